Background: an optimization exercise with open tools, aiming at small area, a short achievable clock period and few clock cycles. Do not read the settings as production practice.
In this exercise RTL edits were held to simulation tests only and were not proved equivalent to the original.
Runs are listed by start time; runs that overlapped did not see each other's results, and the first one shown may already differ from the original design.
Not every run is shown, and edits may drop behaviour that the tests do not exercise.

==> design/flow/design.v <==
package md_pkg;
   typedef enum logic [1:0] {
      MD_MULT  = 2'b00,
      MD_MULTU = 2'b01,
      MD_DIV   = 2'b10,
      MD_DIVU  = 2'b11
   } md_op_e;
   typedef enum logic [1:0] {
      MD_IDLE,
      MD_MUL_WAIT,
      MD_DIV_RUN,
      MD_DIV_FIX
   } md_state_e;
   localparam int unsigned DIV_ITERS = 32;
   localparam int unsigned CNT_W     = 5;
endpackage
module md_div_step #(
   parameter int unsigned DATA_W = 32
) (
   input  logic [DATA_W-1:0] rem_i,
   input  logic [DATA_W-1:0] quo_i,
   input  logic [DATA_W-1:0] dvs_i,
   output logic [DATA_W-1:0] rem_o,
   output logic [DATA_W-1:0] quo_o
);
   logic [DATA_W:0] shifted;
   always_comb begin
      shifted = {rem_i, quo_i[DATA_W-1]};
      if (shifted >= {1'b0, dvs_i}) begin
         rem_o = shifted[DATA_W-1:0] - dvs_i;
         quo_o = {quo_i[DATA_W-2:0], 1'b1};
      end else begin
         rem_o = shifted[DATA_W-1:0];
         quo_o = {quo_i[DATA_W-2:0], 1'b0};
      end
   end
endmodule
import md_pkg::*;
module md_ctrl #(
   parameter int unsigned DATA_W  = 32,
   parameter int unsigned MUL_LAT = 4
) (
   input  logic              clk,
   input  logic              rst_n,
   input  logic              md_start,
   input  logic [1:0]        md_op,
   input  logic [DATA_W-1:0] md_a,
   input  logic [DATA_W-1:0] md_b,
   input  logic              md_flush,
   input  logic              md_rd_hi,
   input  logic              md_rd_lo,
   input  logic              md_wr_hi,
   input  logic              md_wr_lo,
   output logic              md_stall,
   output logic              md_busy,
   output logic              md_done,
   output logic [DATA_W-1:0] hi,
   output logic [DATA_W-1:0] lo
);
   md_pkg::md_state_e         state_q, state_d;
   logic [CNT_W-1:0]    cnt_q, cnt_d;
   logic [DATA_W-1:0]   hi_q, hi_d, lo_q, lo_d;
   logic                done_q, done_d;
   logic [2*DATA_W-1:0] prod_q, prod_d;
   logic [DATA_W-1:0]   rem_q, rem_d, quo_q, quo_d, dvs_q, dvs_d, a_q, a_d;
   logic                qneg_q, qneg_d, rneg_q, rneg_d, dvz_q, dvz_d;
   logic                idle, accept, signed_op;
   logic [DATA_W-1:0]   abs_a, abs_b, rem_nx, quo_nx;
   logic [2*DATA_W-1:0] ext_a, ext_b;
   assign idle      = (state_q == MD_IDLE);
   assign accept    = idle && md_start && !md_flush;
   assign signed_op = (md_op == MD_MULT) || (md_op == MD_DIV);
   assign abs_a = (signed_op && md_a[DATA_W-1]) ? -md_a : md_a;
   assign abs_b = (signed_op && md_b[DATA_W-1]) ? -md_b : md_b;
   assign ext_a = {{DATA_W{signed_op & md_a[DATA_W-1]}}, md_a};
   assign ext_b = {{DATA_W{signed_op & md_b[DATA_W-1]}}, md_b};
   md_div_step #(
      .DATA_W (DATA_W)
   ) u_div_step (
      .rem_i (rem_q),
      .quo_i (quo_q),
      .dvs_i (dvs_q),
      .rem_o (rem_nx),
      .quo_o (quo_nx)
   );
   always_comb begin
      state_d = state_q;
      cnt_d   = cnt_q;
      hi_d    = hi_q;
      lo_d    = lo_q;
      done_d  = 1'b0;
      prod_d  = prod_q;
      rem_d   = rem_q;
      quo_d   = quo_q;
      dvs_d   = dvs_q;
      a_d     = a_q;
      qneg_d  = qneg_q;
      rneg_d  = rneg_q;
      dvz_d   = dvz_q;
      unique case (state_q)
         MD_IDLE: begin
            if (accept) begin
               if (!md_op[1]) begin
                  prod_d  = ext_a * ext_b;
                  cnt_d   = CNT_W'(MUL_LAT - 1);
                  state_d = MD_MUL_WAIT;
               end else begin
                  rem_d   = '0;
                  quo_d   = abs_a;
                  dvs_d   = abs_b;
                  a_d     = md_a;
                  qneg_d  = signed_op && (md_a[DATA_W-1] ^ md_b[DATA_W-1]);
                  rneg_d  = signed_op && md_a[DATA_W-1];
                  dvz_d   = (md_b == '0);
                  cnt_d   = CNT_W'(DIV_ITERS - 1);
                  state_d = MD_DIV_RUN;
               end
            end else if (!md_flush && !md_start) begin
               if (md_wr_hi) hi_d = md_a;
               if (md_wr_lo) lo_d = md_a;
            end
         end
         MD_MUL_WAIT: begin
            if (cnt_q == '0) begin
               {hi_d, lo_d} = prod_q;
               done_d       = 1'b1;
               state_d      = MD_IDLE;
            end else begin
               cnt_d = cnt_q - 1'b1;
            end
         end
         MD_DIV_RUN: begin
            rem_d = rem_nx;
            quo_d = quo_nx;
            if (cnt_q == '0) state_d = MD_DIV_FIX;
            else             cnt_d   = cnt_q - 1'b1;
         end
         MD_DIV_FIX: begin
            if (dvz_q) begin
               lo_d = '1;
               hi_d = a_q;
            end else begin
               lo_d = qneg_q ? -quo_q : quo_q;
               hi_d = rneg_q ? -rem_q : rem_q;
            end
            done_d  = 1'b1;
            state_d = MD_IDLE;
         end
         default: state_d = MD_IDLE;
      endcase
   end
   always_ff @(posedge clk or negedge rst_n) begin
      if (!rst_n) begin
         state_q <= MD_IDLE;
         cnt_q   <= '0;
         hi_q    <= '0;
         lo_q    <= '0;
         done_q  <= 1'b0;
         prod_q  <= '0;
         rem_q   <= '0;
         quo_q   <= '0;
         dvs_q   <= '0;
         a_q     <= '0;
         qneg_q  <= 1'b0;
         rneg_q  <= 1'b0;
         dvz_q   <= 1'b0;
      end else begin
         state_q <= state_d;
         cnt_q   <= cnt_d;
         hi_q    <= hi_d;
         lo_q    <= lo_d;
         done_q  <= done_d;
         prod_q  <= prod_d;
         rem_q   <= rem_d;
         quo_q   <= quo_d;
         dvs_q   <= dvs_d;
         a_q     <= a_d;
         qneg_q  <= qneg_d;
         rneg_q  <= rneg_d;
         dvz_q   <= dvz_d;
      end
   end
   assign md_busy  = !idle;
   assign md_done  = done_q;
   assign hi       = hi_q;
   assign lo       = lo_q;
   assign md_stall = md_busy && (md_start || md_rd_hi || md_rd_lo ||
                     md_wr_hi || md_wr_lo);
endmodule
==> design/flow/run.sh <==
#!/bin/bash
# synth_recipe.tcl (not shown) runs the flow's synth.tcl, then flattens the netlist and writes it again
# the make line also repeats each setting of config.mk as NAME=value (left out here)
make -C /OpenROAD-flow-scripts/flow DESIGN_CONFIG=/design/flow/config.mk WORK_HOME=/design/flow/orfs CLKGATE_MAP_FILE= SYNTH_SCRIPT=/design/flow/synth_recipe.tcl finish
==> design/flow/config.mk <==
export PLATFORM = sky130hd
export DESIGN_NAME = md_ctrl
export DESIGN_NICKNAME = md_ctrl
export VERILOG_FILES = /design/flow/design.v
export SDC_FILE = /design/flow/constraint.sdc
export NUM_CORES = 4
export LEC_CHECK = 0
export CAP_MARGIN = 20
export CORE_MARGIN = 2
export CORE_UTILIZATION = 40
export SLEW_MARGIN = 20
==> design/flow/constraint.sdc <==
create_clock -name core_clock -period 12.0 [get_ports {clk}]
set_input_delay 2.4000 -clock core_clock [delete_from_list [all_inputs] [get_ports {clk}]]
set_output_delay 2.4000 -clock core_clock [all_outputs]
set_load 0.01 [all_outputs]
==> impl_metrics.prom, run 1 <==
# TYPE chip_impl_metric gauge
chip_impl_info{name="grt_setup_unrepaired",value="false"} 1
chip_impl_metric{name="asyncSetResetFlopFracSynth",unit="%"} 100
chip_impl_metric{name="finalNetCount",unit=""} 7492
chip_impl_metric{name="place_hpwl",unit="µm"} 134000
chip_impl_metric{name="critical_path_peak_fanout",unit=""} 14
chip_impl_metric{name="filler_cell_count",unit=""} 13200
chip_impl_info{name="timing.critical_path.slowest_stage_cell",value="sky130_fd_sc_hd__fa_1"} 1
chip_impl_metric{name="number_of_warnings_printed_during_yosys_synthesis",unit=""} 2
chip_impl_metric{name="critical_path_arrival",unit="ns"} 11.43
chip_impl_metric{name="floorplan.die.height",unit="µm"} 370
chip_impl_metric{name="drt_pre_antenna_iters",unit=""} 6
chip_impl_metric{name="path_clk_slew",unit="ns"} 0.07
chip_impl_info{name="critPathLaunch",value="md_op[0]"} 1
chip_impl_info{name="synth.top_cells.by_area",value="sky130_fd_sc_hd__fa_1 (42%), sky130_fd_sc_hd__dfrtp_1 (12%), sky130_fd_sc_hd__inv_1 (8.3%)"} 1
chip_impl_metric{name="route.detailed.wl_per_inst",unit="µm"} 21.5
chip_impl_metric{name="cts.hold.buffers_added",unit=""} 0
chip_impl_info{name="cts-root-buf",value="sky130_fd_sc_hd__clkbuf_16"} 1
chip_impl_info{name="reg2reg_from",value="state_q[1]$_DFFE_PN0P_"} 1
chip_impl_metric{name="design_area",unit="µm²"} 57700
chip_impl_metric{name="ios",unit=""} 141
chip_impl_metric{name="synthesis.nets",unit=""} 7558
chip_impl_metric{name="initial_antenna_violation_count",unit=""} 12
chip_impl_info{name="netlist_top_cells_count",value="sky130_fd_sc_hd__inv_1 (1,189), sky130_fd_sc_hd__fa_1 (1,126), sky130_fd_sc_hd__nand2_1 (1,082)"} 1
chip_impl_metric{name="post_synth_num_cell_types",unit=""} 77
chip_impl_metric{name="synth_enable_flop_cells",unit=""} 0
chip_impl_metric{name="worst_hold_path.num_cells",unit=""} 2
chip_impl_metric{name="finalSetupTns",unit="ns"} 0
chip_impl_metric{name="max_clock_freq",unit="MHz"} 90.9
chip_impl_metric{name="cts_resized",unit=""} 0
chip_impl_metric{name="post-route-util",unit="%"} 43.3
chip_impl_info{name="critical_path.startpoint_type",value="input pin"} 1
chip_impl_metric{name="postCtsSetupRepairBufs",unit=""} 0
chip_impl_metric{name="worst_slew_margin_rel",unit="%"} 23.0
chip_impl_metric{name="dieArea",unit="µm²"} 137000
chip_impl_metric{name="postSynthCellCount",unit=""} 6103
chip_impl_metric{name="io_buffers",unit=""} 140
chip_impl_metric{name="grtUsageTotal",unit="%"} 24.9
chip_impl_metric{name="area.growth.synth_to_final",unit="%"} 7.62
chip_impl_metric{name="regArea",unit="µm²"} 6680
chip_impl_info{name="tritoncts",value="done"} 1
chip_impl_metric{name="finalWirelength",unit="µm"} 168000
chip_impl_info{name="outcome",value="timing/DRC/antenna clean"} 1
chip_impl_info{name="post-synth-top-count-cell",value="sky130_fd_sc_hd__inv_1"} 1
chip_impl_metric{name="multi_input_area",unit="µm²"} 41100
chip_impl_metric{name="report.final.slew_viol_count",unit=""} 0
chip_impl_metric{name="place_area",unit="µm²"} 56800
chip_impl_metric{name="worst-r2r-cell-count",unit=""} 10
chip_impl_metric{name="grt_max_degree",unit=""} 106
chip_impl_metric{name="detail_route.vias_per_cell",unit=""} 5.30
chip_impl_metric{name="vias",unit=""} 41500
chip_impl_metric{name="worst-endpoint-required",unit="ns"} 12.43
chip_impl_metric{name="overflow_after_grt",unit=""} 0
chip_impl_metric{name="yosys_register_bits",unit=""} 267
chip_impl_metric{name="ant_nets",unit=""} 0
chip_impl_metric{name="chipWidth",unit="µm"} 370
chip_impl_metric{name="max-clock-path-buffers",unit=""} 3
chip_impl_metric{name="worst_hold_slack",unit="ns"} 0.476
chip_impl_metric{name="critical_path_buf_inv_count",unit=""} 6
chip_impl_metric{name="critical_path.max_stage_delay",unit="ns"} 0.63
chip_impl_metric{name="drtIter0Drc",unit=""} 3430
chip_impl_metric{name="yosysSeqAreaShare",unit="%"} 12.5
chip_impl_info{name="synth_top_cell_by_area",value="sky130_fd_sc_hd__fa_1"} 1
chip_impl_metric{name="clk-insertion-delay-late",unit="ns"} 0.58
chip_impl_info{name="cp_class",value="input pin to flop"} 1
chip_impl_info{name="hp-start",value="a_q[21]$_DFFE_PN0P_"} 1
chip_impl_metric{name="timing_hold_violations_final",unit=""} 0
chip_impl_metric{name="netlist_area",unit="µm²"} 53700
chip_impl_info{name="worst_setup_path_end_kind",value="flop"} 1
chip_impl_metric{name="initial_core_util",unit="%"} 40.3
chip_impl_metric{name="gp_congestion",unit=""} 0.971
chip_impl_metric{name="min_period",unit="ns"} 11.00
chip_impl_metric{name="avgSynthCellArea",unit="µm²"} 8.79
chip_impl_metric{name="final_skew",unit="ns"} 0.0339
chip_impl_metric{name="worst-slew-pin-transition",unit="ns"} 1.15
chip_impl_metric{name="setup-violations-final",unit=""} 0
chip_impl_info{name="synth_top_flop_cell",value="sky130_fd_sc_hd__dfrtp_1"} 1
chip_impl_metric{name="core_area",unit="µm²"} 133000
chip_impl_metric{name="first_pass_grt_wire_length",unit="µm"} 261000
chip_impl_metric{name="critical_path_cell_count",unit=""} 26
chip_impl_metric{name="cts.sinks",unit=""} 267
chip_impl_metric{name="synth_top_area_share",unit="%"} 42.0
chip_impl_metric{name="std_cell_rows",unit=""} 134
chip_impl_metric{name="drt_drc_violations_left",unit=""} 0
chip_impl_metric{name="numCtsBuffers",unit=""} 28
chip_impl_metric{name="layout-drive-gt1-share",unit="%"} 4.47
chip_impl_info{name="critical-path-top-delay-family",value="adder cells"} 1
chip_impl_metric{name="cts_htree_levels",unit=""} 1
chip_impl_metric{name="via_count_of_the_first_global_routing_pass",unit=""} 42600
chip_impl_metric{name="post-route-period-util",unit="%"} 91.6
chip_impl_info{name="worstHoldPathType",value="flop to flop"} 1
chip_impl_info{name="cp_common_cell",value="sky130_fd_sc_hd__fa_1"} 1
chip_impl_metric{name="max-cap-violations",unit=""} 0
per-stage QoR:
step / instances / worst slack [ns]
2_1_floorplan: 6103 / 1.42
3_3_place_gp: 7775 / 0.597
3_5_place_dp: 7775 / 0.482
4_1_cts: 7824 / 1.09
5_1_grt: 7824 / 0.661
6_report: 7828 / 1.00
cell type report:
class                           count  area share [%]
Multi-Input combinational cell   4263            71.2
Inverter                         1189            7.73
Timing Repair Buffer              288            4.03
Clock inverter                     10           0.256
Tap cell                         1768            3.83
Sequential cell                   267            11.6
Antenna cell                        4          0.0173
Clock buffer                       39            1.39
routing by layer:
layer / up-vias / GRT usage (%) / part of all wire [%]
met5: - / 0 / 0.024
met4: 6 / 7.12 / 3.2
met3: 229 / 4.43 / 9.0
met2: 1687 / 37.5 / 43
met1: 21300 / 36.6 / 45
li1: 18300 / - / -
cell usage in the layout, fill, tap and decap left out, drive strengths merged, types with 7 or more instances in the layout:
master,n
a211oi,8
a21o,48
a21oi,181
a22o,33
a22oi,31
a31oi,42
and2,371
and3,9
buf,192
clkbuf,39
clkdlybuf4s50,96
dfrtp,267
fa,1126
ha,255
inv,1190
mux2i,13
nand2,1082
nand2b,22
nand3,46
nand4,14
nor2,193
nor2b,14
nor3,26
nor4,14
o211ai,10
o21a,8
o21ai,310
o21bai,21
o311ai,15
o31ai,23
o41ai,22
or2,7
or3,19
or4,20
xnor2,134
xor2,76
registers in the layout, indices dropped and copies added (netlist names):
register / cells
state_q: 2
rem_q: 32
cnt_q: 5
qneg_q: 1
rneg_q: 1
done_q: 1
dvs_q: 32
dvz_q: 1
lo_q: 32
prod_q: 64
hi_q: 32
a_q: 32
quo_q: 32
worst paths after layout:
path | end | slack [ns]
max | prod_q[63]$_DFFE_PN0P_ | 1.00
min | a_q[21]$_DFFE_PN0P_ | 0.48
max reg2reg | rem_q[29]$_DFFE_PN0P_ | 8.05
min reg2reg | a_q[21]$_DFFE_PN0P_ | 0.48
max in group asynchronous | prod_q[13]$_DFFE_PN0P_ | 8.11
min in group asynchronous | hi_q[19]$_DFFE_PN0P_ | 1.81
kinds of logic after synthesis:
family	synth area share (%)
XOR/XNOR	3.43
adder cells (fa/ha/maj)	48.0
AND/OR/NAND/NOR	15.6
flip-flops	12.5
multiplexers	0.284
buffers and inverters	11.1
AO/OA/AOI/OAI	9.19
worst min-delay path: cells and delay by family, from the launching register on:
family	cells	cell delay [ns]
DFF	1	0.34
and+or+nand+nor	2	0.10
Testbench counts, summed over its fixed seeds: cycles 61,339.
Power of run 1 is not shown: default switching activity piles up to over one toggle a cycle in this logic, so the estimate is an artifact.
==> run 2, diff against run 1 <==
==> design/flow/design.v (replaced) <==
package md_pkg;
   typedef enum logic [1:0] {
      MD_MULT  = 2'b00,
      MD_MULTU = 2'b01,
      MD_DIV   = 2'b10,
      MD_DIVU  = 2'b11
   } md_op_e;
   localparam int unsigned MUL_R = 8;
endpackage
module md_div_step #(
   parameter int unsigned DATA_W = 32
) (
   input  logic [DATA_W-1:0] rem_i,
   input  logic              bit_i,
   input  logic [DATA_W-1:0] dvs_i,
   input  logic              dneg_i,
   output logic [DATA_W-1:0] rem_o,
   output logic              q_o
);
   logic [DATA_W:0]   shifted;
   logic [DATA_W+1:0] diff;
   always_comb begin
      shifted = {rem_i, bit_i};
      if (dneg_i) diff = {1'b0, shifted} + {2'b11, dvs_i};
      else        diff = {1'b0, shifted} - {2'b00, dvs_i};
      q_o   = !diff[DATA_W+1];
      rem_o = q_o ? diff[DATA_W-1:0] : shifted[DATA_W-1:0];
   end
endmodule
import md_pkg::*;
module md_ctrl (
   input  logic        clk,
   input  logic        rst_n,
   input  logic        md_start,
   input  logic [1:0]  md_op,
   input  logic [31:0] md_a,
   input  logic [31:0] md_b,
   input  logic        md_flush,
   input  logic        md_rd_hi,
   input  logic        md_rd_lo,
   input  logic        md_wr_hi,
   input  logic        md_wr_lo,
   output logic        md_stall,
   output logic        md_busy,
   output logic        md_done,
   output logic [31:0] hi,
   output logic [31:0] lo
);
   localparam int unsigned R     = MUL_R;
   localparam int unsigned NSTEP = 32 / R;
   logic        busy_q, done_q;
   logic        st_mul_q, st_prep_q, st_div_q, st_fix_q;
   logic [4:0]  cnt_q;
   logic        sgn_q, sa_q, sb_q;
   logic [5:0]  lzb_q;
   logic [31:0] hi_q, lo_q, b_q;
   logic        accept, signed_op;
   assign accept    = !busy_q && md_start && !md_flush;
   assign signed_op = !md_op[0];
   function automatic logic [5:0] lzc32(input logic [31:0] x);
      lzc32 = 6'd32;
      for (int i = 0; i < 32; i++) if (x[i]) lzc32 = 31 - i;
   endfunction
   logic        a_neg;
   logic [31:0] a_in;
   assign a_neg = md_op[1] && signed_op && md_a[31];
   assign a_in  = a_neg ? -md_a : md_a;
   logic [5:0]  lzb_in;
   assign lzb_in = lzc32((signed_op && md_b[31]) ? ~md_b : md_b);
   logic                   mul_last;
   logic signed [R:0]      dig;
   logic signed [32:0]     hi_ext, b_ext;
   logic signed [R+33:0]   msum;
   assign mul_last = (cnt_q == 5'd0);
   assign dig      = {mul_last & sgn_q & lo_q[R-1], lo_q[R-1:0]};
   assign hi_ext   = {sgn_q & hi_q[31], hi_q};
   assign b_ext    = {sgn_q & b_q[31], b_q};
   assign msum     = hi_ext + b_ext * dig;
   logic [5:0]  lza;
   logic [6:0]  sdiff;
   logic [5:0]  s;                   
   logic [5:0]  t;
   logic [31:0] rot, mask;
   logic        dvz;
   assign lza   = lzc32(lo_q);
   assign dvz   = (lzb_q == 6'd32) && !sb_q;
   assign sdiff = {1'b0, lzb_q} - {1'b0, lza} + 7'd1;
   always_comb begin
      if (lzb_q == 6'd32)             s = 6'd32;
      else if (sdiff[6] || sdiff == 7'd0) s = 6'd0;
      else                            s = {sdiff[5:1] + {4'd0, sdiff[0]}, 1'b0};
   end
   assign t = 6'd32 - s;
   always_comb begin
      rot = lo_q;
      for (int k = 0; k < 5; k++)
         if (t[k]) rot = (rot << (1 << k)) | (rot >> (32 - (1 << k)));
   end
   assign mask = t[5] ? 32'd0 : (32'hFFFF_FFFF << t[4:0]);
   logic [31:0] r1, r2;
   logic        q1, q2;
   md_div_step #(.DATA_W(32)) u_step1 (
      .rem_i (hi_q), .bit_i (lo_q[31]), .dvs_i (b_q), .dneg_i (sb_q), .rem_o (r1), .q_o (q1));
   md_div_step #(.DATA_W(32)) u_step2 (
      .rem_i (r1), .bit_i (lo_q[30]), .dvs_i (b_q), .dneg_i (sb_q), .rem_o (r2), .q_o (q2));
   logic qneg;
   logic need_fix;
   assign qneg     = (sa_q ^ sb_q) && !dvz;
   assign need_fix = sa_q | qneg;
   always_ff @(posedge clk or negedge rst_n) begin
      if (!rst_n) begin
         busy_q    <= 1'b0;
         done_q    <= 1'b0;
         st_mul_q  <= 1'b0;
         st_prep_q <= 1'b0;
         st_div_q  <= 1'b0;
         st_fix_q  <= 1'b0;
         cnt_q     <= 5'd0;
         hi_q      <= 32'd0;
         lo_q      <= 32'd0;
      end else begin
         done_q <= 1'b0;
         if (!busy_q) begin
            if (accept) begin
               busy_q    <= 1'b1;
               st_mul_q  <= !md_op[1];
               st_prep_q <= md_op[1];
               cnt_q     <= NSTEP - 1;
               hi_q      <= 32'd0;
               lo_q      <= a_in;
            end else if (!md_flush && !md_start) begin
               if (md_wr_hi) hi_q <= md_a;
               if (md_wr_lo) lo_q <= md_a;
            end
         end else if (st_mul_q) begin
            hi_q <= msum[R+31:R];
            lo_q <= {msum[R-1:0], lo_q[31:R]};
            cnt_q <= cnt_q - 5'd1;
            if (mul_last) begin
               st_mul_q <= 1'b0;
               busy_q   <= 1'b0;
               done_q   <= 1'b1;
            end
         end else if (st_prep_q) begin
            st_prep_q <= 1'b0;
            hi_q      <= rot & ~mask;
            lo_q      <= rot & mask;
            cnt_q     <= s[5:1] - 5'd1;
            if (s != 6'd0) begin
               st_div_q <= 1'b1;
            end else if (need_fix) begin
               st_fix_q <= 1'b1;
            end else begin
               busy_q <= 1'b0;
               done_q <= 1'b1;
            end
         end else if (st_div_q) begin
            hi_q  <= r2;
            lo_q  <= {lo_q[29:0], q1, q2};
            cnt_q <= cnt_q - 5'd1;
            if (cnt_q == 5'd0) begin
               st_div_q <= 1'b0;
               if (need_fix) begin
                  st_fix_q <= 1'b1;
               end else begin
                  busy_q <= 1'b0;
                  done_q <= 1'b1;
               end
            end
         end else begin
            lo_q     <= qneg ? -lo_q : lo_q;
            hi_q     <= sa_q ? -hi_q : hi_q;
            st_fix_q <= 1'b0;
            busy_q   <= 1'b0;
            done_q   <= 1'b1;
         end
      end
   end
   always_ff @(posedge clk) begin
      if (accept) begin
         b_q   <= md_b;
         lzb_q <= lzb_in;
         sgn_q <= signed_op;
         sa_q  <= signed_op && md_a[31];
         sb_q  <= signed_op && md_b[31];
      end
   end
   assign md_busy  = busy_q;
   assign md_done  = done_q;
   assign hi       = hi_q;
   assign lo       = lo_q;
   assign md_stall = busy_q && (md_start || md_rd_hi || md_rd_lo || md_wr_hi || md_wr_lo);
endmodule
--- a/design/flow/config.mk
+++ b/design/flow/config.mk
@@ -6,6 +6,8 @@
 export NUM_CORES = 4
 export LEC_CHECK = 0
+export ABC_CLOCK_PERIOD_IN_PS = 6000
 export CAP_MARGIN = 20
 export CORE_MARGIN = 2
 export CORE_UTILIZATION = 40
+export SETUP_SLACK_MARGIN = 5
 export SLEW_MARGIN = 20
==> run 2 against run 1 <==
  * Area after synthesis decreased by 48%
  * Via count decreased by 31%
  * Maximum frequency increased by 48%
  * Worst hold slack improved by 0.12 ns
  * First-iteration DRC count increased by 5.2%
  * Routed wire length decreased by 29%
  * Clock-buffer cell count decreased by 20
  * Non-clock buffer count increased by 70
  * Die area decreased by 48%
  * Register-to-register slack got worse by 3.5 ns
  * Final cell count decreased by 42%
==> impl_metrics.prom, run 2 <==
# TYPE chip_impl_metric gauge
chip_impl_info{name="outcome",value="timing/DRC/antenna clean"} 1
chip_impl_info{name="critical_path.startpoint_type",value="flop"} 1
chip_impl_metric{name="place_hpwl",unit="µm"} 87500
chip_impl_metric{name="min_period",unit="ns"} 7.44
chip_impl_metric{name="detail_route.vias_per_cell",unit=""} 6.29
chip_impl_metric{name="core_area",unit="µm²"} 68700
chip_impl_info{name="synth_top_cell_by_area",value="sky130_fd_sc_hd__fa_1"} 1
chip_impl_metric{name="drtIter0Drc",unit=""} 3608
chip_impl_metric{name="synth_enable_flop_cells",unit=""} 41
chip_impl_metric{name="via_count_of_the_first_global_routing_pass",unit=""} 27600
chip_impl_metric{name="multi_input_area",unit="µm²"} 24200
chip_impl_metric{name="finalNetCount",unit=""} 4135
chip_impl_metric{name="critical_path_peak_fanout",unit=""} 7
chip_impl_metric{name="worst_slew_margin_rel",unit="%"} 26.4
chip_impl_metric{name="finalSetupTns",unit="ns"} 0
chip_impl_metric{name="chipWidth",unit="µm"} 268
chip_impl_metric{name="initial_core_util",unit="%"} 40.4
chip_impl_metric{name="io_buffers",unit=""} 140
chip_impl_metric{name="initial_antenna_violation_count",unit=""} 5
chip_impl_info{name="grt_setup_unrepaired",value="true"} 1
chip_impl_info{name="worstHoldPathType",value="flop to flop"} 1
chip_impl_info{name="worst_setup_path_end_kind",value="flop"} 1
chip_impl_metric{name="critical_path.max_stage_delay",unit="ns"} 0.47
chip_impl_metric{name="number_of_warnings_printed_during_yosys_synthesis",unit=""} 2
chip_impl_info{name="netlist_top_cells_count",value="sky130_fd_sc_hd__nand2_1 (411), sky130_fd_sc_hd__inv_1 (292), sky130_fd_sc_hd__fa_1 (269)"} 1
chip_impl_metric{name="clk-insertion-delay-late",unit="ns"} 0.47
chip_impl_info{name="cp_common_cell",value="sky130_fd_sc_hd__buf_6"} 1
chip_impl_metric{name="grtUsageTotal",unit="%"} 33.2
chip_impl_metric{name="yosys_register_bits",unit=""} 115
chip_impl_metric{name="grt_max_degree",unit=""} 47
chip_impl_info{name="mostFrequentLayoutCell",value="sky130_fd_sc_hd__nand2_1"} 1
chip_impl_metric{name="synth_top_area_share",unit="%"} 19.4
chip_impl_metric{name="std_cell_rows",unit=""} 96
chip_impl_info{name="layout_common_cells",value="sky130_fd_sc_hd__nand2_1 (401), sky130_fd_sc_hd__inv_1 (287), sky130_fd_sc_hd__fa_1 (268)"} 1
chip_impl_metric{name="max_clock_freq",unit="MHz"} 134
chip_impl_info{name="reg.largest.list",value="b_q (32), hi_q (32), lo_q (32)"} 1
chip_impl_metric{name="max-cap-violations",unit=""} 0
chip_impl_info{name="cp_class",value="flop to flop"} 1
chip_impl_metric{name="cts.sinks",unit=""} 115
chip_impl_info{name="post-synth-top-count-cell",value="sky130_fd_sc_hd__nand2_1"} 1
chip_impl_metric{name="worst-endpoint-required",unit="ns"} 12.38
chip_impl_metric{name="worst-slew-pin-transition",unit="ns"} 1.10
chip_impl_metric{name="first_pass_grt_wire_length",unit="µm"} 176000
chip_impl_metric{name="route.detailed.wl_per_inst",unit="µm"} 26.4
chip_impl_info{name="tritoncts",value="done"} 1
chip_impl_metric{name="drt_drc_violations_left",unit=""} 0
chip_impl_metric{name="filler_cell_count",unit=""} 6706
chip_impl_metric{name="regArea",unit="µm²"} 3100
chip_impl_metric{name="final_skew",unit="ns"} 0.0232
chip_impl_metric{name="area.growth.synth_to_final",unit="%"} 21.0
chip_impl_info{name="synth_top_flop_cell",value="sky130_fd_sc_hd__dfrtp_1"} 1
chip_impl_metric{name="postSynthCellCount",unit=""} 3444
chip_impl_metric{name="post_synth_num_cell_types",unit=""} 106
chip_impl_metric{name="asyncSetResetFlopFracSynth",unit="%"} 64.3
chip_impl_metric{name="numCtsBuffers",unit=""} 17
chip_impl_metric{name="ios",unit=""} 141
chip_impl_metric{name="dieArea",unit="µm²"} 71600
chip_impl_metric{name="report.final.slew_viol_count",unit=""} 0
chip_impl_info{name="timing.critical_path.slowest_stage_cell",value="sky130_fd_sc_hd__or4_4"} 1
chip_impl_info{name="cts-root-buf",value="sky130_fd_sc_hd__clkbuf_16"} 1
chip_impl_metric{name="path_clk_slew",unit="ns"} 0.07
chip_impl_metric{name="post-route-period-util",unit="%"} 62.0
chip_impl_metric{name="vias",unit=""} 28600
chip_impl_metric{name="ant_nets",unit=""} 0
chip_impl_metric{name="avgSynthCellArea",unit="µm²"} 8.07
chip_impl_metric{name="cts_htree_levels",unit=""} 4
chip_impl_metric{name="timing_hold_violations_final",unit=""} 0
chip_impl_metric{name="finalWirelength",unit="µm"} 120000
chip_impl_info{name="synth.top_cells.by_area",value="sky130_fd_sc_hd__fa_1 (19%), sky130_fd_sc_hd__ha_1 (8.3%), sky130_fd_sc_hd__dfrtp_1 (6.7%)"} 1
chip_impl_metric{name="floorplan.die.height",unit="µm"} 268
chip_impl_metric{name="yosysSeqAreaShare",unit="%"} 11.1
chip_impl_metric{name="layout-drive-gt1-share",unit="%"} 15.9
chip_impl_metric{name="max-clock-path-buffers",unit=""} 2
chip_impl_metric{name="critical_path_arrival",unit="ns"} 7.82
chip_impl_metric{name="overflow_after_grt",unit=""} 0
chip_impl_metric{name="netlist_area",unit="µm²"} 27800
chip_impl_metric{name="synthesis.nets",unit=""} 3972
chip_impl_metric{name="gp_congestion",unit=""} 1.02
chip_impl_metric{name="drt_pre_antenna_iters",unit=""} 8
chip_impl_metric{name="setup-violations-final",unit=""} 0
==> run 2: cell count changes in the layout (fill, tap and decap cells not counted), sizes merged, moves of 45 or more <==
cell   delta
inv     -894
ha       -70
nand2   -670
o21ai   -134
fa      -857
nor3     +52
mux2i    +60
nand3    +45
dfrtp   -193
nor2     +54
and2    -263
==> run 2: cell families after synthesis <==
family | Yosys count | share of synthesized area (%)
and+or+nand+nor | 1180 | 20.4
AOI/OAI and AO/OA | 821 | 19.6
buffers and inverters | 513 | 7.29
adders and majority gates | 454 | 27.7
xor gates and xnor gates | 214 | 6.84
muxes | 147 | 7.07
DFF | 115 | 11.1
==> run 2: cell type report <==
cell class                 instances  area share (%)
timing repair buffer             358            9.88
antenna                            1         0.00744
inverter                         295            3.38
tap                              931            3.46
multi-input combinational       2819            72.1
clock buffer                      19            1.35
timing repair inverter             1          0.0223
clock inverter                    13           0.581
sequential                       115            9.22
==> run 2: through the flow <==
stage                     hold slack, ns  utilization [%]  area (µm²)  setup slack [ns]  std cells
after floorplan                    0.509                -       27900              5.03       3444
after global placement             0.538             43.8       30100              2.69       4368
after detailed placement           0.543             43.8       30100              2.48       4368
after CTS                          0.603             47.6       32700              4.83       4505
after global routing               0.622             48.9       33600              4.33       4551
final                              0.598             48.9       33600              4.56       4552
==> run 2: worst paths after layout <==
kind / end / slack, ns / cells past startpoint / startpoint
min in group asynchronous: st_div_q$_DFFE_PN0P_ / 1.91 / 1 / rst_n
worst min-delay path: cnt_q[1]$_DFFE_PN0P_ / 0.60 / 2 / cnt_q[1]$_DFFE_PN0P_
worst max-delay path: hi_q[9]$_DFFE_PN0P_ / 4.56 / 34 / b_q[5]$_DFFE_PP_
worst min register to register: cnt_q[1]$_DFFE_PN0P_ / 0.60 / 2 / cnt_q[1]$_DFFE_PN0P_
max in group asynchronous: lo_q[0]$_DFFE_PN0P_ / 9.00 / 2 / rst_n
worst max register to register: hi_q[9]$_DFFE_PN0P_ / 4.56 / 34 / b_q[5]$_DFFE_PP_
==> run 2: critical path: cells and delay by family, from the launching register on <==
kind | cells | cell delay [ns]
AO/OA/AOI/OAI | 9 | 1.39
XOR/XNOR | 2 | 0.47
adder cells (fa/ha/maj) | 2 | 0.63
buffers and inverters | 8 | 1.27
flip-flops | 1 | 0.44
multiplexers | 2 | 0.42
AND/OR/NAND/NOR | 11 | 2.73
==> run 2: metal layers <==
metal | wire [µm] | track usage (%) | vias to the layer above
li1 | - | - | 12400
met1 | 47100 | 43.2 | 14100
met2 | 51600 | 50.3 | 1805
met3 | 14800 | 10.0 | 368
met4 | 6500 | 15.3 | 2
met5 | 15 | 0 | -
==> run 2: repair_timing <==
| item | CTS | global route |
|---|---|---|
| endpoints found under the hold margin | 0 | 0 |
| setup buffers | 98 | 45 |
| resized for setup | 210 | 97 |
| pin swaps | 71 | 38 |
| cloned | 7 | 1 |
| endpoints found under the setup margin | 70 | 62 |
| hold buffers | 0 | 0 |
Testbench counts for the RTL of run 2, summed over its fixed seeds: cycles 24,765.
Power of run 2 is left out for the same reason.
==> run 3, diff against run 2 <==
==> design/flow/design.v (replaced) <==
package md_pkg;
   typedef enum logic [1:0] {
      MD_MULT  = 2'b00,
      MD_MULTU = 2'b01,
      MD_DIV   = 2'b10,
      MD_DIVU  = 2'b11
   } md_op_e;
endpackage
module md_div_step (
   input  logic [33:0] x_i,
   input  logic [31:0] b_i,
   input  logic        sgn_i,
   input  logic [7:0]  y_i,
   input  logic        ym1_i,
   input  logic        top1_i,
   input  logic        cin_i,
   output logic [41:0] sum_o
);
   localparam int W = 42;
   logic [32:0]  bx;
   logic [8:0]   y;
   logic [W-1:0] r0, r1, r2, r3, r4, r5, r6;
   logic [W-1:0] s1a, c1a, s1b, c1b, s2a, c2a, s3, c3, s4, c4;
   logic [34:0]  pp [4];
   function automatic logic [W-1:0] maj(input logic [W-1:0] a, b, c);
      maj = (a & b) | (a & c) | (b & c);
   endfunction
   always_comb begin
      bx = {sgn_i & b_i[31], b_i};
      y  = {y_i, ym1_i};
      for (int i = 0; i < 4; i++) begin
         logic one, two, neg;
         one = y[2*i] ^ y[2*i+1];
         two = (y[2*i+2] & ~y[2*i+1] & ~y[2*i]) | (~y[2*i+2] & y[2*i+1] & y[2*i]);
         neg = y[2*i+2];
         pp[i] = (({35{one}} & {{2{bx[32]}}, bx}) | ({35{two}} & {bx[32], bx, 1'b0})) ^ {35{neg}};
      end
      r0 = '0;  r0[33:0]   = {~x_i[33], x_i[32:0]};
      r1 = '0;  r1[0 +: 35] = {~pp[0][34], pp[0][33:0]};
      r2 = '0;  r2[2 +: 35] = {~pp[1][34], pp[1][33:0]};
      r3 = '0;  r3[4 +: 35] = {~pp[2][34], pp[2][33:0]};
      r4 = '0;  r4[6 +: 35] = {~pp[3][34], pp[3][33:0]};
      r5 = '0;
      if (top1_i) r5[8 +: 33] = bx;
      r5[0] = y[2];
      r6 = (W'(0) - (W'(1) << 33) - (W'(1) << 34) - (W'(1) << 36) - (W'(1) << 38) - (W'(1) << 40));
      r6[0] = cin_i;
      r6[2] = y[4];
      r6[4] = y[6];
      r6[6] = y[8];
      s1a = r0 ^ r1 ^ r2;  c1a = maj(r0, r1, r2) << 1;
      s1b = r3 ^ r4 ^ r5;  c1b = maj(r3, r4, r5) << 1;
      s2a = s1a ^ c1a ^ s1b;  c2a = maj(s1a, c1a, s1b) << 1;
      s3  = s2a ^ c2a ^ c1b;  c3  = maj(s2a, c2a, c1b) << 1;
      s4  = s3 ^ c3 ^ r6;     c4  = maj(s3, c3, r6) << 1;
      sum_o = s4 + c4;
   end
endmodule
import md_pkg::*;
module md_ctrl (
   input  logic        clk,
   input  logic        rst_n,
   input  logic        md_start,
   input  logic [1:0]  md_op,
   input  logic [31:0] md_a,
   input  logic [31:0] md_b,
   input  logic        md_flush,
   input  logic        md_rd_hi,
   input  logic        md_rd_lo,
   input  logic        md_wr_hi,
   input  logic        md_wr_lo,
   output logic        md_stall,
   output logic        md_busy,
   output logic        md_done,
   output logic [31:0] hi,
   output logic [31:0] lo
);
   logic        busy_q, done_q;
   logic        st_mul_q, st_nega_q, st_prep_q, st_div_q, st_fixq_q, st_fixr_q;
   logic [4:0]  cnt_q;
   logic        sgn_q, sa_q, sb_q, ym1_q, hx_q;
   logic [31:0] hi_q, lo_q, b_q;
   logic        accept, signed_op;
   assign accept    = !busy_q && md_start && !md_flush;
   assign signed_op = !md_op[0];
   function automatic logic [5:0] lzc32(input logic [31:0] x);
      lzc32 = 6'd32;
      for (int i = 0; i < 32; i++) if (x[i]) lzc32 = 31 - i;
   endfunction
   logic [33:0] dp_x;
   logic [7:0]  dp_y;
   logic        dp_ym1, dp_top1, dp_cin;
   logic [41:0] dp_sum;
   logic        st_neglo, last;
   assign st_neglo = st_nega_q | st_fixq_q;
   assign last     = (cnt_q == 5'd0);
   always_comb begin
      dp_x    = {2'b11, ~hi_q};                        
      dp_y    = 8'd0;
      dp_ym1  = 1'b0;
      dp_top1 = 1'b0;
      dp_cin  = 1'b0;
      if (st_mul_q) begin
         dp_x    = {hx_q, hx_q, hi_q};
         dp_y    = lo_q[7:0];
         dp_ym1  = ym1_q;
         dp_top1 = last & !sgn_q & lo_q[7];
      end else if (st_div_q) begin
         dp_x    = {1'b0, hi_q, lo_q[31]};
         dp_y    = {8{~sb_q}};
         dp_ym1  = sb_q;
      end else begin
         if (st_neglo) dp_x = {2'b11, ~lo_q};
         dp_cin = 1'b1;
      end
   end
   md_div_step u_step (
      .x_i    (dp_x),
      .b_i    (b_q),
      .sgn_i  (sgn_q),
      .y_i    (dp_y),
      .ym1_i  (dp_ym1),
      .top1_i (dp_top1),
      .cin_i  (dp_cin),
      .sum_o  (dp_sum)
   );
   logic q;
   assign q = !dp_sum[41];
   logic [5:0]  lza, lzb;
   logic [6:0]  sdiff;
   logic [5:0]  s;                   
   logic [5:0]  t;
   logic [31:0] rot, mask;
   logic        dvz, qneg;
   assign lza   = lzc32(lo_q);
   assign lzb   = lzc32(sb_q ? ~b_q : b_q);
   assign dvz   = (b_q == 32'd0);
   assign qneg  = (sa_q ^ sb_q) && !dvz;
   assign sdiff = {1'b0, lzb} - {1'b0, lza} + 7'd1;
   always_comb begin
      if (lzb == 6'd32)                   s = 6'd32;
      else if (sdiff[6] || sdiff == 7'd0) s = 6'd0;
      else                                s = sdiff[5:0];
   end
   assign t = 6'd32 - s;
   always_comb begin
      rot = lo_q;
      for (int k = 0; k < 5; k++)
         if (t[k]) rot = (rot << (1 << k)) | (rot >> (32 - (1 << k)));
   end
   assign mask = t[5] ? 32'd0 : (32'hFFFF_FFFF << t[4:0]);
   always_ff @(posedge clk or negedge rst_n) begin
      if (!rst_n) begin
         busy_q    <= 1'b0;
         done_q    <= 1'b0;
         st_mul_q  <= 1'b0;
         st_nega_q <= 1'b0;
         st_prep_q <= 1'b0;
         st_div_q  <= 1'b0;
         st_fixq_q <= 1'b0;
         st_fixr_q <= 1'b0;
         cnt_q     <= 5'd0;
         hi_q      <= 32'd0;
         lo_q      <= 32'd0;
      end else begin
         done_q <= 1'b0;
         if (!busy_q) begin
            if (accept) begin
               busy_q    <= 1'b1;
               st_mul_q  <= !md_op[1];
               st_nega_q <= md_op[1] && signed_op && md_a[31];
               st_prep_q <= md_op[1] && !(signed_op && md_a[31]);
               cnt_q     <= 5'd3;
               hi_q      <= 32'd0;
               lo_q      <= md_a;
            end else if (!md_flush && !md_start) begin
               if (md_wr_hi) hi_q <= md_a;
               if (md_wr_lo) lo_q <= md_a;
            end
         end else if (st_mul_q) begin
            hi_q  <= dp_sum[39:8];
            lo_q  <= {dp_sum[7:0], lo_q[31:8]};
            cnt_q <= cnt_q - 5'd1;
            if (last) begin
               st_mul_q <= 1'b0;
               busy_q   <= 1'b0;
               done_q   <= 1'b1;
            end
         end else if (st_nega_q) begin
            lo_q      <= dp_sum[31:0];
            st_nega_q <= 1'b0;
            st_prep_q <= 1'b1;
         end else if (st_prep_q) begin
            st_prep_q <= 1'b0;
            hi_q      <= rot & ~mask;
            lo_q      <= rot & mask;
            cnt_q     <= s[4:0] - 5'd1;
            if (s != 6'd0) begin
               st_div_q <= 1'b1;
            end else if (sa_q) begin
               st_fixr_q <= 1'b1;
            end else begin
               busy_q <= 1'b0;
               done_q <= 1'b1;
            end
         end else if (st_div_q) begin
            hi_q  <= q ? dp_sum[31:0] : {hi_q[30:0], lo_q[31]};
            lo_q  <= {lo_q[30:0], q};
            cnt_q <= cnt_q - 5'd1;
            if (last) begin
               st_div_q <= 1'b0;
               if (qneg) begin
                  st_fixq_q <= 1'b1;
               end else if (sa_q) begin
                  st_fixr_q <= 1'b1;
               end else begin
                  busy_q <= 1'b0;
                  done_q <= 1'b1;
               end
            end
         end else if (st_fixq_q) begin
            lo_q      <= dp_sum[31:0];
            st_fixq_q <= 1'b0;
            if (sa_q) begin
               st_fixr_q <= 1'b1;
            end else begin
               busy_q <= 1'b0;
               done_q <= 1'b1;
            end
         end else begin
            hi_q      <= dp_sum[31:0];
            st_fixr_q <= 1'b0;
            busy_q    <= 1'b0;
            done_q    <= 1'b1;
         end
      end
   end
   always_ff @(posedge clk) begin
      if (accept) begin
         b_q   <= md_b;
         sgn_q <= signed_op;
         sa_q  <= signed_op && md_a[31];
         sb_q  <= signed_op && md_b[31];
      end
      if (accept) begin
         ym1_q <= 1'b0;
         hx_q  <= 1'b0;
      end else if (st_mul_q) begin
         ym1_q <= lo_q[7];
         hx_q  <= dp_sum[40];
      end
   end
   assign md_busy  = busy_q;
   assign md_done  = done_q;
   assign hi       = hi_q;
   assign lo       = lo_q;
   assign md_stall = busy_q && (md_start || md_rd_hi || md_rd_lo || md_wr_hi || md_wr_lo);
endmodule
==> run 3 against run 2 <==
  * Register-to-register slack better by 0.49 ns
  * Non-clock buffer count is 33 lower
  * First-iteration DRC count is 16% lower
  * Area after synthesis is 24% lower
  * Synthesized cell count is 24% lower
  * Worst hold slack worse by 0.13 ns
  * Global-route usage is 7.5 points higher
  * Clock-buffer cell count is 2 lower
  * Critical path type unchanged
  * Highest routed layer unchanged
==> impl_metrics.prom, run 3 <==
# TYPE chip_impl_metric gauge
chip_impl_info{name="hold-path-endpoint",value="hx_q$_SDFFE_PP0P_"} 1
chip_impl_metric{name="final_skew",unit="ns"} 0.0138
chip_impl_metric{name="finalSetupTns",unit="ns"} 0
chip_impl_metric{name="cts_htree_levels",unit=""} 4
chip_impl_metric{name="ant_nets",unit=""} 0
chip_impl_metric{name="synth_enable_flop_cells",unit=""} 35
chip_impl_metric{name="drt_drc_violations_left",unit=""} 0
chip_impl_metric{name="place_hpwl",unit="µm"} 83000
chip_impl_metric{name="initial_antenna_violation_count",unit=""} 3
chip_impl_info{name="critical_path.startpoint_type",value="flop"} 1
chip_impl_metric{name="finalNetCount",unit=""} 3050
chip_impl_metric{name="multi_input_area",unit="µm²"} 17000
chip_impl_metric{name="max-clock-path-buffers",unit=""} 2
chip_impl_info{name="worstHoldPathType",value="flop to flop"} 1
chip_impl_metric{name="path_clk_slew",unit="ns"} 0.07
chip_impl_metric{name="drtIter0Drc",unit=""} 3040
chip_impl_metric{name="io_buffers",unit=""} 140
chip_impl_metric{name="worst_hold_path.num_cells",unit=""} 2
chip_impl_info{name="outcome",value="timing/DRC/antenna clean"} 1
chip_impl_info{name="hp-start",value="hx_q$_SDFFE_PP0P_"} 1
chip_impl_metric{name="core_area",unit="µm²"} 52300
chip_impl_metric{name="critical_path_peak_fanout",unit=""} 37
chip_impl_metric{name="worst-r2r-cell-count",unit=""} 22
chip_impl_info{name="timing.rr.end",value="hi_q[28]$_DFFE_PN0P_"} 1
chip_impl_metric{name="dieArea",unit="µm²"} 54600
chip_impl_metric{name="area.growth.synth_to_final",unit="%"} 21.8
chip_impl_metric{name="drt_pre_antenna_iters",unit=""} 8
chip_impl_metric{name="max_clock_freq",unit="MHz"} 144
chip_impl_metric{name="worst-slew-pin-transition",unit="ns"} 1.12
chip_impl_info{name="post-synth-top-count-cell",value="sky130_fd_sc_hd__inv_1"} 1
chip_impl_metric{name="cts.hold.buffers_added",unit=""} 0
chip_impl_metric{name="finalWirelength",unit="µm"} 116000
chip_impl_metric{name="place_area",unit="µm²"} 23100
chip_impl_metric{name="synthesis.nets",unit=""} 2936
chip_impl_info{name="synth.top_cells.by_area",value="sky130_fd_sc_hd__fa_1 (12%), sky130_fd_sc_hd__dfrtp_1 (9.0%), sky130_fd_sc_hd__ha_1 (6.8%)"} 1
chip_impl_metric{name="route.detailed.wl_per_inst",unit="µm"} 33.8
chip_impl_metric{name="regArea",unit="µm²"} 3030
chip_impl_metric{name="grtUsageTotal",unit="%"} 40.6
chip_impl_metric{name="yosys_register_bits",unit=""} 113
chip_impl_metric{name="via_count_of_the_first_global_routing_pass",unit=""} 22100
chip_impl_metric{name="yosysSeqAreaShare",unit="%"} 14.2
chip_impl_metric{name="design_area",unit="µm²"} 25700
chip_impl_metric{name="setup-violations-final",unit=""} 0
chip_impl_metric{name="first_pass_grt_wire_length",unit="µm"} 158000
chip_impl_metric{name="chipWidth",unit="µm"} 234
chip_impl_metric{name="numCtsBuffers",unit=""} 17
chip_impl_metric{name="grt_max_degree",unit=""} 62
chip_impl_metric{name="filler_cell_count",unit=""} 5064
chip_impl_metric{name="number_of_warnings_printed_during_yosys_synthesis",unit=""} 3
chip_impl_metric{name="post-route-period-util",unit="%"} 58.0
chip_impl_metric{name="postSynthCellCount",unit=""} 2617
chip_impl_metric{name="std_cell_rows",unit=""} 84
chip_impl_metric{name="gp_congestion",unit=""} 1.07
chip_impl_metric{name="layout-drive-gt1-share",unit="%"} 15.4
chip_impl_metric{name="post-route-util",unit="%"} 49.1
chip_impl_info{name="layout_common_cells",value="sky130_fd_sc_hd__inv_1 (227), sky130_fd_sc_hd__nand2_1 (180), sky130_fd_sc_hd__xnor2_1 (152)"} 1
chip_impl_metric{name="critical_path_arrival",unit="ns"} 7.40
chip_impl_metric{name="initial_core_util",unit="%"} 40.3
chip_impl_metric{name="min_period",unit="ns"} 6.96
chip_impl_info{name="mostFrequentLayoutCell",value="sky130_fd_sc_hd__inv_1"} 1
chip_impl_metric{name="clk-insertion-delay-late",unit="ns"} 0.51
chip_impl_metric{name="floorplan.die.height",unit="µm"} 234
chip_impl_metric{name="reg2reg_setup_slack",unit="ns"} 5.04
chip_impl_info{name="cp_class",value="flop to flop"} 1
chip_impl_metric{name="max-cap-violations",unit=""} 0
chip_impl_metric{name="layout_setup_ws",unit="ns"} 5.04
chip_impl_metric{name="synth_top_area_share",unit="%"} 12.4
chip_impl_metric{name="ios",unit=""} 141
chip_impl_metric{name="report.final.slew_viol_count",unit=""} 0
chip_impl_metric{name="vias",unit=""} 23400
chip_impl_metric{name="overflow_after_grt",unit=""} 0
chip_impl_metric{name="cts.sinks",unit=""} 113
chip_impl_info{name="synth_top_cell_by_area",value="sky130_fd_sc_hd__fa_1"} 1
chip_impl_info{name="cts-root-buf",value="sky130_fd_sc_hd__clkbuf_16"} 1
chip_impl_info{name="worst_setup_path_end_kind",value="flop"} 1
chip_impl_info{name="reg2reg_from",value="sb_q$_DFFE_PP_"} 1
chip_impl_metric{name="detail_route.vias_per_cell",unit=""} 6.82
chip_impl_metric{name="timing_hold_violations_final",unit=""} 0
chip_impl_metric{name="avgSynthCellArea",unit="µm²"} 8.06
chip_impl_info{name="reg.largest.list",value="b_q (32), hi_q (32), lo_q (32)"} 1
chip_impl_info{name="netlist_top_cells_count",value="sky130_fd_sc_hd__inv_1 (232), sky130_fd_sc_hd__clkbuf_1 (194), sky130_fd_sc_hd__nand2_1 (184)"} 1
chip_impl_metric{name="netlist_area",unit="µm²"} 21100
chip_impl_metric{name="worst-endpoint-required",unit="ns"} 12.45
chip_impl_metric{name="asyncSetResetFlopFracSynth",unit="%"} 67.3
chip_impl_metric{name="post_synth_num_cell_types",unit=""} 95
chip_impl_info{name="tritoncts",value="done"} 1
chip_impl_info{name="synth_top_flop_cell",value="sky130_fd_sc_hd__dfrtp_1"} 1
chip_impl_metric{name="place_worst_setup_slack",unit="ns"} 2.99
chip_impl_metric{name="worst_slew_margin_rel",unit="%"} 24.6
chip_impl_info{name="grt_setup_unrepaired",value="false"} 1
[run 3: per-stage QoR]
stage               hold WS (ns)  std cells
floorplan                  0.432       2617
global placement           0.440       3291
detailed placement         0.449       3291
CTS                        0.459       3366
global route               0.508       3434
finish                     0.466       3436
[run 3: repair_timing]
item | in CTS | in global routing
pin swaps | 10 | 36
endpoints found under the hold margin | 0 | 0
resized for setup | 88 | 126
cloned | 1 | 13
endpoints found under the setup margin | 65 | 59
setup buffers | 42 | 53
[run 3: critical path, cell delays in order (launching register included)]
cell and delay, ns:
sky130_fd_sc_hd__edfxtp_1 0.48, sky130_fd_sc_hd__buf_6 0.19, sky130_fd_sc_hd__a2111o_1 0.30, sky130_fd_sc_hd__a31oi_1 0.19, sky130_fd_sc_hd__o21ai_0 0.12, sky130_fd_sc_hd__a32oi_2 0.32
sky130_fd_sc_hd__nor3_1 0.08, sky130_fd_sc_hd__o21bai_1 0.23, sky130_fd_sc_hd__a221oi_2 0.11, sky130_fd_sc_hd__o2111ai_1 0.21, sky130_fd_sc_hd__nand4_1 0.29, sky130_fd_sc_hd__ha_2 0.28
sky130_fd_sc_hd__ha_2 0.21, sky130_fd_sc_hd__fa_1 0.46, sky130_fd_sc_hd__xnor2_1 0.52, sky130_fd_sc_hd__xor2_2 0.25, sky130_fd_sc_hd__o211ai_4 0.12, sky130_fd_sc_hd__buf_4 0.35
sky130_fd_sc_hd__buf_6 0.40, sky130_fd_sc_hd__mux2_2 0.44, sky130_fd_sc_hd__mux4_2 0.60, sky130_fd_sc_hd__o21ai_1 0.48, sky130_fd_sc_hd__o32a_1 0.25
[run 3: layout make-up]
type,count,area share (%)
well taps,688,3.35
inverters,238,3.60
flip-flops and latches,113,11.8
diodes,4,0.0389
repair buffers,325,12.9
multi-input cells,2036,66.1
clock inverters,15,0.482
clock buffers,17,1.66
[run 3: layer usage]
metal,global-route usage (%),routed length [µm],share of wire [%]
met5,0,13,0.011
met4,27.1,9680,8.3
met3,10.9,12400,11
met2,62.2,50500,43
met1,50.1,43500,37
[run 3: kinds of logic after synthesis]
family	share of synthesized area (%)
xor gates and xnor gates	7.31
muxes	7.61
AOI/OAI and AO/OA	28.4
adders and majority gates	19.2
buffers and inverters	8.55
other	0.0178
and+or+nand+nor	14.7
DFF	14.2
[run 3: worst max-delay path by stage]
stage                              start                   end  slack (ns)  depth (start not counted)
after floorplan           sb_q$_DFFE_PP_  hi_q[26]$_DFFE_PN0P_        5.06                         26
after global placement    sb_q$_DFFE_PP_  hi_q[31]$_DFFE_PN0P_        2.61                         30
after detailed placement  sb_q$_DFFE_PP_  hi_q[31]$_DFFE_PN0P_        2.99                         31
after CTS                 sb_q$_DFFE_PP_  hi_q[31]$_DFFE_PN0P_        4.99                         30
after global routing      sb_q$_DFFE_PP_  hi_q[24]$_DFFE_PN0P_        4.90                         21
final                     sb_q$_DFFE_PP_  hi_q[28]$_DFFE_PN0P_        5.04                         22
Testbench counts for the RTL of run 3, summed over its fixed seeds: cycles 28,416.
Power of run 3 is left out for the same reason.
==> run 4, diff against run 3 <==
--- a/design/flow/design.v
+++ b/design/flow/design.v
@@ -11,6 +11,7 @@
    input  logic [31:0] b_i,
    input  logic        sgn_i,
-   input  logic [7:0]  y_i,
-   input  logic        ym1_i,
+   input  logic [3:0]  one_i,
+   input  logic [3:0]  two_i,
+   input  logic [3:0]  neg_i,
    input  logic        top1_i,
    input  logic        cin_i,
@@ -19,5 +20,4 @@
    localparam int W = 42;
    logic [32:0]  bx;
-   logic [8:0]   y;
    logic [W-1:0] r0, r1, r2, r3, r4, r5, r6;
    logic [W-1:0] s1a, c1a, s1b, c1b, s2a, c2a, s3, c3, s4, c4;
@@ -28,13 +28,8 @@
    always_comb begin
       bx = {sgn_i & b_i[31], b_i};
-      y  = {y_i, ym1_i};
-      for (int i = 0; i < 4; i++) begin
-         logic one, two, neg;
-         one = y[2*i] ^ y[2*i+1];
-         two = (y[2*i+2] & ~y[2*i+1] & ~y[2*i]) | (~y[2*i+2] & y[2*i+1] & y[2*i]);
-         neg = y[2*i+2];
-         pp[i] = (({35{one}} & {{2{bx[32]}}, bx}) | ({35{two}} & {bx[32], bx, 1'b0})) ^ {35{neg}};
-      end
-      r0 = '0;  r0[33:0]   = {~x_i[33], x_i[32:0]};
+      for (int i = 0; i < 4; i++)
+         pp[i] = (({35{one_i[i]}} & {{2{bx[32]}}, bx}) | ({35{two_i[i]}} & {bx[32], bx, 1'b0}))
+                 ^ {35{neg_i[i]}};
+      r0 = '0;  r0[33:0]    = {~x_i[33], x_i[32:0]};
       r1 = '0;  r1[0 +: 35] = {~pp[0][34], pp[0][33:0]};
       r2 = '0;  r2[2 +: 35] = {~pp[1][34], pp[1][33:0]};
@@ -43,15 +38,15 @@
       r5 = '0;
       if (top1_i) r5[8 +: 33] = bx;
-      r5[0] = y[2];
+      r5[0] = neg_i[0];
       r6 = (W'(0) - (W'(1) << 33) - (W'(1) << 34) - (W'(1) << 36) - (W'(1) << 38) - (W'(1) << 40));
       r6[0] = cin_i;
-      r6[2] = y[4];
-      r6[4] = y[6];
-      r6[6] = y[8];
-      s1a = r0 ^ r1 ^ r2;  c1a = maj(r0, r1, r2) << 1;
-      s1b = r3 ^ r4 ^ r5;  c1b = maj(r3, r4, r5) << 1;
+      r6[2] = neg_i[1];
+      r6[4] = neg_i[2];
+      r6[6] = neg_i[3];
+      s1a = r0 ^ r1 ^ r2;     c1a = maj(r0, r1, r2) << 1;
+      s1b = r3 ^ r4 ^ r6;     c1b = maj(r3, r4, r6) << 1;
       s2a = s1a ^ c1a ^ s1b;  c2a = maj(s1a, c1a, s1b) << 1;
       s3  = s2a ^ c2a ^ c1b;  c3  = maj(s2a, c2a, c1b) << 1;
-      s4  = s3 ^ c3 ^ r6;     c4  = maj(s3, c3, r6) << 1;
+      s4  = s3 ^ c3 ^ r5;     c4  = maj(s3, c3, r5) << 1;
       sum_o = s4 + c4;
    end
@@ -79,9 +74,20 @@
    logic        st_mul_q, st_nega_q, st_prep_q, st_div_q, st_fixq_q, st_fixr_q;
    logic [4:0]  cnt_q;
-   logic        sgn_q, sa_q, sb_q, ym1_q, hx_q;
+   logic        sgn_q, sa_q, sb_q, hx_q;
+   logic [3:0]  one_q, two_q, neg_q;
+   logic        top1_q;
    logic [31:0] hi_q, lo_q, b_q;
    logic        accept, signed_op;
    assign accept    = !busy_q && md_start && !md_flush;
    assign signed_op = !md_op[0];
+   function automatic logic [11:0] booth8(input logic [7:0] y8, input logic ym1);
+      logic [8:0] y;
+      y = {y8, ym1};
+      for (int i = 0; i < 4; i++) begin
+         booth8[i]     = y[2*i] ^ y[2*i+1];
+         booth8[4 + i] = (y[2*i+2] & ~y[2*i+1] & ~y[2*i]) | (~y[2*i+2] & y[2*i+1] & y[2*i]);
+         booth8[8 + i] = y[2*i+2] & ~(y[2*i+1] & y[2*i]);
+      end
+   endfunction
    function automatic logic [5:0] lzc32(input logic [31:0] x);
       lzc32 = 6'd32;
@@ -89,29 +95,14 @@
    endfunction
    logic [33:0] dp_x;
-   logic [7:0]  dp_y;
-   logic        dp_ym1, dp_top1, dp_cin;
+   logic        dp_cin;
    logic [41:0] dp_sum;
-   logic        st_neglo, last;
-   assign st_neglo = st_nega_q | st_fixq_q;
-   assign last     = (cnt_q == 5'd0);
-   always_comb begin
-      dp_x    = {2'b11, ~hi_q};                        
-      dp_y    = 8'd0;
-      dp_ym1  = 1'b0;
-      dp_top1 = 1'b0;
-      dp_cin  = 1'b0;
-      if (st_mul_q) begin
-         dp_x    = {hx_q, hx_q, hi_q};
-         dp_y    = lo_q[7:0];
-         dp_ym1  = ym1_q;
-         dp_top1 = last & !sgn_q & lo_q[7];
-      end else if (st_div_q) begin
-         dp_x    = {1'b0, hi_q, lo_q[31]};
-         dp_y    = {8{~sb_q}};
-         dp_ym1  = sb_q;
-      end else begin
-         if (st_neglo) dp_x = {2'b11, ~lo_q};
-         dp_cin = 1'b1;
-      end
+   logic        last;
+   assign last   = (cnt_q == 5'd0);
+   assign dp_cin = st_nega_q | st_fixq_q | st_fixr_q;
+   always_comb begin
+      if (st_mul_q)                    dp_x = {hx_q, hx_q, hi_q};
+      else if (st_div_q)               dp_x = {1'b0, hi_q, lo_q[31]};
+      else if (st_nega_q | st_fixq_q)  dp_x = {2'b11, ~lo_q};
+      else                             dp_x = {2'b11, ~hi_q};
    end
    md_div_step u_step (
@@ -119,7 +110,8 @@
       .b_i    (b_q),
       .sgn_i  (sgn_q),
-      .y_i    (dp_y),
-      .ym1_i  (dp_ym1),
-      .top1_i (dp_top1),
+      .one_i  (one_q),
+      .two_i  (two_q),
+      .neg_i  (neg_q),
+      .top1_i (top1_q),
       .cin_i  (dp_cin),
       .sum_o  (dp_sum)
@@ -243,10 +235,17 @@
          sb_q  <= signed_op && md_b[31];
       end
+      if (accept)        hx_q <= 1'b0;
+      else if (st_mul_q) hx_q <= dp_sum[40];
       if (accept) begin
-         ym1_q <= 1'b0;
-         hx_q  <= 1'b0;
+         {neg_q, two_q, one_q} <= md_op[1] ? 12'd0 : booth8(md_a[7:0], 1'b0);
+         top1_q                <= 1'b0;
       end else if (st_mul_q) begin
-         ym1_q <= lo_q[7];
-         hx_q  <= dp_sum[40];
+         {neg_q, two_q, one_q} <= booth8(lo_q[15:8], lo_q[7]);
+         top1_q                <= (cnt_q == 5'd1) && !sgn_q && lo_q[15];
+      end else if (st_prep_q) begin
+         {neg_q, two_q, one_q} <= (s != 6'd0) ? {3'd0, ~sb_q, 4'd0, 4'd1} : 12'd0;
+         top1_q                <= 1'b0;
+      end else if (st_div_q && last) begin
+         {neg_q, two_q, one_q} <= 12'd0;
       end
    end
==> run 4 against run 3 <==
  * Highest routed layer unchanged
  * Register-to-register slack better by 0.02 ns
  * Still clean on timing, DRC and antenna
  * Synthesized cell count is 5.2% higher
  * Clock skew is 0.00090 ns lower
  * Largest cell class unchanged
  * Area after synthesis increased by 3.5%
  * Final area is 1.1% higher
  * Utilization is 0.91 points lower
==> impl_metrics.prom, run 4 <==
# TYPE chip_impl_metric gauge
chip_impl_metric{name="floorplan.die.height",unit="µm"} 238
chip_impl_metric{name="drtIter0Drc",unit=""} 3055
chip_impl_info{name="worst_setup_path_end_kind",value="flop"} 1
chip_impl_metric{name="route.detailed.wl_per_inst",unit="µm"} 33.5
chip_impl_metric{name="post-route-period-util",unit="%"} 57.8
chip_impl_metric{name="synth_top_area_share",unit="%"} 11.9
chip_impl_metric{name="avgSynthCellArea",unit="µm²"} 7.93
chip_impl_metric{name="post_layout_nonfiller_instances",unit=""} 3545
chip_impl_metric{name="worst-slew-pin-transition",unit="ns"} 1.11
chip_impl_metric{name="critical_path.max_stage_delay",unit="ns"} 0.62
chip_impl_metric{name="finalWirelength",unit="µm"} 119000
chip_impl_metric{name="layout-drive-gt1-share",unit="%"} 14.1
chip_impl_metric{name="std_cell_rows",unit=""} 85
chip_impl_info{name="outcome",value="timing/DRC/antenna clean"} 1
chip_impl_metric{name="setup-violations-final",unit=""} 0
chip_impl_info{name="synth_top_cell_by_area",value="sky130_fd_sc_hd__fa_1"} 1
chip_impl_info{name="cts-root-buf",value="sky130_fd_sc_hd__clkbuf_16"} 1
chip_impl_metric{name="critical_path_arrival",unit="ns"} 7.31
chip_impl_metric{name="worst_slew_margin_rel",unit="%"} 25.5
chip_impl_info{name="cp_class",value="flop to flop"} 1
chip_impl_metric{name="worst-endpoint-required",unit="ns"} 12.37
chip_impl_metric{name="max-cap-violations",unit=""} 0
chip_impl_metric{name="drt_pre_antenna_iters",unit=""} 8
chip_impl_info{name="post-synth-top-count-cell",value="sky130_fd_sc_hd__inv_1"} 1
chip_impl_metric{name="reg2reg_setup_slack",unit="ns"} 5.06
chip_impl_metric{name="post-route-util",unit="%"} 48.2
chip_impl_info{name="grt_setup_unrepaired",value="true"} 1
chip_impl_metric{name="grtUsageTotal",unit="%"} 41.4
chip_impl_metric{name="vias",unit=""} 24200
chip_impl_metric{name="worst_hold_slack",unit="ns"} 0.523
chip_impl_metric{name="numCtsBuffers",unit=""} 17
chip_impl_metric{name="chipWidth",unit="µm"} 238
chip_impl_metric{name="synthesis.nets",unit=""} 3077
chip_impl_metric{name="min_period",unit="ns"} 6.94
chip_impl_metric{name="asyncSetResetFlopFracSynth",unit="%"} 61.1
chip_impl_info{name="timing.critical_path.slowest_stage_cell",value="sky130_fd_sc_hd__o41ai_1"} 1
chip_impl_metric{name="post-place-cells",unit=""} 3422
chip_impl_metric{name="report.final.slew_viol_count",unit=""} 0
chip_impl_metric{name="area.growth.synth_to_final",unit="%"} 19.0
chip_impl_info{name="mostFrequentLayoutCell",value="sky130_fd_sc_hd__inv_1"} 1
chip_impl_metric{name="number_of_warnings_printed_during_yosys_synthesis",unit=""} 3
chip_impl_metric{name="postSynthCellCount",unit=""} 2753
chip_impl_metric{name="detail_route.vias_per_cell",unit=""} 6.83
chip_impl_metric{name="dieArea",unit="µm²"} 56500
chip_impl_metric{name="core_area",unit="µm²"} 53900
chip_impl_metric{name="cts.sinks",unit=""} 126
chip_impl_metric{name="cts.hold.buffers_added",unit=""} 0
chip_impl_metric{name="netlist_area",unit="µm²"} 21800
chip_impl_metric{name="filler_cell_count",unit=""} 5310
chip_impl_metric{name="first_pass_grt_wire_length",unit="µm"} 169000
chip_impl_info{name="layout_common_cells",value="sky130_fd_sc_hd__inv_1 (282), sky130_fd_sc_hd__nand2_1 (219), sky130_fd_sc_hd__a21oi_1 (187)"} 1
chip_impl_metric{name="initial_antenna_violation_count",unit=""} 6
chip_impl_metric{name="overflow_after_grt",unit=""} 0
chip_impl_metric{name="grt_max_degree",unit=""} 60
chip_impl_info{name="tritoncts",value="done"} 1
chip_impl_metric{name="initial_core_util",unit="%"} 40.5
chip_impl_metric{name="clk-insertion-delay-late",unit="ns"} 0.50
chip_impl_info{name="reg.largest.list",value="b_q (32), hi_q (32), lo_q (32)"} 1
chip_impl_metric{name="yosysSeqAreaShare",unit="%"} 15.5
chip_impl_info{name="synth.top_cells.by_area",value="sky130_fd_sc_hd__fa_1 (12%), sky130_fd_sc_hd__dfrtp_1 (8.8%), sky130_fd_sc_hd__ha_1 (6.9%)"} 1
chip_impl_metric{name="gp_congestion",unit=""} 1.04
chip_impl_info{name="critical_path.startpoint_type",value="flop"} 1
chip_impl_metric{name="io_buffers",unit=""} 140
chip_impl_metric{name="yosys_register_bits",unit=""} 126
chip_impl_metric{name="max_clock_freq",unit="MHz"} 144
chip_impl_metric{name="finalNetCount",unit=""} 3159
chip_impl_metric{name="place_hpwl",unit="µm"} 85300
chip_impl_metric{name="drt_drc_violations_left",unit=""} 0
chip_impl_metric{name="via_count_of_the_first_global_routing_pass",unit=""} 23300
chip_impl_metric{name="cts_htree_levels",unit=""} 4
chip_impl_metric{name="final_skew",unit="ns"} 0.0129
chip_impl_info{name="path_cells",value="buf_4 -> clkinvlp_4 -> o21ai_0 -> nor2_1 -> a211oi_1 -> a21oi_1 -> fa_1 -> inv_1 -> fa_1 -> fa_1 -> fa_1 -> inv_1 -> ha_4 -> o2111ai_1 -> or4b_4 -> o211ai_1 -> buf_4 -> o21a_1 -> nor4b_2 -> o41ai_1 -> xor2_1 -> a221o_1"} 1
chip_impl_metric{name="timing_hold_violations_final",unit=""} 0
chip_impl_metric{name="max-clock-path-buffers",unit=""} 2
chip_impl_metric{name="ios",unit=""} 141
chip_impl_metric{name="post_synth_num_cell_types",unit=""} 93
chip_impl_metric{name="path_clk_slew",unit="ns"} 0.08
chip_impl_info{name="synth_top_flop_cell",value="sky130_fd_sc_hd__dfrtp_1"} 1
chip_impl_metric{name="critical_path_peak_fanout",unit=""} 10
chip_impl_info{name="cp_common_cell",value="sky130_fd_sc_hd__fa_1"} 1
chip_impl_info{name="netlist_top_cells_count",value="sky130_fd_sc_hd__inv_1 (288), sky130_fd_sc_hd__nand2_1 (219), sky130_fd_sc_hd__a21oi_1 (203)"} 1
chip_impl_metric{name="finalSetupTns",unit="ns"} 0
chip_impl_metric{name="ant_nets",unit=""} 0
chip_impl_metric{name="synth_enable_flop_cells",unit=""} 47
chip_impl_info{name="worstHoldPathType",value="flop to flop"} 1
## run 4: cell types whose count changed after synthesis, moves of 13 or more
cell,delta
sky130_fd_sc_hd__inv_1,+56
sky130_fd_sc_hd__a21oi_1,+40
sky130_fd_sc_hd__nand2_1,+35
sky130_fd_sc_hd__o211ai_1,+32
sky130_fd_sc_hd__and2_1,-26
sky130_fd_sc_hd__nor2_1,+19
sky130_fd_sc_hd__a21o_1,-16
sky130_fd_sc_hd__xnor2_1,-15
sky130_fd_sc_hd__a31oi_1,-14
sky130_fd_sc_hd__nor2b_1,-13
## run 4: critical path: cells and delay by family, from the launching register on
family	cells	cell delay (ns)
fa+ha+maj	5	2.25
xor+xnor	1	0.32
simple gates	3	0.72
compound gates	8	2.10
flops	1	0.34
buf+inv	5	1.04
## run 4: logic make-up (layout without fill, tap and decap cells)
group           after synthesis  in the layout  share of synthesized area (%)
compound gates              913            913                           29.0
xor+xnor                    168            168                           6.74
fa+ha+maj                   250            250                           18.8
buf+inv                     537            631                           9.53
flops                       126            126                           15.5
mux                         115            115                           6.82
other cells                   0              1                              0
simple gates                644            645                           13.6
## run 4: area by class of cell
| class | count | area, µm² | share of cell area (%) |
|---|---|---|---|
| multi-input cells | 2091 | 17000 | 65.5 |
| flip-flops and latches | 126 | 3410 | 13.1 |
| repair buffers | 306 | 2990 | 11.5 |
| inverters | 292 | 1130 | 4.36 |
| well taps | 696 | 871 | 3.35 |
| clock buffers | 17 | 425 | 1.64 |
| clock inverters | 15 | 141 | 0.544 |
| repair inverters | 1 | 7.51 | 0.0289 |
| diodes | 1 | 2.50 | 0.00963 |
## run 4: worst paths after layout
kind | startpoint | endpoint | depth (start not counted)
min | st_fixr_q$_DFFE_PN0P_ | st_fixr_q$_DFFE_PN0P_ | 2
max reg2reg | lo_q[10]$_DFFE_PN0P_ | hi_q[29]$_DFFE_PN0P_ | 22
min in group asynchronous | rst_n | lo_q[19]$_DFFE_PN0P_ | 1
max in group asynchronous | rst_n | st_div_q$_DFFE_PN0P_ | 2
max | lo_q[10]$_DFFE_PN0P_ | hi_q[29]$_DFFE_PN0P_ | 22
min reg2reg | st_fixr_q$_DFFE_PN0P_ | st_fixr_q$_DFFE_PN0P_ | 2
## run 4: what timing repair did
item                       CTS  global route
resized for setup           91            81
setup buffers               51            29
cloned                       7             3
pin swaps                    8            17
setup endpoints to repair   69            65
## run 4: routing by layer
metal  global-route usage [%]  routed length, µm  vias to the layer above
li1                         -                  -                    10200
met5                        0                 13                        -
met3                     10.4              12400                      451
met2                     64.3              51900                     1669
met1                     51.0              44700                    11900
met4                     26.9               9700                        2
## run 4: per-stage QoR
stage	worst slack [ns]	cell area [µm²]
floorplan	5.03	21800
global placement	3.49	23800
detailed placement	3.34	23800
CTS	4.98	25300
global route	4.93	26000
finish	5.06	26000
Testbench counts for the RTL of run 4, summed over its fixed seeds: cycles 28,416.
Power of run 4 is left out for the same reason.
==> run 5, diff against run 4 <==
==> design/flow/flow/run.sh (new file) <==
#!/bin/bash
set -euo pipefail
bash standard.sh SETUP_SLACK_MARGIN=6 finish > make_finish.log 2>&1
==> design/flow/standard.sh (new file) <==
#!/bin/bash
# synth_recipe.tcl (not shown) runs the flow's synth.tcl, then flattens the netlist and writes it again
# the make line also repeats each setting of config.mk as NAME=value (left out here)
make -C /OpenROAD-flow-scripts/flow DESIGN_CONFIG=/design/flow/config.mk WORK_HOME=/design/flow/orfs CLKGATE_MAP_FILE= SYNTH_SCRIPT=/design/flow/synth_recipe.tcl "${@:-finish}"
removed: design/flow/run.sh
==> run 5 against run 4 <==
  * Still clean
  * Utilization up 6.1 points
  * Register-to-register slack better by 0.19 ns
  * Worst hold slack better by 0.0091 ns
  * Critical path depth up 4
  * Global-route usage up 0.69 points
  * Largest cell class unchanged
==> impl_metrics.prom, run 5 <==
# TYPE chip_impl_metric gauge
chip_impl_info{name="worstHoldPathType",value="flop to flop"} 1
chip_impl_metric{name="timing_hold_violations_final",unit=""} 0
chip_impl_metric{name="finalSetupTns",unit="ns"} 0
chip_impl_metric{name="first_pass_grt_wire_length",unit="µm"} 172000
chip_impl_metric{name="route.detailed.wl_per_inst",unit="µm"} 33.3
chip_impl_info{name="outcome",value="timing/DRC/antenna clean"} 1
chip_impl_info{name="cp_class",value="flop to flop"} 1
chip_impl_metric{name="core_area",unit="µm²"} 53900
chip_impl_metric{name="worst-endpoint-required",unit="ns"} 12.40
chip_impl_metric{name="avgSynthCellArea",unit="µm²"} 7.93
chip_impl_metric{name="max-cap-violations",unit=""} 0
chip_impl_metric{name="critical_path_arrival",unit="ns"} 7.15
chip_impl_metric{name="grt_max_degree",unit=""} 55
chip_impl_info{name="largest_family_of_logic_cells_by_synthesized_area",value="compound AO/OA/AOI/OAI gates"} 1
chip_impl_metric{name="dieArea",unit="µm²"} 56500
chip_impl_metric{name="critical_path_peak_fanout",unit=""} 11
chip_impl_info{name="worst_setup_path_end_kind",value="flop"} 1
chip_impl_metric{name="drt_drc_violations_left",unit=""} 0
chip_impl_metric{name="worst_slew_margin_rel",unit="%"} 18.2
chip_impl_metric{name="layout-drive-gt1-share",unit="%"} 26.0
chip_impl_info{name="mostFrequentLayoutCell",value="sky130_fd_sc_hd__inv_1"} 1
chip_impl_info{name="netlist_top_cells_count",value="sky130_fd_sc_hd__inv_1 (288), sky130_fd_sc_hd__nand2_1 (219), sky130_fd_sc_hd__a21oi_1 (203)"} 1
chip_impl_metric{name="clk-insertion-delay-late",unit="ns"} 0.50
chip_impl_info{name="synth_top_cell_by_area",value="sky130_fd_sc_hd__fa_1"} 1
chip_impl_info{name="synth_top_flop_cell",value="sky130_fd_sc_hd__dfrtp_1"} 1
chip_impl_info{name="cts-root-buf",value="sky130_fd_sc_hd__clkbuf_16"} 1
chip_impl_metric{name="ios",unit=""} 141
chip_impl_metric{name="place_hpwl",unit="µm"} 85600
chip_impl_metric{name="synth_enable_flop_cells",unit=""} 47
chip_impl_metric{name="asyncSetResetFlopFracSynth",unit="%"} 61.1
chip_impl_metric{name="max-clock-path-buffers",unit=""} 2
chip_impl_info{name="critical_path.startpoint_type",value="flop"} 1
chip_impl_metric{name="chipWidth",unit="µm"} 238
chip_impl_metric{name="std_cell_rows",unit=""} 85
chip_impl_metric{name="numCtsBuffers",unit=""} 17
chip_impl_metric{name="vias",unit=""} 25100
chip_impl_metric{name="floorplan.die.height",unit="µm"} 238
chip_impl_metric{name="postSynthCellCount",unit=""} 2753
chip_impl_info{name="grt_setup_unrepaired",value="true"} 1
chip_impl_metric{name="drt_pre_antenna_iters",unit=""} 8
chip_impl_metric{name="initial_antenna_violation_count",unit=""} 5
chip_impl_metric{name="cts.hold.buffers_added",unit=""} 0
chip_impl_metric{name="finalWirelength",unit="µm"} 123000
chip_impl_metric{name="area.growth.synth_to_final",unit="%"} 34.1
chip_impl_metric{name="grtUsageTotal",unit="%"} 42.1
chip_impl_metric{name="ant_nets",unit=""} 0
chip_impl_metric{name="cts.sinks",unit=""} 126
chip_impl_metric{name="synth-compound-area-share",unit="%"} 29.0
chip_impl_metric{name="finalNetCount",unit=""} 3289
chip_impl_metric{name="yosys_register_bits",unit=""} 126
chip_impl_metric{name="setup-violations-final",unit=""} 0
chip_impl_metric{name="netlist_area",unit="µm²"} 21800
chip_impl_metric{name="overflow_after_grt",unit=""} 0
chip_impl_metric{name="max_clock_freq",unit="MHz"} 148
chip_impl_metric{name="synth-xor-area-share",unit="%"} 6.74
chip_impl_metric{name="synth_mux_area_share",unit="%"} 6.82
chip_impl_metric{name="synthAdderAreaFrac",unit="%"} 18.8
chip_impl_metric{name="post_synth_num_cell_types",unit=""} 93
chip_impl_metric{name="synthesis.nets",unit=""} 3077
chip_impl_metric{name="worst-slew-pin-transition",unit="ns"} 1.21
chip_impl_metric{name="gp_congestion",unit=""} 1.02
chip_impl_metric{name="synth_top_area_share",unit="%"} 11.9
chip_impl_metric{name="drtIter0Drc",unit=""} 3193
chip_impl_metric{name="io_buffers",unit=""} 140
chip_impl_metric{name="via_count_of_the_first_global_routing_pass",unit=""} 24100
chip_impl_info{name="synth.top_cells.by_area",value="sky130_fd_sc_hd__fa_1 (12%), sky130_fd_sc_hd__dfrtp_1 (8.8%), sky130_fd_sc_hd__ha_1 (6.9%)"} 1
chip_impl_metric{name="yosys.area_share.simple",unit="%"} 13.6
chip_impl_metric{name="cts_htree_levels",unit=""} 4
chip_impl_metric{name="detail_route.vias_per_cell",unit=""} 6.82
chip_impl_metric{name="filler_cell_count",unit=""} 5014
chip_impl_metric{name="initial_core_util",unit="%"} 40.5
chip_impl_metric{name="min_period",unit="ns"} 6.75
chip_impl_info{name="tritoncts",value="done"} 1
chip_impl_info{name="post-synth-top-count-cell",value="sky130_fd_sc_hd__inv_1"} 1
chip_impl_metric{name="path_clk_slew",unit="ns"} 0.07
chip_impl_info{name="layout_common_cells",value="sky130_fd_sc_hd__inv_1 (265), sky130_fd_sc_hd__buf_4 (222), sky130_fd_sc_hd__nand2_1 (203)"} 1
chip_impl_metric{name="number_of_warnings_printed_during_yosys_synthesis",unit=""} 3
chip_impl_metric{name="post-route-period-util",unit="%"} 56.2
chip_impl_metric{name="report.final.slew_viol_count",unit=""} 0
chip_impl_metric{name="yosysSeqAreaShare",unit="%"} 15.5
chip_impl_metric{name="final_skew",unit="ns"} 0.0122
chip_impl_info{name="reg.largest.list",value="b_q (32), hi_q (32), lo_q (32)"} 1
[run 5: worst max-delay path, stage by stage, from the launching register on]
cell and delay (ns):
sky130_fd_sc_hd__dfrtp_2 0.67, sky130_fd_sc_hd__inv_1 0.28, sky130_fd_sc_hd__o21ai_0 0.23, sky130_fd_sc_hd__nor2_1 0.06, sky130_fd_sc_hd__a211oi_1 0.29, sky130_fd_sc_hd__a21oi_2 0.12, sky130_fd_sc_hd__fa_1 0.49, sky130_fd_sc_hd__inv_1 0.05
sky130_fd_sc_hd__fa_1 0.49, sky130_fd_sc_hd__fa_1 0.43, sky130_fd_sc_hd__fa_1 0.60, sky130_fd_sc_hd__inv_1 0.08, sky130_fd_sc_hd__ha_1 0.31, sky130_fd_sc_hd__nor3_1 0.32, sky130_fd_sc_hd__o21ai_2 0.13, sky130_fd_sc_hd__nand2_2 0.10
sky130_fd_sc_hd__nand2_1 0.09, sky130_fd_sc_hd__o31ai_4 0.41, sky130_fd_sc_hd__o41ai_4 0.12, sky130_fd_sc_hd__mux2i_4 0.21, sky130_fd_sc_hd__buf_12 0.16, sky130_fd_sc_hd__buf_8 0.13, sky130_fd_sc_hd__buf_16 0.13, sky130_fd_sc_hd__buf_12 0.12
sky130_fd_sc_hd__mux2i_1 0.12, sky130_fd_sc_hd__o211a_1 0.25, sky130_fd_sc_hd__a221oi_2 0.23
[run 5: through the flow]
stage	worst slack, ns	cells	instance area [µm²]	hold slack, ns	utilization (%)
4_1_cts	5.24	3566	27000	0.514	50.0
2_1_floorplan	5.71	2753	22200	0.458	-
6_report	5.25	3681	29300	0.532	54.3
5_1_grt	5.11	3674	29200	0.553	54.2
3_5_place_dp	3.70	3414	23900	0.498	44.4
3_3_place_gp	3.84	3414	23900	0.494	44.3
[run 5: cell families (layout without fill, tap and decap cells)]
group           after synthesis  in the layout
mux                         115            115
fa+ha+maj                   250            250
other cells                   0              7
flops                       126            126
simple gates                644            644
buf+inv                     537            762
xor+xnor                    168            168
compound gates              913            913
[run 5: final cells by class]
| class | instances | area, µm² | area share, % |
|---|---|---|---|
| multi-input cells | 2090 | 18800 | 64.1 |
| repair buffers | 436 | 4410 | 15.1 |
| flip-flops and latches | 126 | 3420 | 11.7 |
| inverters | 292 | 1170 | 3.99 |
| well taps | 696 | 871 | 2.98 |
| clock buffers | 22 | 508 | 1.74 |
| clock inverters | 10 | 75.1 | 0.257 |
| diodes | 7 | 17.5 | 0.0599 |
| repair inverters | 2 | 16.3 | 0.0556 |
[run 5: metal layers]
layer	GRT usage [%]	part of all wire [%]	vias to the layer above
met5	0	0.081	-
met4	31.1	9.1	4
met3	13.4	11	527
met2	65.8	44	1687
met1	48.4	36	12500
li1	-	-	10400
[run 5: path summary, 6_finish.rpt]
kind / startpoint / to / slack [ns] / cells after the start
max: lo_q[28]$_DFFE_PN0P_ / hi_q[6]$_DFFE_PN0P_ / 5.25 / 26
min: st_fixr_q$_DFFE_PN0P_ / st_fixr_q$_DFFE_PN0P_ / 0.53 / 2
max reg2reg: lo_q[28]$_DFFE_PN0P_ / hi_q[6]$_DFFE_PN0P_ / 5.25 / 26
min reg2reg: st_fixr_q$_DFFE_PN0P_ / st_fixr_q$_DFFE_PN0P_ / 0.53 / 2
max in group asynchronous: rst_n / lo_q[20]$_DFFE_PN0P_ / 8.86 / 2
min in group asynchronous: rst_n / lo_q[25]$_DFFE_PN0P_ / 1.86 / 1
[run 5: repair_timing]
item                                    CTS  global route
resized for setup                       282           281
pin swaps                                75           125
cloned                                   12             6
setup buffers                           108           101
endpoints found under the setup margin   75            68
Power of run 5 is left out for the same reason.
==> run 6, diff against run 5 <==
==> design/flow/run.sh (new file) <==
#!/bin/bash
# synth_recipe.tcl (not shown) runs the flow's synth.tcl, then flattens the netlist and writes it again
# the make line also repeats each setting of config.mk as NAME=value (left out here)
make -C /OpenROAD-flow-scripts/flow DESIGN_CONFIG=/design/flow/config.mk WORK_HOME=/design/flow/orfs CLKGATE_MAP_FILE= SYNTH_SCRIPT=/design/flow/synth_recipe.tcl finish
--- a/design/flow/config.mk
+++ b/design/flow/config.mk
@@ -6,5 +6,5 @@
 export NUM_CORES = 4
 export LEC_CHECK = 0
-export ABC_CLOCK_PERIOD_IN_PS = 6000
+export ABC_AREA = 1
 export CAP_MARGIN = 20
 export CORE_MARGIN = 2
removed: design/flow/flow/run.sh
removed: design/flow/standard.sh
==> run 6 against run 5 <==
  * Synthesized cell count up 11%
  * Non-clock buffer count down 160
  * Global-route usage shrank 0.074 points
  * Clock-buffer cell count is 5 lower
==> impl_metrics.prom, run 6 <==
# TYPE chip_impl_metric gauge
chip_impl_metric{name="path_clk_slew",unit="ns"} 0.07
chip_impl_info{name="path_cells",value="nor2_4 -> buf_4 -> buf_4 -> o21ai_0 -> o21ai_0 -> o21ai_2 -> fa_1 -> inv_1 -> fa_1 -> fa_1 -> fa_1 -> inv_1 -> ha_1 -> a21oi_4 -> o21a_1 -> o21ai_0 -> a21oi_1 -> nand2_1 -> xnor2_1 -> o21ai_0 -> o21bai_1 -> nand2_1 -> a21oi_1"} 1
chip_impl_info{name="worstHoldPathType",value="flop to flop"} 1
chip_impl_metric{name="timing_hold_violations_final",unit=""} 0
chip_impl_metric{name="worst-endpoint-required",unit="ns"} 12.37
chip_impl_metric{name="post_synth_num_cell_types",unit=""} 58
chip_impl_metric{name="avgSynthCellArea",unit="µm²"} 6.93
chip_impl_metric{name="synth_enable_flop_cells",unit=""} 47
chip_impl_metric{name="worst_hold_path.num_cells",unit=""} 2
chip_impl_metric{name="cts.sinks",unit=""} 126
chip_impl_metric{name="yosysSeqAreaShare",unit="%"} 16.0
chip_impl_metric{name="gp_congestion",unit=""} 1.08
chip_impl_info{name="hp-start",value="top1_q$_SDFFE_PP0P_"} 1
chip_impl_metric{name="synthesis.nets",unit=""} 3372
chip_impl_metric{name="floorplan.die.height",unit="µm"} 234
chip_impl_metric{name="drt_drc_violations_left",unit=""} 0
chip_impl_metric{name="ant_nets",unit=""} 0
chip_impl_metric{name="synth_top_area_share",unit="%"} 12.3
chip_impl_metric{name="detail_route.vias_per_cell",unit=""} 6.39
chip_impl_metric{name="finalSetupTns",unit="ns"} 0
chip_impl_metric{name="worst-slew-pin-transition",unit="ns"} 1.30
chip_impl_metric{name="asyncSetResetFlopFracSynth",unit="%"} 61.1
chip_impl_metric{name="vias",unit=""} 24800
chip_impl_metric{name="numCtsBuffers",unit=""} 17
chip_impl_metric{name="critical_path_buf_inv_count",unit=""} 4
chip_impl_info{name="cp_class",value="flop to flop"} 1
chip_impl_metric{name="cts.hold.buffers_added",unit=""} 0
chip_impl_info{name="layout_common_cells",value="sky130_fd_sc_hd__nand2_1 (504), sky130_fd_sc_hd__inv_1 (424), sky130_fd_sc_hd__nand3_1 (286)"} 1
chip_impl_metric{name="std_cell_rows",unit=""} 84
chip_impl_metric{name="grtUsageTotal",unit="%"} 42.0
chip_impl_info{name="outcome",value="timing/DRC/antenna clean"} 1
chip_impl_metric{name="clk-insertion-delay-late",unit="ns"} 0.50
chip_impl_metric{name="postSynthCellCount",unit=""} 3048
chip_impl_metric{name="netlist_area",unit="µm²"} 21100
chip_impl_metric{name="post-route-period-util",unit="%"} 58.8
chip_impl_metric{name="report.final.slew_viol_count",unit=""} 0
chip_impl_metric{name="initial_antenna_violation_count",unit=""} 7
chip_impl_metric{name="worst-r2r-cell-count",unit=""} 23
chip_impl_info{name="critical-path-top-delay-family",value="adder cells"} 1
chip_impl_metric{name="core_area",unit="µm²"} 52300
chip_impl_metric{name="chipWidth",unit="µm"} 234
chip_impl_metric{name="worst_slew_margin_rel",unit="%"} 12.4
chip_impl_metric{name="dieArea",unit="µm²"} 54700
chip_impl_metric{name="finalWirelength",unit="µm"} 118000
chip_impl_metric{name="area.growth.synth_to_final",unit="%"} 18.8
chip_impl_info{name="synth.top_cells.by_area",value="sky130_fd_sc_hd__fa_1 (12%), sky130_fd_sc_hd__dfrtp_1 (9.1%), sky130_fd_sc_hd__nand2_1 (9.0%)"} 1
chip_impl_info{name="netlist_top_cells_count",value="sky130_fd_sc_hd__nand2_1 (508), sky130_fd_sc_hd__inv_1 (436), sky130_fd_sc_hd__nand3_1 (298)"} 1
chip_impl_info{name="cts-root-buf",value="sky130_fd_sc_hd__clkbuf_16"} 1
chip_impl_metric{name="ios",unit=""} 141
chip_impl_info{name="hold-path-endpoint",value="top1_q$_SDFFE_PP0P_"} 1
chip_impl_info{name="worst_setup_path_end_kind",value="flop"} 1
chip_impl_metric{name="filler_cell_count",unit=""} 5412
chip_impl_metric{name="grt_max_degree",unit=""} 64
chip_impl_metric{name="final_skew",unit="ns"} 0.0224
chip_impl_metric{name="finalNetCount",unit=""} 3498
chip_impl_info{name="mostFrequentLayoutCell",value="sky130_fd_sc_hd__nand2_1"} 1
chip_impl_metric{name="reg2reg_setup_slack",unit="ns"} 4.95
chip_impl_metric{name="place_hpwl",unit="µm"} 86300
chip_impl_metric{name="initial_core_util",unit="%"} 40.4
chip_impl_metric{name="route.detailed.wl_per_inst",unit="µm"} 30.4
chip_impl_metric{name="critical_path.max_stage_delay",unit="ns"} 0.90
chip_impl_metric{name="layout-drive-gt1-share",unit="%"} 9.35
chip_impl_metric{name="max_clock_freq",unit="MHz"} 142
chip_impl_metric{name="number_of_warnings_printed_during_yosys_synthesis",unit=""} 3
chip_impl_metric{name="overflow_after_grt",unit=""} 0
chip_impl_info{name="timing.critical_path.slowest_stage_cell",value="sky130_fd_sc_hd__xnor2_1"} 1
chip_impl_metric{name="critical_path_peak_fanout",unit=""} 10
chip_impl_metric{name="setup-violations-final",unit=""} 0
chip_impl_info{name="reg2reg_from",value="st_nega_q$_DFFE_PN0P_"} 1
chip_impl_info{name="grt_setup_unrepaired",value="false"} 1
chip_impl_info{name="reg.largest.list",value="b_q (32), hi_q (32), lo_q (32)"} 1
chip_impl_metric{name="drtIter0Drc",unit=""} 3590
chip_impl_metric{name="first_pass_grt_wire_length",unit="µm"} 164000
chip_impl_metric{name="max-cap-violations",unit=""} 0
chip_impl_info{name="tritoncts",value="done"} 1
chip_impl_metric{name="io_buffers",unit=""} 140
chip_impl_info{name="post-synth-top-count-cell",value="sky130_fd_sc_hd__nand2_1"} 1
chip_impl_metric{name="via_count_of_the_first_global_routing_pass",unit=""} 23500
chip_impl_metric{name="cts_htree_levels",unit=""} 4
chip_impl_metric{name="yosys_register_bits",unit=""} 126
chip_impl_info{name="synth_top_flop_cell",value="sky130_fd_sc_hd__dfrtp_1"} 1
chip_impl_info{name="synth_top_cell_by_area",value="sky130_fd_sc_hd__fa_1"} 1
chip_impl_metric{name="critical_path_arrival",unit="ns"} 7.42
chip_impl_info{name="timing.rr.end",value="hi_q[19]$_DFFE_PN0P_"} 1
chip_impl_info{name="critical_path.startpoint_type",value="flop"} 1
chip_impl_metric{name="min_period",unit="ns"} 7.05
chip_impl_metric{name="max-clock-path-buffers",unit=""} 2
chip_impl_metric{name="drt_pre_antenna_iters",unit=""} 9
==> run 6: kinds of logic after synthesis <==
group / after synthesis / synth area share (%)
DFF: 126 / 16.0
buffers and inverters: 641 / 11.9
and+or+nand+nor: 1050 / 21.7
adders and majority gates: 250 / 19.4
AOI/OAI and AO/OA: 780 / 22.5
xor gates and xnor gates: 201 / 8.44
==> run 6: per-layer routing <==
| metal | share of wire (%) | track usage (%) | routed length, µm | vias up |
|---|---|---|---|---|
| li1 | - | - | - | 10600 |
| met1 | 37 | 52.7 | 43900 | 11800 |
| met2 | 42 | 62.5 | 49600 | 1846 |
| met3 | 12 | 12.3 | 14600 | 476 |
| met4 | 8.3 | 28.0 | 9770 | 4 |
| met5 | 0.025 | 0 | 30 | - |
==> run 6: final cells by class <==
| cell class | instances | area (µm²) | share of cell area [%] |
|---|---|---|---|
| Multi-Input combinational cell | 2284 | 15600 | 62.2 |
| Sequential cell | 126 | 3390 | 13.5 |
| Timing Repair Buffer | 276 | 2790 | 11.1 |
| Inverter | 467 | 1840 | 7.32 |
| Tap cell | 688 | 861 | 3.43 |
| Clock buffer | 17 | 425 | 1.70 |
| Clock inverter | 15 | 146 | 0.583 |
| Timing Repair inverter | 2 | 15.0 | 0.0598 |
| Antenna cell | 2 | 5.00 | 0.0199 |
==> run 6: worst max path at each step <==
stage,startpoint,end,slack (ns),cells past startpoint
after global routing,sb_q$_DFFE_PP_,hi_q[25]$_DFFE_PN0P_,4.96,50
final,st_nega_q$_DFFE_PN0P_,hi_q[19]$_DFFE_PN0P_,4.95,23
after CTS,lo_q[1]$_DFFE_PN0P_,lo_q[26]$_DFFE_PN0P_,4.94,43
after floorplan,st_nega_q$_DFFE_PN0P_,hi_q[16]$_DFFE_PN0P_,6.02,30
after detailed placement,sb_q$_DFFE_PP_,hi_q[16]$_DFFE_PN0P_,3.41,54
after global placement,sb_q$_DFFE_PP_,hi_q[16]$_DFFE_PN0P_,3.22,53
==> run 6: through the flow <==
step / cell area (µm²) / worst slack, ns / cells / utilization, % / hold slack [ns]
floorplan: 21100 / 6.02 / 3048 / - / 0.468
global placement: 23000 / 3.22 / 3755 / 44.0 / 0.459
detailed placement: 23100 / 3.41 / 3757 / 44.1 / 0.464
CTS: 24200 / 4.94 / 3822 / 46.1 / 0.475
global route: 25100 / 4.96 / 3875 / 47.9 / 0.496
finish: 25100 / 4.95 / 3877 / 47.9 / 0.474
==> run 6: what timing repair did <==
action / 4_1_cts / 5_1_grt
gates resized for setup: 60 / 92
setup endpoints to repair: 65 / 64
cloned: 7 / 7
hold endpoints to repair: 0 / 0
setup buffers: 26 / 46
pin swaps: 3 / 24
==> run 6: worst register-to-register path, cell delays in order, from the launching register on <==
cell,delay [ns]
sky130_fd_sc_hd__dfrtp_4,0.59
sky130_fd_sc_hd__nor2_4,0.24
sky130_fd_sc_hd__buf_4,0.16
sky130_fd_sc_hd__buf_4,0.10
sky130_fd_sc_hd__o21ai_0,0.06
sky130_fd_sc_hd__o21ai_0,0.22
sky130_fd_sc_hd__o21ai_2,0.18
sky130_fd_sc_hd__fa_1,0.52
sky130_fd_sc_hd__inv_1,0.05
sky130_fd_sc_hd__fa_1,0.51
sky130_fd_sc_hd__fa_1,0.44
sky130_fd_sc_hd__fa_1,0.60
sky130_fd_sc_hd__inv_1,0.07
sky130_fd_sc_hd__ha_1,0.41
sky130_fd_sc_hd__a21oi_4,0.24
sky130_fd_sc_hd__o21a_1,0.26
sky130_fd_sc_hd__o21ai_0,0.14
sky130_fd_sc_hd__a21oi_1,0.14
sky130_fd_sc_hd__nand2_1,0.17
sky130_fd_sc_hd__xnor2_1,0.90
sky130_fd_sc_hd__o21ai_0,0.53
sky130_fd_sc_hd__o21bai_1,0.29
sky130_fd_sc_hd__nand2_1,0.06
sky130_fd_sc_hd__a21oi_1,0.07
Power of run 6 is left out for the same reason.
==> run 7, diff against run 6 <==
--- a/design/flow/design.v
+++ b/design/flow/design.v
@@ -20,6 +20,6 @@
    localparam int W = 42;
    logic [32:0]  bx;
-   logic [W-1:0] r0, r1, r2, r3, r4, r5, r6;
-   logic [W-1:0] s1a, c1a, s1b, c1b, s2a, c2a, s3, c3, s4, c4;
+   logic [W-1:0] r0, r1, r2, r3, r4, r5;
+   logic [W-1:0] s1a, c1a, s1b, c1b, s2, c2, s3, c3;
    logic [34:0]  pp [4];
    function automatic logic [W-1:0] maj(input logic [W-1:0] a, b, c);
@@ -31,23 +31,25 @@
          pp[i] = (({35{one_i[i]}} & {{2{bx[32]}}, bx}) | ({35{two_i[i]}} & {bx[32], bx, 1'b0}))
                  ^ {35{neg_i[i]}};
-      r0 = '0;  r0[33:0]    = {~x_i[33], x_i[32:0]};
+      r0 = '0;
+      r0[32:0] = x_i[32:0];
+      r0[33]   = x_i[33];
+      r0[34]   = ~x_i[33];
+      r0[35]   = 1'b1;
+      r0[37]   = 1'b1;
+      r0[39]   = 1'b1;
+      r0[41]   = 1'b1;
       r1 = '0;  r1[0 +: 35] = {~pp[0][34], pp[0][33:0]};
-      r2 = '0;  r2[2 +: 35] = {~pp[1][34], pp[1][33:0]};
-      r3 = '0;  r3[4 +: 35] = {~pp[2][34], pp[2][33:0]};
-      r4 = '0;  r4[6 +: 35] = {~pp[3][34], pp[3][33:0]};
+      r2 = '0;  r2[2 +: 35] = {~pp[1][34], pp[1][33:0]};  r2[0] = neg_i[0];
+      r3 = '0;  r3[4 +: 35] = {~pp[2][34], pp[2][33:0]};  r3[2] = neg_i[1];
+      r4 = '0;  r4[6 +: 35] = {~pp[3][34], pp[3][33:0]};  r4[4] = neg_i[2];
       r5 = '0;
       if (top1_i) r5[8 +: 33] = bx;
-      r5[0] = neg_i[0];
-      r6 = (W'(0) - (W'(1) << 33) - (W'(1) << 34) - (W'(1) << 36) - (W'(1) << 38) - (W'(1) << 40));
-      r6[0] = cin_i;
-      r6[2] = neg_i[1];
-      r6[4] = neg_i[2];
-      r6[6] = neg_i[3];
+      r5[6] = neg_i[3];
+      r5[0] = cin_i;
       s1a = r0 ^ r1 ^ r2;     c1a = maj(r0, r1, r2) << 1;
-      s1b = r3 ^ r4 ^ r6;     c1b = maj(r3, r4, r6) << 1;
-      s2a = s1a ^ c1a ^ s1b;  c2a = maj(s1a, c1a, s1b) << 1;
-      s3  = s2a ^ c2a ^ c1b;  c3  = maj(s2a, c2a, c1b) << 1;
-      s4  = s3 ^ c3 ^ r5;     c4  = maj(s3, c3, r5) << 1;
-      sum_o = s4 + c4;
+      s1b = r3 ^ r4 ^ r5;     c1b = maj(r3, r4, r5) << 1;
+      s2  = s1a ^ c1a ^ s1b;  c2  = maj(s1a, c1a, s1b) << 1;
+      s3  = s2 ^ c2 ^ c1b;    c3  = maj(s2, c2, c1b) << 1;
+      sum_o = s3 + c3;
    end
 endmodule
--- a/design/flow/config.mk
+++ b/design/flow/config.mk
@@ -6,5 +6,5 @@
 export NUM_CORES = 4
 export LEC_CHECK = 0
-export ABC_AREA = 1
+export ABC_CLOCK_PERIOD_IN_PS = 6000
 export CAP_MARGIN = 20
 export CORE_MARGIN = 2
==> run 7 against run 6 <==
  * Still clean
  * Final area decreased by 3.3%
  * Setup slack improved by 0.16 ns
  * Register-to-register slack improved by 0.16 ns
  * Via count decreased by 9.3%
  * Area after synthesis decreased by 1.5%
  * Non-clock buffer count unchanged
  * Critical path depth increased by 2
  * Final cell count decreased by 13%
  * Utilization decreased by 0.74 points
  * Critical path type unchanged
  * Critical endpoint is now hi_q[27]$_DFFE_PN0P_
==> impl_metrics.prom, run 7 <==
# TYPE chip_impl_metric gauge
chip_impl_metric{name="area.growth.synth_to_final",unit="%"} 16.6
chip_impl_metric{name="number_of_warnings_printed_during_yosys_synthesis",unit=""} 3
chip_impl_metric{name="timing_hold_violations_final",unit=""} 0
chip_impl_metric{name="report.final.slew_viol_count",unit=""} 0
chip_impl_metric{name="grtUsageTotal",unit="%"} 39.1
chip_impl_metric{name="worst-r2r-cell-count",unit=""} 25
chip_impl_info{name="hold-path-endpoint",value="hx_q$_SDFFE_PP0P_"} 1
chip_impl_metric{name="gp_congestion",unit=""} 1.05
chip_impl_metric{name="critical_path_buf_inv_count",unit=""} 7
chip_impl_metric{name="filler_cell_count",unit=""} 5051
chip_impl_metric{name="drt_pre_antenna_iters",unit=""} 7
chip_impl_metric{name="asyncSetResetFlopFracSynth",unit="%"} 61.1
chip_impl_metric{name="io_buffers",unit=""} 140
chip_impl_metric{name="multi_input_area",unit="µm²"} 15900
chip_impl_metric{name="synthAdderAreaFrac",unit="%"} 17.5
chip_impl_metric{name="finalNetCount",unit=""} 2966
chip_impl_metric{name="yosys_register_bits",unit=""} 126
chip_impl_metric{name="via_count_of_the_first_global_routing_pass",unit=""} 21900
chip_impl_metric{name="synth-compound-area-share",unit="%"} 28.4
chip_impl_metric{name="critical_path_peak_fanout",unit=""} 36
chip_impl_metric{name="grt_max_degree",unit=""} 71
chip_impl_info{name="largest_family_of_logic_cells_by_synthesized_area",value="compound AO/OA/AOI/OAI gates"} 1
chip_impl_info{name="timing.critical_path.slowest_stage_cell",value="sky130_fd_sc_hd__fa_1"} 1
chip_impl_metric{name="chipWidth",unit="µm"} 232
chip_impl_info{name="reg.largest.list",value="b_q (32), hi_q (32), lo_q (32)"} 1
chip_impl_metric{name="reg2reg_setup_slack",unit="ns"} 5.11
chip_impl_info{name="cts-root-buf",value="sky130_fd_sc_hd__clkbuf_16"} 1
chip_impl_metric{name="worst-slew-pin-transition",unit="ns"} 1.32
chip_impl_metric{name="synth_mux_area_share",unit="%"} 6.76
chip_impl_metric{name="post-route-period-util",unit="%"} 57.4
chip_impl_metric{name="place_hpwl",unit="µm"} 77000
chip_impl_metric{name="ant_nets",unit=""} 0
chip_impl_info{name="outcome",value="timing/DRC/antenna clean"} 1
chip_impl_info{name="synth_top_flop_cell",value="sky130_fd_sc_hd__dfrtp_1"} 1
chip_impl_metric{name="synthesis.nets",unit=""} 2907
chip_impl_metric{name="initial_core_util",unit="%"} 40.5
chip_impl_info{name="cp_common_cell",value="sky130_fd_sc_hd__fa_1"} 1
chip_impl_info{name="grt_setup_unrepaired",value="false"} 1
chip_impl_metric{name="regArea",unit="µm²"} 3390
chip_impl_metric{name="netlist_area",unit="µm²"} 20800
chip_impl_info{name="mostFrequentLayoutCell",value="sky130_fd_sc_hd__inv_1"} 1
chip_impl_metric{name="synth_enable_flop_cells",unit=""} 47
chip_impl_metric{name="synth_top_area_share",unit="%"} 12.8
chip_impl_info{name="hp-start",value="hx_q$_SDFFE_PP0P_"} 1
chip_impl_info{name="critical_path.startpoint_type",value="flop"} 1
chip_impl_metric{name="yosys.area_share.simple",unit="%"} 14.5
chip_impl_metric{name="vias",unit=""} 22400
chip_impl_metric{name="drtIter0Drc",unit=""} 2881
chip_impl_info{name="layout_common_cells",value="sky130_fd_sc_hd__inv_1 (237), sky130_fd_sc_hd__a21oi_1 (197), sky130_fd_sc_hd__nand2_1 (183)"} 1
chip_impl_info{name="synth.top_cells.by_area",value="sky130_fd_sc_hd__fa_1 (13%), sky130_fd_sc_hd__dfrtp_1 (9.3%), sky130_fd_sc_hd__edfxtp_1 (6.8%)"} 1
chip_impl_metric{name="detail_route.vias_per_cell",unit=""} 6.65
chip_impl_metric{name="cts_htree_levels",unit=""} 4
chip_impl_metric{name="max-clock-path-buffers",unit=""} 2
chip_impl_info{name="cp_class",value="flop to flop"} 1
chip_impl_metric{name="post_synth_num_cell_types",unit=""} 93
chip_impl_metric{name="max-cap-violations",unit=""} 0
chip_impl_metric{name="worst-endpoint-required",unit="ns"} 12.34
chip_impl_metric{name="postSynthCellCount",unit=""} 2622
chip_impl_metric{name="final_skew",unit="ns"} 0.0175
chip_impl_metric{name="dieArea",unit="µm²"} 53900
chip_impl_metric{name="ios",unit=""} 141
chip_impl_metric{name="yosysSeqAreaShare",unit="%"} 16.2
chip_impl_metric{name="finalSetupTns",unit="ns"} 0
chip_impl_metric{name="avgSynthCellArea",unit="µm²"} 7.94
chip_impl_info{name="post-synth-top-count-cell",value="sky130_fd_sc_hd__inv_1"} 1
chip_impl_info{name="worstHoldPathType",value="flop to flop"} 1
chip_impl_info{name="reg2reg_from",value="st_nega_q$_DFFE_PN0P_"} 1
chip_impl_info{name="netlist_top_cells_count",value="sky130_fd_sc_hd__inv_1 (237), sky130_fd_sc_hd__a21oi_1 (202), sky130_fd_sc_hd__clkbuf_1 (195)"} 1
chip_impl_metric{name="setup-violations-final",unit=""} 0
chip_impl_metric{name="post_layout_nonfiller_instances",unit=""} 3375
chip_impl_metric{name="core_area",unit="µm²"} 51400
chip_impl_metric{name="overflow_after_grt",unit=""} 0
chip_impl_info{name="critical-path-top-delay-family",value="compound AO/OA/AOI/OAI gates"} 1
chip_impl_metric{name="finalWirelength",unit="µm"} 106000
chip_impl_metric{name="layout-drive-gt1-share",unit="%"} 10.9
chip_impl_metric{name="min_period",unit="ns"} 6.89
chip_impl_metric{name="drt_drc_violations_left",unit=""} 0
chip_impl_metric{name="route.detailed.wl_per_inst",unit="µm"} 31.3
chip_impl_metric{name="worst_hold_slack",unit="ns"} 0.470
chip_impl_info{name="synth_top_cell_by_area",value="sky130_fd_sc_hd__fa_1"} 1
chip_impl_info{name="worst_setup_path_end_kind",value="flop"} 1
chip_impl_metric{name="first_pass_grt_wire_length",unit="µm"} 153000
chip_impl_metric{name="worst_slew_margin_rel",unit="%"} 10.9
chip_impl_metric{name="floorplan.die.height",unit="µm"} 232
chip_impl_info{name="tritoncts",value="done"} 1
chip_impl_metric{name="max_clock_freq",unit="MHz"} 145
chip_impl_metric{name="critical_path_arrival",unit="ns"} 7.23
chip_impl_metric{name="initial_antenna_violation_count",unit=""} 5
chip_impl_metric{name="path_clk_slew",unit="ns"} 0.08
chip_impl_metric{name="worst_hold_path.num_cells",unit=""} 2
chip_impl_metric{name="clk-insertion-delay-late",unit="ns"} 0.50
chip_impl_info{name="critPathLaunch",value="st_nega_q$_DFFE_PN0P_"} 1
chip_impl_metric{name="synth-xor-area-share",unit="%"} 7.53
chip_impl_metric{name="critical_path.max_stage_delay",unit="ns"} 0.50
chip_impl_info{name="timing.rr.end",value="hi_q[27]$_DFFE_PN0P_"} 1
chip_impl_metric{name="post-place-cells",unit=""} 3284
chip_impl_metric{name="std_cell_rows",unit=""} 83
chip_impl_metric{name="cts.sinks",unit=""} 126
chip_impl_metric{name="numCtsBuffers",unit=""} 17
[run 7: cells by family (layout without fill, tap and decap cells)]
kind of cell	Yosys count	count (layout)
buffers and inverters	477	549
and+or+nand+nor	638	638
xor gates and xnor gates	179	179
DFF	126	126
muxes	127	127
adders and majority gates	211	211
other	0	1
AOI/OAI and AO/OA	864	864
[run 7: metal layers]
layer	part of all wire (%)	wire [µm]	vias up	track usage, %
li1	-	-	9540	-
met1	37	39100	10900	47.4
met2	44	46700	1544	61.0
met3	11	11200	439	10.6
met4	8.2	8690	2	25.3
met5	0.012	13	-	0
[run 7: worst max path at each step]
| stage | cells after the start | slack (ns) | to |
|---|---|---|---|
| floorplan | 24 | 5.33 | hi_q[5]$_DFFE_PN0P_ |
| global placement | 29 | 3.89 | hi_q[25]$_DFFE_PN0P_ |
| detailed placement | 29 | 3.77 | hi_q[25]$_DFFE_PN0P_ |
| CTS | 30 | 4.97 | hi_q[25]$_DFFE_PN0P_ |
| global route | 24 | 4.97 | hi_q[30]$_DFFE_PN0P_ |
| finish | 25 | 5.11 | hi_q[27]$_DFFE_PN0P_ |
[run 7: cell type report]
type,instances,share of cell area [%]
timing repair buffer,276,10.6
clock buffer,17,1.75
antenna,1,0.0103
tap,680,3.51
multi-input combinational,2019,65.5
clock inverter,15,0.804
timing repair inverter,1,0.0361
sequential,126,14.0
inverter,240,3.83
[run 7: tightest hold or removal path, delay by kind of cell (launching register included)]
kind,cells,cell delay (ns)
compound gates,1,0.07
simple gates,1,0.05
flops,1,0.31
[run 7: per-stage QoR]
stage	setup slack, ns	util (%)	cell area [µm²]
2_1_floorplan	5.33	-	20800
3_3_place_gp	3.89	44.2	22700
3_5_place_dp	3.77	44.2	22700
4_1_cts	4.97	46.3	23800
5_1_grt	4.97	47.2	24300
6_report	5.11	47.2	24300
[run 7: what timing repair did]
| item | in CTS | in global routing |
|---|---|---|
| pin swaps | 3 | 10 |
| endpoints found under the setup margin | 65 | 65 |
| setup buffers | 29 | 23 |
| endpoints found under the hold margin | 0 | 0 |
| gates resized for setup | 49 | 51 |
| cloned | 2 | 3 |
| hold buffers | 0 | 0 |
Testbench counts for the RTL of run 7, summed over its fixed seeds: cycles 28,416.
Power of run 7 is left out for the same reason.
==> run 8, diff against run 7 <==
--- a/design/flow/design.v
+++ b/design/flow/design.v
@@ -74,6 +74,6 @@
 );
    logic        busy_q, done_q;
-   logic        st_mul_q, st_nega_q, st_prep_q, st_div_q, st_fixq_q, st_fixr_q;
-   logic [4:0]  cnt_q;
+   logic        st_mul_q, st_nega_q, st_prep_q, st_div_q, st_corr_q, st_fixq_q, st_fixr_q;
+   logic [4:0]  cnt;
    logic        sgn_q, sa_q, sb_q, hx_q;
    logic [3:0]  one_q, two_q, neg_q;
@@ -100,11 +100,11 @@
    logic [41:0] dp_sum;
    logic        last;
-   assign last   = (cnt_q == 5'd0);
+   assign last   = (cnt == 5'd0);
    assign dp_cin = st_nega_q | st_fixq_q | st_fixr_q;
    always_comb begin
-      if (st_mul_q)                    dp_x = {hx_q, hx_q, hi_q};
-      else if (st_div_q)               dp_x = {1'b0, hi_q, lo_q[31]};
+      if (st_mul_q | st_corr_q)        dp_x = {hx_q, hx_q, hi_q};
+      else if (st_div_q)               dp_x = {hx_q, hi_q, lo_q[31]};
       else if (st_nega_q | st_fixq_q)  dp_x = {2'b11, ~lo_q};
-      else                             dp_x = {2'b11, ~hi_q};
+      else                             dp_x = {~hx_q, ~hx_q, ~hi_q};
    end
    md_div_step u_step (
@@ -121,5 +121,5 @@
    logic q;
    assign q = !dp_sum[41];
-   logic [5:0]  lza, lzb;
+   logic [5:0]  lza, lzb, lza_q, lzb_q;
    logic [6:0]  sdiff;
    logic [5:0]  s;                   
@@ -127,15 +127,15 @@
    logic [31:0] rot, mask;
    logic        dvz, qneg;
-   assign lza   = lzc32(lo_q);
-   assign lzb   = lzc32(sb_q ? ~b_q : b_q);
+   assign lza   = (signed_op && md_a[31]) ? lzc32(~md_a) - 6'd1 : lzc32(md_a);
+   assign lzb   = lzc32((signed_op && md_b[31]) ? ~md_b : md_b);
+   assign sdiff = {1'b0, lzb_q} - {1'b0, lza_q} + 7'd1;
+   always_comb begin
+      if (lzb_q == 6'd32)                 s = 6'd32;
+      else if (sdiff[6] || sdiff == 7'd0) s = 6'd0;
+      else                                s = sdiff[5:0];
+   end
+   assign t     = 6'd32 - s;
    assign dvz   = (b_q == 32'd0);
    assign qneg  = (sa_q ^ sb_q) && !dvz;
-   assign sdiff = {1'b0, lzb} - {1'b0, lza} + 7'd1;
-   always_comb begin
-      if (lzb == 6'd32)                   s = 6'd32;
-      else if (sdiff[6] || sdiff == 7'd0) s = 6'd0;
-      else                                s = sdiff[5:0];
-   end
-   assign t = 6'd32 - s;
    always_comb begin
       rot = lo_q;
@@ -152,7 +152,8 @@
          st_prep_q <= 1'b0;
          st_div_q  <= 1'b0;
+         st_corr_q <= 1'b0;
          st_fixq_q <= 1'b0;
          st_fixr_q <= 1'b0;
-         cnt_q     <= 5'd0;
+         cnt     <= 5'd0;
          hi_q      <= 32'd0;
          lo_q      <= 32'd0;
@@ -165,5 +166,5 @@
                st_nega_q <= md_op[1] && signed_op && md_a[31];
                st_prep_q <= md_op[1] && !(signed_op && md_a[31]);
-               cnt_q     <= 5'd3;
+               cnt     <= 5'd3;
                hi_q      <= 32'd0;
                lo_q      <= md_a;
@@ -175,5 +176,5 @@
             hi_q  <= dp_sum[39:8];
             lo_q  <= {dp_sum[7:0], lo_q[31:8]};
-            cnt_q <= cnt_q - 5'd1;
+            cnt <= cnt - 5'd1;
             if (last) begin
                st_mul_q <= 1'b0;
@@ -189,6 +190,6 @@
             hi_q      <= rot & ~mask;
             lo_q      <= rot & mask;
-            cnt_q     <= s[4:0] - 5'd1;
-            if (s != 6'd0) begin
+            cnt     <= ~t[4:0];
+            if (!t[5]) begin
                st_div_q <= 1'b1;
             end else if (sa_q) begin
@@ -199,10 +200,12 @@
             end
          end else if (st_div_q) begin
-            hi_q  <= q ? dp_sum[31:0] : {hi_q[30:0], lo_q[31]};
+            hi_q  <= dp_sum[31:0];
             lo_q  <= {lo_q[30:0], q};
-            cnt_q <= cnt_q - 5'd1;
+            cnt <= cnt - 5'd1;
             if (last) begin
                st_div_q <= 1'b0;
-               if (qneg) begin
+               if (!q && !sa_q) begin
+                  st_corr_q <= 1'b1;
+               end else if (qneg) begin
                   st_fixq_q <= 1'b1;
                end else if (sa_q) begin
@@ -212,4 +215,13 @@
                   done_q <= 1'b1;
                end
+            end
+         end else if (st_corr_q) begin
+            hi_q      <= dp_sum[31:0];
+            st_corr_q <= 1'b0;
+            if (qneg) begin
+               st_fixq_q <= 1'b1;
+            end else begin
+               busy_q <= 1'b0;
+               done_q <= 1'b1;
             end
          end else if (st_fixq_q) begin
@@ -233,10 +245,13 @@
       if (accept) begin
          b_q   <= md_b;
+         lza_q <= lza;
+         lzb_q <= lzb;
          sgn_q <= signed_op;
          sa_q  <= signed_op && md_a[31];
          sb_q  <= signed_op && md_b[31];
       end
-      if (accept)        hx_q <= 1'b0;
-      else if (st_mul_q) hx_q <= dp_sum[40];
+      if (accept | st_prep_q)        hx_q <= 1'b0;
+      else if (st_mul_q)             hx_q <= dp_sum[40];
+      else if (st_div_q | st_corr_q) hx_q <= dp_sum[32];
       if (accept) begin
          {neg_q, two_q, one_q} <= md_op[1] ? 12'd0 : booth8(md_a[7:0], 1'b0);
@@ -244,10 +259,26 @@
       end else if (st_mul_q) begin
          {neg_q, two_q, one_q} <= booth8(lo_q[15:8], lo_q[7]);
-         top1_q                <= (cnt_q == 5'd1) && !sgn_q && lo_q[15];
+         top1_q                <= (cnt == 5'd1) && !sgn_q && lo_q[15];
       end else if (st_prep_q) begin
-         {neg_q, two_q, one_q} <= (s != 6'd0) ? {3'd0, ~sb_q, 4'd0, 4'd1} : 12'd0;
+         {neg_q, two_q, one_q} <= !t[5] ? {3'd0, ~sb_q, 4'd0, 4'd1} : 12'd0;
          top1_q                <= 1'b0;
-      end else if (st_div_q && last) begin
-         {neg_q, two_q, one_q} <= 12'd0;
+      end else if (st_div_q) begin
+         {neg_q, two_q, one_q} <= '0;
+         if (!last) begin
+            one_q[0] <= 1'b1;
+            neg_q[0] <= q ^ sb_q;
+         end else if (!q && !sa_q) begin
+            one_q[0] <= 1'b1;
+            neg_q[0] <= sb_q;
+         end else if (!qneg && !q) begin
+            one_q[0] <= 1'b1;
+            neg_q[0] <= ~sb_q;
+         end
+      end else if (st_corr_q) begin
+         {neg_q, two_q, one_q} <= '0;
+      end else if (st_fixq_q) begin
+         {neg_q, two_q, one_q} <= '0;
+         one_q[0] <= hx_q;
+         neg_q[0] <= hx_q & ~sb_q;
       end
    end
--- a/design/flow/config.mk
+++ b/design/flow/config.mk
@@ -6,5 +6,5 @@
 export NUM_CORES = 4
 export LEC_CHECK = 0
-export ABC_CLOCK_PERIOD_IN_PS = 6000
+export ABC_AREA = 1
 export CAP_MARGIN = 20
 export CORE_MARGIN = 2
==> run 8 against run 7 <==
  * Flip-flop and latch count up 13
  * Worst hold slack improved by 0.12 ns
  * Setup slack better by 0.30 ns
  * Synthesized cell count increased by 17%
  * Largest cell class unchanged
  * Final cell count up 13%
  * Global-route usage is 0.43 points higher
  * Area after synthesis increased by 1.4%
==> impl_metrics.prom, run 8 <==
# TYPE chip_impl_metric gauge
chip_impl_metric{name="global_route.usage.met2",unit="%"} 60.0
chip_impl_metric{name="cts.hold.buffers_added",unit=""} 0
chip_impl_metric{name="drt_drc_violations_left",unit=""} 0
chip_impl_metric{name="post-route-period-util",unit="%"} 54.9
chip_impl_info{name="synth_top_flop_cell",value="sky130_fd_sc_hd__dfrtp_1"} 1
chip_impl_metric{name="yosysSeqAreaShare",unit="%"} 17.8
chip_impl_metric{name="synth_enable_flop_cells",unit=""} 59
chip_impl_metric{name="finalNetCount",unit=""} 3389
chip_impl_metric{name="max_clock_freq",unit="MHz"} 152
chip_impl_metric{name="avgSynthCellArea",unit="µm²"} 6.90
chip_impl_metric{name="global_route.usage.met1",unit="%"} 51.1
chip_impl_info{name="reg.largest.list",value="b_q (32), hi_q (32), lo_q (32)"} 1
chip_impl_metric{name="synth_mux_area_share",unit="%"} 0.0534
chip_impl_metric{name="ant_nets",unit=""} 0
chip_impl_metric{name="max-cap-violations",unit=""} 0
chip_impl_metric{name="critical_path_peak_fanout",unit=""} 22
chip_impl_info{name="synth.top_cells.by_area",value="sky130_fd_sc_hd__fa_1 (13%), sky130_fd_sc_hd__nand2_1 (9.6%), sky130_fd_sc_hd__dfrtp_1 (9.2%)"} 1
chip_impl_metric{name="yosys.area_share.simple",unit="%"} 24.3
chip_impl_metric{name="floorplan.die.height",unit="µm"} 234
chip_impl_metric{name="post_synth_num_cell_types",unit=""} 74
chip_impl_metric{name="critical_path.max_stage_delay",unit="ns"} 0.72
chip_impl_metric{name="ios",unit=""} 141
chip_impl_info{name="busiest_layer",value="met2"} 1
chip_impl_metric{name="report.final.slew_viol_count",unit=""} 0
chip_impl_metric{name="finalWirelength",unit="µm"} 108000
chip_impl_metric{name="drtIter0Drc",unit=""} 2788
chip_impl_metric{name="detail_route.vias_per_cell",unit=""} 6.12
chip_impl_metric{name="cts.sinks",unit=""} 139
chip_impl_metric{name="synth_top_area_share",unit="%"} 12.6
chip_impl_metric{name="area.growth.synth_to_final",unit="%"} 12.2
chip_impl_info{name="synth_top_cell_by_area",value="sky130_fd_sc_hd__fa_1"} 1
chip_impl_metric{name="synthAdderAreaFrac",unit="%"} 17.2
chip_impl_metric{name="number_of_warnings_printed_during_yosys_synthesis",unit=""} 3
chip_impl_metric{name="via_count_of_the_first_global_routing_pass",unit=""} 22500
chip_impl_info{name="grt_setup_unrepaired",value="false"} 1
chip_impl_metric{name="route.detailed.wl_per_inst",unit="µm"} 28.3
chip_impl_metric{name="worst-endpoint-required",unit="ns"} 12.37
chip_impl_metric{name="max-clock-path-buffers",unit=""} 2
chip_impl_metric{name="yosys_register_bits",unit=""} 139
chip_impl_info{name="post-synth-top-count-cell",value="sky130_fd_sc_hd__nand2_1"} 1
chip_impl_metric{name="io_buffers",unit=""} 140
chip_impl_metric{name="post-place-cells",unit=""} 3768
chip_impl_info{name="worst_setup_path_end_kind",value="flop"} 1
chip_impl_metric{name="timing_hold_violations_final",unit=""} 0
chip_impl_metric{name="finalSetupTns",unit="ns"} 0
chip_impl_info{name="timing.critical_path.slowest_stage_cell",value="sky130_fd_sc_hd__clkinv_1"} 1
chip_impl_metric{name="numCtsBuffers",unit=""} 17
chip_impl_metric{name="setup-violations-final",unit=""} 0
chip_impl_info{name="outcome",value="timing/DRC/antenna clean"} 1
chip_impl_metric{name="place_hpwl",unit="µm"} 85100
chip_impl_metric{name="chipWidth",unit="µm"} 234
chip_impl_metric{name="clk-insertion-delay-late",unit="ns"} 0.48
chip_impl_metric{name="gp_congestion",unit=""} 1.01
chip_impl_metric{name="cts_htree_levels",unit=""} 4
chip_impl_metric{name="initial_antenna_violation_count",unit=""} 3
chip_impl_metric{name="std_cell_rows",unit=""} 84
chip_impl_info{name="netlist_top_cells_count",value="sky130_fd_sc_hd__nand2_1 (542), sky130_fd_sc_hd__inv_1 (447), sky130_fd_sc_hd__nand3_1 (290)"} 1
chip_impl_metric{name="final_skew",unit="ns"} 0.0112
chip_impl_info{name="worstHoldPathType",value="flop to flop"} 1
chip_impl_metric{name="worst_hold_slack",unit="ns"} 0.588
chip_impl_metric{name="synth-compound-area-share",unit="%"} 20.5
chip_impl_metric{name="grt_max_degree",unit=""} 67
chip_impl_metric{name="synth-xor-area-share",unit="%"} 8.25
chip_impl_metric{name="worst_slew_margin_rel",unit="%"} 18.9
chip_impl_metric{name="filler_cell_count",unit=""} 5439
chip_impl_metric{name="post_layout_nonfiller_instances",unit=""} 3806
chip_impl_metric{name="first_pass_grt_wire_length",unit="µm"} 155000
chip_impl_metric{name="grtUsageTotal",unit="%"} 39.5
chip_impl_metric{name="postSynthCellCount",unit=""} 3057
chip_impl_metric{name="dieArea",unit="µm²"} 54600
chip_impl_metric{name="globalRouteMet3Util",unit="%"} 6.91
chip_impl_info{name="tritoncts",value="done"} 1
chip_impl_info{name="critical_path.startpoint_type",value="flop"} 1
chip_impl_metric{name="layout-drive-gt1-share",unit="%"} 4.43
chip_impl_metric{name="synthesis.nets",unit=""} 3342
chip_impl_info{name="mostFrequentLayoutCell",value="sky130_fd_sc_hd__nand2_1"} 1
chip_impl_metric{name="min_period",unit="ns"} 6.59
chip_impl_metric{name="core_area",unit="µm²"} 52300
chip_impl_info{name="cp_class",value="flop to flop"} 1
chip_impl_info{name="cts-root-buf",value="sky130_fd_sc_hd__clkbuf_16"} 1
chip_impl_metric{name="initial_core_util",unit="%"} 40.3
chip_impl_metric{name="worst-slew-pin-transition",unit="ns"} 1.21
chip_impl_info{name="largest_family_of_logic_cells_by_synthesized_area",value="simple AND/OR/NAND/NOR gates"} 1
chip_impl_info{name="cp_common_cell",value="sky130_fd_sc_hd__nand2_1"} 1
chip_impl_info{name="layout_common_cells",value="sky130_fd_sc_hd__nand2_1 (542), sky130_fd_sc_hd__inv_1 (446), sky130_fd_sc_hd__nand3_1 (290)"} 1
chip_impl_metric{name="overflow_after_grt",unit=""} 0
chip_impl_metric{name="path_clk_slew",unit="ns"} 0.07
chip_impl_metric{name="asyncSetResetFlopFracSynth",unit="%"} 56.1
chip_impl_metric{name="netlist_area",unit="µm²"} 21100
chip_impl_metric{name="critical_path_arrival",unit="ns"} 6.96
chip_impl_metric{name="vias",unit=""} 23300
chip_impl_metric{name="drt_pre_antenna_iters",unit=""} 6
-- run 8: timing repair --
action                     CTS  global route
setup endpoints to repair    0             7
setup buffers                0             3
resized for setup            0             4
-- run 8: logic make-up after synthesis --
family | Yosys count
adder cells (fa/ha/maj) | 211
XOR/XNOR | 198
AND/OR/NAND/NOR | 1181
flip-flops | 139
buffers and inverters | 627
AO/OA/AOI/OAI | 700
multiplexers | 1
-- run 8: metal layers --
layer  vias to the layer above  wire (µm)  part of all wire [%]
li1                      10400          -                     -
met1                     11400      43900                    41
met2                      1216      47000                    44
met3                       267       8520                   7.9
met4                         0       8550                   7.9
met5                         -          0                     0
-- run 8: stage by stage --
stage	setup slack, ns	instance area (µm²)	utilization [%]
5_1_grt	5.03	23700	45.2
4_1_cts	5.37	23600	45.1
3_5_place_dp	5.42	23000	44.0
3_3_place_gp	5.52	23000	44.0
6_report	5.41	23700	45.3
2_1_floorplan	5.72	21100	-
-- run 8: final timing paths --
path	from	to	slack (ns)	cells past startpoint
max reg2reg	neg_q[1]$_DFFE_PP_	lo_q[30]$_DFFE_PN0P_	5.41	28
min reg2reg	cnt[3]$_DFFE_PN0P_	cnt[3]$_DFFE_PN0P_	0.59	1
max	neg_q[1]$_DFFE_PP_	lo_q[30]$_DFFE_PN0P_	5.41	28
min	cnt[3]$_DFFE_PN0P_	cnt[3]$_DFFE_PN0P_	0.59	1
max in group asynchronous	rst_n	lo_q[27]$_DFFE_PN0P_	8.90	2
min in group asynchronous	rst_n	lo_q[6]$_DFFE_PN0P_	1.80	1
-- run 8: layout make-up --
| type | instances | area, µm² | share of cell area (%) |
|---|---|---|---|
| clock inverters | 13 | 155 | 0.655 |
| flip-flops and latches | 139 | 3760 | 15.9 |
| well taps | 688 | 861 | 3.63 |
| multi-input cells | 2291 | 14900 | 62.9 |
| repair buffers | 193 | 1810 | 7.65 |
| diodes | 1 | 2.50 | 0.0106 |
| inverters | 462 | 1750 | 7.38 |
| clock buffers | 19 | 443 | 1.87 |
-- run 8: worst max-delay path: cells and delay by family, from the launching register on --
kind / cells / cell delay (ns)
AO/OA/AOI/OAI: 8 / 1.49
XOR/XNOR: 2 / 0.84
adder cells (fa/ha/maj): 4 / 1.85
buffers and inverters: 6 / 1.28
flip-flops: 1 / 0.33
AND/OR/NAND/NOR: 8 / 0.65
Testbench counts for the RTL of run 8, summed over its fixed seeds: cycles 28,931.
Power of run 8 is left out for the same reason.
==> run 9, diff against run 8 <==
--- a/design/flow/config.mk
+++ b/design/flow/config.mk
@@ -6,5 +6,5 @@
 export NUM_CORES = 4
 export LEC_CHECK = 0
-export ABC_AREA = 1
+export ABC_CLOCK_PERIOD_IN_PS = 5500
 export CAP_MARGIN = 20
 export CORE_MARGIN = 2
==> run 9 against run 8 <==
  * Critical path depth decreased by 6
  * Die area rose by 0.13%
  * Final cell count down 13%
  * Register-to-register slack lost 0.11 ns
  * Via count decreased by 4.9%
  * Synthesized cell count is 15% lower
  * First-iteration DRC count down 1.8%
  * Clock skew rose by 0.0055 ns
  * Utilization decreased by 0.13 points
  * Maximum frequency shrank 1.6%
  * Setup slack got worse by 0.11 ns
  * Critical endpoint is now neg_q[0]$_DFFE_PP_
  * Highest routed layer unchanged
==> impl_metrics.prom, run 9 <==
# TYPE chip_impl_metric gauge
chip_impl_metric{name="grtUsageTotal",unit="%"} 35.9
chip_impl_metric{name="post_synth_num_cell_types",unit=""} 89
chip_impl_info{name="netlist_top_cells_count",value="sky130_fd_sc_hd__nor2_1 (225), sky130_fd_sc_hd__clkbuf_1 (209), sky130_fd_sc_hd__inv_1 (198)"} 1
chip_impl_metric{name="overflow_after_grt",unit=""} 0
chip_impl_info{name="routed.top_layer",value="met4"} 1
chip_impl_metric{name="postSynthCellCount",unit=""} 2599
chip_impl_info{name="synth_top_cell_by_area",value="sky130_fd_sc_hd__fa_1"} 1
chip_impl_metric{name="chipWidth",unit="µm"} 234
chip_impl_metric{name="post-route-period-util",unit="%"} 55.8
chip_impl_metric{name="initial_antenna_violation_count",unit=""} 7
chip_impl_metric{name="core_area",unit="µm²"} 52400
chip_impl_metric{name="initial_core_util",unit="%"} 40.3
chip_impl_metric{name="yosysSeqAreaShare",unit="%"} 17.8
chip_impl_info{name="synth.top_cells.by_area",value="sky130_fd_sc_hd__fa_1 (13%), sky130_fd_sc_hd__dfrtp_1 (9.2%), sky130_fd_sc_hd__edfxtp_1 (8.4%)"} 1
chip_impl_metric{name="drtIter0Drc",unit=""} 2739
chip_impl_metric{name="path_clk_slew",unit="ns"} 0.07
chip_impl_metric{name="critical_path_peak_fanout",unit=""} 31
chip_impl_metric{name="first_pass_grt_wire_length",unit="µm"} 142000
chip_impl_metric{name="final_skew",unit="ns"} 0.0167
chip_impl_metric{name="critical_path_arrival",unit="ns"} 6.95
chip_impl_metric{name="detail_route.vias_per_cell",unit=""} 6.70
chip_impl_info{name="cp_class",value="flop to flop"} 1
chip_impl_metric{name="setup-violations-final",unit=""} 0
chip_impl_metric{name="ant_nets",unit=""} 0
chip_impl_metric{name="detailed_routed_wire_length_on_met2",unit="µm"} 43000
chip_impl_metric{name="numCtsBuffers",unit=""} 17
chip_impl_info{name="tritoncts",value="done"} 1
chip_impl_metric{name="via_count_of_the_first_global_routing_pass",unit=""} 20800
chip_impl_metric{name="drt_drc_violations_left",unit=""} 0
chip_impl_metric{name="cts.sinks",unit=""} 139
chip_impl_metric{name="yosys_register_bits",unit=""} 139
chip_impl_metric{name="synth_enable_flop_cells",unit=""} 59
chip_impl_metric{name="asyncSetResetFlopFracSynth",unit="%"} 56.1
chip_impl_info{name="outcome",value="timing/DRC/antenna clean"} 1
chip_impl_metric{name="timing_hold_violations_final",unit=""} 0
chip_impl_metric{name="route.layer.met1.wl",unit="µm"} 40300
chip_impl_info{name="mostFrequentLayoutCell",value="sky130_fd_sc_hd__nor2_1"} 1
chip_impl_info{name="synth_top_flop_cell",value="sky130_fd_sc_hd__dfrtp_1"} 1
chip_impl_metric{name="gp_congestion",unit=""} 1.01
chip_impl_metric{name="synth_top_area_share",unit="%"} 12.6
chip_impl_metric{name="dieArea",unit="µm²"} 54700
chip_impl_metric{name="max_clock_freq",unit="MHz"} 149
chip_impl_info{name="post-synth-top-count-cell",value="sky130_fd_sc_hd__nor2_1"} 1
chip_impl_metric{name="netlist_area",unit="µm²"} 21100
chip_impl_metric{name="worst_slew_margin_rel",unit="%"} 24.6
chip_impl_metric{name="route.detailed.wl_per_inst",unit="µm"} 29.9
chip_impl_metric{name="finalNetCount",unit=""} 2885
chip_impl_metric{name="layout-drive-gt1-share",unit="%"} 5.93
chip_impl_info{name="reg.largest.list",value="b_q (32), hi_q (32), lo_q (32)"} 1
chip_impl_metric{name="cts_htree_levels",unit=""} 4
chip_impl_info{name="worst_setup_path_end_kind",value="flop"} 1
chip_impl_metric{name="clk-insertion-delay-late",unit="ns"} 0.50
chip_impl_info{name="cts-root-buf",value="sky130_fd_sc_hd__clkbuf_16"} 1
chip_impl_metric{name="io_buffers",unit=""} 140
chip_impl_metric{name="report.final.slew_viol_count",unit=""} 0
chip_impl_info{name="layout_common_cells",value="sky130_fd_sc_hd__nor2_1 (221), sky130_fd_sc_hd__inv_1 (197), sky130_fd_sc_hd__a21oi_1 (180), sky130_fd_sc_hd__nand2_1 (180), sky130_fd_sc_hd__o21ai_0 (158)"} 1
chip_impl_metric{name="finalSetupTns",unit="ns"} 0
chip_impl_metric{name="vias",unit=""} 22200
chip_impl_metric{name="cts.hold.buffers_added",unit=""} 0
chip_impl_metric{name="avgSynthCellArea",unit="µm²"} 8.13
chip_impl_metric{name="synthesis.nets",unit=""} 2884
chip_impl_info{name="grt_setup_unrepaired",value="false"} 1
chip_impl_metric{name="ios",unit=""} 141
chip_impl_metric{name="wl_met3",unit="µm"} 10700
chip_impl_metric{name="floorplan.die.height",unit="µm"} 234
chip_impl_info{name="critical_path.startpoint_type",value="flop"} 1
chip_impl_info{name="worstHoldPathType",value="flop to flop"} 1
chip_impl_metric{name="number_of_warnings_printed_during_yosys_synthesis",unit=""} 3
chip_impl_metric{name="worst-endpoint-required",unit="ns"} 12.25
chip_impl_metric{name="min_period",unit="ns"} 6.69
chip_impl_metric{name="grt_max_degree",unit=""} 76
chip_impl_metric{name="drt_pre_antenna_iters",unit=""} 7
chip_impl_metric{name="finalWirelength",unit="µm"} 98800
chip_impl_metric{name="max-cap-violations",unit=""} 0
chip_impl_metric{name="place_hpwl",unit="µm"} 73200
chip_impl_metric{name="max-clock-path-buffers",unit=""} 2
chip_impl_metric{name="worst-slew-pin-transition",unit="ns"} 1.10
chip_impl_metric{name="std_cell_rows",unit=""} 84
chip_impl_metric{name="postCtsSetupRepairBufs",unit=""} 0
chip_impl_metric{name="area.growth.synth_to_final",unit="%"} 12.0
==> run 9: cell types whose count changed in the layout (fill, tap and decap cells not counted), moves of 130 or more <==
cell / previous run / this run
sky130_fd_sc_hd__o22ai_1: 164 / 34
sky130_fd_sc_hd__nand3_1: 290 / 44
sky130_fd_sc_hd__xnor2_1: 14 / 150
sky130_fd_sc_hd__nand2_1: 542 / 180
sky130_fd_sc_hd__xor2_1: 181 / 28
sky130_fd_sc_hd__inv_1: 446 / 197
==> run 9: repair_timing <==
| action | in CTS | in global routing |
|---|---|---|
| setup endpoints to repair | 27 | 23 |
| gates cloned | 0 | 1 |
| pin swaps | 0 | 1 |
| gates resized for setup | 4 | 4 |
==> run 9: worst paths after layout <==
| check | from | to | slack (ns) | cells past startpoint |
|---|---|---|---|---|
| min reg2reg | cnt[4]$_DFFE_PN0P_ | cnt[4]$_DFFE_PN0P_ | 0.54 | 2 |
| max reg2reg | st_nega_q$_DFFE_PN0P_ | neg_q[0]$_DFFE_PP_ | 5.31 | 22 |
| max | st_nega_q$_DFFE_PN0P_ | neg_q[0]$_DFFE_PP_ | 5.31 | 22 |
| min in group asynchronous | rst_n | cnt[1]$_DFFE_PN0P_ | 1.73 | 1 |
| min | cnt[4]$_DFFE_PN0P_ | cnt[4]$_DFFE_PN0P_ | 0.54 | 2 |
| max in group asynchronous | rst_n | lo_q[6]$_DFFE_PN0P_ | 9.23 | 2 |
==> run 9: layout make-up <==
class	count	area [µm²]
multi-input cells	2035	15800
fillers	5137	28800
repair buffers	207	1910
flip-flops and latches	139	3760
clock inverters	12	83.8
clock buffers	20	479
diodes	7	17.5
well taps	688	861
inverters	200	751
==> run 9: worst max-delay path: stages, from the launching register on <==
cell and delay, ns:
sky130_fd_sc_hd__dfrtp_1 0.32, sky130_fd_sc_hd__buf_4 0.43, sky130_fd_sc_hd__or2_4 0.39, sky130_fd_sc_hd__nand2_2 0.32, sky130_fd_sc_hd__o21ai_0 0.24, sky130_fd_sc_hd__nand2_1 0.06, sky130_fd_sc_hd__o21ai_0 0.13, sky130_fd_sc_hd__fa_1 0.46
sky130_fd_sc_hd__inv_1 0.09, sky130_fd_sc_hd__fa_1 0.41, sky130_fd_sc_hd__inv_1 0.08, sky130_fd_sc_hd__fa_1 0.41, sky130_fd_sc_hd__ha_1 0.40, sky130_fd_sc_hd__a21o_1 0.19, sky130_fd_sc_hd__a21o_1 0.18, sky130_fd_sc_hd__a2111oi_0 0.58
sky130_fd_sc_hd__nor3_1 0.13, sky130_fd_sc_hd__a31o_2 0.28, sky130_fd_sc_hd__o21ai_0 0.37, sky130_fd_sc_hd__nor2b_1 0.30, sky130_fd_sc_hd__o311ai_2 0.21, sky130_fd_sc_hd__mux2i_1 0.18, sky130_fd_sc_hd__o31a_1 0.26
==> run 9: stage by stage <==
step / area, µm² / worst slack (ns) / hold slack [ns] / instances / util (%)
after floorplan: 21100 / 6.06 / 0.461 / 2599 / -
after global placement: 23000 / 4.65 / 0.495 / 3268 / 43.9
after detailed placement: 23000 / 4.47 / 0.523 / 3268 / 43.9
after CTS: 23600 / 5.23 / 0.538 / 3300 / 45.0
after global routing: 23600 / 5.02 / 0.574 / 3301 / 45.1
final: 23700 / 5.31 / 0.537 / 3308 / 45.1
==> run 9: layer usage <==
metal  GRT usage [%]  vias to the layer above
met5               0                        -
met4            16.7                        0
met3            8.93                      257
met2            53.8                     1434
met1            48.5                    11000
li1                -                     9459
==> run 9: cell families (layout without fill, tap and decap cells) <==
| logic type | count (synthesis) | after routing | share of synthesized area [%] |
|---|---|---|---|
| AO/OA/AOI/OAI | 834 | 834 | 26.5 |
| AND/OR/NAND/NOR | 698 | 699 | 15.6 |
| buffers and inverters | 426 | 439 | 7.82 |
| adder cells (fa/ha/maj) | 211 | 211 | 17.2 |
| XOR/XNOR | 178 | 178 | 7.38 |
| flip-flops | 139 | 139 | 17.8 |
| multiplexers | 113 | 113 | 7.65 |
| other | 0 | 7 | 0 |
Power of run 9 is left out for the same reason.
==> run 10, diff against run 9 <==
==> design/flow/flow/run.sh (new file) <==
#!/bin/bash
set -euo pipefail
bash standard.sh SETUP_SLACK_MARGIN=5.8 finish > make_finish.log 2>&1
==> design/flow/standard.sh (new file) <==
#!/bin/bash
# synth_recipe.tcl (not shown) runs the flow's synth.tcl, then flattens the netlist and writes it again
# the make line also repeats each setting of config.mk as NAME=value (left out here)
make -C /OpenROAD-flow-scripts/flow DESIGN_CONFIG=/design/flow/config.mk WORK_HOME=/design/flow/orfs CLKGATE_MAP_FILE= SYNTH_SCRIPT=/design/flow/synth_recipe.tcl "${@:-finish}"
--- a/design/flow/config.mk
+++ b/design/flow/config.mk
@@ -6,5 +6,5 @@
 export NUM_CORES = 4
 export LEC_CHECK = 0
-export ABC_CLOCK_PERIOD_IN_PS = 5500
+export ABC_AREA = 1
 export CAP_MARGIN = 20
 export CORE_MARGIN = 2
removed: design/flow/run.sh
==> run 10 against run 9 <==
  * Register-to-register slack better by 0.78 ns
  * First-iteration DRC count up 4.9%
  * Largest cell class unchanged
  * Final cell count up 16%
  * Still clean
  * Highest routed layer is now met5
  * Setup slack better by 0.78 ns
  * Critical path depth up 5
==> impl_metrics.prom, run 10 <==
# TYPE chip_impl_metric gauge
chip_impl_metric{name="core_area",unit="µm²"} 52300
chip_impl_metric{name="critical_path_peak_fanout",unit=""} 26
chip_impl_metric{name="netlist_area",unit="µm²"} 21100
chip_impl_metric{name="reg2reg_setup_slack",unit="ns"} 6.09
chip_impl_metric{name="cts.hold.buffers_added",unit=""} 0
chip_impl_metric{name="layout-drive-gt1-share",unit="%"} 5.97
chip_impl_metric{name="initial_core_util",unit="%"} 40.3
chip_impl_info{name="worstHoldPathType",value="flop to flop"} 1
chip_impl_info{name="layout_common_cells",value="sky130_fd_sc_hd__nand2_1 (542), sky130_fd_sc_hd__inv_1 (443), sky130_fd_sc_hd__nand3_1 (289)"} 1
chip_impl_metric{name="worst_slew_margin_rel",unit="%"} 26.8
chip_impl_info{name="cts-root-buf",value="sky130_fd_sc_hd__clkbuf_16"} 1
chip_impl_info{name="critical_path.startpoint_type",value="flop"} 1
chip_impl_metric{name="post_synth_num_cell_types",unit=""} 74
chip_impl_metric{name="max-cap-violations",unit=""} 0
chip_impl_metric{name="cts_htree_levels",unit=""} 4
chip_impl_metric{name="layout_setup_ws",unit="ns"} 6.09
chip_impl_metric{name="grt_max_degree",unit=""} 74
chip_impl_metric{name="place_worst_setup_slack",unit="ns"} 5.29
chip_impl_metric{name="first_pass_grt_wire_length",unit="µm"} 155000
chip_impl_metric{name="place_hpwl",unit="µm"} 83500
chip_impl_metric{name="min_period",unit="ns"} 5.91
chip_impl_metric{name="asyncSetResetFlopFracSynth",unit="%"} 56.1
chip_impl_metric{name="initial_antenna_violation_count",unit=""} 2
chip_impl_info{name="timing.rr.end",value="hx_q$_SDFFE_PP0P_"} 1
chip_impl_metric{name="worst_hold_path.num_cells",unit=""} 1
chip_impl_metric{name="std_cell_rows",unit=""} 84
chip_impl_info{name="post-synth-top-count-cell",value="sky130_fd_sc_hd__nand2_1"} 1
chip_impl_metric{name="drtIter0Drc",unit=""} 2872
chip_impl_metric{name="post-route-period-util",unit="%"} 49.3
chip_impl_info{name="reg.largest.list",value="b_q (32), hi_q (32), lo_q (32)"} 1
chip_impl_metric{name="critical_path_arrival",unit="ns"} 6.29
chip_impl_info{name="grt_setup_unrepaired",value="true"} 1
chip_impl_metric{name="cts.sinks",unit=""} 139
chip_impl_metric{name="final_skew",unit="ns"} 0.0217
chip_impl_metric{name="detail_route.vias_per_cell",unit=""} 6.16
chip_impl_metric{name="worst-r2r-cell-count",unit=""} 27
chip_impl_metric{name="design_area",unit="µm²"} 24000
chip_impl_info{name="netlist_top_cells_count",value="sky130_fd_sc_hd__nand2_1 (542), sky130_fd_sc_hd__inv_1 (447), sky130_fd_sc_hd__nand3_1 (290)"} 1
chip_impl_metric{name="vias",unit=""} 23500
chip_impl_info{name="synth_top_cell_by_area",value="sky130_fd_sc_hd__fa_1"} 1
chip_impl_metric{name="overflow_after_grt",unit=""} 0
chip_impl_metric{name="synthesis.nets",unit=""} 3342
chip_impl_metric{name="worst-slew-pin-transition",unit="ns"} 1.10
chip_impl_info{name="hp-start",value="cnt[3]$_DFFE_PN0P_"} 1
chip_impl_info{name="reg2reg_from",value="st_nega_q$_DFFE_PN0P_"} 1
chip_impl_metric{name="area.growth.synth_to_final",unit="%"} 13.6
chip_impl_metric{name="number_of_warnings_printed_during_yosys_synthesis",unit=""} 3
chip_impl_metric{name="yosysSeqAreaShare",unit="%"} 17.8
chip_impl_info{name="cp_class",value="flop to flop"} 1
chip_impl_metric{name="gp_congestion",unit=""} 1.05
chip_impl_info{name="mostFrequentLayoutCell",value="sky130_fd_sc_hd__nand2_1"} 1
chip_impl_metric{name="finalWirelength",unit="µm"} 108000
chip_impl_info{name="outcome",value="timing/DRC/antenna clean"} 1
chip_impl_metric{name="post-route-util",unit="%"} 45.8
chip_impl_info{name="worst_setup_path_end_kind",value="flop"} 1
chip_impl_metric{name="via_count_of_the_first_global_routing_pass",unit=""} 22300
chip_impl_metric{name="max_clock_freq",unit="MHz"} 169
chip_impl_metric{name="regArea",unit="µm²"} 3770
chip_impl_metric{name="multi_input_area",unit="µm²"} 15100
chip_impl_metric{name="finalSetupTns",unit="ns"} 0
chip_impl_metric{name="max-clock-path-buffers",unit=""} 2
chip_impl_metric{name="postSynthCellCount",unit=""} 3057
chip_impl_metric{name="io_buffers",unit=""} 140
chip_impl_metric{name="numCtsBuffers",unit=""} 17
chip_impl_metric{name="ant_nets",unit=""} 0
chip_impl_info{name="hold-path-endpoint",value="cnt[3]$_DFFE_PN0P_"} 1
chip_impl_metric{name="worst-endpoint-required",unit="ns"} 12.37
chip_impl_info{name="synth_top_flop_cell",value="sky130_fd_sc_hd__dfrtp_1"} 1
chip_impl_info{name="synth.top_cells.by_area",value="sky130_fd_sc_hd__fa_1 (13%), sky130_fd_sc_hd__nand2_1 (9.6%), sky130_fd_sc_hd__dfrtp_1 (9.2%)"} 1
chip_impl_metric{name="clk-insertion-delay-late",unit="ns"} 0.49
chip_impl_info{name="tritoncts",value="done"} 1
chip_impl_metric{name="chipWidth",unit="µm"} 234
chip_impl_metric{name="avgSynthCellArea",unit="µm²"} 6.90
chip_impl_metric{name="floorplan.die.height",unit="µm"} 234
chip_impl_metric{name="filler_cell_count",unit=""} 5389
chip_impl_metric{name="yosys_register_bits",unit=""} 139
chip_impl_metric{name="dieArea",unit="µm²"} 54600
chip_impl_metric{name="synth_top_area_share",unit="%"} 12.6
chip_impl_metric{name="timing_hold_violations_final",unit=""} 0
chip_impl_metric{name="drt_drc_violations_left",unit=""} 0
chip_impl_metric{name="finalNetCount",unit=""} 3402
chip_impl_metric{name="grtUsageTotal",unit="%"} 39.2
chip_impl_metric{name="report.final.slew_viol_count",unit=""} 0
chip_impl_metric{name="setup-violations-final",unit=""} 0
chip_impl_metric{name="place_area",unit="µm²"} 23000
chip_impl_metric{name="ios",unit=""} 141
chip_impl_metric{name="drt_pre_antenna_iters",unit=""} 8
chip_impl_metric{name="route.detailed.wl_per_inst",unit="µm"} 28.3
chip_impl_metric{name="synth_enable_flop_cells",unit=""} 59
chip_impl_metric{name="path_clk_slew",unit="ns"} 0.07
## run 10: per-stage QoR
| step | std cells | hold WS (ns) |
|---|---|---|
| CTS | 3801 | 0.591 |
| global placement | 3767 | 0.575 |
| finish | 3821 | 0.594 |
| detailed placement | 3767 | 0.577 |
| floorplan | 3057 | 0.520 |
| global route | 3818 | 0.640 |
## run 10: timing repair
action,CTS,global route
gates resized for setup,22,40
pin swaps,2,8
setup buffers,2,13
setup endpoints to repair,69,69
cloned,0,4
## run 10: cell type report
cell class	count	share of cell area, %
clock buffer	17	1.77
timing repair buffer	203	8.10
sequential	139	15.7
tap	688	3.59
inverter	462	7.36
antenna	3	0.0313
multi-input combinational	2293	62.8
timing repair inverter	1	0.0209
clock inverter	15	0.616
## run 10: worst max-delay path by stage
stage                                 from                    to  slack (ns)  cells past startpoint
detailed placement  lzb_q[1]$_SDFFCE_PP0P_   lo_q[0]$_DFFE_PN0P_        5.29                     23
global placement    lzb_q[1]$_SDFFCE_PP0P_   lo_q[0]$_DFFE_PN0P_        5.29                     23
CTS                   st_div_q$_DFFE_PN0P_  lo_q[30]$_DFFE_PN0P_        5.80                     31
global route         st_nega_q$_DFFE_PN0P_     hx_q$_SDFFE_PP0P_        5.78                     27
finish               st_nega_q$_DFFE_PN0P_     hx_q$_SDFFE_PP0P_        6.09                     27
floorplan             st_mul_q$_DFFE_PN0N_  hi_q[30]$_DFFE_PN0P_        6.52                     29
## run 10: per-layer routing
metal  part of all wire, %  GRT usage [%]
met1                    40           50.9
met2                    45           61.5
met3                   8.4           6.74
met4                   6.9           22.8
met5                 0.015          0.179
## run 10: worst max-delay path, cell delays in order (launching register included)
cell and delay (ns):
sky130_fd_sc_hd__dfrtp_1 0.34, sky130_fd_sc_hd__buf_6 0.27, sky130_fd_sc_hd__nor2_4 0.08, sky130_fd_sc_hd__buf_4 0.16
sky130_fd_sc_hd__clkbuf_16 0.19, sky130_fd_sc_hd__nand2_1 0.06, sky130_fd_sc_hd__o21ai_0 0.09, sky130_fd_sc_hd__a221oi_2 0.45
sky130_fd_sc_hd__fa_1 0.50, sky130_fd_sc_hd__inv_1 0.08, sky130_fd_sc_hd__fa_1 0.41, sky130_fd_sc_hd__inv_1 0.09
sky130_fd_sc_hd__fa_1 0.43, sky130_fd_sc_hd__ha_1 0.41, sky130_fd_sc_hd__nand2_1 0.09, sky130_fd_sc_hd__nor2_1 0.14
sky130_fd_sc_hd__nand2_1 0.11, sky130_fd_sc_hd__a31o_2 0.24, sky130_fd_sc_hd__o2111ai_1 0.12, sky130_fd_sc_hd__a21oi_1 0.11
sky130_fd_sc_hd__o21ai_0 0.31, sky130_fd_sc_hd__a21oi_1 0.18, sky130_fd_sc_hd__nor3_1 0.17, sky130_fd_sc_hd__nor2_1 0.09
sky130_fd_sc_hd__xor2_2 0.29, sky130_fd_sc_hd__o211ai_1 0.12, sky130_fd_sc_hd__nand3_1 0.17, sky130_fd_sc_hd__nor2_1 0.06
## run 10: cell families (layout without fill, tap and decap cells)
| logic type | Yosys count | after routing | synth area share, % |
|---|---|---|---|
| compound gates | 700 | 700 | 20.5 |
| flops | 139 | 139 | 17.8 |
| simple gates | 1181 | 1183 | 24.3 |
| buf+inv | 627 | 698 | 11.8 |
| xor+xnor | 198 | 198 | 8.25 |
| fa+ha+maj | 211 | 211 | 17.2 |
| mux | 1 | 1 | 0.0534 |
| other cells | 0 | 3 | 0 |
Power of run 10 is left out for the same reason.
==> run 11, diff against run 10 <==
==> design/flow/run.sh (new file) <==
#!/bin/bash
# synth_recipe.tcl (not shown) runs the flow's synth.tcl, then flattens the netlist and writes it again
# the make line also repeats each setting of config.mk as NAME=value (left out here)
make -C /OpenROAD-flow-scripts/flow DESIGN_CONFIG=/design/flow/config.mk WORK_HOME=/design/flow/orfs CLKGATE_MAP_FILE= SYNTH_SCRIPT=/design/flow/synth_recipe.tcl finish
--- a/design/flow/config.mk
+++ b/design/flow/config.mk
@@ -9,5 +9,5 @@
 export CAP_MARGIN = 20
 export CORE_MARGIN = 2
-export CORE_UTILIZATION = 40
+export CORE_UTILIZATION = 60
 export SETUP_SLACK_MARGIN = 5
 export SLEW_MARGIN = 20
removed: design/flow/flow/run.sh
removed: design/flow/standard.sh
==> run 11 against run 10 <==
  * Still clean on timing, DRC and antenna
  * Non-clock buffer count fell by 25
  * Die area down 33%
  * Register-to-register slack lost 0.89 ns
  * Clock-buffer cell count did not move
  * Synthesized cell count is the same
  * First-iteration DRC count up 42%
  * Worst hold slack improved by 0.0017 ns
  * Global-route usage is 12 points higher
  * Critical path depth is 1 lower
  * Final cell count down 6.8%
  * Maximum frequency down 13%
==> impl_metrics.prom, run 11 <==
# TYPE chip_impl_metric gauge
chip_impl_metric{name="overflow_after_grt",unit=""} 0
chip_impl_info{name="post-synth-top-count-cell",value="sky130_fd_sc_hd__nand2_1"} 1
chip_impl_metric{name="worst_slew_margin_rel",unit="%"} 18.8
chip_impl_info{name="synth_top_cell_by_area",value="sky130_fd_sc_hd__fa_1"} 1
chip_impl_metric{name="final_skew",unit="ns"} 0.0122
chip_impl_metric{name="setup-violations-final",unit=""} 0
chip_impl_metric{name="drt_drc_violations_left",unit=""} 0
chip_impl_metric{name="synth_top_area_share",unit="%"} 12.6
chip_impl_metric{name="finalWirelength",unit="µm"} 95000
chip_impl_info{name="worstHoldPathType",value="flop to flop"} 1
chip_impl_metric{name="max-clock-path-buffers",unit=""} 2
chip_impl_metric{name="ios",unit=""} 141
chip_impl_metric{name="global_route.usage.met1",unit="%"} 62.4
chip_impl_info{name="busiest_layer",value="met2"} 1
chip_impl_metric{name="numCtsBuffers",unit=""} 17
chip_impl_metric{name="place_hpwl",unit="µm"} 72600
chip_impl_metric{name="netlist_area",unit="µm²"} 21100
chip_impl_metric{name="route.detailed.wl_per_inst",unit="µm"} 26.7
chip_impl_info{name="netlist_top_cells_count",value="sky130_fd_sc_hd__nand2_1 (542), sky130_fd_sc_hd__inv_1 (447), sky130_fd_sc_hd__nand3_1 (290)"} 1
chip_impl_metric{name="via_count_of_the_first_global_routing_pass",unit=""} 23200
chip_impl_metric{name="grt_max_degree",unit=""} 74
chip_impl_metric{name="avgSynthCellArea",unit="µm²"} 6.90
chip_impl_metric{name="global_route.usage.met2",unit="%"} 76.6
chip_impl_metric{name="grtUsageTotal",unit="%"} 51.5
chip_impl_info{name="cts-root-buf",value="sky130_fd_sc_hd__clkbuf_16"} 1
chip_impl_metric{name="max-cap-violations",unit=""} 0
chip_impl_metric{name="core_area",unit="µm²"} 34600
chip_impl_metric{name="detail_route.vias_per_cell",unit=""} 6.94
chip_impl_metric{name="critical_path_arrival",unit="ns"} 7.15
chip_impl_metric{name="dieArea",unit="µm²"} 36700
chip_impl_metric{name="finalNetCount",unit=""} 3374
chip_impl_info{name="layout_common_cells",value="sky130_fd_sc_hd__nand2_1 (542), sky130_fd_sc_hd__inv_1 (446), sky130_fd_sc_hd__nand3_1 (290)"} 1
chip_impl_metric{name="clk-insertion-delay-late",unit="ns"} 0.45
chip_impl_metric{name="report.final.slew_viol_count",unit=""} 0
chip_impl_metric{name="yosysSeqAreaShare",unit="%"} 17.8
chip_impl_info{name="worst_setup_path_end_kind",value="flop"} 1
chip_impl_metric{name="asyncSetResetFlopFracSynth",unit="%"} 56.1
chip_impl_metric{name="min_period",unit="ns"} 6.81
chip_impl_metric{name="cts.sinks",unit=""} 139
chip_impl_metric{name="std_cell_rows",unit=""} 68
chip_impl_info{name="mostFrequentLayoutCell",value="sky130_fd_sc_hd__nand2_1"} 1
chip_impl_metric{name="cts_htree_levels",unit=""} 4
chip_impl_metric{name="io_buffers",unit=""} 140
chip_impl_info{name="outcome",value="timing/DRC/antenna clean"} 1
chip_impl_metric{name="post_synth_num_cell_types",unit=""} 74
chip_impl_metric{name="post-route-period-util",unit="%"} 56.7
chip_impl_metric{name="synth_enable_flop_cells",unit=""} 59
chip_impl_metric{name="chipWidth",unit="µm"} 192
chip_impl_metric{name="ant_nets",unit=""} 0
chip_impl_metric{name="critical_path_peak_fanout",unit=""} 53
chip_impl_metric{name="yosys_register_bits",unit=""} 139
chip_impl_metric{name="worst-slew-pin-transition",unit="ns"} 1.22
chip_impl_metric{name="worst-endpoint-required",unit="ns"} 12.35
chip_impl_metric{name="floorplan.die.height",unit="µm"} 192
chip_impl_info{name="reg.largest.list",value="b_q (32), hi_q (32), lo_q (32)"} 1
chip_impl_metric{name="timing_hold_violations_final",unit=""} 0
chip_impl_info{name="grt_setup_unrepaired",value="false"} 1
chip_impl_metric{name="drtIter0Drc",unit=""} 4092
chip_impl_metric{name="globalRouteMet3Util",unit="%"} 18.1
chip_impl_metric{name="drt_pre_antenna_iters",unit=""} 8
chip_impl_metric{name="postSynthCellCount",unit=""} 3057
chip_impl_metric{name="path_clk_slew",unit="ns"} 0.07
chip_impl_metric{name="gp_congestion",unit=""} 1.08
chip_impl_metric{name="vias",unit=""} 24700
chip_impl_info{name="synth_top_flop_cell",value="sky130_fd_sc_hd__dfrtp_1"} 1
chip_impl_info{name="synth.top_cells.by_area",value="sky130_fd_sc_hd__fa_1 (13%), sky130_fd_sc_hd__nand2_1 (9.6%), sky130_fd_sc_hd__dfrtp_1 (9.2%)"} 1
chip_impl_metric{name="finalSetupTns",unit="ns"} 0
chip_impl_metric{name="synthesis.nets",unit=""} 3342
chip_impl_metric{name="max_clock_freq",unit="MHz"} 147
chip_impl_metric{name="first_pass_grt_wire_length",unit="µm"} 141000
chip_impl_metric{name="cts.hold.buffers_added",unit=""} 0
chip_impl_info{name="critical_path.startpoint_type",value="flop"} 1
chip_impl_metric{name="number_of_warnings_printed_during_yosys_synthesis",unit=""} 3
chip_impl_metric{name="initial_antenna_violation_count",unit=""} 2
chip_impl_info{name="tritoncts",value="done"} 1
chip_impl_info{name="cp_class",value="flop to flop"} 1
chip_impl_metric{name="area.growth.synth_to_final",unit="%"} 10.2
chip_impl_metric{name="layout-drive-gt1-share",unit="%"} 3.97
chip_impl_metric{name="initial_core_util",unit="%"} 60.9
## run 11: cell counts after synthesis
Identical to the previous run, type by type.
## run 11: path summary, 6_finish.rpt
path | startpoint | to | slack, ns | cells after the start
max | st_nega_q$_DFFE_PN0P_ | hx_q$_SDFFE_PP0P_ | 5.19 | 26
min in group asynchronous | rst_n | lo_q[10]$_DFFE_PN0P_ | 1.76 | 1
max in group asynchronous | rst_n | cnt[3]$_DFFE_PN0P_ | 8.96 | 2
min | st_fixr_q$_DFFE_PN0P_ | st_fixr_q$_DFFE_PN0P_ | 0.60 | 3
max reg2reg | st_nega_q$_DFFE_PN0P_ | hx_q$_SDFFE_PP0P_ | 5.19 | 26
min reg2reg | st_fixr_q$_DFFE_PN0P_ | st_fixr_q$_DFFE_PN0P_ | 0.60 | 3
## run 11: kinds of logic (layout without fill, tap and decap cells)
logic type | count (synthesis) | count (layout) | share of synthesized area (%)
other cells | 0 | 4 | 0
compound gates | 700 | 700 | 20.5
flops | 139 | 139 | 17.8
xor+xnor | 198 | 198 | 8.25
simple gates | 1181 | 1181 | 24.3
fa+ha+maj | 211 | 211 | 17.2
mux | 1 | 1 | 0.0534
buf+inv | 627 | 672 | 11.8
## run 11: repair_timing
action	CTS	global route
resized for setup	0	1
setup buffers	0	1
endpoints found under the setup margin	0	3
endpoints found under the hold margin	0	0
## run 11: through the flow
step | utilization [%] | hold slack, ns | area, µm² | cells | setup WS, ns
6_report | 67.2 | 0.596 | 23300 | 3561 | 5.19
5_1_grt | 67.1 | 0.637 | 23200 | 3557 | 5.03
4_1_cts | 67.1 | 0.593 | 23200 | 3556 | 5.45
3_5_place_dp | 65.4 | 0.577 | 22600 | 3524 | 5.47
3_3_place_gp | 65.4 | 0.560 | 22600 | 3523 | 5.71
2_1_floorplan | - | 0.520 | 21100 | 3057 | 5.72
## run 11: area by class of cell
class                           count  area (µm²)
Inverter                          462        1750
Clock buffer                       17         425
Multi-Input combinational cell   2291       14900
Clock inverter                     15         169
Fill cell                        2996       11400
Sequential cell                   139        3760
Tap cell                          455         569
Timing Repair Buffer              178        1680
Antenna cell                        4        10.0
## run 11: routing by layer
layer / vias up / part of all wire (%)
met4: 2 / 9.2
met1: 11500 / 34
li1: 10400 / -
met2: 2296 / 41
met5: - / 0.014
met3: 587 / 16
## run 11: critical path: stages, from the launching register on
cell	delay, ns
sky130_fd_sc_hd__dfrtp_1	0.37
sky130_fd_sc_hd__buf_4	0.24
sky130_fd_sc_hd__nor2_4	0.11
sky130_fd_sc_hd__buf_4	0.43
sky130_fd_sc_hd__clkinvlp_4	0.33
sky130_fd_sc_hd__nor2_1	0.15
sky130_fd_sc_hd__o22ai_1	0.09
sky130_fd_sc_hd__a21oi_1	0.33
sky130_fd_sc_hd__fa_1	0.48
sky130_fd_sc_hd__inv_1	0.08
sky130_fd_sc_hd__fa_1	0.40
sky130_fd_sc_hd__inv_1	0.08
sky130_fd_sc_hd__fa_1	0.46
sky130_fd_sc_hd__ha_1	0.41
sky130_fd_sc_hd__nand2_1	0.10
sky130_fd_sc_hd__nor2_1	0.15
sky130_fd_sc_hd__nand2_1	0.11
sky130_fd_sc_hd__nor4_1	0.58
sky130_fd_sc_hd__a21oi_1	0.21
sky130_fd_sc_hd__o21ai_0	0.37
sky130_fd_sc_hd__a21oi_1	0.19
sky130_fd_sc_hd__nor3_1	0.20
sky130_fd_sc_hd__nor2_1	0.08
sky130_fd_sc_hd__xor2_1	0.40
sky130_fd_sc_hd__o211ai_1	0.16
sky130_fd_sc_hd__nand3_1	0.13
sky130_fd_sc_hd__nor2_1	0.05
Power of run 11 is left out for the same reason.
==> run 12, diff against run 11 <==
==> design/flow/flow/run.sh (new file) <==
#!/bin/bash
set -euo pipefail
bash standard.sh SETUP_SLACK_MARGIN=6.4 finish > make_finish.log 2>&1
==> design/flow/standard.sh (new file) <==
#!/bin/bash
# synth_recipe.tcl (not shown) runs the flow's synth.tcl, then flattens the netlist and writes it again
# the make line also repeats each setting of config.mk as NAME=value (left out here)
make -C /OpenROAD-flow-scripts/flow DESIGN_CONFIG=/design/flow/config.mk WORK_HOME=/design/flow/orfs CLKGATE_MAP_FILE= SYNTH_SCRIPT=/design/flow/synth_recipe.tcl "${@:-finish}"
--- a/design/flow/config.mk
+++ b/design/flow/config.mk
@@ -9,5 +9,5 @@
 export CAP_MARGIN = 20
 export CORE_MARGIN = 2
-export CORE_UTILIZATION = 60
+export CORE_UTILIZATION = 40
 export SETUP_SLACK_MARGIN = 5
 export SLEW_MARGIN = 20
removed: design/flow/run.sh
==> run 12 against run 11 <==
  * Still clean on timing, DRC and antenna
  * Flip-flop and latch count unchanged
  * Via count shrank 2.8%
  * Routed wire length up 17%
  * Sequential share of layout area decreased by 1.4 points
  * Setup slack better by 1.2 ns
  * Utilization down 18 points
  * First-iteration DRC count decreased by 29%
  * Non-clock buffer count increased by 86
  * Synthesized cell count did not move
  * Worst hold slack worse by 0.00081 ns
==> impl_metrics.prom, run 12 <==
# TYPE chip_impl_metric gauge
chip_impl_metric{name="critical_path_arrival",unit="ns"} 5.96
chip_impl_metric{name="netlist_area",unit="µm²"} 21100
chip_impl_metric{name="critical_path.max_stage_delay",unit="ns"} 0.50
chip_impl_metric{name="clk-insertion-delay-late",unit="ns"} 0.49
chip_impl_metric{name="post-route-util",unit="%"} 48.8
chip_impl_metric{name="drt_pre_antenna_iters",unit=""} 6
chip_impl_metric{name="worst_slew_margin_rel",unit="%"} 26.7
chip_impl_metric{name="place_hpwl",unit="µm"} 83500
chip_impl_metric{name="postSynthCellCount",unit=""} 3057
chip_impl_metric{name="critical_path_peak_fanout",unit=""} 10
chip_impl_metric{name="worst-slew-pin-transition",unit="ns"} 1.10
chip_impl_info{name="mostFrequentLayoutCell",value="sky130_fd_sc_hd__nand2_1"} 1
chip_impl_metric{name="ios",unit=""} 141
chip_impl_metric{name="route.detailed.wl_per_inst",unit="µm"} 28.6
chip_impl_metric{name="first_pass_grt_wire_length",unit="µm"} 158000
chip_impl_metric{name="synth_top_area_share",unit="%"} 12.6
chip_impl_metric{name="floorplan.die.height",unit="µm"} 234
chip_impl_metric{name="post_synth_num_cell_types",unit=""} 74
chip_impl_info{name="worst_setup_path_end_kind",value="flop"} 1
chip_impl_metric{name="core_area",unit="µm²"} 52300
chip_impl_info{name="synth.top_cells.by_area",value="sky130_fd_sc_hd__fa_1 (13%), sky130_fd_sc_hd__nand2_1 (9.6%), sky130_fd_sc_hd__dfrtp_1 (9.2%)"} 1
chip_impl_info{name="worstHoldPathType",value="flop to flop"} 1
chip_impl_metric{name="worst-endpoint-required",unit="ns"} 12.36
chip_impl_metric{name="finalWirelength",unit="µm"} 111000
chip_impl_metric{name="yosysSeqAreaShare",unit="%"} 17.8
chip_impl_metric{name="worst_hold_slack",unit="ns"} 0.595
chip_impl_metric{name="overflow_after_grt",unit=""} 0
chip_impl_metric{name="path_clk_slew",unit="ns"} 0.07
chip_impl_metric{name="timing_hold_violations_final",unit=""} 0
chip_impl_metric{name="initial_antenna_violation_count",unit=""} 2
chip_impl_info{name="critical_path.startpoint_type",value="flop"} 1
chip_impl_metric{name="vias",unit=""} 24000
chip_impl_info{name="synth_top_cell_by_area",value="sky130_fd_sc_hd__fa_1"} 1
chip_impl_metric{name="max-cap-violations",unit=""} 0
chip_impl_info{name="synth_top_flop_cell",value="sky130_fd_sc_hd__dfrtp_1"} 1
chip_impl_metric{name="area.growth.synth_to_final",unit="%"} 21.1
chip_impl_metric{name="io_buffers",unit=""} 140
chip_impl_info{name="post-synth-top-count-cell",value="sky130_fd_sc_hd__nand2_1"} 1
chip_impl_metric{name="drtIter0Drc",unit=""} 2886
chip_impl_metric{name="yosys_register_bits",unit=""} 139
chip_impl_metric{name="synth_enable_flop_cells",unit=""} 59
chip_impl_metric{name="ant_nets",unit=""} 0
chip_impl_metric{name="std_cell_rows",unit=""} 84
chip_impl_metric{name="finalSetupTns",unit="ns"} 0
chip_impl_metric{name="chipWidth",unit="µm"} 234
chip_impl_metric{name="avgSynthCellArea",unit="µm²"} 6.90
chip_impl_info{name="grt_setup_unrepaired",value="true"} 1
chip_impl_info{name="layout_common_cells",value="sky130_fd_sc_hd__nand2_1 (525), sky130_fd_sc_hd__inv_1 (428), sky130_fd_sc_hd__nand3_1 (285)"} 1
chip_impl_metric{name="number_of_warnings_printed_during_yosys_synthesis",unit=""} 3
chip_impl_metric{name="max-clock-path-buffers",unit=""} 2
chip_impl_metric{name="initial_core_util",unit="%"} 40.3
chip_impl_metric{name="post-route-period-util",unit="%"} 46.7
chip_impl_info{name="netlist_top_cells_count",value="sky130_fd_sc_hd__nand2_1 (542), sky130_fd_sc_hd__inv_1 (447), sky130_fd_sc_hd__nand3_1 (290)"} 1
chip_impl_metric{name="numCtsBuffers",unit=""} 17
chip_impl_metric{name="min_period",unit="ns"} 5.60
chip_impl_metric{name="cts.sinks",unit=""} 139
chip_impl_metric{name="layout-drive-gt1-share",unit="%"} 12.4
chip_impl_metric{name="grtUsageTotal",unit="%"} 40.1
chip_impl_info{name="outcome",value="timing/DRC/antenna clean"} 1
chip_impl_metric{name="grt_max_degree",unit=""} 67
chip_impl_info{name="tritoncts",value="done"} 1
chip_impl_info{name="cp_class",value="flop to flop"} 1
chip_impl_info{name="cts-root-buf",value="sky130_fd_sc_hd__clkbuf_16"} 1
chip_impl_metric{name="detail_route.vias_per_cell",unit=""} 6.19
chip_impl_metric{name="drt_drc_violations_left",unit=""} 0
chip_impl_metric{name="via_count_of_the_first_global_routing_pass",unit=""} 22600
chip_impl_metric{name="critical_path_buf_inv_count",unit=""} 7
chip_impl_metric{name="finalNetCount",unit=""} 3463
chip_impl_metric{name="report.final.slew_viol_count",unit=""} 0
chip_impl_metric{name="asyncSetResetFlopFracSynth",unit="%"} 56.1
chip_impl_info{name="critical-path-top-delay-family",value="adder cells"} 1
chip_impl_metric{name="setup-violations-final",unit=""} 0
chip_impl_metric{name="cts_htree_levels",unit=""} 4
chip_impl_metric{name="synthesis.nets",unit=""} 3342
chip_impl_metric{name="final_skew",unit="ns"} 0.0235
chip_impl_metric{name="dieArea",unit="µm²"} 54600
chip_impl_metric{name="gp_congestion",unit=""} 1.05
chip_impl_info{name="timing.critical_path.slowest_stage_cell",value="sky130_fd_sc_hd__fa_1"} 1
chip_impl_info{name="reg.largest.list",value="b_q (32), hi_q (32), lo_q (32)"} 1
chip_impl_metric{name="max_clock_freq",unit="MHz"} 179
run 12: changes by cell type in the layout (fill, tap and decap cells not counted), sizes merged, moves of 6 or more:
cell | before | now
clkinvlp | 1 | 9
clkdlybuf4s50 | 139 | 125
buf | 39 | 119
inv | 466 | 460
dlymetal6s2s | 0 | 6
clkbuf | 17 | 24
run 12: worst reg2reg max path: cells and delay by family, from the launching register on:
family          cells  cell delay (ns)
buf+inv             7             0.77
simple gates        6             0.54
xor+xnor            1             0.29
flops               1             0.42
compound gates     10             1.63
fa+ha+maj           4             1.84
run 12: layer usage:
layer	track usage, %	up-vias	part of all wire (%)
met5	0.179	-	0
li1	-	10600	-
met1	51.1	11700	39
met4	24.7	0	8.2
met2	62.9	1472	44
met3	7.23	333	8.9
run 12: timing repair:
action                                  4_1_cts  5_1_grt
gates resized for setup                      99      213
gates cloned                                  5        5
setup buffers                                21       49
pin swaps                                    22       85
hold buffers                                  0        0
endpoints found under the setup margin       73       66
run 12: metrics by stage:
step | setup WS (ns) | instance area [µm²] | cells
after floorplan | 6.52 | 21100 | 3057
after global placement | 5.29 | 23000 | 3767
after detailed placement | 5.29 | 23000 | 3767
after CTS | 6.34 | 24200 | 3825
after global routing | 6.18 | 25500 | 3880
final | 6.40 | 25500 | 3881
run 12: layout make-up:
type	instances	area (µm²)
antenna	2	5.00
clock buffer	17	425
clock inverter	15	148
fill	5266	26800
inverter	462	1780
multi-input combinational	2293	15900
sequential	139	3770
tap	688	861
timing repair buffer	264	2640
timing repair inverter	1	5.00
run 12: path summary, 6_finish.rpt:
kind	start	endpoint	slack, ns	depth (start not counted)
worst max-delay path	st_nega_q$_DFFE_PN0P_	lo_q[30]$_DFFE_PN0P_	6.40	28
worst min-delay path	cnt[3]$_DFFE_PN0P_	cnt[3]$_DFFE_PN0P_	0.59	1
worst max register to register	st_nega_q$_DFFE_PN0P_	lo_q[30]$_DFFE_PN0P_	6.40	28
worst min register to register	cnt[3]$_DFFE_PN0P_	cnt[3]$_DFFE_PN0P_	0.59	1
max in group asynchronous	rst_n	st_div_q$_DFFE_PN0P_	8.90	2
min in group asynchronous	rst_n	lo_q[6]$_DFFE_PN0P_	1.89	1
run 12: logic make-up (layout without fill, tap and decap cells):
family | after synthesis | count (layout) | share of synthesized area [%]
AOI/OAI and AO/OA | 700 | 700 | 20.5
xor gates and xnor gates | 198 | 198 | 8.25
adders and majority gates | 211 | 211 | 17.2
buffers and inverters | 627 | 759 | 11.8
DFF | 139 | 139 | 17.8
muxes | 1 | 1 | 0.0534
other | 0 | 2 | 0
and+or+nand+nor | 1181 | 1183 | 24.3
Power of run 12 is left out for the same reason.
==> run 13, diff against run 12 <==
==> design/flow/flow/run.sh (replaced) <==
#!/bin/bash
set -euo pipefail
bash standard.sh SETUP_SLACK_MARGIN=6.2 "BUFFER_PORTS_ARGS=-buffer_cell sky130_fd_sc_hd__buf_1" finish > make_finish.log 2>&1
==> run 13 against run 12 <==
  * Still clean on timing, DRC and antenna
  * Maximum frequency is 1.1% lower
  * Clock-buffer cell count is 1 higher
  * Flip-flop and latch count stayed put
  * Non-clock buffer count is 27 lower
==> impl_metrics.prom, run 13 <==
# TYPE chip_impl_metric gauge
chip_impl_metric{name="detail_route.vias_per_cell",unit=""} 6.13
chip_impl_metric{name="finalNetCount",unit=""} 3434
chip_impl_metric{name="std_cell_rows",unit=""} 84
chip_impl_metric{name="worst_hold_path.num_cells",unit=""} 2
chip_impl_metric{name="gp_congestion",unit=""} 1.06
chip_impl_metric{name="initial_antenna_violation_count",unit=""} 2
chip_impl_metric{name="synth_top_area_share",unit="%"} 12.6
chip_impl_metric{name="floorplan.die.height",unit="µm"} 234
chip_impl_info{name="cts-root-buf",value="sky130_fd_sc_hd__clkbuf_16"} 1
chip_impl_info{name="outcome",value="timing/DRC/antenna clean"} 1
chip_impl_info{name="largest_family_of_logic_cells_by_synthesized_area",value="simple AND/OR/NAND/NOR gates"} 1
chip_impl_metric{name="drtIter0Drc",unit=""} 2585
chip_impl_metric{name="overflow_after_grt",unit=""} 0
chip_impl_info{name="layout_common_cells",value="sky130_fd_sc_hd__nand2_1 (538), sky130_fd_sc_hd__inv_1 (440), sky130_fd_sc_hd__nand3_1 (289)"} 1
chip_impl_metric{name="clk-insertion-delay-late",unit="ns"} 0.47
chip_impl_metric{name="grt_max_degree",unit=""} 72
chip_impl_metric{name="setup-violations-final",unit=""} 0
chip_impl_metric{name="synth_mux_area_share",unit="%"} 0.0534
chip_impl_metric{name="worst-r2r-cell-count",unit=""} 29
chip_impl_info{name="netlist_top_cells_count",value="sky130_fd_sc_hd__nand2_1 (542), sky130_fd_sc_hd__inv_1 (447), sky130_fd_sc_hd__nand3_1 (290)"} 1
chip_impl_metric{name="dieArea",unit="µm²"} 54600
chip_impl_metric{name="max-clock-path-buffers",unit=""} 2
chip_impl_metric{name="post-route-period-util",unit="%"} 47.2
chip_impl_info{name="mostFrequentLayoutCell",value="sky130_fd_sc_hd__nand2_1"} 1
chip_impl_metric{name="finalWirelength",unit="µm"} 105000
chip_impl_info{name="grt_setup_unrepaired",value="true"} 1
chip_impl_metric{name="worst-slew-pin-transition",unit="ns"} 1.14
chip_impl_info{name="worst_setup_path_end_kind",value="flop"} 1
chip_impl_info{name="synth_top_cell_by_area",value="sky130_fd_sc_hd__fa_1"} 1
chip_impl_metric{name="area.growth.synth_to_final",unit="%"} 13.2
chip_impl_info{name="critical_path.startpoint_type",value="flop"} 1
chip_impl_metric{name="grtUsageTotal",unit="%"} 38.1
chip_impl_metric{name="initial_core_util",unit="%"} 40.3
chip_impl_metric{name="vias",unit=""} 23600
chip_impl_info{name="synth_top_flop_cell",value="sky130_fd_sc_hd__dfrtp_1"} 1
chip_impl_info{name="post-synth-top-count-cell",value="sky130_fd_sc_hd__nand2_1"} 1
chip_impl_metric{name="worst-endpoint-required",unit="ns"} 12.40
chip_impl_info{name="worstHoldPathType",value="flop to flop"} 1
chip_impl_metric{name="cts.sinks",unit=""} 139
chip_impl_metric{name="synth_enable_flop_cells",unit=""} 59
chip_impl_metric{name="min_period",unit="ns"} 5.66
chip_impl_metric{name="cts_htree_levels",unit=""} 4
chip_impl_metric{name="critical_path_peak_fanout",unit=""} 7
chip_impl_metric{name="first_pass_grt_wire_length",unit="µm"} 150000
chip_impl_metric{name="synthAdderAreaFrac",unit="%"} 17.2
chip_impl_metric{name="timing_hold_violations_final",unit=""} 0
chip_impl_metric{name="ios",unit=""} 141
chip_impl_metric{name="drt_pre_antenna_iters",unit=""} 8
chip_impl_metric{name="asyncSetResetFlopFracSynth",unit="%"} 56.1
chip_impl_info{name="cp_common_cell",value="sky130_fd_sc_hd__nand2_1"} 1
chip_impl_metric{name="synth-compound-area-share",unit="%"} 20.5
chip_impl_metric{name="yosys.area_share.simple",unit="%"} 24.3
chip_impl_metric{name="synth-xor-area-share",unit="%"} 8.25
chip_impl_metric{name="route.detailed.wl_per_inst",unit="µm"} 27.4
chip_impl_info{name="tritoncts",value="done"} 1
chip_impl_metric{name="core_area",unit="µm²"} 52300
chip_impl_metric{name="postSynthCellCount",unit=""} 3057
chip_impl_metric{name="number_of_warnings_printed_during_yosys_synthesis",unit=""} 3
chip_impl_metric{name="worst_slew_margin_rel",unit="%"} 23.9
chip_impl_metric{name="place_hpwl",unit="µm"} 81000
chip_impl_metric{name="ant_nets",unit=""} 0
chip_impl_metric{name="finalSetupTns",unit="ns"} 0
chip_impl_metric{name="max_clock_freq",unit="MHz"} 177
chip_impl_metric{name="netlist_area",unit="µm²"} 21100
chip_impl_metric{name="layout-drive-gt1-share",unit="%"} 8.60
chip_impl_metric{name="drt_drc_violations_left",unit=""} 0
chip_impl_metric{name="io_buffers",unit=""} 140
chip_impl_metric{name="path_clk_slew",unit="ns"} 0.07
chip_impl_metric{name="report.final.slew_viol_count",unit=""} 0
chip_impl_metric{name="critical_path_arrival",unit="ns"} 6.06
chip_impl_metric{name="post_synth_num_cell_types",unit=""} 74
chip_impl_metric{name="yosysSeqAreaShare",unit="%"} 17.8
chip_impl_metric{name="chipWidth",unit="µm"} 234
chip_impl_metric{name="synthesis.nets",unit=""} 3342
chip_impl_metric{name="final_skew",unit="ns"} 0.0116
chip_impl_metric{name="critical_path.max_stage_delay",unit="ns"} 0.49
chip_impl_metric{name="yosys_register_bits",unit=""} 139
chip_impl_info{name="synth.top_cells.by_area",value="sky130_fd_sc_hd__fa_1 (13%), sky130_fd_sc_hd__nand2_1 (9.6%), sky130_fd_sc_hd__dfrtp_1 (9.2%)"} 1
chip_impl_metric{name="max-cap-violations",unit=""} 0
chip_impl_metric{name="numCtsBuffers",unit=""} 17
chip_impl_metric{name="avgSynthCellArea",unit="µm²"} 6.90
chip_impl_info{name="cp_class",value="flop to flop"} 1
chip_impl_metric{name="via_count_of_the_first_global_routing_pass",unit=""} 21900
chip_impl_info{name="timing.critical_path.slowest_stage_cell",value="sky130_fd_sc_hd__fa_1"} 1
chip_impl_info{name="reg.largest.list",value="b_q (32), hi_q (32), lo_q (32)"} 1
[run 13: path summary, 6_finish.rpt]
| check | start | end | slack [ns] |
|---|---|---|---|
| worst max register to register | st_nega_q$_DFFE_PN0P_ | lo_q[29]$_DFFE_PN0P_ | 6.34 |
| worst max-delay path | st_nega_q$_DFFE_PN0P_ | lo_q[29]$_DFFE_PN0P_ | 6.34 |
| min in group asynchronous | rst_n | lo_q[0]$_DFFE_PN0P_ | 1.96 |
| worst min register to register | top1_q$_SDFFE_PP0P_ | top1_q$_SDFFE_PP0P_ | 0.59 |
| max in group asynchronous | rst_n | lo_q[9]$_DFFE_PN0P_ | 8.90 |
| worst min-delay path | top1_q$_SDFFE_PP0P_ | top1_q$_SDFFE_PP0P_ | 0.59 |
[run 13: final cells by class]
class | instances | area [µm²]
repair inverters | 1 | 5.00
repair buffers | 237 | 1520
inverters | 462 | 1780
clock inverters | 14 | 175
well taps | 688 | 861
clock buffers | 18 | 429
multi-input cells | 2291 | 15300
diodes | 1 | 2.50
fillers | 5426 | 28500
flip-flops and latches | 139 | 3770
[run 13: logic make-up (layout without fill, tap and decap cells)]
group | count (synthesis) | after routing
compound gates | 700 | 700
xor+xnor | 198 | 198
fa+ha+maj | 211 | 211
buf+inv | 627 | 732
flops | 139 | 139
mux | 1 | 1
other cells | 0 | 1
simple gates | 1181 | 1181
[run 13: per-stage QoR]
stage	cells	instance area [µm²]	hold slack, ns	worst slack [ns]	util [%]
floorplan	3057	21100	0.520	6.52	-
detailed placement	3771	22200	0.572	5.21	42.4
global placement	3770	22200	0.575	5.34	42.3
CTS	3817	23100	0.583	6.19	44.2
global route	3850	23900	0.615	6.06	45.6
finish	3851	23900	0.595	6.34	45.6
[run 13: metal layers]
| metal | vias to the layer above | share of wire (%) | global-route usage [%] | wire [µm] |
|---|---|---|---|---|
| met1 | 11400 | 40 | 49.2 | 41800 |
| met4 | 4 | 8.1 | 26.5 | 8590 |
| li1 | 10500 | - | - | - |
| met5 | - | 0.025 | 0 | 26 |
| met3 | 314 | 8.8 | 7.12 | 9240 |
| met2 | 1385 | 43 | 57.6 | 45800 |
[run 13: critical path, delay by kind of cell (launching register included)]
family,cells,cell delay (ns)
AO/OA/AOI/OAI,8,1.30
flip-flops,1,0.43
adder cells (fa/ha/maj),4,1.82
AND/OR/NAND/NOR,11,0.97
XOR/XNOR,1,0.38
buffers and inverters,5,0.66
[run 13: repair_timing]
action | in CTS | in global routing
hold buffers | 0 | 0
gates resized for setup | 54 | 91
endpoints found under the hold margin | 0 | 0
setup endpoints to repair | 52 | 49
cloned | 2 | 5
setup buffers | 12 | 28
pin swaps | 7 | 30
Power of run 13 is left out for the same reason.
==> run 14, diff against run 13 <==
--- a/design/flow/design.v
+++ b/design/flow/design.v
@@ -75,5 +75,5 @@
    logic        busy_q, done_q;
    logic        st_mul_q, st_nega_q, st_prep_q, st_div_q, st_corr_q, st_fixq_q, st_fixr_q;
-   logic [4:0]  cnt;
+   logic [4:0]  cnt_q;
    logic        sgn_q, sa_q, sb_q, hx_q;
    logic [3:0]  one_q, two_q, neg_q;
@@ -100,5 +100,5 @@
    logic [41:0] dp_sum;
    logic        last;
-   assign last   = (cnt == 5'd0);
+   assign last   = (cnt_q == 5'd0);
    assign dp_cin = st_nega_q | st_fixq_q | st_fixr_q;
    always_comb begin
@@ -130,4 +130,6 @@
    assign lzb   = lzc32((signed_op && md_b[31]) ? ~md_b : md_b);
    assign sdiff = {1'b0, lzb_q} - {1'b0, lza_q} + 7'd1;
+   logic        div_zero;
+   assign div_zero = md_op[1] && (lzb < lza);
    always_comb begin
       if (lzb_q == 6'd32)                 s = 6'd32;
@@ -155,5 +157,5 @@
          st_fixq_q <= 1'b0;
          st_fixr_q <= 1'b0;
-         cnt     <= 5'd0;
+         cnt_q     <= 5'd0;
          hi_q      <= 32'd0;
          lo_q      <= 32'd0;
@@ -161,10 +163,14 @@
          done_q <= 1'b0;
          if (!busy_q) begin
-            if (accept) begin
+            if (accept && div_zero) begin
+               done_q    <= 1'b1;
+               hi_q      <= md_a;
+               lo_q      <= 32'd0;
+            end else if (accept) begin
                busy_q    <= 1'b1;
                st_mul_q  <= !md_op[1];
                st_nega_q <= md_op[1] && signed_op && md_a[31];
                st_prep_q <= md_op[1] && !(signed_op && md_a[31]);
-               cnt     <= 5'd3;
+               cnt_q     <= 5'd3;
                hi_q      <= 32'd0;
                lo_q      <= md_a;
@@ -176,5 +182,5 @@
             hi_q  <= dp_sum[39:8];
             lo_q  <= {dp_sum[7:0], lo_q[31:8]};
-            cnt <= cnt - 5'd1;
+            cnt_q <= cnt_q - 5'd1;
             if (last) begin
                st_mul_q <= 1'b0;
@@ -190,5 +196,5 @@
             hi_q      <= rot & ~mask;
             lo_q      <= rot & mask;
-            cnt     <= ~t[4:0];
+            cnt_q     <= ~t[4:0];
             if (!t[5]) begin
                st_div_q <= 1'b1;
@@ -202,5 +208,5 @@
             hi_q  <= dp_sum[31:0];
             lo_q  <= {lo_q[30:0], q};
-            cnt <= cnt - 5'd1;
+            cnt_q <= cnt_q - 5'd1;
             if (last) begin
                st_div_q <= 1'b0;
@@ -259,5 +265,5 @@
       end else if (st_mul_q) begin
          {neg_q, two_q, one_q} <= booth8(lo_q[15:8], lo_q[7]);
-         top1_q                <= (cnt == 5'd1) && !sgn_q && lo_q[15];
+         top1_q                <= (cnt_q == 5'd1) && !sgn_q && lo_q[15];
       end else if (st_prep_q) begin
          {neg_q, two_q, one_q} <= !t[5] ? {3'd0, ~sb_q, 4'd0, 4'd1} : 12'd0;
==> run 14 against run 13 <==
  * Final cell count up 0.47%
  * Worst hold slack got worse by 0.082 ns
  * Area after synthesis down 0.53%
  * Via count fell by 1.4%
  * Global-route usage increased by 0.58 points
  * Synthesized cell count shrank 0.95%
  * First-iteration DRC count is 0.97% higher
  * Critical path type unchanged
  * Critical endpoint is now lo_q[30]$_DFFE_PN0P_
==> impl_metrics.prom, run 14 <==
# TYPE chip_impl_metric gauge
chip_impl_metric{name="drt_drc_violations_left",unit=""} 0
chip_impl_metric{name="worst-r2r-cell-count",unit=""} 30
chip_impl_info{name="synth_top_flop_cell",value="sky130_fd_sc_hd__dfrtp_1"} 1
chip_impl_metric{name="synthesis.nets",unit=""} 3318
chip_impl_metric{name="yosys_register_bits",unit=""} 139
chip_impl_metric{name="path_clk_slew",unit="ns"} 0.08
chip_impl_metric{name="grtUsageTotal",unit="%"} 38.7
chip_impl_info{name="reg.largest.list",value="b_q (32), hi_q (32), lo_q (32)"} 1
chip_impl_metric{name="max-cap-violations",unit=""} 0
chip_impl_metric{name="numCtsBuffers",unit=""} 17
chip_impl_metric{name="ant_nets",unit=""} 0
chip_impl_metric{name="drtIter0Drc",unit=""} 2610
chip_impl_metric{name="critical_path.max_stage_delay",unit="ns"} 0.49
chip_impl_metric{name="io_buffers",unit=""} 140
chip_impl_metric{name="worst-endpoint-required",unit="ns"} 12.39
chip_impl_metric{name="critical_path_arrival",unit="ns"} 6.38
chip_impl_metric{name="finalSetupTns",unit="ns"} 0
chip_impl_metric{name="chipWidth",unit="µm"} 233
chip_impl_metric{name="gp_congestion",unit=""} 1.02
chip_impl_metric{name="initial_antenna_violation_count",unit=""} 1
chip_impl_metric{name="finalNetCount",unit=""} 3463
chip_impl_metric{name="clk-insertion-delay-late",unit="ns"} 0.50
chip_impl_metric{name="max_clock_freq",unit="MHz"} 167
chip_impl_info{name="tritoncts",value="done"} 1
chip_impl_metric{name="layout-drive-gt1-share",unit="%"} 13.3
chip_impl_info{name="timing.critical_path.slowest_stage_cell",value="sky130_fd_sc_hd__fa_1"} 1
chip_impl_metric{name="std_cell_rows",unit=""} 83
chip_impl_metric{name="max-clock-path-buffers",unit=""} 2
chip_impl_metric{name="finalWirelength",unit="µm"} 106000
chip_impl_metric{name="worst_slew_margin_rel",unit="%"} 26.4
chip_impl_info{name="synth_top_cell_by_area",value="sky130_fd_sc_hd__fa_1"} 1
chip_impl_metric{name="route.detailed.wl_per_inst",unit="µm"} 27.4
chip_impl_metric{name="synth_top_area_share",unit="%"} 12.7
chip_impl_info{name="worst_setup_path_end_kind",value="flop"} 1
chip_impl_info{name="grt_setup_unrepaired",value="true"} 1
chip_impl_metric{name="critical_path_buf_inv_count",unit=""} 4
chip_impl_metric{name="cts.sinks",unit=""} 139
chip_impl_metric{name="area.growth.synth_to_final",unit="%"} 18.3
chip_impl_metric{name="avgSynthCellArea",unit="µm²"} 6.93
chip_impl_metric{name="dieArea",unit="µm²"} 54300
chip_impl_info{name="mostFrequentLayoutCell",value="sky130_fd_sc_hd__nand2_1"} 1
chip_impl_metric{name="initial_core_util",unit="%"} 40.7
chip_impl_metric{name="worst-slew-pin-transition",unit="ns"} 1.10
chip_impl_metric{name="vias",unit=""} 23300
chip_impl_info{name="critical-path-top-delay-family",value="compound AO/OA/AOI/OAI gates"} 1
chip_impl_metric{name="core_area",unit="µm²"} 51600
chip_impl_info{name="netlist_top_cells_count",value="sky130_fd_sc_hd__nand2_1 (597), sky130_fd_sc_hd__inv_1 (471), sky130_fd_sc_hd__nor2_1 (291)"} 1
chip_impl_metric{name="number_of_warnings_printed_during_yosys_synthesis",unit=""} 3
chip_impl_info{name="cts-root-buf",value="sky130_fd_sc_hd__clkbuf_16"} 1
chip_impl_metric{name="netlist_area",unit="µm²"} 21000
chip_impl_metric{name="synth_enable_flop_cells",unit=""} 59
chip_impl_metric{name="grt_max_degree",unit=""} 58
chip_impl_metric{name="report.final.slew_viol_count",unit=""} 0
chip_impl_metric{name="post-route-util",unit="%"} 48.1
chip_impl_metric{name="first_pass_grt_wire_length",unit="µm"} 151000
chip_impl_metric{name="filler_cell_count",unit=""} 5369
chip_impl_metric{name="final_skew",unit="ns"} 0.0160
chip_impl_info{name="cp_class",value="flop to flop"} 1
chip_impl_info{name="worstHoldPathType",value="flop to flop"} 1
chip_impl_metric{name="timing_hold_violations_final",unit=""} 0
chip_impl_metric{name="worst_hold_path.num_cells",unit=""} 2
chip_impl_info{name="cp_common_cell",value="sky130_fd_sc_hd__o21ai_2"} 1
chip_impl_metric{name="cts_htree_levels",unit=""} 4
chip_impl_metric{name="post_synth_num_cell_types",unit=""} 65
chip_impl_metric{name="min_period",unit="ns"} 5.99
chip_impl_metric{name="setup-violations-final",unit=""} 0
chip_impl_info{name="critical_path.startpoint_type",value="flop"} 1
chip_impl_info{name="outcome",value="timing/DRC/antenna clean"} 1
chip_impl_info{name="synth.top_cells.by_area",value="sky130_fd_sc_hd__fa_1 (13%), sky130_fd_sc_hd__nand2_1 (11%), sky130_fd_sc_hd__dfrtp_1 (9.3%)"} 1
chip_impl_metric{name="floorplan.die.height",unit="µm"} 233
chip_impl_metric{name="postSynthCellCount",unit=""} 3028
chip_impl_metric{name="detail_route.vias_per_cell",unit=""} 6.02
chip_impl_metric{name="asyncSetResetFlopFracSynth",unit="%"} 56.1
chip_impl_metric{name="critical_path_cell_count",unit=""} 30
chip_impl_info{name="post-synth-top-count-cell",value="sky130_fd_sc_hd__nand2_1"} 1
chip_impl_metric{name="drt_pre_antenna_iters",unit=""} 6
chip_impl_metric{name="overflow_after_grt",unit=""} 0
chip_impl_metric{name="post-route-period-util",unit="%"} 49.9
chip_impl_metric{name="ios",unit=""} 141
chip_impl_metric{name="place_hpwl",unit="µm"} 81600
chip_impl_metric{name="yosysSeqAreaShare",unit="%"} 17.9
chip_impl_info{name="layout_common_cells",value="sky130_fd_sc_hd__nand2_1 (545), sky130_fd_sc_hd__inv_1 (453), sky130_fd_sc_hd__nor2_1 (284)"} 1
chip_impl_metric{name="via_count_of_the_first_global_routing_pass",unit=""} 22100
chip_impl_metric{name="critical_path_peak_fanout",unit=""} 6
run 14: changes by cell type after synthesis, moves of 11 or more:
cell	change
sky130_fd_sc_hd__clkbuf_1	-16
sky130_fd_sc_hd__nand3_1	-221
sky130_fd_sc_hd__o21ai_1	-21
sky130_fd_sc_hd__a21oi_1	+32
sky130_fd_sc_hd__o22ai_1	-14
sky130_fd_sc_hd__inv_1	+24
sky130_fd_sc_hd__nand2_1	+55
sky130_fd_sc_hd__o21bai_1	-11
sky130_fd_sc_hd__a221oi_1	-21
sky130_fd_sc_hd__o21ai_0	+80
sky130_fd_sc_hd__a31oi_1	-12
sky130_fd_sc_hd__nor2_1	+47
sky130_fd_sc_hd__mux2i_1	+50
sky130_fd_sc_hd__nand4_1	-14
run 14: layer usage:
layer	up-vias	share of wire (%)	routed length, µm	track usage [%]
met1	11400	40	42500	49.9
met3	292	9.7	10300	9.59
li1	10300	-	-	-
met5	-	0	0	0
met4	0	6.4	6740	21.0
met2	1319	44	46600	59.5
run 14: cell families after synthesis:
kind of cell	count (synthesis)	share of synthesized area, %
XOR/XNOR	206	8.59
buffers and inverters	635	12.3
flip-flops	139	17.9
AND/OR/NAND/NOR	1036	19.9
adder cells (fa/ha/maj)	216	17.6
AO/OA/AOI/OAI	745	21.2
multiplexers	51	2.44
run 14: area by class of cell:
class	instances	area [µm²]	share of cell area, %
repair buffers	269	1920	7.73
clock buffers	17	425	1.71
multi-input cells	2260	15800	63.7
diodes	3	7.51	0.0302
inverters	482	1840	7.41
well taps	680	851	3.43
flip-flops and latches	139	3770	15.2
clock inverters	15	173	0.695
repair inverters	4	27.5	0.111
run 14: what timing repair did:
| action | CTS | global route |
|---|---|---|
| setup buffers | 60 | 13 |
| gates resized for setup | 198 | 128 |
| pin swaps | 63 | 59 |
| hold buffers | 0 | 0 |
| cloned | 17 | 2 |
| endpoints found under the setup margin | 79 | 79 |
run 14: worst paths after layout:
check / from / end / slack (ns)
min reg2reg: top1_q$_SDFFE_PP0P_ / top1_q$_SDFFE_PP0P_ / 0.51
max: st_nega_q$_DFFE_PN0P_ / lo_q[30]$_DFFE_PN0P_ / 6.01
min in group asynchronous: rst_n / lo_q[30]$_DFFE_PN0P_ / 1.85
min: top1_q$_SDFFE_PP0P_ / top1_q$_SDFFE_PP0P_ / 0.51
max in group asynchronous: rst_n / st_div_q$_DFFE_PN0P_ / 8.82
max reg2reg: st_nega_q$_DFFE_PN0P_ / lo_q[30]$_DFFE_PN0P_ / 6.01
run 14: stage by stage:
step	worst slack, ns	instance area [µm²]	std cells	hold slack, ns
final	6.01	24800	3869	0.513
after global routing	5.71	24800	3866	0.528
after CTS	6.03	24200	3851	0.510
after detailed placement	4.58	22000	3742	0.494
after global placement	4.54	22000	3740	0.480
after floorplan	6.20	21000	3028	0.464
run 14: tightest hold or removal path: stages (launching register included):
cell,delay (ns)
sky130_fd_sc_hd__dfxtp_1,0.32
sky130_fd_sc_hd__nand3_1,0.07
sky130_fd_sc_hd__o21ai_0,0.07
Testbench counts for the RTL of run 14, summed over its fixed seeds: cycles 28,761.
Power of run 14 is left out for the same reason.
==> run 15, diff against run 14 <==
--- a/design/flow/design.v
+++ b/design/flow/design.v
@@ -102,9 +102,10 @@
    assign last   = (cnt_q == 5'd0);
    assign dp_cin = st_nega_q | st_fixq_q | st_fixr_q;
+   logic        xs_a_q, xs_c_q;
    always_comb begin
-      if (st_mul_q | st_corr_q)        dp_x = {hx_q, hx_q, hi_q};
-      else if (st_div_q)               dp_x = {hx_q, hi_q, lo_q[31]};
-      else if (st_nega_q | st_fixq_q)  dp_x = {2'b11, ~lo_q};
-      else                             dp_x = {~hx_q, ~hx_q, ~hi_q};
+      if (xs_a_q)        dp_x = {hx_q, hx_q, hi_q};
+      else if (xs_c_q)   dp_x = {2'b11, ~lo_q};
+      else if (st_div_q) dp_x = {hx_q, hi_q, lo_q[31]};
+      else               dp_x = {~hx_q, ~hx_q, ~hi_q};
    end
    md_div_step u_step (
@@ -148,4 +149,17 @@
    always_ff @(posedge clk or negedge rst_n) begin
       if (!rst_n) begin
+         xs_a_q <= 1'b0;
+         xs_c_q <= 1'b0;
+      end else begin
+         xs_a_q <= (!busy_q && accept && !div_zero && !md_op[1])
+                 | (st_mul_q && !last)
+                 | (st_div_q && last && !q && !sa_q);
+         xs_c_q <= (!busy_q && accept && !div_zero && md_op[1] && signed_op && md_a[31])
+                 | (st_div_q && last && (q || sa_q) && qneg)
+                 | (st_corr_q && qneg);
+      end
+   end
+   always_ff @(posedge clk or negedge rst_n) begin
+      if (!rst_n) begin
          busy_q    <= 1'b0;
          done_q    <= 1'b0;
==> run 15 against run 14 <==
  * Utilization up 0.52 points
  * Flip-flop and latch count is 2 higher
  * Sequential share of layout area up 0.12 points
  * Critical endpoint is now lo_q[29]$_DFFE_PN0P_
  * Maximum frequency is 2.6% higher
  * Routed wire length increased by 0.12%
  * Final cell count increased by 0.52%
  * Area after synthesis shrank 1.2%
  * Critical path type unchanged
  * Worst hold slack got worse by 0.019 ns
==> impl_metrics.prom, run 15 <==
# TYPE chip_impl_metric gauge
chip_impl_metric{name="first_pass_grt_wire_length",unit="µm"} 151000
chip_impl_metric{name="cts_htree_levels",unit=""} 4
chip_impl_metric{name="layout-drive-gt1-share",unit="%"} 13.3
chip_impl_metric{name="vias",unit=""} 23700
chip_impl_info{name="layout_common_cells",value="sky130_fd_sc_hd__nand2_1 (525), sky130_fd_sc_hd__inv_1 (468), sky130_fd_sc_hd__nor2_1 (268)"} 1
chip_impl_info{name="outcome",value="timing/DRC/antenna clean"} 1
chip_impl_metric{name="finalWirelength",unit="µm"} 106000
chip_impl_metric{name="synth_enable_flop_cells",unit=""} 59
chip_impl_info{name="synth_top_cell_by_area",value="sky130_fd_sc_hd__fa_1"} 1
chip_impl_metric{name="worst-slew-pin-transition",unit="ns"} 1.10
chip_impl_metric{name="asyncSetResetFlopFracSynth",unit="%"} 56.7
chip_impl_info{name="worst_setup_path_end_kind",value="flop"} 1
chip_impl_info{name="cp_class",value="flop to flop"} 1
chip_impl_metric{name="initial_antenna_violation_count",unit=""} 2
chip_impl_metric{name="setup-violations-final",unit=""} 0
chip_impl_metric{name="ios",unit=""} 141
chip_impl_metric{name="std_cell_rows",unit=""} 83
chip_impl_metric{name="area.growth.synth_to_final",unit="%"} 20.3
chip_impl_metric{name="core_area",unit="µm²"} 51300
chip_impl_metric{name="detail_route.vias_per_cell",unit=""} 6.09
chip_impl_metric{name="numCtsBuffers",unit=""} 17
chip_impl_metric{name="wl_met3",unit="µm"} 12000
chip_impl_info{name="reg.largest.list",value="b_q (32), hi_q (32), lo_q (32)"} 1
chip_impl_metric{name="route.layer.met1.wl",unit="µm"} 41600
chip_impl_metric{name="min_period",unit="ns"} 5.84
chip_impl_metric{name="drt_pre_antenna_iters",unit=""} 6
chip_impl_metric{name="drtIter0Drc",unit=""} 2904
chip_impl_metric{name="regArea",unit="µm²"} 3820
chip_impl_metric{name="dieArea",unit="µm²"} 53700
chip_impl_metric{name="post-route-period-util",unit="%"} 48.6
chip_impl_metric{name="finalSetupTns",unit="ns"} 0
chip_impl_info{name="critPathLaunch",value="lo_q[12]$_DFFE_PN0P_"} 1
chip_impl_info{name="cts-root-buf",value="sky130_fd_sc_hd__clkbuf_16"} 1
chip_impl_metric{name="timing_hold_violations_final",unit=""} 0
chip_impl_metric{name="number_of_warnings_printed_during_yosys_synthesis",unit=""} 3
chip_impl_metric{name="io_buffers",unit=""} 140
chip_impl_metric{name="clk-insertion-delay-late",unit="ns"} 0.51
chip_impl_metric{name="floorplan.die.height",unit="µm"} 232
chip_impl_metric{name="path_clk_slew",unit="ns"} 0.07
chip_impl_info{name="hp-start",value="cnt_q[4]$_DFFE_PN0P_"} 1
chip_impl_metric{name="via_count_of_the_first_global_routing_pass",unit=""} 22100
chip_impl_metric{name="drt_drc_violations_left",unit=""} 0
chip_impl_metric{name="synthesis.nets",unit=""} 3332
chip_impl_metric{name="netlist_area",unit="µm²"} 20700
chip_impl_metric{name="gp_congestion",unit=""} 1.03
chip_impl_metric{name="final_skew",unit="ns"} 0.0124
chip_impl_info{name="synth.top_cells.by_area",value="sky130_fd_sc_hd__fa_1 (13%), sky130_fd_sc_hd__nand2_1 (10%), sky130_fd_sc_hd__dfrtp_1 (9.7%)"} 1
chip_impl_metric{name="cts.hold.buffers_added",unit=""} 0
chip_impl_info{name="grt_setup_unrepaired",value="true"} 1
chip_impl_metric{name="place_hpwl",unit="µm"} 77600
chip_impl_metric{name="max-cap-violations",unit=""} 0
chip_impl_info{name="tritoncts",value="done"} 1
chip_impl_metric{name="worst_hold_slack",unit="ns"} 0.493
chip_impl_metric{name="post-place-cells",unit=""} 3755
chip_impl_info{name="mostFrequentLayoutCell",value="sky130_fd_sc_hd__nand2_1"} 1
chip_impl_metric{name="postSynthCellCount",unit=""} 3042
chip_impl_info{name="reg2reg_from",value="lo_q[12]$_DFFE_PN0P_"} 1
chip_impl_metric{name="initial_core_util",unit="%"} 40.4
chip_impl_metric{name="cts.sinks",unit=""} 141
chip_impl_metric{name="grt_max_degree",unit=""} 67
chip_impl_metric{name="critical_path_peak_fanout",unit=""} 7
chip_impl_metric{name="grtUsageTotal",unit="%"} 38.5
chip_impl_metric{name="finalNetCount",unit=""} 3485
chip_impl_metric{name="worst-endpoint-required",unit="ns"} 12.39
chip_impl_metric{name="route.detailed.wl_per_inst",unit="µm"} 27.3
chip_impl_metric{name="filler_cell_count",unit=""} 5218
chip_impl_info{name="post-synth-top-count-cell",value="sky130_fd_sc_hd__nand2_1"} 1
chip_impl_metric{name="yosysSeqAreaShare",unit="%"} 18.4
chip_impl_metric{name="critical_path_arrival",unit="ns"} 6.22
chip_impl_metric{name="avgSynthCellArea",unit="µm²"} 6.81
chip_impl_metric{name="post_synth_num_cell_types",unit=""} 59
chip_impl_info{name="critical_path.startpoint_type",value="flop"} 1
chip_impl_metric{name="yosys_register_bits",unit=""} 141
chip_impl_info{name="worstHoldPathType",value="flop to flop"} 1
chip_impl_metric{name="multi_input_area",unit="µm²"} 15400
chip_impl_metric{name="post-route-util",unit="%"} 48.6
chip_impl_metric{name="chipWidth",unit="µm"} 232
chip_impl_info{name="routed.top_layer",value="met4"} 1
chip_impl_metric{name="detailed_routed_wire_length_on_met2",unit="µm"} 46200
chip_impl_metric{name="report.final.slew_viol_count",unit=""} 0
chip_impl_metric{name="ant_nets",unit=""} 0
chip_impl_info{name="netlist_top_cells_count",value="sky130_fd_sc_hd__nand2_1 (571), sky130_fd_sc_hd__inv_1 (496), sky130_fd_sc_hd__nor2_1 (273)"} 1
chip_impl_metric{name="worst_slew_margin_rel",unit="%"} 26.4
chip_impl_metric{name="max_clock_freq",unit="MHz"} 171
chip_impl_metric{name="overflow_after_grt",unit=""} 0
chip_impl_metric{name="synth_top_area_share",unit="%"} 12.8
chip_impl_info{name="synth_top_flop_cell",value="sky130_fd_sc_hd__dfrtp_1"} 1
chip_impl_metric{name="max-clock-path-buffers",unit=""} 2
chip_impl_metric{name="post_layout_nonfiller_instances",unit=""} 3889
[run 15: cell types whose count changed after synthesis, moves of 11 or more]
cell                       change
sky130_fd_sc_hd__a21oi_1      +14
sky130_fd_sc_hd__clkbuf_1     +17
sky130_fd_sc_hd__inv_1        +25
sky130_fd_sc_hd__mux2i_1      -43
sky130_fd_sc_hd__nand2_1      -26
sky130_fd_sc_hd__nor2_1       -18
sky130_fd_sc_hd__nor3_1       +11
sky130_fd_sc_hd__o211ai_1     -11
sky130_fd_sc_hd__o21ai_0      +52
sky130_fd_sc_hd__o22ai_1      +17
[run 15: what timing repair did]
item                                    CTS  global route
gates cloned                             12            13
setup buffers                            23            53
endpoints found under the setup margin   81            81
gates resized for setup                 129           221
pin swaps                                18            55
[run 15: area by class of cell]
cell class | instances | share of cell area [%]
well taps | 680 | 3.41
diodes | 1 | 0.0100
repair inverters | 2 | 0.0602
flip-flops and latches | 141 | 15.3
clock buffers | 18 | 1.76
repair buffers | 282 | 9.02
clock inverters | 14 | 0.597
multi-input cells | 2237 | 61.8
inverters | 514 | 8.03
[run 15: final timing paths]
check | cells after the start | endpoint | slack (ns)
max in group asynchronous | 2 | lo_q[7]$_DFFE_PN0P_ | 8.82
max reg2reg | 27 | lo_q[29]$_DFFE_PN0P_ | 6.16
min reg2reg | 2 | cnt_q[4]$_DFFE_PN0P_ | 0.49
max | 27 | lo_q[29]$_DFFE_PN0P_ | 6.16
min | 2 | cnt_q[4]$_DFFE_PN0P_ | 0.49
min in group asynchronous | 1 | hi_q[19]$_DFFE_PN0P_ | 1.91
[run 15: through the flow]
stage / cell area (µm²) / setup slack, ns
2_1_floorplan: 20700 / 6.29
3_3_place_gp: 21800 / 5.10
3_5_place_dp: 21800 / 5.02
4_1_cts: 23400 / 6.15
5_1_grt: 24900 / 6.03
6_report: 24900 / 6.16
[run 15: critical path: stages (launching register included)]
cell	delay (ns)
sky130_fd_sc_hd__dfrtp_2	0.54
sky130_fd_sc_hd__inv_1	0.39
sky130_fd_sc_hd__o22ai_1	0.17
sky130_fd_sc_hd__nor2_1	0.21
sky130_fd_sc_hd__fa_1	0.44
sky130_fd_sc_hd__inv_1	0.08
sky130_fd_sc_hd__fa_1	0.41
sky130_fd_sc_hd__inv_1	0.08
sky130_fd_sc_hd__fa_1	0.41
sky130_fd_sc_hd__ha_2	0.36
sky130_fd_sc_hd__a21oi_1	0.19
sky130_fd_sc_hd__o21ai_2	0.08
sky130_fd_sc_hd__a21o_1	0.20
sky130_fd_sc_hd__nand2_1	0.10
sky130_fd_sc_hd__nand2_2	0.07
sky130_fd_sc_hd__nand2_2	0.07
sky130_fd_sc_hd__nand2_2	0.07
sky130_fd_sc_hd__a21boi_2	0.19
sky130_fd_sc_hd__o21ai_2	0.10
sky130_fd_sc_hd__nand2_1	0.09
sky130_fd_sc_hd__nand2_2	0.09
sky130_fd_sc_hd__buf_4	0.16
sky130_fd_sc_hd__xnor2_2	0.35
sky130_fd_sc_hd__o22ai_1	0.13
sky130_fd_sc_hd__o211ai_1	0.18
sky130_fd_sc_hd__o211ai_1	0.27
sky130_fd_sc_hd__a21oi_4	0.22
sky130_fd_sc_hd__nor2_1	0.06
[run 15: cell families (layout without fill, tap and decap cells)]
kind of cell	count (synthesis)	in the layout	synth area share, %
and+or+nand+nor	990	994	19.3
xor gates and xnor gates	205	205	8.81
buffers and inverters	668	830	12.4
AOI/OAI and AO/OA	814	814	22.9
muxes	8	8	0.392
other	0	1	0
DFF	141	141	18.4
adders and majority gates	216	216	17.9
[run 15: layer usage]
layer | vias up | global-route usage [%]
met5 | - | 0
met4 | 0 | 19.0
met3 | 322 | 9.84
met2 | 1515 | 59.1
met1 | 11500 | 50.4
li1 | 10400 | -
Testbench counts for the RTL of run 15, summed over its fixed seeds: cycles 28,761.
Power of run 15 is left out for the same reason.
==> run 16, diff against run 15 <==
--- a/design/flow/design.v
+++ b/design/flow/design.v
@@ -131,6 +131,4 @@
    assign lzb   = lzc32((signed_op && md_b[31]) ? ~md_b : md_b);
    assign sdiff = {1'b0, lzb_q} - {1'b0, lza_q} + 7'd1;
-   logic        div_zero;
-   assign div_zero = md_op[1] && (lzb < lza);
    always_comb begin
       if (lzb_q == 6'd32)                 s = 6'd32;
@@ -152,8 +150,8 @@
          xs_c_q <= 1'b0;
       end else begin
-         xs_a_q <= (!busy_q && accept && !div_zero && !md_op[1])
+         xs_a_q <= (!busy_q && accept && !md_op[1])
                  | (st_mul_q && !last)
                  | (st_div_q && last && !q && !sa_q);
-         xs_c_q <= (!busy_q && accept && !div_zero && md_op[1] && signed_op && md_a[31])
+         xs_c_q <= (!busy_q && accept && md_op[1] && signed_op && md_a[31])
                  | (st_div_q && last && (q || sa_q) && qneg)
                  | (st_corr_q && qneg);
@@ -177,9 +175,5 @@
          done_q <= 1'b0;
          if (!busy_q) begin
-            if (accept && div_zero) begin
-               done_q    <= 1'b1;
-               hi_q      <= md_a;
-               lo_q      <= 32'd0;
-            end else if (accept) begin
+            if (accept) begin
                busy_q    <= 1'b1;
                st_mul_q  <= !md_op[1];
==> run 16 against run 15 <==
  * Still clean
  * Global-route usage fell by 0.79 points
  * Utilization down 3.8 points
  * Final area shrank 5.8%
  * Die area rose by 2.2%
  * Area after synthesis increased by 2.3%
  * Sequential share of layout area up 0.94 points
  * Critical endpoint is now hi_q[13]$_DFFE_PN0P_
==> impl_metrics.prom, run 16 <==
# TYPE chip_impl_metric gauge
chip_impl_info{name="outcome",value="timing/DRC/antenna clean"} 1
chip_impl_metric{name="place_worst_setup_slack",unit="ns"} 5.00
chip_impl_metric{name="cts.sinks",unit=""} 141
chip_impl_metric{name="yosysSeqAreaShare",unit="%"} 18.0
chip_impl_info{name="worstHoldPathType",value="flop to flop"} 1
chip_impl_metric{name="cts_htree_levels",unit=""} 4
chip_impl_metric{name="dieArea",unit="µm²"} 54900
chip_impl_metric{name="path_clk_slew",unit="ns"} 0.07
chip_impl_metric{name="setup-violations-final",unit=""} 0
chip_impl_metric{name="final_skew",unit="ns"} 0.0130
chip_impl_metric{name="worst_hold_slack",unit="ns"} 0.475
chip_impl_metric{name="io_buffers",unit=""} 140
chip_impl_metric{name="worst_slew_margin_rel",unit="%"} 24.8
chip_impl_info{name="netlist_top_cells_count",value="sky130_fd_sc_hd__nand2_1 (625), sky130_fd_sc_hd__inv_1 (455), sky130_fd_sc_hd__nor2_1 (278)"} 1
chip_impl_info{name="synth_top_cell_by_area",value="sky130_fd_sc_hd__fa_1"} 1
chip_impl_info{name="layout_common_cells",value="sky130_fd_sc_hd__nand2_1 (620), sky130_fd_sc_hd__inv_1 (452), sky130_fd_sc_hd__nor2_1 (269)"} 1
chip_impl_metric{name="via_count_of_the_first_global_routing_pass",unit=""} 22100
chip_impl_info{name="timing.critical_path.slowest_stage_cell",value="sky130_fd_sc_hd__xor2_1"} 1
chip_impl_metric{name="std_cell_rows",unit=""} 84
chip_impl_metric{name="synthAdderAreaFrac",unit="%"} 17.2
chip_impl_metric{name="avgSynthCellArea",unit="µm²"} 6.76
chip_impl_metric{name="synthesis.nets",unit=""} 3422
chip_impl_metric{name="synth-compound-area-share",unit="%"} 21.6
chip_impl_metric{name="report.final.slew_viol_count",unit=""} 0
chip_impl_metric{name="number_of_warnings_printed_during_yosys_synthesis",unit=""} 3
chip_impl_metric{name="critical_path_arrival",unit="ns"} 6.05
chip_impl_metric{name="yosys_register_bits",unit=""} 141
chip_impl_metric{name="max-clock-path-buffers",unit=""} 2
chip_impl_metric{name="layout-drive-gt1-share",unit="%"} 6.60
chip_impl_info{name="critical_path.startpoint_type",value="flop"} 1
chip_impl_info{name="synth_top_flop_cell",value="sky130_fd_sc_hd__dfrtp_1"} 1
chip_impl_metric{name="postSynthCellCount",unit=""} 3137
chip_impl_metric{name="drtIter0Drc",unit=""} 2735
chip_impl_info{name="post-synth-top-count-cell",value="sky130_fd_sc_hd__nand2_1"} 1
chip_impl_metric{name="chipWidth",unit="µm"} 234
chip_impl_metric{name="finalNetCount",unit=""} 3498
chip_impl_metric{name="ios",unit=""} 141
chip_impl_info{name="cp_common_cell",value="sky130_fd_sc_hd__nand2_1"} 1
chip_impl_metric{name="numCtsBuffers",unit=""} 17
chip_impl_metric{name="initial_antenna_violation_count",unit=""} 1
chip_impl_info{name="path_cells",value="clkinvlp_4 -> buf_4 -> o22ai_1 -> xor2_1 -> fa_1 -> inv_1 -> fa_1 -> fa_1 -> inv_1 -> ha_1 -> a21oi_1 -> o21ai_0 -> nand2_1 -> nand2_1 -> nand2_1 -> o211ai_1 -> a21oi_2 -> xor2_1 -> o21ai_0 -> o21bai_1 -> nand2_1 -> a21oi_1"} 1
chip_impl_metric{name="drt_pre_antenna_iters",unit=""} 9
chip_impl_metric{name="core_area",unit="µm²"} 52400
chip_impl_metric{name="route.detailed.wl_per_inst",unit="µm"} 26.5
chip_impl_metric{name="critical_path_peak_fanout",unit=""} 8
chip_impl_metric{name="synth-xor-area-share",unit="%"} 8.35
chip_impl_metric{name="post_layout_nonfiller_instances",unit=""} 3916
chip_impl_info{name="cp_class",value="flop to flop"} 1
chip_impl_metric{name="yosys.area_share.simple",unit="%"} 23.0
chip_impl_metric{name="post_synth_num_cell_types",unit=""} 62
chip_impl_metric{name="asyncSetResetFlopFracSynth",unit="%"} 56.7
chip_impl_metric{name="area.growth.synth_to_final",unit="%"} 10.8
chip_impl_metric{name="ant_nets",unit=""} 0
chip_impl_info{name="critical-path-top-delay-family",value="adder cells"} 1
chip_impl_metric{name="synth_enable_flop_cells",unit=""} 59
chip_impl_metric{name="post-place-cells",unit=""} 3849
chip_impl_metric{name="max-cap-violations",unit=""} 0
chip_impl_metric{name="place_hpwl",unit="µm"} 80600
chip_impl_info{name="mostFrequentLayoutCell",value="sky130_fd_sc_hd__nand2_1"} 1
chip_impl_metric{name="filler_cell_count",unit=""} 5497
chip_impl_metric{name="post-route-period-util",unit="%"} 47.4
chip_impl_metric{name="layout_setup_ws",unit="ns"} 6.32
chip_impl_metric{name="floorplan.die.height",unit="µm"} 234
chip_impl_metric{name="drt_drc_violations_left",unit=""} 0
chip_impl_metric{name="grt_max_degree",unit=""} 71
chip_impl_info{name="cts-root-buf",value="sky130_fd_sc_hd__clkbuf_16"} 1
chip_impl_info{name="grt_setup_unrepaired",value="true"} 1
chip_impl_metric{name="overflow_after_grt",unit=""} 0
chip_impl_metric{name="clk-insertion-delay-late",unit="ns"} 0.49
chip_impl_info{name="reg.largest.list",value="b_q (32), hi_q (32), lo_q (32)"} 1
chip_impl_metric{name="synth_top_area_share",unit="%"} 12.6
chip_impl_metric{name="vias",unit=""} 23500
chip_impl_metric{name="initial_core_util",unit="%"} 40.4
chip_impl_metric{name="finalSetupTns",unit="ns"} 0
chip_impl_metric{name="worst-slew-pin-transition",unit="ns"} 1.12
chip_impl_metric{name="finalWirelength",unit="µm"} 104000
chip_impl_metric{name="max_clock_freq",unit="MHz"} 176
chip_impl_metric{name="critical_path_buf_inv_count",unit=""} 4
chip_impl_metric{name="gp_congestion",unit=""} 0.999
chip_impl_metric{name="grtUsageTotal",unit="%"} 37.8
chip_impl_metric{name="worst-endpoint-required",unit="ns"} 12.37
chip_impl_info{name="tritoncts",value="done"} 1
chip_impl_info{name="synth.top_cells.by_area",value="sky130_fd_sc_hd__fa_1 (13%), sky130_fd_sc_hd__nand2_1 (11%), sky130_fd_sc_hd__dfrtp_1 (9.4%)"} 1
chip_impl_info{name="worst_setup_path_end_kind",value="flop"} 1
chip_impl_metric{name="first_pass_grt_wire_length",unit="µm"} 150000
chip_impl_metric{name="netlist_area",unit="µm²"} 21200
chip_impl_metric{name="multi_input_area",unit="µm²"} 15200
chip_impl_metric{name="detail_route.vias_per_cell",unit=""} 6.01
chip_impl_metric{name="critical_path.max_stage_delay",unit="ns"} 0.73
chip_impl_metric{name="synth_mux_area_share",unit="%"} 0.148
chip_impl_info{name="largest_family_of_logic_cells_by_synthesized_area",value="simple AND/OR/NAND/NOR gates"} 1
chip_impl_metric{name="timing_hold_violations_final",unit=""} 0
chip_impl_metric{name="min_period",unit="ns"} 5.68
chip_impl_metric{name="regArea",unit="µm²"} 3820
## run 16: changes by cell type after synthesis, sizes merged, moves of 17 or more
| cell | before | now |
|---|---|---|
| inv | 504 | 460 |
| nand3 | 64 | 178 |
| o21ai | 272 | 209 |
| a221oi | 10 | 44 |
| nand2 | 576 | 630 |
| o211ai | 21 | 47 |
| a31oi | 38 | 20 |
| clkinv | 10 | 27 |
## run 16: worst paths after layout
kind / depth (start not counted) / endpoint / from / slack, ns
min in group asynchronous: 1 / lo_q[1]$_DFFE_PN0P_ / rst_n / 1.80
min: 2 / top1_q$_SDFFE_PP0P_ / top1_q$_SDFFE_PP0P_ / 0.47
max in group asynchronous: 2 / xs_a_q$_DFF_PN0_ / rst_n / 8.75
min reg2reg: 2 / top1_q$_SDFFE_PP0P_ / top1_q$_SDFFE_PP0P_ / 0.47
max reg2reg: 22 / hi_q[13]$_DFFE_PN0P_ / b_q[3]$_DFFE_PP_ / 6.32
max: 22 / hi_q[13]$_DFFE_PN0P_ / b_q[3]$_DFFE_PP_ / 6.32
## run 16: metrics by stage
stage | instance area, µm² | utilization [%]
floorplan | 21200 | -
global placement | 22300 | 42.5
detailed placement | 22300 | 42.5
CTS | 23100 | 44.1
global route | 23500 | 44.8
finish | 23500 | 44.8
## run 16: kinds of logic after synthesis
family | count (synthesis)
flops | 141
compound gates | 759
buf+inv | 647
xor+xnor | 198
mux | 3
fa+ha+maj | 211
simple gates | 1178
## run 16: worst register-to-register path, stage by stage, from the launching register on
cell and delay, ns:
sky130_fd_sc_hd__edfxtp_1 0.60, sky130_fd_sc_hd__clkinvlp_4 0.31, sky130_fd_sc_hd__buf_4 0.20, sky130_fd_sc_hd__o22ai_1 0.16, sky130_fd_sc_hd__xor2_1 0.10, sky130_fd_sc_hd__fa_1 0.52, sky130_fd_sc_hd__inv_1 0.06, sky130_fd_sc_hd__fa_1 0.50
sky130_fd_sc_hd__fa_1 0.50, sky130_fd_sc_hd__inv_1 0.05, sky130_fd_sc_hd__ha_1 0.34, sky130_fd_sc_hd__a21oi_1 0.17, sky130_fd_sc_hd__o21ai_0 0.14, sky130_fd_sc_hd__nand2_1 0.08, sky130_fd_sc_hd__nand2_1 0.07, sky130_fd_sc_hd__nand2_1 0.06
sky130_fd_sc_hd__o211ai_1 0.09, sky130_fd_sc_hd__a21oi_2 0.18, sky130_fd_sc_hd__xor2_1 0.73, sky130_fd_sc_hd__o21ai_0 0.30, sky130_fd_sc_hd__o21bai_1 0.26, sky130_fd_sc_hd__nand2_1 0.07, sky130_fd_sc_hd__a21oi_1 0.07
## run 16: what timing repair did
action                                  CTS  global route
hold buffers                              0             0
gates resized for setup                  31            54
cloned                                    2             4
endpoints found under the setup margin   57            51
pin swaps                                 2             3
setup buffers                            10            17
## run 16: area by class of cell
class / instances / share of cell area, %
repair buffers: 212 / 4.84
flip-flops and latches: 141 / 16.3
clock inverters: 14 / 0.628
clock buffers: 18 / 1.83
well taps: 688 / 3.66
inverters: 487 / 8.00
diodes: 2 / 0.0213
repair inverters: 4 / 0.0959
multi-input cells: 2350 / 64.7
## run 16: metal layers
| metal | part of all wire (%) | GRT usage, % | vias up |
|---|---|---|---|
| met4 | 6.3 | 22.2 | 2 |
| met1 | 40 | 48.7 | 11400 |
| li1 | - | - | 10600 |
| met5 | 0.0087 | 0 | - |
| met3 | 9.2 | 8.03 | 248 |
| met2 | 45 | 58.1 | 1297 |
Testbench counts for the RTL of run 16, summed over its fixed seeds: cycles 28,931.
Power of run 16 is left out for the same reason.
==> run 17, diff against run 16 <==
==> design/flow/flow/run.sh (replaced) <==
#!/bin/bash
set -euo pipefail
bash standard.sh SETUP_SLACK_MARGIN=6.5 "BUFFER_PORTS_ARGS=-buffer_cell sky130_fd_sc_hd__buf_1" finish > make_finish.log 2>&1
==> run 17 against run 16 <==
  * Non-clock buffer count is 22 higher
  * Still clean
  * Critical path type unchanged
  * Synthesized cell count stayed put
  * First-iteration DRC count is 5.2% higher
  * Worst hold slack better by 0.0040 ns
  * Highest routed layer unchanged
  * Area after synthesis stayed put
  * Flip-flop and latch count stayed put
  * Setup slack better by 0.19 ns
==> impl_metrics.prom, run 17 <==
# TYPE chip_impl_metric gauge
chip_impl_metric{name="ant_nets",unit=""} 0
chip_impl_info{name="synth_top_flop_cell",value="sky130_fd_sc_hd__dfrtp_1"} 1
chip_impl_metric{name="critical_path_arrival",unit="ns"} 5.85
chip_impl_info{name="mostFrequentLayoutCell",value="sky130_fd_sc_hd__nand2_1"} 1
chip_impl_info{name="netlist_top_cells_count",value="sky130_fd_sc_hd__nand2_1 (625), sky130_fd_sc_hd__inv_1 (455), sky130_fd_sc_hd__nor2_1 (278)"} 1
chip_impl_metric{name="std_cell_rows",unit=""} 84
chip_impl_metric{name="report.final.slew_viol_count",unit=""} 0
chip_impl_info{name="layout_common_cells",value="sky130_fd_sc_hd__nand2_1 (609), sky130_fd_sc_hd__inv_1 (447), sky130_fd_sc_hd__nor2_1 (260)"} 1
chip_impl_info{name="outcome",value="timing/DRC/antenna clean"} 1
chip_impl_metric{name="detail_route.vias_per_cell",unit=""} 6.05
chip_impl_metric{name="postSynthCellCount",unit=""} 3137
chip_impl_info{name="worstHoldPathType",value="flop to flop"} 1
chip_impl_metric{name="post_layout_nonfiller_instances",unit=""} 3935
chip_impl_metric{name="worst_slew_margin_rel",unit="%"} 16.4
chip_impl_metric{name="clk-insertion-delay-late",unit="ns"} 0.49
chip_impl_metric{name="design_area",unit="µm²"} 24300
chip_impl_metric{name="floorplan.die.height",unit="µm"} 234
chip_impl_metric{name="post-place-cells",unit=""} 3849
chip_impl_metric{name="place_hpwl",unit="µm"} 80600
chip_impl_metric{name="place_area",unit="µm²"} 22300
chip_impl_info{name="critical_path.startpoint_type",value="flop"} 1
chip_impl_metric{name="netlist_area",unit="µm²"} 21200
chip_impl_metric{name="final_skew",unit="ns"} 0.0138
chip_impl_info{name="cp_class",value="flop to flop"} 1
chip_impl_metric{name="drtIter0Drc",unit=""} 2877
chip_impl_metric{name="via_count_of_the_first_global_routing_pass",unit=""} 22200
chip_impl_metric{name="vias",unit=""} 23800
chip_impl_metric{name="path_clk_slew",unit="ns"} 0.07
chip_impl_metric{name="critical_path_peak_fanout",unit=""} 14
chip_impl_metric{name="io_buffers",unit=""} 140
chip_impl_metric{name="timing_hold_violations_final",unit=""} 0
chip_impl_metric{name="core_area",unit="µm²"} 52400
chip_impl_metric{name="cts.sinks",unit=""} 141
chip_impl_metric{name="chipWidth",unit="µm"} 234
chip_impl_metric{name="yosys_register_bits",unit=""} 141
chip_impl_metric{name="area.growth.synth_to_final",unit="%"} 14.7
chip_impl_info{name="grt_setup_unrepaired",value="true"} 1
chip_impl_metric{name="cts.hold.buffers_added",unit=""} 0
chip_impl_metric{name="avgSynthCellArea",unit="µm²"} 6.76
chip_impl_metric{name="synth_top_area_share",unit="%"} 12.6
chip_impl_metric{name="initial_antenna_violation_count",unit=""} 2
chip_impl_metric{name="globalRouteMet3Util",unit="%"} 7.78
chip_impl_info{name="cts-root-buf",value="sky130_fd_sc_hd__clkbuf_16"} 1
chip_impl_metric{name="worst-endpoint-required",unit="ns"} 12.35
chip_impl_info{name="tritoncts",value="done"} 1
chip_impl_metric{name="post-route-util",unit="%"} 46.4
chip_impl_metric{name="grt_max_degree",unit=""} 69
chip_impl_metric{name="initial_core_util",unit="%"} 40.4
chip_impl_metric{name="numCtsBuffers",unit=""} 17
chip_impl_metric{name="gp_congestion",unit=""} 0.999
chip_impl_metric{name="asyncSetResetFlopFracSynth",unit="%"} 56.7
chip_impl_metric{name="dieArea",unit="µm²"} 54900
chip_impl_metric{name="overflow_after_grt",unit=""} 0
chip_impl_info{name="busiest_layer",value="met2"} 1
chip_impl_metric{name="setup-violations-final",unit=""} 0
chip_impl_metric{name="layout-drive-gt1-share",unit="%"} 9.89
chip_impl_metric{name="synthesis.nets",unit=""} 3422
chip_impl_metric{name="global_route.usage.met1",unit="%"} 48.6
chip_impl_metric{name="max-clock-path-buffers",unit=""} 2
chip_impl_metric{name="finalSetupTns",unit="ns"} 0
chip_impl_metric{name="cts_htree_levels",unit=""} 4
chip_impl_metric{name="yosysSeqAreaShare",unit="%"} 18.0
chip_impl_metric{name="grtUsageTotal",unit="%"} 37.8
chip_impl_info{name="reg.largest.list",value="b_q (32), hi_q (32), lo_q (32)"} 1
chip_impl_info{name="worst_setup_path_end_kind",value="flop"} 1
chip_impl_metric{name="worst-slew-pin-transition",unit="ns"} 1.25
chip_impl_metric{name="global_route.usage.met2",unit="%"} 58.7
chip_impl_metric{name="max-cap-violations",unit=""} 0
chip_impl_metric{name="route.detailed.wl_per_inst",unit="µm"} 26.8
chip_impl_metric{name="ios",unit=""} 141
chip_impl_info{name="post-synth-top-count-cell",value="sky130_fd_sc_hd__nand2_1"} 1
chip_impl_metric{name="synth_enable_flop_cells",unit=""} 59
chip_impl_metric{name="max_clock_freq",unit="MHz"} 182
chip_impl_metric{name="min_period",unit="ns"} 5.50
chip_impl_metric{name="post-route-period-util",unit="%"} 45.8
chip_impl_info{name="synth.top_cells.by_area",value="sky130_fd_sc_hd__fa_1 (13%), sky130_fd_sc_hd__nand2_1 (11%), sky130_fd_sc_hd__dfrtp_1 (9.4%)"} 1
chip_impl_metric{name="finalNetCount",unit=""} 3518
chip_impl_metric{name="drt_drc_violations_left",unit=""} 0
chip_impl_metric{name="finalWirelength",unit="µm"} 105000
chip_impl_metric{name="post_synth_num_cell_types",unit=""} 62
chip_impl_metric{name="first_pass_grt_wire_length",unit="µm"} 150000
chip_impl_metric{name="drt_pre_antenna_iters",unit=""} 6
chip_impl_metric{name="number_of_warnings_printed_during_yosys_synthesis",unit=""} 3
chip_impl_info{name="synth_top_cell_by_area",value="sky130_fd_sc_hd__fa_1"} 1
==> run 17: cell count changes in the layout (fill, tap and decap cells not counted), sizes merged <==
cell	delta
buf	+17
clkbuf	+5
clkinvlp	-3
clkinv	-2
inv	+2
diode	-1
nand2	+1
==> run 17: metal layers <==
| layer | share of wire (%) | up-vias |
|---|---|---|
| li1 | - | 10600 |
| met5 | 0.012 | - |
| met4 | 6.9 | 2 |
| met2 | 45 | 1341 |
| met3 | 8.7 | 299 |
| met1 | 40 | 11500 |
==> run 17: repair_timing <==
action / CTS / global route
resized for setup: 73 / 151
cloned: 3 / 4
pin swaps: 3 / 53
setup endpoints to repair: 71 / 68
setup buffers: 17 / 29
==> run 17: through the flow <==
step,hold slack [ns],worst slack (ns)
2_1_floorplan,0.490,6.76
3_3_place_gp,0.462,5.14
3_5_place_dp,0.470,5.00
4_1_cts,0.481,6.46
5_1_grt,0.511,6.34
6_report,0.479,6.50
==> run 17: critical path, stage by stage (launching register included) <==
cell and delay, ns:
sky130_fd_sc_hd__dfrtp_4 0.46, sky130_fd_sc_hd__clkinvlp_4 0.16, sky130_fd_sc_hd__buf_4 0.19, sky130_fd_sc_hd__nand2_4 0.18
sky130_fd_sc_hd__o22ai_1 0.11, sky130_fd_sc_hd__nor2_2 0.28, sky130_fd_sc_hd__fa_1 0.46, sky130_fd_sc_hd__inv_1 0.08
sky130_fd_sc_hd__fa_1 0.40, sky130_fd_sc_hd__inv_1 0.09, sky130_fd_sc_hd__fa_1 0.45, sky130_fd_sc_hd__ha_1 0.40
sky130_fd_sc_hd__nand2_1 0.23, sky130_fd_sc_hd__o21ai_0 0.15, sky130_fd_sc_hd__nor2_2 0.16, sky130_fd_sc_hd__o21ai_2 0.10
sky130_fd_sc_hd__a21oi_2 0.15, sky130_fd_sc_hd__o21ai_2 0.10, sky130_fd_sc_hd__a21o_1 0.23, sky130_fd_sc_hd__a21oi_2 0.19
sky130_fd_sc_hd__xor2_1 0.45, sky130_fd_sc_hd__o21ai_0 0.14, sky130_fd_sc_hd__nand3_1 0.11, sky130_fd_sc_hd__a31oi_1 0.06
==> run 17: cell type report <==
cell class,instances,area (µm²)
tap,688,861
multi-input combinational,2351,15700
sequential,141,3820
clock buffer,18,429
fill,5412,28100
timing repair inverter,1,7.51
antenna,1,2.50
inverter,487,1900
clock inverter,14,148
timing repair buffer,234,1470
==> run 17: worst paths after layout <==
check                           slack [ns]             endpoint           startpoint  cells past startpoint
worst max-delay path                  6.50    hx_q$_SDFFE_PP0P_     xs_a_q$_DFF_PN0_                     23
worst min-delay path                  0.48  top1_q$_SDFFE_PP0P_  top1_q$_SDFFE_PP0P_                      2
worst max register to register        6.50    hx_q$_SDFFE_PP0P_     xs_a_q$_DFF_PN0_                     23
worst min register to register        0.48  top1_q$_SDFFE_PP0P_  top1_q$_SDFFE_PP0P_                      2
max in group asynchronous             8.76     xs_a_q$_DFF_PN0_                rst_n                      2
min in group asynchronous             1.80  lo_q[1]$_DFFE_PN0P_                rst_n                      1
==> run 17: cells by family after synthesis <==
family,Yosys count,share of synthesized area [%]
AOI/OAI and AO/OA,759,21.6
xor gates and xnor gates,198,8.35
adders and majority gates,211,17.2
buffers and inverters,647,11.7
DFF,141,18.0
muxes,3,0.148
and+or+nand+nor,1178,23.0
Power of run 17 is left out for the same reason.
==> run 18, diff against run 17 <==
==> design/flow/flow/run.sh (replaced) <==
#!/bin/bash
set -euo pipefail
bash standard.sh SETUP_SLACK_MARGIN=6.2 "BUFFER_PORTS_ARGS=-buffer_cell sky130_fd_sc_hd__buf_1" finish > make_finish.log 2>&1
--- a/design/flow/config.mk
+++ b/design/flow/config.mk
@@ -7,7 +7,8 @@
 export LEC_CHECK = 0
 export ABC_AREA = 1
-export CAP_MARGIN = 20
+export CAP_MARGIN = 5
 export CORE_MARGIN = 2
 export CORE_UTILIZATION = 40
+export CTS_BUF_LIST = sky130_fd_sc_hd__clkbuf_8
 export SETUP_SLACK_MARGIN = 5
-export SLEW_MARGIN = 20
+export SLEW_MARGIN = 5
==> run 18 against run 17 <==
  * Clock skew up 0.0078 ns
  * Global-route usage decreased by 0.18 points
  * Setup slack lost 0.14 ns
  * Highest routed layer is now met4
  * Critical endpoint is now lo_q[16]$_DFFE_PN0P_
  * Area after synthesis unchanged
  * Critical path depth stayed put
  * Die area did not move
  * Synthesized cell count did not move
  * Maximum frequency shrank 2.5%
  * Non-clock buffer count down 12
  * Via count is 0.46% lower
  * Critical path type unchanged
  * Final cell count shrank 0.18%
  * Worst hold slack lost 0.0012 ns
  * Still clean on timing, DRC and antenna
==> impl_metrics.prom, run 18 <==
# TYPE chip_impl_metric gauge
chip_impl_metric{name="grtUsageTotal",unit="%"} 37.6
chip_impl_metric{name="drt_drc_violations_left",unit=""} 0
chip_impl_metric{name="yosys_register_bits",unit=""} 141
chip_impl_info{name="mostFrequentLayoutCell",value="sky130_fd_sc_hd__nand2_1"} 1
chip_impl_metric{name="finalNetCount",unit=""} 3510
chip_impl_metric{name="setup-violations-final",unit=""} 0
chip_impl_info{name="worst_setup_path_end_kind",value="flop"} 1
chip_impl_metric{name="grt_max_degree",unit=""} 71
chip_impl_metric{name="gp_congestion",unit=""} 0.999
chip_impl_metric{name="first_pass_grt_wire_length",unit="µm"} 149000
chip_impl_metric{name="multi_input_area",unit="µm²"} 15200
chip_impl_metric{name="detail_route.vias_per_cell",unit=""} 6.03
chip_impl_metric{name="filler_cell_count",unit=""} 5498
chip_impl_metric{name="avgSynthCellArea",unit="µm²"} 6.76
chip_impl_metric{name="floorplan.die.height",unit="µm"} 234
chip_impl_metric{name="finalWirelength",unit="µm"} 105000
chip_impl_info{name="cp_class",value="flop to flop"} 1
chip_impl_info{name="synth_top_cell_by_area",value="sky130_fd_sc_hd__fa_1"} 1
chip_impl_metric{name="critical_path_peak_fanout",unit=""} 35
chip_impl_metric{name="vias",unit=""} 23700
chip_impl_metric{name="timing_hold_violations_final",unit=""} 0
chip_impl_metric{name="postSynthCellCount",unit=""} 3137
chip_impl_metric{name="post-route-util",unit="%"} 44.7
chip_impl_info{name="grt_setup_unrepaired",value="true"} 1
chip_impl_metric{name="chipWidth",unit="µm"} 234
chip_impl_metric{name="yosysSeqAreaShare",unit="%"} 18.0
chip_impl_metric{name="synth_top_area_share",unit="%"} 12.6
chip_impl_info{name="netlist_top_cells_count",value="sky130_fd_sc_hd__nand2_1 (625), sky130_fd_sc_hd__inv_1 (455), sky130_fd_sc_hd__nor2_1 (278)"} 1
chip_impl_metric{name="min_period",unit="ns"} 5.64
chip_impl_metric{name="area.growth.synth_to_final",unit="%"} 10.6
chip_impl_metric{name="via_count_of_the_first_global_routing_pass",unit=""} 22000
chip_impl_info{name="tritoncts",value="done"} 1
chip_impl_metric{name="cts.sinks",unit=""} 141
chip_impl_metric{name="worst-slew-pin-transition",unit="ns"} 1.27
chip_impl_metric{name="report.final.slew_viol_count",unit=""} 0
chip_impl_info{name="cts-root-buf",value="sky130_fd_sc_hd__clkbuf_8"} 1
chip_impl_metric{name="regArea",unit="µm²"} 3820
chip_impl_metric{name="final_skew",unit="ns"} 0.0216
chip_impl_info{name="outcome",value="timing/DRC/antenna clean"} 1
chip_impl_info{name="worstHoldPathType",value="flop to flop"} 1
chip_impl_metric{name="ios",unit=""} 141
chip_impl_metric{name="core_area",unit="µm²"} 52400
chip_impl_info{name="critical_path.startpoint_type",value="flop"} 1
chip_impl_metric{name="synth_enable_flop_cells",unit=""} 59
chip_impl_metric{name="number_of_warnings_printed_during_yosys_synthesis",unit=""} 3
chip_impl_metric{name="worst_hold_slack",unit="ns"} 0.477
chip_impl_metric{name="initial_antenna_violation_count",unit=""} 1
chip_impl_info{name="synth.top_cells.by_area",value="sky130_fd_sc_hd__fa_1 (13%), sky130_fd_sc_hd__nand2_1 (11%), sky130_fd_sc_hd__dfrtp_1 (9.4%)"} 1
chip_impl_metric{name="worst-endpoint-required",unit="ns"} 12.45
chip_impl_metric{name="critical_path_arrival",unit="ns"} 6.09
chip_impl_metric{name="route.detailed.wl_per_inst",unit="µm"} 26.6
chip_impl_metric{name="io_buffers",unit=""} 140
chip_impl_metric{name="overflow_after_grt",unit=""} 0
chip_impl_metric{name="finalSetupTns",unit="ns"} 0
chip_impl_info{name="synth_top_flop_cell",value="sky130_fd_sc_hd__dfrtp_1"} 1
chip_impl_metric{name="netlist_area",unit="µm²"} 21200
chip_impl_metric{name="post-route-period-util",unit="%"} 47.0
chip_impl_metric{name="std_cell_rows",unit=""} 84
chip_impl_metric{name="drtIter0Drc",unit=""} 2764
chip_impl_metric{name="worst_slew_margin_rel",unit="%"} 14.8
chip_impl_info{name="layout_common_cells",value="sky130_fd_sc_hd__nand2_1 (619), sky130_fd_sc_hd__inv_1 (454), sky130_fd_sc_hd__nor2_1 (270)"} 1
chip_impl_metric{name="asyncSetResetFlopFracSynth",unit="%"} 56.7
chip_impl_metric{name="dieArea",unit="µm²"} 54900
chip_impl_metric{name="max-clock-path-buffers",unit=""} 2
chip_impl_metric{name="place_worst_setup_slack",unit="ns"} 5.00
chip_impl_metric{name="place_hpwl",unit="µm"} 80600
chip_impl_metric{name="ant_nets",unit=""} 0
chip_impl_metric{name="initial_core_util",unit="%"} 40.4
chip_impl_info{name="post-synth-top-count-cell",value="sky130_fd_sc_hd__nand2_1"} 1
chip_impl_metric{name="max-cap-violations",unit=""} 0
chip_impl_metric{name="post_synth_num_cell_types",unit=""} 62
chip_impl_metric{name="layout_setup_ws",unit="ns"} 6.36
chip_impl_metric{name="cts_htree_levels",unit=""} 4
chip_impl_metric{name="numCtsBuffers",unit=""} 17
chip_impl_metric{name="layout-drive-gt1-share",unit="%"} 7.16
chip_impl_metric{name="path_clk_slew",unit="ns"} 0.10
chip_impl_metric{name="max_clock_freq",unit="MHz"} 177
chip_impl_metric{name="clk-insertion-delay-late",unit="ns"} 0.57
chip_impl_metric{name="synthesis.nets",unit=""} 3422
chip_impl_info{name="reg.largest.list",value="b_q (32), hi_q (32), lo_q (32)"} 1
chip_impl_metric{name="drt_pre_antenna_iters",unit=""} 7
chip_impl_metric{name="cts.hold.buffers_added",unit=""} 0
-- run 18: cell count changes in the layout (fill, tap and decap cells not counted), sizes merged --
cell | before | now
diode | 1 | 2
nand2 | 631 | 630
clkbuf | 26 | 21
buf | 226 | 218
nor2 | 282 | 283
clkinvlp | 15 | 16
inv | 468 | 469
clkinv | 18 | 21
-- run 18: cell type report --
| class | count | share of cell area [%] |
|---|---|---|
| timing repair buffer | 222 | 5.44 |
| antenna | 2 | 0.0213 |
| multi-input combinational | 2351 | 64.9 |
| tap | 688 | 3.67 |
| clock buffer | 17 | 0.997 |
| sequential | 141 | 16.3 |
| inverter | 487 | 7.97 |
| timing repair inverter | 5 | 0.117 |
| clock inverter | 15 | 0.645 |
-- run 18: critical path: stages (launching register included) --
cell and delay, ns:
sky130_fd_sc_hd__dfrtp_2 0.54, sky130_fd_sc_hd__buf_12 0.18, sky130_fd_sc_hd__clkbuf_16 0.20, sky130_fd_sc_hd__nand2_1 0.07, sky130_fd_sc_hd__o21ai_0 0.08, sky130_fd_sc_hd__o221ai_1 0.24
sky130_fd_sc_hd__fa_1 0.50, sky130_fd_sc_hd__fa_1 0.50, sky130_fd_sc_hd__inv_1 0.05, sky130_fd_sc_hd__ha_1 0.27, sky130_fd_sc_hd__ha_1 0.23, sky130_fd_sc_hd__fa_1 0.47
sky130_fd_sc_hd__nand3_1 0.11, sky130_fd_sc_hd__nand2_1 0.21, sky130_fd_sc_hd__nand2_1 0.12, sky130_fd_sc_hd__nand2_1 0.08, sky130_fd_sc_hd__a31oi_1 0.24, sky130_fd_sc_hd__o21ai_1 0.18
sky130_fd_sc_hd__a31oi_2 0.24, sky130_fd_sc_hd__xor2_1 0.50, sky130_fd_sc_hd__inv_1 0.13, sky130_fd_sc_hd__o21ai_0 0.17, sky130_fd_sc_hd__o21bai_1 0.13, sky130_fd_sc_hd__a21oi_1 0.08
-- run 18: metrics by stage --
step           instance area (µm²)  std cells
3_5_place_dp                 22300       3849
5_1_grt                      23500       3927
2_1_floorplan                21200       3137
6_report                     23500       3928
3_3_place_gp                 22300       3849
4_1_cts                      22900       3893
-- run 18: kinds of logic after synthesis --
logic type	share of synthesized area (%)
xor+xnor	8.35
fa+ha+maj	17.2
flops	18.0
compound gates	21.6
simple gates	23.0
buf+inv	11.7
mux	0.148
-- run 18: path summary, 6_finish.rpt --
path	startpoint	end	slack [ns]	depth (start not counted)
worst max-delay path	st_div_q$_DFFE_PN0P_	lo_q[16]$_DFFE_PN0P_	6.36	23
worst min-delay path	top1_q$_SDFFE_PP0P_	top1_q$_SDFFE_PP0P_	0.48	2
worst max register to register	st_div_q$_DFFE_PN0P_	lo_q[16]$_DFFE_PN0P_	6.36	23
worst min register to register	top1_q$_SDFFE_PP0P_	top1_q$_SDFFE_PP0P_	0.48	2
max in group asynchronous	rst_n	xs_a_q$_DFF_PN0_	8.90	2
min in group asynchronous	rst_n	lo_q[1]$_DFFE_PN0P_	1.71	1
-- run 18: repair_timing --
| item | 4_1_cts | 5_1_grt |
|---|---|---|
| gates cloned | 2 | 8 |
| endpoints found under the hold margin | 0 | 0 |
| setup endpoints to repair | 58 | 51 |
| pin swaps | 1 | 10 |
| setup buffers | 10 | 25 |
| gates resized for setup | 23 | 70 |
-- run 18: per-layer routing --
layer	vias up	track usage (%)	routed length (µm)
met5	-	0	0
met4	0	21.7	6780
met3	267	8.00	9510
met2	1314	58.1	46700
met1	11500	48.6	41600
li1	10600	-	-
Power of run 18 is left out for the same reason.
==> run 19, diff against run 18 <==
==> design/flow/flow/run.sh (replaced) <==
#!/bin/bash
set -euo pipefail
bash standard.sh SETUP_SLACK_MARGIN=6.0 "BUFFER_PORTS_ARGS=-buffer_cell sky130_fd_sc_hd__buf_1" finish > make_finish.log 2>&1
--- a/design/flow/config.mk
+++ b/design/flow/config.mk
@@ -7,8 +7,7 @@
 export LEC_CHECK = 0
 export ABC_AREA = 1
-export CAP_MARGIN = 5
+export CAP_MARGIN = 20
 export CORE_MARGIN = 2
 export CORE_UTILIZATION = 40
-export CTS_BUF_LIST = sky130_fd_sc_hd__clkbuf_8
 export SETUP_SLACK_MARGIN = 5
-export SLEW_MARGIN = 5
+export SLEW_MARGIN = 20
==> run 19 against run 18 <==
  * Routed wire length fell by 0.99%
  * Clock skew fell by 0.0070 ns
  * Register-to-register slack got worse by 0.14 ns
  * Synthesized cell count did not move
  * Final cell count fell by 0.66%
  * Utilization fell by 0.33 points
  * Global-route usage barely moved
  * Clock-buffer cell count rose by 1
  * Worst hold slack got worse by 0.0045 ns
  * Non-clock buffer count fell by 20
  * Highest routed layer is now met5
  * Final area fell by 0.74%
  * Die area did not move
==> impl_metrics.prom, run 19 <==
# TYPE chip_impl_metric gauge
chip_impl_metric{name="overflow_after_grt",unit=""} 0
chip_impl_metric{name="initial_core_util",unit="%"} 40.4
chip_impl_info{name="reg.largest.list",value="b_q (32), hi_q (32), lo_q (32)"} 1
chip_impl_metric{name="place_hpwl",unit="µm"} 80600
chip_impl_metric{name="yosys_register_bits",unit=""} 141
chip_impl_info{name="netlist_top_cells_count",value="sky130_fd_sc_hd__nand2_1 (625), sky130_fd_sc_hd__inv_1 (455), sky130_fd_sc_hd__nor2_1 (278)"} 1
chip_impl_metric{name="numCtsBuffers",unit=""} 17
chip_impl_info{name="synth_top_flop_cell",value="sky130_fd_sc_hd__dfrtp_1"} 1
chip_impl_metric{name="ant_nets",unit=""} 0
chip_impl_metric{name="min_period",unit="ns"} 5.78
chip_impl_metric{name="gp_congestion",unit=""} 0.999
chip_impl_metric{name="drt_pre_antenna_iters",unit=""} 9
chip_impl_metric{name="via_count_of_the_first_global_routing_pass",unit=""} 22000
chip_impl_metric{name="cts.hold.buffers_added",unit=""} 0
chip_impl_metric{name="synthesis.nets",unit=""} 3422
chip_impl_metric{name="synth_top_area_share",unit="%"} 12.6
chip_impl_metric{name="drt_drc_violations_left",unit=""} 0
chip_impl_metric{name="avgSynthCellArea",unit="µm²"} 6.76
chip_impl_info{name="layout_common_cells",value="sky130_fd_sc_hd__nand2_1 (622), sky130_fd_sc_hd__inv_1 (452), sky130_fd_sc_hd__nor2_1 (271)"} 1
chip_impl_metric{name="finalSetupTns",unit="ns"} 0
chip_impl_info{name="mostFrequentLayoutCell",value="sky130_fd_sc_hd__nand2_1"} 1
chip_impl_metric{name="worst_slew_margin_rel",unit="%"} 14.6
chip_impl_metric{name="yosys.area_share.simple",unit="%"} 23.0
chip_impl_metric{name="first_pass_grt_wire_length",unit="µm"} 149000
chip_impl_metric{name="synth-xor-area-share",unit="%"} 8.35
chip_impl_metric{name="worst-endpoint-required",unit="ns"} 12.36
chip_impl_metric{name="route.detailed.wl_per_inst",unit="µm"} 26.5
chip_impl_metric{name="synthAdderAreaFrac",unit="%"} 17.2
chip_impl_info{name="tritoncts",value="done"} 1
chip_impl_metric{name="area.growth.synth_to_final",unit="%"} 9.82
chip_impl_metric{name="synth_enable_flop_cells",unit=""} 59
chip_impl_metric{name="floorplan.die.height",unit="µm"} 234
chip_impl_metric{name="chipWidth",unit="µm"} 234
chip_impl_metric{name="detail_route.vias_per_cell",unit=""} 6.05
chip_impl_metric{name="io_buffers",unit=""} 140
chip_impl_metric{name="cts_htree_levels",unit=""} 4
chip_impl_metric{name="worst-r2r-cell-count",unit=""} 23
chip_impl_metric{name="reg2reg_setup_slack",unit="ns"} 6.22
chip_impl_info{name="largest_family_of_logic_cells_by_synthesized_area",value="simple AND/OR/NAND/NOR gates"} 1
chip_impl_metric{name="final_skew",unit="ns"} 0.0146
chip_impl_info{name="critical_path.startpoint_type",value="flop"} 1
chip_impl_metric{name="max-cap-violations",unit=""} 0
chip_impl_metric{name="critical_path_arrival",unit="ns"} 6.14
chip_impl_metric{name="postSynthCellCount",unit=""} 3137
chip_impl_metric{name="drtIter0Drc",unit=""} 2666
chip_impl_info{name="hold-path-endpoint",value="top1_q$_SDFFE_PP0P_"} 1
chip_impl_metric{name="grt_max_degree",unit=""} 71
chip_impl_metric{name="filler_cell_count",unit=""} 5513
chip_impl_metric{name="ios",unit=""} 141
chip_impl_metric{name="cts.sinks",unit=""} 141
chip_impl_metric{name="post_synth_num_cell_types",unit=""} 62
chip_impl_metric{name="number_of_warnings_printed_during_yosys_synthesis",unit=""} 3
chip_impl_metric{name="timing_hold_violations_final",unit=""} 0
chip_impl_metric{name="max_clock_freq",unit="MHz"} 173
chip_impl_metric{name="max-clock-path-buffers",unit=""} 2
chip_impl_info{name="grt_setup_unrepaired",value="false"} 1
chip_impl_metric{name="synth-compound-area-share",unit="%"} 21.6
chip_impl_info{name="reg2reg_from",value="neg_q[0]$_DFFE_PP_"} 1
chip_impl_metric{name="yosysSeqAreaShare",unit="%"} 18.0
chip_impl_info{name="synth_top_cell_by_area",value="sky130_fd_sc_hd__fa_1"} 1
chip_impl_metric{name="report.final.slew_viol_count",unit=""} 0
chip_impl_metric{name="initial_antenna_violation_count",unit=""} 1
chip_impl_metric{name="worst-slew-pin-transition",unit="ns"} 1.27
chip_impl_metric{name="path_clk_slew",unit="ns"} 0.08
chip_impl_metric{name="finalWirelength",unit="µm"} 104000
chip_impl_metric{name="asyncSetResetFlopFracSynth",unit="%"} 56.7
chip_impl_metric{name="grtUsageTotal",unit="%"} 37.7
chip_impl_metric{name="synth_mux_area_share",unit="%"} 0.148
chip_impl_metric{name="n_antenna_cell",unit=""} 0
chip_impl_metric{name="post-route-period-util",unit="%"} 48.2
chip_impl_metric{name="regArea",unit="µm²"} 3820
chip_impl_info{name="timing.rr.end",value="busy_q$_DFF_PN0_"} 1
chip_impl_info{name="post-synth-top-count-cell",value="sky130_fd_sc_hd__nand2_1"} 1
chip_impl_metric{name="design_area",unit="µm²"} 23300
chip_impl_metric{name="critical_path_peak_fanout",unit=""} 20
chip_impl_info{name="hp-start",value="top1_q$_SDFFE_PP0P_"} 1
chip_impl_metric{name="dieArea",unit="µm²"} 54900
chip_impl_info{name="critPathLaunch",value="neg_q[0]$_DFFE_PP_"} 1
chip_impl_info{name="worst_setup_path_end_kind",value="flop"} 1
chip_impl_info{name="cts-root-buf",value="sky130_fd_sc_hd__clkbuf_16"} 1
chip_impl_info{name="cp_class",value="flop to flop"} 1
chip_impl_metric{name="worst_hold_path.num_cells",unit=""} 2
chip_impl_metric{name="place_area",unit="µm²"} 22300
chip_impl_info{name="synth.top_cells.by_area",value="sky130_fd_sc_hd__fa_1 (13%), sky130_fd_sc_hd__nand2_1 (11%), sky130_fd_sc_hd__dfrtp_1 (9.4%)"} 1
chip_impl_metric{name="multi_input_area",unit="µm²"} 15100
chip_impl_metric{name="setup-violations-final",unit=""} 0
chip_impl_info{name="outcome",value="timing/DRC/antenna clean"} 1
chip_impl_metric{name="core_area",unit="µm²"} 52400
chip_impl_metric{name="netlist_area",unit="µm²"} 21200
chip_impl_metric{name="vias",unit=""} 23600
chip_impl_metric{name="std_cell_rows",unit=""} 84
chip_impl_metric{name="layout-drive-gt1-share",unit="%"} 5.69
chip_impl_metric{name="clk-insertion-delay-late",unit="ns"} 0.49
chip_impl_metric{name="finalNetCount",unit=""} 3486
chip_impl_info{name="worstHoldPathType",value="flop to flop"} 1
## run 19: per-layer routing
layer | up-vias | share of wire (%) | track usage, % | routed length [µm]
met5 | - | 0.013 | 0 | 13
met4 | 2 | 6.4 | 22.2 | 6590
met3 | 246 | 8.7 | 7.83 | 9010
met2 | 1301 | 45 | 58.0 | 46100
met1 | 11500 | 40 | 48.7 | 41800
li1 | 10600 | - | - | -
## run 19: kinds of logic (layout without fill, tap and decap cells)
| logic type | Yosys count | count (layout) |
|---|---|---|
| buffers and inverters | 647 | 723 |
| AND/OR/NAND/NOR | 1178 | 1179 |
| adder cells (fa/ha/maj) | 211 | 211 |
| flip-flops | 141 | 141 |
| XOR/XNOR | 198 | 198 |
| multiplexers | 3 | 3 |
| AO/OA/AOI/OAI | 759 | 759 |
## run 19: area by class of cell
class,count,share of cell area (%)
timing repair buffer,202,4.43
multi-input combinational,2350,64.9
clock buffer,18,1.84
tap,688,3.70
timing repair inverter,2,0.0537
sequential,141,16.4
clock inverter,14,0.634
inverter,487,8.02
## run 19: stage by stage
| step | utilization (%) | instances | hold slack (ns) | setup slack (ns) |
|---|---|---|---|---|
| 2_1_floorplan | - | 3137 | 0.490 | 6.76 |
| 3_5_place_dp | 42.5 | 3849 | 0.470 | 5.00 |
| 3_3_place_gp | 42.5 | 3849 | 0.462 | 5.14 |
| 6_report | 44.4 | 3902 | 0.473 | 6.22 |
| 5_1_grt | 44.4 | 3902 | 0.511 | 6.00 |
| 4_1_cts | 43.8 | 3886 | 0.481 | 5.98 |
## run 19: worst max path at each step
stage	depth (start not counted)	to	slack, ns
final	23	busy_q$_DFF_PN0_	6.22
after global routing	27	hi_q[31]$_DFFE_PN0P_	6.00
after CTS	26	lo_q[26]$_DFFE_PN0P_	5.98
after detailed placement	25	lo_q[26]$_DFFE_PN0P_	5.00
after global placement	26	lo_q[28]$_DFFE_PN0P_	5.14
after floorplan	5	neg_q[2]$_DFFE_PP_	6.76
## run 19: worst max-delay path: stages (launching register included)
cell	delay, ns
sky130_fd_sc_hd__edfxtp_1	0.35
sky130_fd_sc_hd__buf_4	0.40
sky130_fd_sc_hd__inv_2	0.35
sky130_fd_sc_hd__xor2_2	0.36
sky130_fd_sc_hd__inv_1	0.10
sky130_fd_sc_hd__fa_1	0.51
sky130_fd_sc_hd__inv_1	0.05
sky130_fd_sc_hd__fa_1	0.47
sky130_fd_sc_hd__inv_1	0.05
sky130_fd_sc_hd__fa_1	0.46
sky130_fd_sc_hd__ha_1	0.38
sky130_fd_sc_hd__nand2_1	0.11
sky130_fd_sc_hd__nor2_1	0.17
sky130_fd_sc_hd__nand2_1	0.09
sky130_fd_sc_hd__nor3_1	0.30
sky130_fd_sc_hd__nand4_1	0.20
sky130_fd_sc_hd__nand2_1	0.11
sky130_fd_sc_hd__nand2_1	0.05
sky130_fd_sc_hd__nand2_1	0.21
sky130_fd_sc_hd__nand2_1	0.26
sky130_fd_sc_hd__o311ai_2	0.35
sky130_fd_sc_hd__nand2_1	0.10
sky130_fd_sc_hd__nand2_1	0.09
sky130_fd_sc_hd__a21oi_1	0.09
## run 19: what timing repair did
| item | 4_1_cts | 5_1_grt |
|---|---|---|
| pin swaps | 1 | 2 |
| endpoints found under the setup margin | 53 | 53 |
| resized for setup | 12 | 46 |
| setup buffers | 3 | 14 |
| cloned | 2 | 2 |
Power of run 19 is left out for the same reason.

-- re-timing with driven ports --
Ports are ideal in the flow. The routed layouts listed here were re-timed in OpenROAD. Step 1: set_driving_cell puts a clkbuf_16 on clk and a buf_2 on each other input, an assumption about the parent block. Step 2 times the ports against the registers' clock, not the clock port: input delays grow and output delays shrink by t, the midpoint of the rising clock arrivals with the driver on. Three values: ideal ports, drivers, drivers and shift; two values: the first two.
run	t, ns	setup slack, ns	worst slew at a driven data input, ns
run 1	0.635	1.003 / 0.987 / 0.353	0.13
run 2	0.520	4.558 / 4.558 / 4.558	0.05
run 3	0.571	5.044 / 5.044 / 5.044	0.10
run 4	0.556	5.063 / 5.063 / 5.063	0.06
run 5	0.550	5.251 / 5.251 / 5.251	0.05
run 6	0.548	4.949 / 4.949 / 4.949	0.06
run 7	0.553	5.108 / 5.108 / 5.108	0.05
run 8	0.536	5.412 / 5.412 / 5.412	0.05
run 9	0.550	5.307 / 5.307 / 5.307	0.04
run 10	0.532	6.087 / 6.087 / 5.642	0.05
run 11	0.497	5.193 / 5.193 / 5.193	0.06
run 12	0.544	6.402 / 6.402 / 6.066	0.04
run 13	0.528	6.340 / 6.340 / 6.050	0.05
run 14	0.552	6.014 / 6.014 / 5.567	0.05
run 15	0.557	6.163 / 6.163 / 5.772	0.06
run 16	0.552	6.316 / 6.316 / 5.957	0.04
run 17	0.543	6.501 / 6.501 / 6.205	0.04
run 18	0.621	6.359 / 6.359 / 5.984	0.04
run 19	0.550	6.221 / 6.221 / 5.952	0.04
After both steps setup and hold are still met in every run listed. For run 1, which loses most, drivers alone change the setup slack by -0.016 ns; drivers and shift together by -0.650 ns.
